This is an optimization exercise on Yosys and OpenROAD, whose aim is small area, a short achievable clock period and few clock cycles, not a production implementation.
Where RTL was checked, it was by simulation tests only, not by an equivalence proof against the original.
Runs are listed by start time; runs that overlapped did not see each other's results, and the first one shown may already differ from the original design.
Some runs may be left out. An edit can pass the tests and still lose a function that they never use.
Only the layout flow was run in runs 2, 7 and 14; the RTL was not checked for function there.
Power is estimated from default activity; no workload was simulated.

File: config.mk
export PLATFORM = sky130hd
export DESIGN_NAME = ambient_light_backlight_controller
export DESIGN_NICKNAME = ambient_light_backlight_controller
export VERILOG_FILES = /design/flow/design.v
export SDC_FILE = /design/flow/constraint.sdc
export NUM_CORES = 4
export LEC_CHECK = 0
export CAP_MARGIN = 20
export CORE_MARGIN = 2
export CORE_UTILIZATION = 40
export SLEW_MARGIN = 20
File: constraint.sdc
create_clock -name core_clock -period 10.0 [get_ports {clock}]
set_input_delay 2.0000 -clock core_clock [delete_from_list [all_inputs] [get_ports {clock}]]
set_output_delay 2.0000 -clock core_clock [all_outputs]
set_load 0.01 [all_outputs]
File: design.v
package als_pkg;
   localparam int LEVEL_W = 10;
   typedef enum logic [2:0] {
      CSR_ALPHA_UP        = 3'd0,
      CSR_ALPHA_DOWN      = 3'd1,
      CSR_CURVE_MIDPOINT  = 3'd2,
      CSR_HYSTERESIS_BAND = 3'd3,
      CSR_RAMP_SHIFT      = 3'd4,
      CSR_MIN_LEVEL       = 3'd5,
      CSR_MAX_LEVEL       = 3'd6
   } als_csr_type;
   localparam logic [7:0]  ALPHA_UP_RST   = 8'd77;
   localparam logic [7:0]  ALPHA_DOWN_RST = 8'd20;
   localparam logic [9:0]  MIDPOINT_RST   = 10'd50;
   localparam logic [5:0]  BAND_RST       = 6'd6;
   localparam logic [2:0]  SHIFT_RST      = 3'd3;
   localparam logic [9:0]  MIN_LEVEL_RST  = 10'd2;
   localparam logic [9:0]  MAX_LEVEL_RST  = 10'd510;
   localparam logic [7:0]  SLIDER_RST     = 8'd128;
   localparam logic [7:0]  SLIDER_FULL    = 8'd255;
   typedef struct packed {
      logic wr_en;
      logic clear;
      logic start;
   } als_win_ctl_type;
   function automatic logic [LEVEL_W-1:0] als_clamp(input logic signed [12:0] v,
                                                    input logic [LEVEL_W-1:0] lo,
                                                    input logic [LEVEL_W-1:0] hi);
      logic [LEVEL_W-1:0] r;
      if (v < $signed({3'b000, lo})) begin
         r = lo;
      end else if (v > $signed({3'b000, hi})) begin
         r = hi;
      end else begin
         r = v[LEVEL_W-1:0];
      end
      als_clamp = r;
   endfunction
endpackage
module als_div #(
   parameter int NUMW = 27,
   parameter int DENW = 18
) (
   input  logic            clock,
   input  logic            reset,
   input  logic            start,
   input  logic [NUMW-1:0] dividend,
   input  logic [DENW-1:0] divisor,
   output logic            busy,
   output logic            done,
   output logic [NUMW-1:0] quotient
);
   localparam int CNTW = $clog2(NUMW + 1);
   logic [NUMW-1:0] dvd_ff;
   logic [DENW-1:0] rem_ff;
   logic [DENW-1:0] dsr_ff;
   logic [CNTW-1:0] cnt_ff;
   logic            busy_ff;
   logic            done_ff;
   logic [DENW:0]   rem_sh;
   logic            fits;
   assign rem_sh = {rem_ff, dvd_ff[NUMW-1]};
   assign fits   = rem_sh >= {1'b0, dsr_ff};
   always_ff @(posedge clock) begin
      if (reset) begin
         busy_ff <= 1'b0;
         done_ff <= 1'b0;
         cnt_ff  <= '0;
      end else begin
         done_ff <= 1'b0;
         if (start) begin
            dvd_ff  <= dividend;
            dsr_ff  <= divisor;
            rem_ff  <= '0;
            cnt_ff  <= CNTW'(NUMW);
            busy_ff <= 1'b1;
         end else if (busy_ff) begin
            if (fits) begin
               rem_ff <= DENW'(rem_sh - {1'b0, dsr_ff});
            end else begin
               rem_ff <= rem_sh[DENW-1:0];
            end
            dvd_ff <= {dvd_ff[NUMW-2:0], fits};
            cnt_ff <= cnt_ff - 1'b1;
            if (cnt_ff == CNTW'(1)) begin
               busy_ff <= 1'b0;
               done_ff <= 1'b1;
            end
         end
      end
   end
   assign busy     = busy_ff;
   assign done     = done_ff;
   assign quotient = dvd_ff;
endmodule
module als_window #(
   parameter int WINDOW_SIZE = 5,
   parameter int LUX_BITS    = 16
) (
   input  logic                clock,
   input  logic                reset,
   input  als_pkg::als_win_ctl_type ctl,
   input  logic [LUX_BITS-1:0] wr_data,
   output logic                done,
   output logic [LUX_BITS-1:0] median
);
   localparam int CW = $clog2(WINDOW_SIZE + 1);
   localparam int IW = (WINDOW_SIZE > 1) ? $clog2(WINDOW_SIZE) : 1;
   typedef enum logic [2:0] {M_IDLE, M_LOAD, M_SCAN, M_NEXT, M_DONE} med_state_type;
   med_state_type       state_ff;
   logic [LUX_BITS-1:0] win_ff [WINDOW_SIZE];
   logic [CW-1:0]       count_ff;
   logic [CW-1:0]       index_ff;
   logic [CW-1:0]       i_ff;
   logic [CW-1:0]       j_ff;
   logic [CW-1:0]       rank_ff;
   logic [LUX_BITS-1:0] cand_ff;
   logic [LUX_BITS-1:0] lo_ff;
   logic [LUX_BITS-1:0] hi_ff;
   logic [CW-1:0]       rd_idx;
   logic [LUX_BITS-1:0] rd_val;
   logic [CW-1:0]       last_idx;
   logic [CW-1:0]       k_lo;
   logic [CW-1:0]       k_hi;
   logic                below;
   logic [LUX_BITS:0]   mid_sum;
   assign rd_idx   = (state_ff == M_LOAD) ? i_ff : j_ff;
   assign rd_val   = win_ff[rd_idx[IW-1:0]];
   assign last_idx = count_ff - 1'b1;
   assign k_lo     = last_idx >> 1;
   assign k_hi     = count_ff >> 1;
   assign below    = (rd_val < cand_ff) || ((rd_val == cand_ff) && (j_ff < i_ff));
   assign mid_sum  = {1'b0, lo_ff} + {1'b0, hi_ff};
   always_ff @(posedge clock) begin
      if (ctl.wr_en) begin
         win_ff[index_ff[IW-1:0]] <= wr_data;
      end
   end
   always_ff @(posedge clock) begin
      if (reset) begin
         state_ff <= M_IDLE;
         count_ff <= '0;
         index_ff <= '0;
      end else begin
         if (ctl.clear) begin
            count_ff <= '0;
            index_ff <= '0;
         end else if (ctl.wr_en) begin
            index_ff <= (index_ff == CW'(WINDOW_SIZE - 1)) ? '0 : index_ff + 1'b1;
            if (count_ff != CW'(WINDOW_SIZE)) begin
               count_ff <= count_ff + 1'b1;
            end
         end
         unique case (state_ff)
            M_IDLE: begin
               if (ctl.start) begin
                  i_ff <= '0;
                  if (count_ff == '0) begin
                     lo_ff    <= '0;
                     hi_ff    <= '0;
                     state_ff <= M_DONE;
                  end else begin
                     state_ff <= M_LOAD;
                  end
               end
            end
            M_LOAD: begin
               cand_ff  <= rd_val;
               j_ff     <= '0;
               rank_ff  <= '0;
               state_ff <= M_SCAN;
            end
            M_SCAN: begin
               if (below) begin
                  rank_ff <= rank_ff + 1'b1;
               end
               if (j_ff == last_idx) begin
                  state_ff <= M_NEXT;
               end else begin
                  j_ff <= j_ff + 1'b1;
               end
            end
            M_NEXT: begin
               if (rank_ff == k_lo) begin
                  lo_ff <= cand_ff;
               end
               if (rank_ff == k_hi) begin
                  hi_ff <= cand_ff;
               end
               if (i_ff == last_idx) begin
                  state_ff <= M_DONE;
               end else begin
                  i_ff     <= i_ff + 1'b1;
                  state_ff <= M_LOAD;
               end
            end
            M_DONE: begin
               state_ff <= M_IDLE;
            end
            default: begin
               state_ff <= M_IDLE;
            end
         endcase
      end
   end
   assign done   = (state_ff == M_DONE);
   assign median = mid_sum[LUX_BITS:1];
endmodule
module ambient_light_backlight_controller #(
   parameter int WINDOW_SIZE = 5,
   parameter int LUX_BITS    = 16
) (
   input  logic       clock,
   input  logic       reset,
   input  logic        req_valid,
   output logic        req_ready,
   input  logic        req_kind,
   input  logic [15:0] req_lux_sample,
   input  logic        req_auto_mode,
   input  logic        req_slider_valid,
   input  logic [7:0]  req_slider_level,
   output logic        rsp_valid,
   input  logic        rsp_ready,
   output logic [9:0]  rsp_backlight_level,
   output logic        rsp_level_written,
   output logic [9:0]  rsp_target_level,
   output logic [15:0] rsp_filtered_lux,
   input  logic       csr_wr_en,
   input  logic [2:0] csr_index,
   input  logic [9:0] csr_wr_data
);
   localparam int FW   = LUX_BITS + 8;            
   localparam int FX_W = LUX_BITS + 1;            
   localparam int NUMW = FX_W + als_pkg::LEVEL_W;          
   localparam int DENW = FX_W + 1;                
   localparam int EXT_W = (LUX_BITS > 16 ? LUX_BITS : 16) + 1;
   localparam int FXE  = (FX_W > 17) ? FX_W : 17;
   typedef enum logic [3:0] {
      S_IDLE, S_MED_GO, S_MED_WAIT, S_EMA, S_EMA_MUL, S_EMA_UPD, S_FLUX, S_CURVE,
      S_CURVE_WAIT, S_SLIDE, S_SMAP_GO, S_SMAP_WAIT, S_SMAP_DONE, S_TARGET, S_RAMP,
      S_OUT
   } seq_state_type;
   logic [7:0]  alpha_up_ff, alpha_down_ff;
   logic [9:0]  midpoint_ff;
   logic [5:0]  band_ff;
   logic [2:0]  shift_ff;
   logic [9:0]  min_ff, max_ff;
   seq_state_type       state_ff;
   logic                mode_ff;
   logic                sv_ff;
   logic [7:0]          sw_ff;
   logic [7:0]          manual_ff;
   logic                last_mode_ff, last_mode_valid_ff;
   logic [FW-1:0]       filt_ff;
   logic                filt_valid_ff;
   logic                up_ff;
   logic [FW-1:0]       diff_ff;
   logic [FW+7:0]       prod_ff;
   logic [LUX_BITS-1:0] med_ff;
   logic [FX_W-1:0]     flux_ff;
   logic [9:0]          auto_ff;
   logic signed [10:0]  offset_ff;
   logic [7:0]          last_slider_ff;
   logic                last_slider_valid_ff;
   logic [9:0]          smap_ff;
   logic                neg_ff;
   logic [9:0]          goal_ff;
   logic                goal_valid_ff;
   logic [9:0]          cur_ff;
   logic                cur_valid_ff;
   logic                written_ff;
   logic                rsp_valid_ff;
   logic [9:0]          rsp_level_ff;
   logic                rsp_written_ff;
   logic [9:0]          rsp_target_ff;
   logic [15:0]         rsp_flux_ff;
   logic                req_fire;
   logic                mode_change;
   logic [EXT_W-1:0]    lux_ext;
   logic [EXT_W-1:0]    lux_max_ext;
   logic [LUX_BITS-1:0] lux_sat;
   als_pkg::als_win_ctl_type     win_ctl;
   logic                med_done;
   logic [LUX_BITS-1:0] med_val;
   logic                div_start;
   logic [NUMW-1:0]     div_dvd;
   logic [DENW-1:0]     div_dsr;
   logic                div_busy;
   logic                div_done;
   logic [NUMW-1:0]     div_quot;
   logic [FW-1:0]       med_q;
   logic [7:0]          alpha_sel;
   logic [FW+7:0]       ema_prod;
   logic [FW-1:0]       ema_step;
   logic [FW:0]         filt_round;
   logic [NUMW-1:0]     curve_num;
   logic [DENW-1:0]     curve_den;
   logic signed [10:0]  lvl_span;
   logic [9:0]          span_abs;
   logic [17:0]         slider_prod;
   logic [9:0]          smap_q;
   logic [10:0]         smap_calc;
   logic signed [10:0]  off_calc;
   logic signed [12:0]  tgt_sum;
   logic [9:0]          tgt;
   logic [9:0]          tgt_dist;
   logic [9:0]          ramp_dist;
   logic [9:0]          ramp_raw;
   logic [9:0]          ramp_step;
   logic [FXE-1:0]      flux_ext;
   logic [15:0]         flux_out;
   logic                offset_capture;
   assign req_ready = (state_ff == S_IDLE) && !reset;
   assign req_fire       = req_valid && req_ready;
   assign mode_change    = !last_mode_valid_ff || (req_auto_mode != last_mode_ff);
   assign lux_ext     = EXT_W'(req_lux_sample);
   assign lux_max_ext = EXT_W'((64'd1 << LUX_BITS) - 64'd1);
   assign lux_sat     = (lux_ext > lux_max_ext) ? lux_max_ext[LUX_BITS-1:0]
                                                : lux_ext[LUX_BITS-1:0];
   assign win_ctl.wr_en = req_fire && !req_kind;
   assign win_ctl.clear = req_fire && req_kind && mode_change;
   assign win_ctl.start = (state_ff == S_MED_GO);
   als_window #(.WINDOW_SIZE(WINDOW_SIZE), .LUX_BITS(LUX_BITS)) u_window (
      .clock   (clock),
      .reset   (reset),
      .ctl     (win_ctl),
      .wr_data (lux_sat),
      .done    (med_done),
      .median  (med_val)
   );
   assign med_q      = {med_ff, 8'h00};
   assign alpha_sel  = up_ff ? alpha_up_ff : alpha_down_ff;
   assign ema_prod   = diff_ff * alpha_sel;
   assign ema_step   = prod_ff[FW+7:8];
   assign filt_round = {1'b0, filt_ff} + (FW+1)'(128);
   assign curve_num = flux_ff * max_ff;
   assign curve_den = {1'b0, flux_ff} + DENW'(midpoint_ff);
   assign lvl_span    = $signed({1'b0, max_ff}) - $signed({1'b0, min_ff});
   assign span_abs    = lvl_span[10] ? 10'(-lvl_span) : lvl_span[9:0];
   assign slider_prod = sw_ff * span_abs;
   assign smap_q      = div_quot[9:0];
   assign smap_calc   = neg_ff ? ({1'b0, min_ff} - {1'b0, smap_q})
                               : ({1'b0, min_ff} + {1'b0, smap_q});
   always_comb begin
      div_start = 1'b0;
      div_dvd   = NUMW'(slider_prod);
      div_dsr   = DENW'(als_pkg::SLIDER_FULL);
      if (state_ff == S_CURVE) begin
         div_start = (flux_ff != '0);
         div_dvd   = curve_num;
         div_dsr   = curve_den;
      end else if (state_ff == S_SMAP_GO) begin
         div_start = (sw_ff != als_pkg::SLIDER_FULL) && (sw_ff != 8'h00);
      end
   end
   als_div #(.NUMW(NUMW), .DENW(DENW)) u_div (
      .clock    (clock),
      .reset    (reset),
      .start    (div_start),
      .dividend (div_dvd),
      .divisor  (div_dsr),
      .busy     (div_busy),
      .done     (div_done),
      .quotient (div_quot)
   );
   assign off_calc  = $signed({1'b0, smap_ff}) - $signed({1'b0, auto_ff});
   assign tgt_sum   = $signed({3'b000, auto_ff}) + {{2{offset_ff[10]}}, offset_ff};
   assign tgt       = als_pkg::als_clamp(tgt_sum, min_ff, max_ff);
   assign tgt_dist  = (tgt > goal_ff) ? (tgt - goal_ff) : (goal_ff - tgt);
   assign ramp_dist = (goal_ff > cur_ff) ? (goal_ff - cur_ff) : (cur_ff - goal_ff);
   assign ramp_raw  = ramp_dist >> shift_ff;
   assign ramp_step = (ramp_raw == '0) ? 10'd1 : ramp_raw;
   assign offset_capture = sv_ff && last_slider_valid_ff && (sw_ff != last_slider_ff);
   assign flux_ext = FXE'(flux_ff);
   assign flux_out = (flux_ext > FXE'(16'hFFFF)) ? 16'hFFFF : flux_ext[15:0];
   always_ff @(posedge clock) begin
      if (reset) begin
         alpha_up_ff   <= als_pkg::ALPHA_UP_RST;
         alpha_down_ff <= als_pkg::ALPHA_DOWN_RST;
         midpoint_ff   <= als_pkg::MIDPOINT_RST;
         band_ff       <= als_pkg::BAND_RST;
         shift_ff      <= als_pkg::SHIFT_RST;
         min_ff        <= als_pkg::MIN_LEVEL_RST;
         max_ff        <= als_pkg::MAX_LEVEL_RST;
      end else if (csr_wr_en) begin
         unique case (csr_index)
            als_pkg::CSR_ALPHA_UP:        alpha_up_ff   <= csr_wr_data[7:0];
            als_pkg::CSR_ALPHA_DOWN:      alpha_down_ff <= csr_wr_data[7:0];
            als_pkg::CSR_CURVE_MIDPOINT:  midpoint_ff   <= csr_wr_data;
            als_pkg::CSR_HYSTERESIS_BAND: band_ff       <= csr_wr_data[5:0];
            als_pkg::CSR_RAMP_SHIFT:      shift_ff      <= csr_wr_data[2:0];
            als_pkg::CSR_MIN_LEVEL:       min_ff        <= csr_wr_data;
            als_pkg::CSR_MAX_LEVEL:       max_ff        <= csr_wr_data;
            default: begin
            end
         endcase
      end
   end
   always_ff @(posedge clock) begin
      if (reset) begin
         state_ff             <= S_IDLE;
         manual_ff            <= als_pkg::SLIDER_RST;
         last_mode_valid_ff   <= 1'b0;
         filt_valid_ff        <= 1'b0;
         filt_ff              <= '0;
         offset_ff            <= '0;
         last_slider_valid_ff <= 1'b0;
         goal_valid_ff        <= 1'b0;
         cur_valid_ff         <= 1'b0;
         rsp_valid_ff         <= 1'b0;
      end else begin
         if (rsp_valid_ff && rsp_ready && (state_ff != S_OUT)) begin
            rsp_valid_ff <= 1'b0;
         end
         unique case (state_ff)
            S_IDLE: begin
               if (req_fire && req_kind) begin
                  written_ff <= 1'b0;
                  mode_ff    <= req_auto_mode;
                  sv_ff      <= req_slider_valid;
                  if (req_auto_mode || req_slider_valid) begin
                     sw_ff <= req_slider_level;
                  end else begin
                     sw_ff <= manual_ff;
                  end
                  if (!req_auto_mode && req_slider_valid) begin
                     manual_ff <= req_slider_level;
                  end
                  if (mode_change) begin
                     last_mode_ff         <= req_auto_mode;
                     last_mode_valid_ff   <= 1'b1;
                     filt_valid_ff        <= 1'b0;
                     filt_ff              <= '0;
                     goal_valid_ff        <= 1'b0;
                     offset_ff            <= '0;
                     last_slider_valid_ff <= 1'b0;
                  end
                  state_ff <= req_auto_mode ? S_MED_GO : S_SMAP_GO;
               end
            end
            S_MED_GO: begin
               state_ff <= S_MED_WAIT;
            end
            S_MED_WAIT: begin
               if (med_done) begin
                  med_ff   <= med_val;
                  state_ff <= S_EMA;
               end
            end
            S_EMA: begin
               if (!filt_valid_ff) begin
                  filt_ff       <= med_q;
                  filt_valid_ff <= 1'b1;
                  state_ff      <= S_FLUX;
               end else begin
                  up_ff    <= (med_q > filt_ff);
                  diff_ff  <= (med_q > filt_ff) ? (med_q - filt_ff) : (filt_ff - med_q);
                  state_ff <= S_EMA_MUL;
               end
            end
            S_EMA_MUL: begin
               prod_ff  <= ema_prod;
               state_ff <= S_EMA_UPD;
            end
            S_EMA_UPD: begin
               filt_ff  <= up_ff ? (filt_ff + ema_step) : (filt_ff - ema_step);
               state_ff <= S_FLUX;
            end
            S_FLUX: begin
               flux_ff  <= filt_round[FW:8];
               state_ff <= S_CURVE;
            end
            S_CURVE: begin
               if (flux_ff == '0) begin
                  auto_ff  <= min_ff;
                  state_ff <= S_SLIDE;
               end else begin
                  state_ff <= S_CURVE_WAIT;
               end
            end
            S_CURVE_WAIT: begin
               if (div_done) begin
                  auto_ff  <= als_pkg::als_clamp({3'b000, div_quot[9:0]}, min_ff, max_ff);
                  state_ff <= S_SLIDE;
               end
            end
            S_SLIDE: begin
               if (sv_ff) begin
                  last_slider_ff       <= sw_ff;
                  last_slider_valid_ff <= 1'b1;
               end
               state_ff <= offset_capture ? S_SMAP_GO : S_TARGET;
            end
            S_SMAP_GO: begin
               neg_ff <= lvl_span[10];
               if (sw_ff == als_pkg::SLIDER_FULL) begin
                  smap_ff  <= max_ff;
                  state_ff <= S_SMAP_DONE;
               end else if (sw_ff == 8'h00) begin
                  smap_ff  <= min_ff;
                  state_ff <= S_SMAP_DONE;
               end else begin
                  state_ff <= S_SMAP_WAIT;
               end
            end
            S_SMAP_WAIT: begin
               if (div_done) begin
                  smap_ff  <= smap_calc[9:0];
                  state_ff <= S_SMAP_DONE;
               end
            end
            S_SMAP_DONE: begin
               if (mode_ff) begin
                  offset_ff <= off_calc;
                  state_ff  <= S_TARGET;
               end else begin
                  written_ff   <= !cur_valid_ff || (cur_ff != smap_ff);
                  cur_ff       <= smap_ff;
                  cur_valid_ff <= 1'b1;
                  state_ff     <= S_OUT;
               end
            end
            S_TARGET: begin
               if (!goal_valid_ff || (tgt_dist > {4'b0000, band_ff})) begin
                  goal_ff <= tgt;
               end
               goal_valid_ff <= 1'b1;
               state_ff      <= S_RAMP;
            end
            S_RAMP: begin
               if (!cur_valid_ff) begin
                  cur_ff       <= goal_ff;
                  cur_valid_ff <= 1'b1;
                  written_ff   <= 1'b1;
               end else if (cur_ff != goal_ff) begin
                  cur_ff     <= (goal_ff > cur_ff) ? (cur_ff + ramp_step)
                                                   : (cur_ff - ramp_step);
                  written_ff <= 1'b1;
               end
               state_ff <= S_OUT;
            end
            S_OUT: begin
               if (!rsp_valid_ff || rsp_ready) begin
                  rsp_valid_ff   <= 1'b1;
                  rsp_level_ff   <= cur_ff;
                  rsp_written_ff <= written_ff;
                  rsp_target_ff  <= mode_ff ? goal_ff : smap_ff;
                  rsp_flux_ff    <= mode_ff ? flux_out : 16'h0000;
                  state_ff       <= S_IDLE;
               end
            end
            default: begin
               state_ff <= S_IDLE;
            end
         endcase
      end
   end
   assign rsp_valid           = rsp_valid_ff;
   assign rsp_backlight_level = rsp_level_ff;
   assign rsp_level_written   = rsp_written_ff;
   assign rsp_target_level    = rsp_target_ff;
   assign rsp_filtered_lux    = rsp_flux_ff;
endmodule
File: run.sh
#!/bin/bash
# synth_recipe.tcl (not shown) runs the flow's synth.tcl, then flattens the netlist and writes it again
# the make line also repeats each setting of config.mk as NAME=value (left out here)
make -C /OpenROAD-flow-scripts/flow DESIGN_CONFIG=/design/flow/config.mk WORK_HOME=/design/flow/orfs CLKGATE_MAP_FILE= SYNTH_SCRIPT=/design/flow/synth_recipe.tcl finish
==> results of run 1 <==
[worst max-delay path by stage]
| stage | end | cells after the start |
|---|---|---|
| floorplan | goal_ff[0] | 37 |
| global placement | u_div.dvd_ff[17] | 32 |
| detailed placement | u_div.dvd_ff[17] | 32 |
| CTS | u_div.dvd_ff[17] | 32 |
| global route | u_div.dvd_ff[17] | 32 |
| finish | u_div.dvd_ff[17] | 32 |
[flip-flops by register name, summed over array words and instances (netlist names), 17 cells and up]
register,count
u_window.win_ff,80
u_div.dvd_ff,27
diff_ff,24
filt_ff,24
prod_ff,24
u_div.dsr_ff,18
u_div.rem_ff,18
flux_ff,17
[per-stage QoR]
stage	std cells	hold WS [ns]	total power [mW]	instance area (um2)	setup WS [ns]
after floorplan	4624	0.400	4.55	44000	2.15
after global placement	5997	0.429	5.19	46400	1.34
after detailed placement	5997	0.422	5.20	46400	1.17
after CTS	6108	0.441	7.45	48400	1.13
after global routing	6110	0.446	7.91	48400	0.216
final	6110	0.442	7.38	48400	1.09
[metal layers]
layer | global-route usage | vias to the layer above | share of wire
li1 | - | 15704 | -
met1 | 0.295 | 16138 | 0.46
met2 | 0.340 | 798 | 0.46
met3 | 0.0274 | 167 | 0.053
met4 | 0.0538 | 0 | 0.024
met5 | 0 | - | 0
[cell type report]
| class | count | area share |
|---|---|---|
| multi-input combinational | 3428 | 0.570 |
| sequential | 504 | 0.287 |
| inverter | 518 | 0.0401 |
| tap | 1414 | 0.0365 |
| clock buffer | 73 | 0.0316 |
| timing repair buffer | 135 | 0.0257 |
| clock inverter | 38 | 0.00927 |
[cells in the final DEF (no fill, tap or decap), types with 44 or more instances in the layout]
cell type,n
sky130_fd_sc_hd__nand3_1,88
sky130_fd_sc_hd__nand2_1,558
sky130_fd_sc_hd__ha_1,411
sky130_fd_sc_hd__xnor2_1,165
sky130_fd_sc_hd__a21oi_1,261
sky130_fd_sc_hd__inv_1,515
sky130_fd_sc_hd__mux2i_1,71
sky130_fd_sc_hd__nor2b_1,127
sky130_fd_sc_hd__clkdlybuf4s50_1,82
sky130_fd_sc_hd__nor3_1,63
sky130_fd_sc_hd__nor2_1,323
sky130_fd_sc_hd__fa_1,312
sky130_fd_sc_hd__xor2_1,100
sky130_fd_sc_hd__buf_4,51
sky130_fd_sc_hd__nand2b_1,56
sky130_fd_sc_hd__edfxtp_1,380
sky130_fd_sc_hd__o21ai_0,179
sky130_fd_sc_hd__clkbuf_16,59
sky130_fd_sc_hd__a21o_1,83
sky130_fd_sc_hd__and2_1,128
sky130_fd_sc_hd__dfxtp_1,124
sky130_fd_sc_hd__mux2_2,44
[critical path, delay by kind of cell, from the launching register on]
| kind | cells | cell delay (ns) |
|---|---|---|
| simple gates | 4 | 0.48 |
| compound gates | 16 | 3.48 |
| buf+inv | 3 | 0.32 |
| xor+xnor | 2 | 0.90 |
| flops | 1 | 0.55 |
| fa+ha+maj | 7 | 2.92 |
[power groups by stage]
stage                     clock [mW]  sequential, mW  combinational, mW
after floorplan                    0            2.44               2.10
after global placement             0            2.49               2.70
after detailed placement           0            2.49               2.71
after CTS                       2.26            2.45               2.74
after global routing            2.33            2.46               3.11
final                           2.20            2.45               2.73
[kinds of logic after synthesis]
logic type / count (synthesis)
and+or+nand+nor: 1499
DFF: 504
muxes: 137
buffers and inverters: 692
AOI/OAI and AO/OA: 804
xor gates and xnor gates: 265
adders and majority gates: 723
==> metrics.md, run 1 <==
| Metric | Value |
|---|---|
| Result of the run | complete, no violations |
| Endpoint required time on the critical path | 10.40 ns |
| IO buf count | 83 |
| Std-Cell Rows | 121 |
| Post-synth top flop | sky130_fd_sc_hd__edfxtp_1 |
| Complex-gate fraction of the synthesized area | 0.114 |
| Summed negative setup slack over all endpoints | 0 ns |
| Filler cells | 10.6k |
| Initial antenna violation count | 2 |
| IR drop worst, VDD | 0.139 mV |
| Number of antenna-violating nets in the routed design | 0 |
| Top-Level Pins | 84 |
| Pwr/cell area | 152 mW/mm2 |
| Post-CTS Resized | 0 |
| HP Class | reg -> reg |
| Die ar. | 0.113 mm2 |
| Area occupied by multi-input gates | 0.0276 mm2 |
| P_sw | 2.57 mW |
| Portion of the clock cycle consumed by the worst path in the final layout | 0.891 |
| Starting utilization of the core area | 0.404 |
| Crit path arrival time | 9.31 ns |
| Area fraction of the dominant cell type after synthesis | 0.259 |
| Clock Sinks | 504 |
| Die W | 336 um |
| Clock Pin Slew Worst Setup and Hold Paths | 0.06 ns |
| Fin. max-slew vios | 0 |
| Final weighted congestion of routability-driven global placement | 0.915 |
| Post-Route Utilization | 0.444 |
| End point of the worst hold path | rsp_written_ff |
| Count of flip-flops with a built-in enable after synthesis | 380 |
| FF+latch area | 0.0139 mm2 |
| Parity-gate share of the synthesized area counting xor and xnor cells | 0.0527 |
| Most repeated cell in the gate-level netlist after synthesis | sky130_fd_sc_hd__nand2_1 |
| Tightest slew margin relative to the limit | 0.257 |
| Hold Vio Cnt, Final | 0 |
| Hold_buf cts | 0 |
| Maximum clock skew at final layout | 0.0593 ns |
| Number of buffers added by the clock tree synthesis step | 59 |
| Layout overhead on the synthesized area | 10.0% |
| CP Max Fanout | 22 |
| Number of buffers inserted by post-CTS setup repair | 0 |
| Clock Latency Late Sink | 0.70 ns |
| Simple-Gate Fraction of Synth Area | 0.162 |
| Multiplexer share of the synthesized area | 0.0372 |
| Vertical die dimension | 336 um |
| ANT cells | 0 |
| Synthesized instance count | 4,624 |
| Total gr overflow | 0 |
| Adder-cell share of the synthesized area | 0.259 |
| Share of cells above drive strength 1 | 0.0530 |
| Routed Wire Length | 117 mm |
| Worst-Margin Slew | 1.09 ns |
| Crit path launch | max_ff[0] |
| First-pass GRT wire length | 186 mm |
| Level count of the clock H-tree | 2 |
| Cell accounting for the most synthesized area | sky130_fd_sc_hd__edfxtp_1 |
| Buffer levels on the longest clock path | 3 |
| Fmax | 0.112 GHz |
| Fraction of power consumed by the clock network | 0.298 |
| Final HPWL DP | 87.6 mm |
| Via count | 32.8k |
| Critical setup path kind | reg -> reg |
| Tmin final | 8.91 ns |
| Worst Reg-to-Reg Cells | 32 |
| Beginning of the worst hold path | written_ff |
| TritonCTS clock tree | built |
| Post-synthesis async set-or-reset flop share | 0 |
| Lkg Pwr | 20.7 nW |
| Iteration count of the initial detailed-routing pass | 6 |
| Setup repair after global routing missed its margin | no |
| Worst reg2reg endpoint | u_div.dvd_ff[17] |
| Largest net degree at the start of global routing | 61 |
| Mean cell area of the mapped netlist | 9.52 um2 |
| Top cells by area in the synthesized netlist | sky130_fd_sc_hd__edfxtp_1 26%, sky130_fd_sc_hd__fa_1 14%, sky130_fd_sc_hd__ha_1 12% |
| CP Launch Type | register |
| Post-layout nets | 5,414 |
| Floorplan Core Area | 0.109 mm2 |
| Yosys warning count | 3 |
| Drt via density | 5.37 |
| Distinct cells, synth | 89 |
| Clk root buf | sky130_fd_sc_hd__clkbuf_16 |
| Global Route Usage Sum | 0.209 |
| Relative contribution of sequential cells to total power | 0.332 |
| Largest stage delay on the critical path | 0.76 ns |
| Hold Path Cell Cnt | 0 |
| Register area share after synthesis | 0.316 |
| Number of violations of the max-capacitance limit | 0 |
| Flip-flop and latch count after synthesis | 504 |
| DRC errors left | 0 |
| Final setup fails | 0 |
| Via count of the first global-routing pass | 32.9k |
| Most frequent cells after synthesis | 558 x sky130_fd_sc_hd__nand2_1, 515 x sky130_fd_sc_hd__inv_1, 411 x sky130_fd_sc_hd__ha_1, 380 x sky130_fd_sc_hd__edfxtp_1, 325 x sky130_fd_sc_hd__nor2_1 |
| Largest family of logic cells by synthesized area | adder cells |
| Internal power component | 4.81 mW |
| CP endpoint kind | register |
| Net Sw Frac | 0.349 |
| Critical R2R Launch | max_ff[0] |
| Routed WL per cell | 19.1 um |
| R2R Setup Slk | 1.09 ns |
| Combinational share of power | 0.370 |
| Highest-delay cell along the critical path | sky130_fd_sc_hd__xnor2_1 |
| Area of the mapped netlist | 0.0440 mm2 |
| Detailed router's first-iteration violation count | 2,380 |
Testbench counts, summed over its fixed seeds: cycles 76,204.
==> run 2: changes to the inputs <==
==> design.v (replaced) <==
package als_pkg;
   localparam int LEVEL_W = 10;
   localparam logic [7:0]  ALPHA_UP_RST   = 8'd77;
   localparam logic [7:0]  ALPHA_DOWN_RST = 8'd20;
   localparam logic [9:0]  MIDPOINT_RST   = 10'd50;
   localparam logic [5:0]  BAND_RST       = 6'd6;
   localparam logic [2:0]  SHIFT_RST      = 3'd3;
   localparam logic [9:0]  MIN_LEVEL_RST  = 10'd2;
   localparam logic [9:0]  MAX_LEVEL_RST  = 10'd510;
   localparam logic [7:0]  SLIDER_RST     = 8'd128;
endpackage
module als_div_steps #(
   parameter int STEPS = 5
) (
   input  logic [16:0]      r_in,
   input  logic [16:0]      d,
   input  logic [STEPS-1:0] n_bits,    
   output logic [16:0]      r_out,
   output logic [STEPS-1:0] q_bits
);
   logic [16:0] r [STEPS+1];
   logic [17:0] t [STEPS];
   logic [18:0] diff [STEPS];
   always_comb begin
      r[0] = r_in;
      for (int s = 0; s < STEPS; s++) begin
         t[s]    = {r[s], n_bits[STEPS-1-s]};
         diff[s] = {1'b0, t[s]} - {2'b00, d};
         q_bits[STEPS-1-s] = !diff[s][18];
         r[s+1]  = diff[s][18] ? t[s][16:0] : diff[s][16:0];
      end
      r_out = r[STEPS];
   end
endmodule
module als_median5 (
   input  logic [15:0] w0,
   input  logic [15:0] w1,
   input  logic [15:0] w2,
   input  logic [15:0] w3,
   input  logic [15:0] w4,
   input  logic [2:0]  count,
   output logic [15:0] median
);
   logic [15:0] w [5];
   logic [4:0]  valid;
   logic        le [5][5];
   logic [2:0]  rank [5];
   logic [2:0]  k_lo, k_hi;
   logic [15:0] lo, hi;
   logic [16:0] sum;
   assign w[0] = w0;
   assign w[1] = w1;
   assign w[2] = w2;
   assign w[3] = w3;
   assign w[4] = w4;
   always_comb begin
      for (int i = 0; i < 5; i++) begin
         valid[i] = (3'(i) < count);
      end
      for (int i = 0; i < 5; i++) begin
         for (int j = 0; j < 5; j++) begin
            le[i][j] = 1'b0;
         end
      end
      for (int i = 0; i < 5; i++) begin
         for (int j = i + 1; j < 5; j++) begin
            le[i][j] = (w[i] <= w[j]);
         end
      end
      for (int i = 0; i < 5; i++) begin
         rank[i] = 3'd0;
         for (int j = 0; j < 5; j++) begin
            if (j < i) begin
               rank[i] = rank[i] + 3'(valid[j] & le[j][i]);
            end else if (j > i) begin
               rank[i] = rank[i] + 3'(valid[j] & !le[i][j]);
            end
         end
      end
      k_lo = (count - 3'd1) >> 1;
      k_hi = count >> 1;
      lo = '0;
      hi = '0;
      for (int i = 0; i < 5; i++) begin
         if (valid[i] && rank[i] == k_lo) lo = lo | w[i];
         if (valid[i] && rank[i] == k_hi) hi = hi | w[i];
      end
      sum = {1'b0, lo} + {1'b0, hi};
   end
   assign median = sum[16:1];
endmodule
module ambient_light_backlight_controller (
   input  logic       clock,
   input  logic       reset,
   input  logic        req_valid,
   output logic        req_ready,
   input  logic        req_kind,
   input  logic [15:0] req_lux_sample,
   input  logic        req_auto_mode,
   input  logic        req_slider_valid,
   input  logic [7:0]  req_slider_level,
   output logic        rsp_valid,
   input  logic        rsp_ready,
   output logic [9:0]  rsp_backlight_level,
   output logic        rsp_level_written,
   output logic [9:0]  rsp_target_level,
   output logic [15:0] rsp_filtered_lux,
   input  logic       csr_wr_en,
   input  logic [2:0] csr_index,
   input  logic [9:0] csr_wr_data
);
   localparam int KA = 4;    
   logic [7:0]  alpha_up_ff, alpha_down_ff;
   logic [9:0]  midpoint_ff;
   logic [5:0]  band_ff;
   logic [2:0]  shift_ff;
   logic [9:0]  min_ff, max_ff;
   logic        ready_ff;
   logic        req_fire, tick_fire, samp_fire, mode_change;
   logic        last_mode_ff, last_mode_valid_ff;
   logic [7:0]  manual_ff;
   logic [15:0] win_ff [5];
   logic [2:0]  count_ff;
   logic [2:0]  index_ff;
   logic [15:0] med_val;
   logic [23:0] filt_ff;
   logic [7:0]  last_slider_ff;
   logic        last_slider_valid_ff;
   logic signed [10:0] offset_ff;
   logic [9:0]  goal_ff;
   logic        goal_valid_ff;
   logic [9:0]  cur_ff;
   logic        cur_valid_ff;
   logic        v1, v2, v3, v4, v5;
   logic        ld1, ld2, ld3, ld4, ld5, ld_rsp;
   logic [15:0] med1;
   logic        am1, mc1, sv1;
   logic [7:0]  sw1;
   logic        am2, mc2, cap2;
   logic [9:0]  smap2;
   logic        am3, mc3, cap3;
   logic [9:0]  smap3;
   logic [15:0] flux3;
   logic [16:0] rem3;
   logic [9-KA:0] nlo3;
   logic [KA-1:0] qa3;
   logic        am4, mc4, cap4;
   logic [9:0]  smap4;
   logic [15:0] flux4;
   logic [9:0]  auto4;
   logic        am5;
   logic [9:0]  smap5;
   logic [15:0] flux5;
   logic        rsp_valid_ff;
   logic        rsp_written_ff;
   logic [9:0]  rsp_target_ff;
   logic [15:0] rsp_flux_ff;
   assign req_ready   = ready_ff;
   assign req_fire    = req_valid && ready_ff && !reset;
   assign tick_fire   = req_fire && req_kind;
   assign samp_fire   = req_fire && !req_kind;
   assign mode_change = !last_mode_valid_ff || (req_auto_mode != last_mode_ff);
   assign ld_rsp = !rsp_valid_ff || rsp_ready;
   assign ld5    = !v5 || ld_rsp;
   assign ld4    = !v4 || ld5;
   assign ld3    = !v3 || ld4;
   assign ld2    = !v2 || ld3;
   assign ld1    = !v1 || ld2;
   logic v1_n, v2_n, v3_n, v4_n, v5_n, rv_n;
   assign v1_n = ld1 ? tick_fire : v1;
   assign v2_n = ld2 ? v1 : v2;
   assign v3_n = ld3 ? v2 : v3;
   assign v4_n = ld4 ? v3 : v4;
   assign v5_n = ld5 ? v4 : v5;
   assign rv_n = ld_rsp ? v5 : rsp_valid_ff;
   always_ff @(posedge clock) begin
      if (reset) begin
         v1 <= 1'b0; v2 <= 1'b0; v3 <= 1'b0; v4 <= 1'b0; v5 <= 1'b0;
         rsp_valid_ff <= 1'b0;
         ready_ff     <= 1'b1;
      end else begin
         v1 <= v1_n; v2 <= v2_n; v3 <= v3_n; v4 <= v4_n; v5 <= v5_n;
         rsp_valid_ff <= rv_n;
         ready_ff     <= !(v1_n && v2_n && v3_n && v4_n && v5_n && rv_n);
      end
   end
   always_ff @(posedge clock) begin
      if (reset) begin
         alpha_up_ff   <= als_pkg::ALPHA_UP_RST;
         alpha_down_ff <= als_pkg::ALPHA_DOWN_RST;
         midpoint_ff   <= als_pkg::MIDPOINT_RST;
         band_ff       <= als_pkg::BAND_RST;
         shift_ff      <= als_pkg::SHIFT_RST;
         min_ff        <= als_pkg::MIN_LEVEL_RST;
         max_ff        <= als_pkg::MAX_LEVEL_RST;
      end else if (csr_wr_en) begin
         case (csr_index)
            3'd0: alpha_up_ff   <= csr_wr_data[7:0];
            3'd1: alpha_down_ff <= csr_wr_data[7:0];
            3'd2: midpoint_ff   <= csr_wr_data;
            3'd3: band_ff       <= csr_wr_data[5:0];
            3'd4: shift_ff      <= csr_wr_data[2:0];
            3'd5: min_ff        <= csr_wr_data;
            3'd6: max_ff        <= csr_wr_data;
            default: begin
            end
         endcase
      end
   end
   always_ff @(posedge clock) begin
      if (samp_fire) begin
         win_ff[index_ff] <= req_lux_sample;
      end
   end
   always_ff @(posedge clock) begin
      if (reset) begin
         count_ff           <= '0;
         index_ff           <= '0;
         last_mode_valid_ff <= 1'b0;
         manual_ff          <= als_pkg::SLIDER_RST;
      end else begin
         if (tick_fire && mode_change) begin
            count_ff <= '0;
            index_ff <= '0;
         end else if (samp_fire) begin
            index_ff <= (index_ff == 3'd4) ? 3'd0 : index_ff + 3'd1;
            if (count_ff != 3'd5) begin
               count_ff <= count_ff + 3'd1;
            end
         end
         if (tick_fire) begin
            last_mode_ff       <= req_auto_mode;
            last_mode_valid_ff <= 1'b1;
            if (!req_auto_mode && req_slider_valid) begin
               manual_ff <= req_slider_level;
            end
         end
      end
   end
   als_median5 u_median (
      .w0     (win_ff[0]),
      .w1     (win_ff[1]),
      .w2     (win_ff[2]),
      .w3     (win_ff[3]),
      .w4     (win_ff[4]),
      .count  (count_ff),
      .median (med_val)
   );
   always_ff @(posedge clock) begin
      if (ld1) begin
         med1 <= mode_change ? 16'h0000 : med_val;
         am1  <= req_auto_mode;
         mc1  <= mode_change;
         sv1  <= req_slider_valid;
         sw1  <= (req_auto_mode || req_slider_valid) ? req_slider_level : manual_ff;
      end
   end
   logic signed [24:0] ema_err;
   logic signed [8:0]  ema_alpha;
   logic signed [33:0] ema_prod;
   logic signed [33:0] ema_acc;
   logic [23:0]        filt_new;
   assign ema_err   = $signed({1'b0, med1, 8'h00}) - $signed({1'b0, filt_ff});
   assign ema_alpha = $signed({1'b0, ema_err[24] ? alpha_down_ff : alpha_up_ff});
   assign ema_prod  = ema_err * ema_alpha;
   assign ema_acc   = $signed({2'b00, filt_ff, 8'h00}) + ema_prod
                    + $signed({26'd0, {8{ema_err[24]}}});
   assign filt_new  = mc1 ? 24'd0 : ema_acc[31:8];
   logic [10:0] lvl_span;
   logic [9:0]  span_abs;
   logic [17:0] slider_prod;
   logic [17:0] slider_p1;
   logic [34:0] slider_scaled;
   logic [9:0]  smap_q;
   logic [9:0]  smap1;
   assign lvl_span      = {1'b0, max_ff} - {1'b0, min_ff};
   assign span_abs      = lvl_span[10] ? 10'(-lvl_span) : lvl_span[9:0];
   assign slider_prod   = sw1 * span_abs;
   assign slider_p1     = slider_prod + 18'd1;
   assign slider_scaled = {17'd0, slider_p1} + {9'd0, slider_p1, 8'd0} + {1'b0, slider_p1, 16'd0};
   assign smap_q        = slider_scaled[33:24];
   assign smap1         = lvl_span[10] ? (min_ff - smap_q) : (min_ff + smap_q);
   logic ls_valid_in;
   logic cap1;
   assign ls_valid_in = !mc1 && last_slider_valid_ff;
   assign cap1        = sv1 && ls_valid_in && (sw1 != last_slider_ff);
   always_ff @(posedge clock) begin
      if (v1 && ld2) begin
         filt_ff <= filt_new;
         if (sv1) begin
            last_slider_ff       <= sw1;
            last_slider_valid_ff <= 1'b1;
         end else begin
            last_slider_valid_ff <= ls_valid_in;
         end
      end
      if (ld2) begin
         am2   <= am1;
         mc2   <= mc1;
         cap2  <= cap1;
         smap2 <= smap1;
      end
   end
   logic [15:0] flux2;
   logic [25:0] curve_num;
   logic [16:0] den2;
   logic [16:0] rem2;
   logic [KA-1:0] qa2;
   assign flux2     = am2 ? (filt_ff[23:8] + {15'd0, filt_ff[7]}) : 16'd0;
   assign curve_num = flux2 * max_ff;
   assign den2      = {1'b0, flux2} + {7'd0, midpoint_ff};
   als_div_steps #(.STEPS(KA)) u_div_a (
      .r_in   ({1'b0, curve_num[25:10]}),
      .d      (den2),
      .n_bits (curve_num[9:10-KA]),
      .r_out  (rem2),
      .q_bits (qa2)
   );
   always_ff @(posedge clock) begin
      if (ld3) begin
         am3   <= am2;
         mc3   <= mc2;
         cap3  <= cap2;
         smap3 <= smap2;
         flux3 <= flux2;
         rem3  <= rem2;
         nlo3  <= curve_num[9-KA:0];
         qa3   <= qa2;
      end
   end
   logic [16:0]   den3;
   logic [16:0]   rem3_out;
   logic [9-KA:0] qb3;
   logic [9:0]    quot3;
   logic [9:0]    auto3;
   assign den3 = {1'b0, flux3} + {7'd0, midpoint_ff};
   als_div_steps #(.STEPS(10-KA)) u_div_b (
      .r_in   (rem3),
      .d      (den3),
      .n_bits (nlo3),
      .r_out  (rem3_out),
      .q_bits (qb3)
   );
   assign quot3 = {qa3, qb3};
   always_comb begin
      if (flux3 == 16'd0 || quot3 < min_ff) begin
         auto3 = min_ff;
      end else if (quot3 > max_ff) begin
         auto3 = max_ff;
      end else begin
         auto3 = quot3;
      end
   end
   always_ff @(posedge clock) begin
      if (ld4) begin
         am4   <= am3;
         mc4   <= mc3;
         cap4  <= cap3;
         smap4 <= smap3;
         flux4 <= flux3;
         auto4 <= auto3;
      end
   end
   logic signed [10:0] off_in;
   logic signed [12:0] tgt_sum;
   logic [9:0]         tgt;
   logic [9:0]         tgt_dist;
   logic               goal_move;
   assign off_in   = mc4 ? 11'sd0 : offset_ff;
   assign tgt_sum  = cap4 ? $signed({3'b000, smap4})
                          : ($signed({3'b000, auto4}) + {{2{off_in[10]}}, off_in});
   always_comb begin
      if (tgt_sum < $signed({3'b000, min_ff})) begin
         tgt = min_ff;
      end else if (tgt_sum > $signed({3'b000, max_ff})) begin
         tgt = max_ff;
      end else begin
         tgt = tgt_sum[9:0];
      end
   end
   assign tgt_dist  = (tgt > goal_ff) ? (tgt - goal_ff) : (goal_ff - tgt);
   assign goal_move = mc4 || !goal_valid_ff || (tgt_dist > {4'b0000, band_ff});
   always_ff @(posedge clock) begin
      if (v4 && ld5) begin
         if (goal_move) begin
            goal_ff <= tgt;
         end
         goal_valid_ff <= 1'b1;
         offset_ff     <= cap4 ? ($signed({1'b0, smap4}) - $signed({1'b0, auto4})) : off_in;
      end
      if (ld5) begin
         am5   <= am4;
         smap5 <= smap4;
         flux5 <= flux4;
      end
   end
   logic [9:0] dest;
   logic [9:0] ramp_dist;
   logic [9:0] ramp_raw;
   logic [9:0] ramp_step;
   logic [9:0] cur_new;
   logic       cur_moves;
   assign dest      = am5 ? goal_ff : smap5;
   assign cur_moves = !cur_valid_ff || (cur_ff != dest);
   assign ramp_dist = (dest > cur_ff) ? (dest - cur_ff) : (cur_ff - dest);
   assign ramp_raw  = ramp_dist >> shift_ff;
   assign ramp_step = (ramp_raw == 10'd0) ? 10'd1 : ramp_raw;
   always_comb begin
      if (!cur_valid_ff || !am5) begin
         cur_new = dest;
      end else if (cur_ff == dest) begin
         cur_new = cur_ff;
      end else if (dest > cur_ff) begin
         cur_new = cur_ff + ramp_step;
      end else begin
         cur_new = cur_ff - ramp_step;
      end
   end
   always_ff @(posedge clock) begin
      if (reset) begin
         cur_valid_ff <= 1'b0;
      end else if (v5 && ld_rsp) begin
         cur_valid_ff <= 1'b1;
      end
      if (v5 && ld_rsp) begin
         cur_ff         <= cur_new;
         rsp_written_ff <= cur_moves;
         rsp_target_ff  <= dest;
         rsp_flux_ff    <= flux5;
      end
   end
   assign rsp_valid           = rsp_valid_ff;
   assign rsp_backlight_level = cur_ff;
   assign rsp_level_written   = rsp_written_ff;
   assign rsp_target_level    = rsp_target_ff;
   assign rsp_filtered_lux    = rsp_flux_ff;
endmodule
==> run 2 against run 1 <==
Cell area is 36% higher. Maximum frequency is 48% lower. Synthesized area is 15% higher. Critical endpoint is now auto4[0]. The layout now fails its checks (negative setup slack). Global-route usage is 1.8 points higher.
==> metrics.md, run 2 <==
| Metric | Value |
|---|---|
| Post-synth top flop | sky130_fd_sc_hd__edfxtp_1 |
| Clock Pin Slew Worst Setup and Hold Paths | 0.06 ns |
| Routed WL per cell | 17.6 um |
| Post-layout nets | 7,810 |
| Final HPWL DP | 121 mm |
| Most repeated cell in the gate-level netlist after synthesis | sky130_fd_sc_hd__ha_1 |
| Register area share after synthesis | 0.229 |
| Number of antenna-violating nets in the routed design | 0 |
| CP Launch Type | register |
| R2R Setup Slk | -7.21 ns |
| CP endpoint kind | register |
| Via count | 43.5k |
| Clk root buf | sky130_fd_sc_hd__clkbuf_16 |
| Number of flip-flops in the largest register | 80 |
| Area fraction of the dominant cell type after synthesis | 0.198 |
| Portion of the clock cycle consumed by the worst path in the final layout | 1.72 |
| Critical R2R Launch | flux3[0] |
| Detailed router's first-iteration violation count | 2,728 |
| Crit path launch | flux3[0] |
| Floorplan Core Area | 0.126 mm2 |
| Largest net degree at the start of global routing | 60 |
| IO buf count | 83 |
| Global Route Usage Sum | 0.228 |
| Layout checks that failed | negative setup slack |
| Hold Vio Cnt, Final | 0 |
| Via count of the first global-routing pass | 44.7k |
| Die ar. | 0.130 mm2 |
| Drt via density | 5.20 |
| Worst reg2reg endpoint | auto4[0] |
| Final weighted congestion of routability-driven global placement | 0.920 |
| Layout overhead on the synthesized area | 30.0% |
| Result of the run | complete, but fails checks |
| Critical path's most frequent cell | sky130_fd_sc_hd__a21oi_2 |
| Mean cell area of the mapped netlist | 9.11 um2 |
| Final setup fails | 39 |
| Vertical die dimension | 360 um |
| CP Max Fanout | 6 |
| Most frequent standard cell in the layout excluding fill and tap cells | sky130_fd_sc_hd__buf_4 |
| Fin. max-slew vios | 0 |
| Number of buffers added by the clock tree synthesis step | 50 |
| Fin area | 0.0659 mm2 |
| Critical setup path kind | reg -> reg |
| Area occupied by multi-input gates | 0.0382 mm2 |
| Synthesized instance count | 5,564 |
| Flip-flop and latch count after synthesis | 412 |
| FF+latch area | 0.0116 mm2 |
| Std-Cell Rows | 130 |
| Post-layout worst setup margin | -7.21 ns |
| HP Class | reg -> reg |
| Clock Sinks | 412 |
| Post-placement cell area | 0.0612 mm2 |
| First-pass GRT wire length | 238 mm |
| Level count of the clock H-tree | 2 |
| Crit path arrival time | 17.62 ns |
| Tightest slew margin relative to the limit | 0.258 |
| Share of cells above drive strength 1 | 0.260 |
| Maximum clock skew at final layout | 0.0618 ns |
| Worst Reg-to-Reg Cells | 106 |
| Fmax | 0.0581 GHz |
| Yosys warning count | 13 |
| Die W | 360 um |
| TritonCTS clock tree | built |
| Worst-Margin Slew | 1.11 ns |
| Top-Level Pins | 84 |
| Buffer levels on the longest clock path | 3 |
| Post-synthesis async set-or-reset flop share | 0 |
| Filler cells | 11.4k |
| Hold Path Cell Cnt | 0 |
| Count of flip-flops with a built-in enable after synthesis | 334 |
| Largest stage delay on the critical path | 0.43 ns |
| Total gr overflow | 0 |
| Cell accounting for the most synthesized area | sky130_fd_sc_hd__edfxtp_1 |
| Top cells by area in the synthesized netlist | sky130_fd_sc_hd__edfxtp_1 20%, sky130_fd_sc_hd__ha_1 18%, sky130_fd_sc_hd__fa_1 14% |
| Starting utilization of the core area | 0.403 |
| Most frequent cells in the layout | 1,093 x sky130_fd_sc_hd__buf_4, 674 x sky130_fd_sc_hd__ha_1, 663 x sky130_fd_sc_hd__inv_1 |
| Endpoint required time on the critical path | 10.42 ns |
| Place WS | -7.75 ns |
| Post-Route Utilization | 0.524 |
| Most frequent cells after synthesis | 716 x sky130_fd_sc_hd__ha_1, 688 x sky130_fd_sc_hd__inv_1, 546 x sky130_fd_sc_hd__nand2_1, 386 x sky130_fd_sc_hd__nor2_1 |
| Area of the mapped netlist | 0.0507 mm2 |
| Setup repair after global routing missed its margin | yes |
| Capture point of the worst path | auto4[0] |
| Initial antenna violation count | 9 |
| Number of violations of the max-capacitance limit | 0 |
| DRC errors left | 0 |
| Iteration count of the initial detailed-routing pass | 10 |
| Tmin final | 17.21 ns |
| Clock Latency Late Sink | 0.67 ns |
| Highest-delay cell along the critical path | sky130_fd_sc_hd__edfxtp_1 |
| Distinct cells, synth | 93 |
| Routed Wire Length | 148 mm |
run 2: cell type report:
| class | instances | area share |
|---|---|---|
| Clock inverter | 40 | 0.00690 |
| Inverter | 692 | 0.0397 |
| Tap cell | 1650 | 0.0314 |
| Multi-Input combinational cell | 4308 | 0.580 |
| Timing Repair Buffer | 1222 | 0.146 |
| Sequential cell | 412 | 0.176 |
| Antenna cell | 2 | 0.0000760 |
| Clock buffer | 54 | 0.0192 |
run 2: how the worst min path moves through the flow:
stage	from	to	slack, ns
floorplan	am1	am2	0.40
detailed placement	flux4[10]	flux5[10]	0.40
finish	flux4[9]	flux5[9]	0.41
global route	flux4[9]	flux5[9]	0.42
global placement	flux4[8]	flux5[8]	0.40
CTS	flux4[9]	flux5[9]	0.41
run 2: critical path, delay by kind of cell (launching register included):
kind                       cells  cell delay (ns)
adders and majority gates     11             3.14
and+or+nand+nor               32             3.12
xor gates and xnor gates       1             0.21
DFF                            1             0.43
buffers and inverters          4             0.41
AOI/OAI and AO/OA             52             8.15
muxes                          6             1.43
run 2: metrics by stage:
step / cells / TNS [ns] / hold WS [ns]
finish: 8380 / -209.76 / 0.409
global route: 8379 / -244.90 / 0.421
CTS: 8327 / -203.66 / 0.409
detailed placement: 8112 / -223.85 / 0.405
global placement: 8112 / -214.30 / 0.401
floorplan: 5564 / -201.64 / 0.400
run 2: kinds of logic (layout without fill, tap and decap cells):
logic type      count (synthesis)  count (layout)  share of synthesized area
flops                         412             412                      0.229
mux                           164             164                     0.0350
compound gates               1066            1067                      0.135
simple gates                 1626            1626                      0.153
fa+ha+maj                    1086            1086                      0.322
other cells                     0               2                          0
buf+inv                       845            2008                     0.0630
xor+xnor                      365             365                     0.0631
run 2: repair_timing:
action                                  CTS  global route
hold buffers                              0             0
gates cloned                              3             0
endpoints found under the hold margin     0             0
pin swaps                               146           166
setup buffers                           119            54
gates resized for setup                 179           176
endpoints found under the setup margin   48            61
run 2: layer usage:
layer	vias up	wire length, um	track usage
met4	6	3400	0.0527
met3	198	6440	0.0234
met1	21005	68200	0.311
met5	-	42	0
li1	21403	-	-
met2	936	69900	0.387
Power of run 2 is left out: the tool's default activity adds up to more than one toggle a clock period on the data nets, which glitch-free logic cannot reach.
==> run 3: changes to the inputs <==
==> design.v (replaced) <==
package als_pkg;
   localparam int LEVEL_W = 10;
   localparam logic [7:0]  ALPHA_UP_RST   = 8'd77;
   localparam logic [7:0]  ALPHA_DOWN_RST = 8'd20;
   localparam logic [9:0]  MIDPOINT_RST   = 10'd50;
   localparam logic [5:0]  BAND_RST       = 6'd6;
   localparam logic [2:0]  SHIFT_RST      = 3'd3;
   localparam logic [9:0]  MIN_LEVEL_RST  = 10'd2;
   localparam logic [9:0]  MAX_LEVEL_RST  = 10'd510;
   localparam logic [7:0]  SLIDER_RST     = 8'd128;
endpackage
module als_div_steps #(
   parameter int STEPS = 4
) (
   input  logic [16:0]      r_in,
   input  logic [16:0]      d,
   input  logic [STEPS-1:0] n_bits,    
   output logic [16:0]      r_out,
   output logic [STEPS-1:0] q_bits
);
   logic [16:0] r [STEPS+1];
   logic [17:0] t [STEPS];
   logic [18:0] diff [STEPS];
   always_comb begin
      r[0] = r_in;
      for (int s = 0; s < STEPS; s++) begin
         t[s]    = {r[s], n_bits[STEPS-1-s]};
         diff[s] = {1'b0, t[s]} - {2'b00, d};
         q_bits[STEPS-1-s] = !diff[s][18];
         r[s+1]  = diff[s][18] ? t[s][16:0] : diff[s][16:0];
      end
      r_out = r[STEPS];
   end
endmodule
module als_mul #(
   parameter int WA = 10,
   parameter int WB = 10
) (
   input  logic [WA-1:0]    a,
   input  logic [WB-1:0]    b,
   output logic [WA+WB-1:0] p
);
   localparam int W = WA + WB;
   logic [W-1:0] s [WB+1];
   logic [W-1:0] c [WB+1];
   logic [W-1:0] row [WB];
   always_comb begin
      for (int k = 0; k < WB; k++) begin
         row[k] = b[k] ? (W'(a) << k) : '0;
      end
      s[0] = '0;
      c[0] = '0;
      for (int k = 0; k < WB; k++) begin
         s[k+1] = s[k] ^ c[k] ^ row[k];
         c[k+1] = ((s[k] & c[k]) | (s[k] & row[k]) | (c[k] & row[k])) << 1;
      end
   end
   assign p = s[WB] + c[WB];
endmodule
module als_window (
   input  logic        clock,
   input  logic        reset,
   input  logic        wr_en,
   input  logic        clear,
   input  logic [15:0] wr_data,
   output logic [15:0] median
);
   logic [15:0] win_ff [5];
   logic [2:0]  count_ff;
   logic [2:0]  index_ff;
   logic        below_ff [5][5];
   logic [4:0]  le_new;
   logic [4:0]  valid;
   logic        below [5][5];
   logic [2:0]  rank [5];
   logic [2:0]  k_lo, k_hi;
   logic [15:0] lo, hi;
   logic [16:0] sum;
   always_comb begin
      for (int k = 0; k < 5; k++) begin
         le_new[k] = (win_ff[k] <= wr_data);
      end
   end
   always_ff @(posedge clock) begin
      if (wr_en) begin
         win_ff[index_ff] <= wr_data;
         for (int p = 0; p < 5; p++) begin
            for (int q = p + 1; q < 5; q++) begin
               if (3'(q) == index_ff) begin
                  below_ff[p][q] <= le_new[p];
               end else if (3'(p) == index_ff) begin
                  below_ff[p][q] <= !le_new[q];
               end
            end
         end
      end
   end
   always_ff @(posedge clock) begin
      if (reset) begin
         count_ff <= '0;
         index_ff <= '0;
      end else if (clear) begin
         count_ff <= '0;
         index_ff <= '0;
      end else if (wr_en) begin
         index_ff <= (index_ff == 3'd4) ? 3'd0 : index_ff + 3'd1;
         if (count_ff != 3'd5) begin
            count_ff <= count_ff + 3'd1;
         end
      end
   end
   always_comb begin
      for (int i = 0; i < 5; i++) begin
         valid[i] = (3'(i) < count_ff);
      end
      for (int p = 0; p < 5; p++) begin
         below[p][p] = 1'b0;
         for (int q = p + 1; q < 5; q++) begin
            below[p][q] = below_ff[p][q];
            below[q][p] = !below_ff[p][q];
         end
      end
      for (int i = 0; i < 5; i++) begin
         rank[i] = 3'd0;
         for (int j = 0; j < 5; j++) begin
            if (j != i) begin
               rank[i] = rank[i] + 3'(valid[j] & below[j][i]);
            end
         end
      end
      k_lo = (count_ff - 3'd1) >> 1;
      k_hi = count_ff >> 1;
      lo = '0;
      hi = '0;
      for (int i = 0; i < 5; i++) begin
         if (valid[i] && rank[i] == k_lo) lo = lo | win_ff[i];
         if (valid[i] && rank[i] == k_hi) hi = hi | win_ff[i];
      end
      sum = {1'b0, lo} + {1'b0, hi};
   end
   assign median = sum[16:1];
endmodule
module ambient_light_backlight_controller (
   input  logic       clock,
   input  logic       reset,
   input  logic        req_valid,
   output logic        req_ready,
   input  logic        req_kind,
   input  logic [15:0] req_lux_sample,
   input  logic        req_auto_mode,
   input  logic        req_slider_valid,
   input  logic [7:0]  req_slider_level,
   output logic        rsp_valid,
   input  logic        rsp_ready,
   output logic [9:0]  rsp_backlight_level,
   output logic        rsp_level_written,
   output logic [9:0]  rsp_target_level,
   output logic [15:0] rsp_filtered_lux,
   input  logic       csr_wr_en,
   input  logic [2:0] csr_index,
   input  logic [9:0] csr_wr_data
);
   logic [7:0]  alpha_up_ff, alpha_down_ff;
   logic [9:0]  midpoint_ff;
   logic [5:0]  band_ff;
   logic [2:0]  shift_ff;
   logic [9:0]  min_ff, max_ff;
   logic [20:0]        kdiv_ff;
   logic signed [10:0] span_ff;
   logic [9:0]         span_abs_ff;
   logic        ready_ff;
   logic        req_fire, tick_fire, samp_fire, mode_change;
   logic        last_mode_ff, last_mode_valid_ff;
   logic [7:0]  manual_ff;
   logic [15:0] med_val;
   logic [23:0] filt_ff;
   logic [7:0]  last_slider_ff;
   logic        last_slider_valid_ff;
   logic signed [10:0] offset_ff;
   logic [9:0]  goal_ff;
   logic        goal_valid_ff;
   logic [9:0]  cur_ff;
   logic        cur_valid_ff;
   logic        v1, v2, v2b, v2c, v3, v4;
   logic        ld1, ld2, ld2b, ld2c, ld3, ld4, ld_rsp;
   logic [15:0] med1;
   logic        am1, mc1, sv1;
   logic [7:0]  sw1;
   logic        am2, mc2, cap2;
   logic [17:0] sprod2;
   logic        am2b, mc2b, cap2b;
   logic [9:0]  smap2b;
   logic [16:0] rem2b, den2b;
   logic [7:0]  xlo2b;
   logic [1:0]  q2b;
   logic        am2c, mc2c, cap2c;
   logic [9:0]  smap2c;
   logic [16:0] rem2c, den2c;
   logic [4:0]  xlo2c;
   logic [4:0]  q2c;
   logic        v2d, ld2d;
   logic        am2d, mc2d, cap2d;
   logic [9:0]  smap2d;
   logic [16:0] rem2d, den2d;
   logic [1:0]  xlo2d;
   logic [7:0]  q2d;
   logic        am3, mc3, cap3;
   logic [9:0]  smap3;
   logic [15:0] flux3;
   logic [9:0]  auto3;
   logic        am4;
   logic [9:0]  dest4;
   logic [15:0] flux4;
   logic        rsp_valid_ff;
   logic        rsp_written_ff;
   logic [9:0]  rsp_target_ff;
   logic [15:0] rsp_flux_ff;
   assign req_ready   = ready_ff;
   assign req_fire    = req_valid && ready_ff && !reset;
   assign tick_fire   = req_fire && req_kind;
   assign samp_fire   = req_fire && !req_kind;
   assign mode_change = !last_mode_valid_ff || (req_auto_mode != last_mode_ff);
   assign ld_rsp = !rsp_valid_ff || rsp_ready;
   assign ld4    = !v4 || ld_rsp;
   assign ld3    = !v3 || ld4;
   assign ld2d   = !v2d || ld3;
   assign ld2c   = !v2c || ld2d;
   assign ld2b   = !v2b || ld2c;
   assign ld2    = !v2 || ld2b;
   assign ld1    = !v1 || ld2;
   logic v1_n, v2_n, v2b_n, v2c_n, v2d_n, v3_n, v4_n, rv_n;
   assign v1_n  = ld1 ? tick_fire : v1;
   assign v2_n  = ld2 ? v1 : v2;
   assign v2b_n = ld2b ? v2 : v2b;
   assign v2c_n = ld2c ? v2b : v2c;
   assign v2d_n = ld2d ? v2c : v2d;
   assign v3_n  = ld3 ? v2d : v3;
   assign v4_n  = ld4 ? v3 : v4;
   assign rv_n  = ld_rsp ? v4 : rsp_valid_ff;
   always_ff @(posedge clock) begin
      if (reset) begin
         v1 <= 1'b0; v2 <= 1'b0; v2b <= 1'b0; v2c <= 1'b0; v2d <= 1'b0;
         v3 <= 1'b0; v4 <= 1'b0;
         rsp_valid_ff <= 1'b0;
         ready_ff     <= 1'b1;
      end else begin
         v1 <= v1_n; v2 <= v2_n; v2b <= v2b_n; v2c <= v2c_n; v2d <= v2d_n;
         v3 <= v3_n; v4 <= v4_n;
         rsp_valid_ff <= rv_n;
         ready_ff     <= !(v1_n && v2_n && v2b_n && v2c_n && v2d_n && v3_n && v4_n && rv_n);
      end
   end
   always_ff @(posedge clock) begin
      if (reset) begin
         alpha_up_ff   <= als_pkg::ALPHA_UP_RST;
         alpha_down_ff <= als_pkg::ALPHA_DOWN_RST;
         midpoint_ff   <= als_pkg::MIDPOINT_RST;
         band_ff       <= als_pkg::BAND_RST;
         shift_ff      <= als_pkg::SHIFT_RST;
         min_ff        <= als_pkg::MIN_LEVEL_RST;
         max_ff        <= als_pkg::MAX_LEVEL_RST;
      end else if (csr_wr_en) begin
         case (csr_index)
            3'd0: alpha_up_ff   <= csr_wr_data[7:0];
            3'd1: alpha_down_ff <= csr_wr_data[7:0];
            3'd2: midpoint_ff   <= csr_wr_data;
            3'd3: band_ff       <= csr_wr_data[5:0];
            3'd4: shift_ff      <= csr_wr_data[2:0];
            3'd5: min_ff        <= csr_wr_data;
            3'd6: max_ff        <= csr_wr_data;
            default: begin
            end
         endcase
      end
   end
   logic [19:0] max_mid;
   als_mul #(.WA(10), .WB(10)) u_max_mid (
      .a (max_ff),
      .b (midpoint_ff),
      .p (max_mid)
   );
   logic signed [10:0] span;
   assign span = $signed({1'b0, max_ff}) - $signed({1'b0, min_ff});
   always_ff @(posedge clock) begin
      kdiv_ff     <= {1'b0, max_mid} + {11'd0, midpoint_ff} - 21'd1;
      span_ff     <= span;
      span_abs_ff <= span[10] ? 10'(-span) : span[9:0];
   end
   als_window u_window (
      .clock   (clock),
      .reset   (reset),
      .wr_en   (samp_fire),
      .clear   (tick_fire && mode_change),
      .wr_data (req_lux_sample),
      .median  (med_val)
   );
   always_ff @(posedge clock) begin
      if (reset) begin
         last_mode_valid_ff <= 1'b0;
         manual_ff          <= als_pkg::SLIDER_RST;
      end else if (tick_fire) begin
         last_mode_ff       <= req_auto_mode;
         last_mode_valid_ff <= 1'b1;
         if (!req_auto_mode && req_slider_valid) begin
            manual_ff <= req_slider_level;
         end
      end
   end
   always_ff @(posedge clock) begin
      if (ld1) begin
         med1 <= mode_change ? 16'h0000 : med_val;
         am1  <= req_auto_mode;
         mc1  <= mode_change;
         sv1  <= req_slider_valid;
         sw1  <= (req_auto_mode || req_slider_valid) ? req_slider_level : manual_ff;
      end
   end
   logic [24:0] ema_err;
   logic        ema_fall;
   logic [7:0]  ema_alpha;
   logic [31:0] ema_e32;
   logic [31:0] ema_row [9];
   logic [31:0] ema_s [7];
   logic [31:0] ema_c [7];
   logic [31:0] ema_acc;
   logic [23:0] filt_new;
   function automatic logic [63:0] csa(input logic [31:0] a, input logic [31:0] b,
                                       input logic [31:0] c);
      logic [31:0] s, k;
      s = a ^ b ^ c;
      k = ((a & b) | (a & c) | (b & c)) << 1;
      csa = {s, k};
   endfunction
   assign ema_err   = {1'b0, med1, 8'h00} - {1'b0, filt_ff};
   assign ema_fall  = ema_err[24];
   assign ema_alpha = ema_fall ? alpha_down_ff : alpha_up_ff;
   assign ema_e32   = {{7{ema_err[24]}}, ema_err};
   always_comb begin
      for (int k = 0; k < 8; k++) begin
         ema_row[k] = ema_alpha[k] ? (ema_e32 << k) : 32'd0;
      end
      ema_row[8] = {filt_ff, {8{ema_fall}}};
      {ema_s[0], ema_c[0]} = csa(ema_row[0], ema_row[1], ema_row[2]);
      {ema_s[1], ema_c[1]} = csa(ema_row[3], ema_row[4], ema_row[5]);
      {ema_s[2], ema_c[2]} = csa(ema_row[6], ema_row[7], ema_row[8]);
      {ema_s[3], ema_c[3]} = csa(ema_s[0], ema_c[0], ema_s[1]);
      {ema_s[4], ema_c[4]} = csa(ema_c[1], ema_s[2], ema_c[2]);
      {ema_s[5], ema_c[5]} = csa(ema_s[3], ema_c[3], ema_s[4]);
      {ema_s[6], ema_c[6]} = csa(ema_s[5], ema_c[5], ema_c[4]);
   end
   assign ema_acc  = ema_s[6] + ema_c[6];
   assign filt_new = mc1 ? 24'd0 : ema_acc[31:8];
   logic [17:0] slider_prod;
   als_mul #(.WA(10), .WB(8)) u_slider_mul (
      .a (span_abs_ff),
      .b (sw1),
      .p (slider_prod)
   );
   logic ls_valid_in;
   logic cap1;
   assign ls_valid_in = !mc1 && last_slider_valid_ff;
   assign cap1        = sv1 && ls_valid_in && (sw1 != last_slider_ff);
   always_ff @(posedge clock) begin
      if (v1 && ld2) begin
         filt_ff <= filt_new;
         if (sv1) begin
            last_slider_ff       <= sw1;
            last_slider_valid_ff <= 1'b1;
         end else begin
            last_slider_valid_ff <= ls_valid_in;
         end
      end
      if (ld2) begin
         am2    <= am1;
         mc2    <= mc1;
         cap2   <= cap1;
         sprod2 <= slider_prod;
      end
   end
   logic [10:0] slider_ab;
   logic [2:0]  slider_k;
   logic [9:0]  smap_q;
   logic [9:0]  smap2;
   assign slider_ab = {1'b0, sprod2[17:8]} + {3'd0, sprod2[7:0]};
   assign slider_k  = 3'(slider_ab >= 11'd255) + 3'(slider_ab >= 11'd510)
                    + 3'(slider_ab >= 11'd765) + 3'(slider_ab >= 11'd1020);
   assign smap_q    = sprod2[17:8] + {7'd0, slider_k};
   assign smap2     = span_ff[10] ? (min_ff - smap_q) : (min_ff + smap_q);
   logic [20:0] x2;
   logic [16:0] d2;
   logic [16:0] rem2_out, rem2b_out, rem2c_out;
   logic [1:0]  q2_bits;
   logic [2:0]  q2b_bits;
   logic [2:0]  q2c_bits;
   logic [1:0]  q2d_bits;
   assign x2 = kdiv_ff + {5'd0, filt_ff[23:8]} + {20'd0, filt_ff[7]};
   assign d2 = {1'b0, filt_ff[23:8]} + {7'd0, midpoint_ff} + {16'd0, filt_ff[7]};
   als_div_steps #(.STEPS(2)) u_div_a (
      .r_in   ({6'd0, x2[20:10]}),
      .d      (d2),
      .n_bits (x2[9:8]),
      .r_out  (rem2_out),
      .q_bits (q2_bits)
   );
   always_ff @(posedge clock) begin
      if (ld2b) begin
         am2b   <= am2;
         mc2b   <= mc2;
         cap2b  <= cap2;
         smap2b <= smap2;
         rem2b  <= rem2_out;
         den2b  <= d2;
         xlo2b  <= x2[7:0];
         q2b    <= q2_bits;
      end
   end
   als_div_steps #(.STEPS(3)) u_div_b (
      .r_in   (rem2b),
      .d      (den2b),
      .n_bits (xlo2b[7:5]),
      .r_out  (rem2b_out),
      .q_bits (q2b_bits)
   );
   always_ff @(posedge clock) begin
      if (ld2c) begin
         am2c   <= am2b;
         mc2c   <= mc2b;
         cap2c  <= cap2b;
         smap2c <= smap2b;
         rem2c  <= rem2b_out;
         den2c  <= den2b;
         xlo2c  <= xlo2b[4:0];
         q2c    <= {q2b, q2b_bits};
      end
   end
   als_div_steps #(.STEPS(3)) u_div_c (
      .r_in   (rem2c),
      .d      (den2c),
      .n_bits (xlo2c[4:2]),
      .r_out  (rem2c_out),
      .q_bits (q2c_bits)
   );
   always_ff @(posedge clock) begin
      if (ld2d) begin
         am2d   <= am2c;
         mc2d   <= mc2c;
         cap2d  <= cap2c;
         smap2d <= smap2c;
         rem2d  <= rem2c_out;
         den2d  <= den2c;
         xlo2d  <= xlo2c[1:0];
         q2d    <= {q2c, q2c_bits};
      end
   end
   logic [9:0]  c2d;
   logic [15:0] flux2d;
   logic        auto_low;
   als_div_steps #(.STEPS(2)) u_div_d (
      .r_in   (rem2d),
      .d      (den2d),
      .n_bits (xlo2d),
      .r_out  (),
      .q_bits (q2d_bits)
   );
   assign c2d      = {q2d, q2d_bits};
   assign flux2d   = 16'(den2d - {7'd0, midpoint_ff});
   assign auto_low = (flux2d == 16'd0) || (span_ff < $signed({1'b0, c2d}));
   always_ff @(posedge clock) begin
      if (ld3) begin
         am3   <= am2d;
         mc3   <= mc2d;
         cap3  <= cap2d;
         smap3 <= smap2d;
         flux3 <= am2d ? flux2d : 16'd0;
         auto3 <= auto_low ? min_ff : (max_ff - c2d);
      end
   end
   logic signed [10:0] off_in;
   logic signed [12:0] tgt_sum;
   logic [9:0]         tgt;
   logic [9:0]         tgt_dist;
   logic               goal_move;
   logic [9:0]         goal_new;
   assign off_in   = mc3 ? 11'sd0 : offset_ff;
   assign tgt_sum  = cap3 ? $signed({3'b000, smap3})
                          : ($signed({3'b000, auto3}) + {{2{off_in[10]}}, off_in});
   always_comb begin
      if (tgt_sum < $signed({3'b000, min_ff})) begin
         tgt = min_ff;
      end else if (tgt_sum > $signed({3'b000, max_ff})) begin
         tgt = max_ff;
      end else begin
         tgt = tgt_sum[9:0];
      end
   end
   assign tgt_dist  = (tgt > goal_ff) ? (tgt - goal_ff) : (goal_ff - tgt);
   assign goal_move = mc3 || !goal_valid_ff || (tgt_dist > {4'b0000, band_ff});
   assign goal_new  = goal_move ? tgt : goal_ff;
   always_ff @(posedge clock) begin
      if (v3 && ld4) begin
         goal_ff       <= goal_new;
         goal_valid_ff <= 1'b1;
         offset_ff     <= cap3 ? ($signed({1'b0, smap3}) - $signed({1'b0, auto3})) : off_in;
      end
      if (ld4) begin
         am4   <= am3;
         dest4 <= am3 ? goal_new : smap3;
         flux4 <= flux3;
      end
   end
   logic       up4;
   logic [9:0] ramp_dist;
   logic [9:0] ramp_raw;
   logic [9:0] ramp_step;
   logic [9:0] cur_new;
   logic       cur_moves;
   assign up4       = dest4 > cur_ff;
   assign cur_moves = !cur_valid_ff || (cur_ff != dest4);
   assign ramp_dist = up4 ? (dest4 - cur_ff) : (cur_ff - dest4);
   assign ramp_raw  = ramp_dist >> shift_ff;
   assign ramp_step = (ramp_raw == 10'd0) ? 10'd1 : ramp_raw;
   always_comb begin
      if (!cur_valid_ff || !am4) begin
         cur_new = dest4;
      end else if (cur_ff == dest4) begin
         cur_new = cur_ff;
      end else if (up4) begin
         cur_new = cur_ff + ramp_step;
      end else begin
         cur_new = cur_ff - ramp_step;
      end
   end
   always_ff @(posedge clock) begin
      if (reset) begin
         cur_valid_ff <= 1'b0;
      end else if (v4 && ld_rsp) begin
         cur_valid_ff <= 1'b1;
      end
      if (v4 && ld_rsp) begin
         cur_ff         <= cur_new;
         rsp_written_ff <= cur_moves;
         rsp_target_ff  <= dest4;
         rsp_flux_ff    <= flux4;
      end
   end
   assign rsp_valid           = rsp_valid_ff;
   assign rsp_backlight_level = cur_ff;
   assign rsp_level_written   = rsp_written_ff;
   assign rsp_target_level    = rsp_target_ff;
   assign rsp_filtered_lux    = rsp_flux_ff;
endmodule
==> run 3 against run 2 <==
The run now finishes clean. Die area rose by 5.4%. Sequential share of layout area increased by 10 points. Clock skew decreased by 0.013 ns. Critical path type unchanged. Setup slack improved by 7.7 ns. Synthesized area grew 5.4%. Flip-flop and latch count rose by 176.
==> metrics.md, run 3 <==
| Metric | Value |
|---|---|
| Result of the run | complete, no violations |
| Share of cells above drive strength 1 | 0.0656 |
| Number of buffers added by the clock tree synthesis step | 73 |
| Most frequent cells after synthesis | 705 x sky130_fd_sc_hd__inv_1, 575 x sky130_fd_sc_hd__ha_1, 548 x sky130_fd_sc_hd__nand2_1, 467 x sky130_fd_sc_hd__edfxtp_1, 463 x sky130_fd_sc_hd__nor2_1 |
| Number of flip-flops in the largest register | 80 |
| Worst-Margin Slew | 0.986 ns |
| Mean cell area of the mapped netlist | 9.58 um2 |
| Portion of the clock cycle consumed by the worst path in the final layout | 0.951 |
| Post-synthesis async set-or-reset flop share | 0 |
| Tmin final | 9.51 ns |
| CP Launch Type | register |
| Number of antenna-violating nets in the routed design | 0 |
| Filler cells | 12.6k |
| Post-layout worst setup margin | 0.488 ns |
| Global Route Usage Sum | 0.205 |
| Place WS | 0.491 ns |
| Largest net degree at the start of global routing | 58 |
| Distinct cells, synth | 104 |
| Cell accounting for the most synthesized area | sky130_fd_sc_hd__edfxtp_1 |
| TritonCTS clock tree | built |
| Most repeated cell in the gate-level netlist after synthesis | sky130_fd_sc_hd__inv_1 |
| Detailed router's first-iteration violation count | 2,682 |
| Tightest slew margin relative to the limit | 0.342 |
| Die W | 369 um |
| Via count | 39.7k |
| CP Max Fanout | 15 |
| Worst Reg-to-Reg Cells | 30 |
| Flip-flop and latch count after synthesis | 588 |
| Routed WL per cell | 18.4 um |
| Area occupied by multi-input gates | 0.0339 mm2 |
| Register area share after synthesis | 0.308 |
| Iteration count of the initial detailed-routing pass | 7 |
| Critical R2R Launch | filt_ff[0] |
| Critical setup path kind | reg -> reg |
| Starting utilization of the core area | 0.402 |
| Clock Sinks | 588 |
| Worst reg2reg endpoint | filt_ff[23] |
| Vertical die dimension | 369 um |
| Count of flip-flops with a built-in enable after synthesis | 467 |
| Hold Vio Cnt, Final | 0 |
| Std-Cell Rows | 134 |
| HP Class | reg -> reg |
| Final HPWL DP | 109 mm |
| Most frequent cells in the layout | 701 x sky130_fd_sc_hd__inv_1, 575 x sky130_fd_sc_hd__ha_1, 547 x sky130_fd_sc_hd__nand2_1 |
| Hold Path Cell Cnt | 0 |
| Synthesized instance count | 5,577 |
| Highest-delay cell along the critical path | sky130_fd_sc_hd__a311oi_1 |
| Fin. max-slew vios | 0 |
| CP endpoint kind | register |
| Clock Pin Slew Worst Setup and Hold Paths | 0.06 ns |
| Via count of the first global-routing pass | 40.1k |
| Level count of the clock H-tree | 3 |
| Number of violations of the max-capacitance limit | 0 |
| Routed Wire Length | 138 mm |
| Area of the mapped netlist | 0.0534 mm2 |
| First-pass GRT wire length | 221 mm |
| Clock Latency Late Sink | 0.70 ns |
| Post-synth top flop | sky130_fd_sc_hd__edfxtp_1 |
| Top cells by area in the synthesized netlist | sky130_fd_sc_hd__edfxtp_1 26%, sky130_fd_sc_hd__ha_1 13%, sky130_fd_sc_hd__fa_1 13% |
| Final weighted congestion of routability-driven global placement | 0.896 |
| Largest stage delay on the critical path | 0.71 ns |
| Initial antenna violation count | 3 |
| Floorplan Core Area | 0.133 mm2 |
| IO buf count | 83 |
| Area fraction of the dominant cell type after synthesis | 0.263 |
| ANT cells | 0 |
| Drt via density | 5.31 |
| End point of the worst hold path | smap3[8] |
| Fmax | 0.105 GHz |
| Layout overhead on the synthesized area | 10.6% |
| Endpoint required time on the critical path | 10.42 ns |
| Top-Level Pins | 84 |
| Total gr overflow | 0 |
| Beginning of the worst hold path | smap2d[8] |
| Die ar. | 0.136 mm2 |
| Clk root buf | sky130_fd_sc_hd__clkbuf_16 |
| R2R Setup Slk | 0.49 ns |
| FF+latch area | 0.0164 mm2 |
| Maximum clock skew at final layout | 0.0488 ns |
| Most frequent standard cell in the layout excluding fill and tap cells | sky130_fd_sc_hd__inv_1 |
| Yosys warning count | 24 |
| DRC errors left | 0 |
| Final setup fails | 0 |
| Post-layout nets | 6,619 |
| Buffer levels on the longest clock path | 3 |
| Crit path arrival time | 9.93 ns |
[run 3: cell count changes after synthesis, sizes merged, moves of 24 or more]
cell | previous run | this run
nand2b | 97 | 68
a21oi | 363 | 307
edfxtp | 334 | 467
a21boi | 23 | 48
clkbuf | 140 | 99
o21bai | 70 | 46
dfxtp | 78 | 121
nor2 | 386 | 463
and3 | 84 | 22
buf | 13 | 37
ha | 716 | 575
mux2 | 91 | 118
[run 3: stage by stage]
step / setup TNS (ns) / instance area (um2) / util / std cells / hold slack (ns)
after floorplan: 0 / 53400 / - / 5578 / 0.400
after global placement: 0 / 56300 / 0.424 / 7339 / 0.400
after detailed placement: 0 / 56300 / 0.424 / 7340 / 0.405
after CTS: 0 / 58900 / 0.443 / 7475 / 0.414
after global routing: -0.0475 / 59100 / 0.444 / 7486 / 0.421
final: 0 / 59100 / 0.444 / 7486 / 0.412
[run 3: cells by family (layout without fill, tap and decap cells)]
group	after synthesis	after routing	share of synthesized area
compound gates	1083	1083	0.133
xor+xnor	347	347	0.0577
fa+ha+maj	917	917	0.263
buf+inv	846	986	0.0602
flops	588	588	0.308
mux	200	200	0.0407
other cells	1	2	0.0000702
simple gates	1595	1595	0.137
[run 3: routing by layer]
metal,GRT usage,up-vias,part of all wire
met1,0.285,19237,0.47
met4,0.0681,4,0.031
li1,-,19349,-
met2,0.326,913,0.45
met3,0.0285,243,0.051
met5,0,-,0.00020
[run 3: worst max-delay path by stage]
stage / from / slack [ns] / cells after the start / end
floorplan: xlo2b[7] / 1.19 / 45 / rem2c[10]
global placement: filt_ff[0] / 0.57 / 30 / filt_ff[22]
detailed placement: den2b[0] / 0.49 / 40 / rem2c[10]
CTS: den2b[0] / 0.47 / 40 / rem2c[15]
global route: mc3 / -0.03 / 44 / dest4[9]
finish: filt_ff[0] / 0.49 / 30 / filt_ff[23]
[run 3: repair_timing]
| item | 4_1_cts | 5_1_grt |
|---|---|---|
| hold buffers | 0 | 0 |
| setup endpoints to repair | 0 | 70 |
| setup buffers | 0 | 11 |
| gates resized for setup | 0 | 17 |
[run 3: worst max-delay path, delay by kind of cell (launching register included)]
kind | cells | cell delay (ns)
fa+ha+maj | 6 | 2.73
xor+xnor | 1 | 0.15
buf+inv | 4 | 0.57
simple gates | 6 | 1.28
flops | 1 | 0.54
compound gates | 13 | 3.94
[run 3: area by class of cell]
class | instances | share of cell area
Timing Repair Buffer | 141 | 0.0217
Clock inverter | 47 | 0.00940
Inverter | 710 | 0.0452
Clock buffer | 88 | 0.0342
Multi-Input combinational cell | 4144 | 0.574
Tap cell | 1768 | 0.0374
Sequential cell | 588 | 0.278
Testbench counts for the RTL of run 3, summed over its fixed seeds: cycles 3,959.
Power of run 3 is not shown: the default activity estimate is doubtful for this run.
==> run 4: changes to the inputs <==
--- a/design.v
+++ b/design.v
@@ -182,25 +182,25 @@
    logic [9:0]  cur_ff;
    logic        cur_valid_ff;
    logic        v1, v2, v2b, v2c, v3, v4;
-   logic        ld1, ld2, ld2b, ld2c, ld3, ld4, ld_rsp;
+   logic        ld1, ld2, ld2b, ld2c, ld3, ld4;
    logic [15:0] med1;
    logic        am1, mc1, sv1;
    logic [7:0]  sw1;
    logic        am2, mc2, cap2;
-   logic [17:0] sprod2;
+   logic [7:0]  sw2;
    logic        am2b, mc2b, cap2b;
-   logic [9:0]  smap2b;
+   logic [7:0]  sw2b;
    logic [16:0] rem2b, den2b;
    logic [7:0]  xlo2b;
    logic [1:0]  q2b;
    logic        am2c, mc2c, cap2c;
-   logic [9:0]  smap2c;
+   logic [7:0]  sw2c;
    logic [16:0] rem2c, den2c;
    logic [4:0]  xlo2c;
    logic [4:0]  q2c;
    logic        v2d, ld2d;
    logic        am2d, mc2d, cap2d;
-   logic [9:0]  smap2d;
+   logic [17:0] sprod2d;
    logic [16:0] rem2d, den2d;
    logic [1:0]  xlo2d;
    logic [7:0]  q2d;
@@ -211,24 +211,19 @@
    logic        am4;
    logic [9:0]  dest4;
    logic [15:0] flux4;
-   logic        rsp_valid_ff;
-   logic        rsp_written_ff;
-   logic [9:0]  rsp_target_ff;
-   logic [15:0] rsp_flux_ff;
    assign req_ready   = ready_ff;
    assign req_fire    = req_valid && ready_ff && !reset;
    assign tick_fire   = req_fire && req_kind;
    assign samp_fire   = req_fire && !req_kind;
    assign mode_change = !last_mode_valid_ff || (req_auto_mode != last_mode_ff);
-   assign ld_rsp = !rsp_valid_ff || rsp_ready;
-   assign ld4    = !v4 || ld_rsp;
+   assign ld4    = !v4 || rsp_ready;
    assign ld3    = !v3 || ld4;
    assign ld2d   = !v2d || ld3;
    assign ld2c   = !v2c || ld2d;
    assign ld2b   = !v2b || ld2c;
    assign ld2    = !v2 || ld2b;
    assign ld1    = !v1 || ld2;
-   logic v1_n, v2_n, v2b_n, v2c_n, v2d_n, v3_n, v4_n, rv_n;
+   logic v1_n, v2_n, v2b_n, v2c_n, v2d_n, v3_n, v4_n;
    assign v1_n  = ld1 ? tick_fire : v1;
    assign v2_n  = ld2 ? v1 : v2;
    assign v2b_n = ld2b ? v2 : v2b;
@@ -236,18 +231,15 @@
    assign v2d_n = ld2d ? v2c : v2d;
    assign v3_n  = ld3 ? v2d : v3;
    assign v4_n  = ld4 ? v3 : v4;
-   assign rv_n  = ld_rsp ? v4 : rsp_valid_ff;
    always_ff @(posedge clock) begin
       if (reset) begin
          v1 <= 1'b0; v2 <= 1'b0; v2b <= 1'b0; v2c <= 1'b0; v2d <= 1'b0;
          v3 <= 1'b0; v4 <= 1'b0;
-         rsp_valid_ff <= 1'b0;
          ready_ff     <= 1'b1;
       end else begin
          v1 <= v1_n; v2 <= v2_n; v2b <= v2b_n; v2c <= v2c_n; v2d <= v2d_n;
          v3 <= v3_n; v4 <= v4_n;
-         rsp_valid_ff <= rv_n;
-         ready_ff     <= !(v1_n && v2_n && v2b_n && v2c_n && v2d_n && v3_n && v4_n && rv_n);
+         ready_ff     <= !(v1_n && v2_n && v2b_n && v2c_n && v2d_n && v3_n && v4_n);
       end
    end
    always_ff @(posedge clock) begin
@@ -350,12 +342,6 @@
    end
    assign ema_acc  = ema_s[6] + ema_c[6];
    assign filt_new = mc1 ? 24'd0 : ema_acc[31:8];
-   logic [17:0] slider_prod;
-   als_mul #(.WA(10), .WB(8)) u_slider_mul (
-      .a (span_abs_ff),
-      .b (sw1),
-      .p (slider_prod)
-   );
    logic ls_valid_in;
    logic cap1;
    assign ls_valid_in = !mc1 && last_slider_valid_ff;
@@ -374,18 +360,9 @@
          am2    <= am1;
          mc2    <= mc1;
          cap2   <= cap1;
-         sprod2 <= slider_prod;
+         sw2    <= sw1;
       end
    end
-   logic [10:0] slider_ab;
-   logic [2:0]  slider_k;
-   logic [9:0]  smap_q;
-   logic [9:0]  smap2;
-   assign slider_ab = {1'b0, sprod2[17:8]} + {3'd0, sprod2[7:0]};
-   assign slider_k  = 3'(slider_ab >= 11'd255) + 3'(slider_ab >= 11'd510)
-                    + 3'(slider_ab >= 11'd765) + 3'(slider_ab >= 11'd1020);
-   assign smap_q    = sprod2[17:8] + {7'd0, slider_k};
-   assign smap2     = span_ff[10] ? (min_ff - smap_q) : (min_ff + smap_q);
    logic [20:0] x2;
    logic [16:0] d2;
    logic [16:0] rem2_out, rem2b_out, rem2c_out;
@@ -407,7 +384,7 @@
          am2b   <= am2;
          mc2b   <= mc2;
          cap2b  <= cap2;
-         smap2b <= smap2;
+         sw2b   <= sw2;
          rem2b  <= rem2_out;
          den2b  <= d2;
          xlo2b  <= x2[7:0];
@@ -426,7 +403,7 @@
          am2c   <= am2b;
          mc2c   <= mc2b;
          cap2c  <= cap2b;
-         smap2c <= smap2b;
+         sw2c   <= sw2b;
          rem2c  <= rem2b_out;
          den2c  <= den2b;
          xlo2c  <= xlo2b[4:0];
@@ -440,18 +417,33 @@
       .r_out  (rem2c_out),
       .q_bits (q2c_bits)
    );
+   logic [17:0] slider_prod;
+   als_mul #(.WA(10), .WB(8)) u_slider_mul (
+      .a (span_abs_ff),
+      .b (sw2c),
+      .p (slider_prod)
+   );
    always_ff @(posedge clock) begin
       if (ld2d) begin
          am2d   <= am2c;
          mc2d   <= mc2c;
          cap2d  <= cap2c;
-         smap2d <= smap2c;
+         sprod2d <= slider_prod;
          rem2d  <= rem2c_out;
          den2d  <= den2c;
          xlo2d  <= xlo2c[1:0];
          q2d    <= {q2c, q2c_bits};
       end
    end
+   logic [10:0] slider_ab;
+   logic [2:0]  slider_k;
+   logic [9:0]  smap_q;
+   logic [9:0]  smap2d;
+   assign slider_ab = {1'b0, sprod2d[17:8]} + {3'd0, sprod2d[7:0]};
+   assign slider_k  = 3'(slider_ab >= 11'd255) + 3'(slider_ab >= 11'd510)
+                    + 3'(slider_ab >= 11'd765) + 3'(slider_ab >= 11'd1020);
+   assign smap_q    = sprod2d[17:8] + {7'd0, slider_k};
+   assign smap2d    = span_ff[10] ? (min_ff - smap_q) : (min_ff + smap_q);
    logic [9:0]  c2d;
    logic [15:0] flux2d;
    logic        auto_low;
@@ -533,19 +525,16 @@
    always_ff @(posedge clock) begin
       if (reset) begin
          cur_valid_ff <= 1'b0;
-      end else if (v4 && ld_rsp) begin
+      end else if (v4 && rsp_ready) begin
          cur_valid_ff <= 1'b1;
       end
-      if (v4 && ld_rsp) begin
-         cur_ff         <= cur_new;
-         rsp_written_ff <= cur_moves;
-         rsp_target_ff  <= dest4;
-         rsp_flux_ff    <= flux4;
+      if (v4 && rsp_ready) begin
+         cur_ff <= cur_new;
       end
    end
-   assign rsp_valid           = rsp_valid_ff;
-   assign rsp_backlight_level = cur_ff;
-   assign rsp_level_written   = rsp_written_ff;
-   assign rsp_target_level    = rsp_target_ff;
-   assign rsp_filtered_lux    = rsp_flux_ff;
+   assign rsp_valid           = v4;
+   assign rsp_backlight_level = cur_new;
+   assign rsp_level_written   = cur_moves;
+   assign rsp_target_level    = dest4;
+   assign rsp_filtered_lux    = flux4;
 endmodule
==> run 4 against run 3 <==
Routed wire length decreased by 2.3%. Global-route usage about the same. Via count decreased by 2.2%. First-iteration DRC count decreased by 7.8%. Critical path type is now reg -> out. Cell count decreased by 1.3%. Count of clock-buffer cells in the layout decreased by 4. Still clean. Non-clock buffer count increased by 21. Flip-flop and latch count decreased by 34. Register-to-register slack improved by 0.17 ns.
==> metrics.md, run 4 <==
| Metric | Value |
|---|---|
| Vertical die dimension | 365 um |
| Cell accounting for the most synthesized area | sky130_fd_sc_hd__edfxtp_1 |
| Final weighted congestion of routability-driven global placement | 0.903 |
| Number of antenna-violating nets in the routed design | 0 |
| Tmin final | 9.50 ns |
| Largest family of logic cells by synthesized area | adder cells |
| Clock Sinks | 554 |
| Most frequent standard cell in the layout excluding fill and tap cells | sky130_fd_sc_hd__inv_1 |
| Via count | 38.9k |
| Simple-Gate Fraction of Synth Area | 0.140 |
| Area of the mapped netlist | 0.0522 mm2 |
| Final HPWL DP | 108 mm |
| Post-layout worst setup margin | 0.499 ns |
| Top-Level Pins | 84 |
| Mean cell area of the mapped netlist | 9.50 um2 |
| Post-layout nets | 6,549 |
| Number of violations of the max-capacitance limit | 0 |
| Hold_buf cts | 0 |
| IO buf count | 83 |
| Multiplexer share of the synthesized area | 0.0423 |
| CP Launch Type | register |
| Via count of the first global-routing pass | 38.9k |
| Global Route Usage Sum | 0.205 |
| Highest-delay cell along the critical path | sky130_fd_sc_hd__clkdlybuf4s50_1 |
| Final setup fails | 0 |
| Hold Vio Cnt, Final | 0 |
| CP bufs+invs | 4 |
| Endpoint required time on the critical path | 8.00 ns |
| HP Class | reg -> reg |
| Distinct cells, synth | 105 |
| Tightest slew margin relative to the limit | 0.321 |
| Result of the run | complete, no violations |
| Worst-Margin Slew | 1.02 ns |
| Critical R2R Launch | den2c[0] |
| Top cells by area in the synthesized netlist | sky130_fd_sc_hd__edfxtp_1 25%, sky130_fd_sc_hd__ha_1 14%, sky130_fd_sc_hd__fa_1 13% |
| Fin. max-slew vios | 0 |
| Std-Cell Rows | 132 |
| Summed negative setup slack over all endpoints | 0 ns |
| Total gr overflow | 0 |
| First-pass GRT wire length | 216 mm |
| Synthesized instance count | 5,492 |
| Yosys warning count | 24 |
| Die ar. | 0.133 mm2 |
| Post-synthesis async set-or-reset flop share | 0 |
| Maximum clock skew at final layout | 0.0286 ns |
| Smallest hold slack | 0.411 ns |
| Complex-gate fraction of the synthesized area | 0.133 |
| Register area share after synthesis | 0.296 |
| ANT cells | 0 |
| Largest stage delay on the critical path | 0.60 ns |
| Number of buffers added by the clock tree synthesis step | 69 |
| Most frequent cells after synthesis | 690 x sky130_fd_sc_hd__inv_1, 573 x sky130_fd_sc_hd__ha_1, 566 x sky130_fd_sc_hd__nand2_1, 434 x sky130_fd_sc_hd__edfxtp_1, 417 x sky130_fd_sc_hd__nor2_1 |
| Area fraction of the dominant cell type after synthesis | 0.250 |
| Share of cells above drive strength 1 | 0.0718 |
| Die W | 365 um |
| Beginning of the worst hold path | mc2c |
| Adder-cell share of the synthesized area | 0.268 |
| Crit path arrival time | 7.50 ns |
| Layout overhead on the synthesized area | 10.7% |
| TritonCTS clock tree | built |
| Routed Wire Length | 135 mm |
| Floorplan Core Area | 0.129 mm2 |
| Flip-flop and latch count after synthesis | 554 |
| Clock Latency Late Sink | 0.66 ns |
| Level count of the clock H-tree | 3 |
| Post-synth top flop | sky130_fd_sc_hd__edfxtp_1 |
| Drt via density | 5.26 |
| Category of cells accounting for the largest share of critical-path delay | compound AO/OA/AOI/OAI gates |
| Fmax | 0.105 GHz |
| Starting utilization of the core area | 0.403 |
| DRC errors left | 0 |
| Number of flip-flops in the largest register | 80 |
| Portion of the clock cycle consumed by the worst path in the final layout | 0.950 |
| CP Max Fanout | 6 |
| Place WS | 0.317 ns |
| Buffer levels on the longest clock path | 3 |
| Critical setup path kind | reg -> out |
| Parity-gate share of the synthesized area counting xor and xnor cells | 0.0597 |
| Crit path launch | dest4[0] |
| Count of flip-flops with a built-in enable after synthesis | 434 |
| Iteration count of the initial detailed-routing pass | 6 |
| Filler cells | 12.5k |
| Clk root buf | sky130_fd_sc_hd__clkbuf_16 |
| Routed WL per cell | 18.2 um |
| Initial antenna violation count | 0 |
| CP endpoint kind | output pin |
| Detailed router's first-iteration violation count | 2,473 |
| Clock Pin Slew Worst Setup and Hold Paths | 0.06 ns |
| Most repeated cell in the gate-level netlist after synthesis | sky130_fd_sc_hd__inv_1 |
| Most frequent cells in the layout | 686 x sky130_fd_sc_hd__inv_1, 571 x sky130_fd_sc_hd__ha_1, 564 x sky130_fd_sc_hd__nand2_1 |
| Largest net degree at the start of global routing | 56 |
-- run 4: stage by stage --
step	cells	utilization	instance area [um2]
after CTS	7379	0.445	57700
final	7385	0.446	57800
after global placement	7255	0.427	55300
after floorplan	5493	-	52200
after detailed placement	7255	0.427	55300
after global routing	7385	0.446	57800
-- run 4: logic make-up (layout without fill, tap and decap cells) --
| family | after synthesis | count (layout) |
|---|---|---|
| and+or+nand+nor | 1583 | 1583 |
| AOI/OAI and AO/OA | 1051 | 1051 |
| adders and majority gates | 914 | 914 |
| buffers and inverters | 834 | 984 |
| DFF | 554 | 554 |
| xor gates and xnor gates | 354 | 354 |
| muxes | 201 | 201 |
| other | 1 | 2 |
-- run 4: cell type report --
class | instances | area (um2) | share of cell area
inverter | 698 | 2620 | 0.0453
timing repair buffer | 162 | 1430 | 0.0247
clock buffer | 84 | 1890 | 0.0327
tap | 1742 | 2180 | 0.0377
multi-input combinational | 4105 | 33800 | 0.585
sequential | 554 | 15400 | 0.267
clock inverter | 40 | 453 | 0.00784
-- run 4: metal layers --
metal | GRT usage | wire (um) | vias to the layer above
li1 | - | - | 19098
met1 | 0.279 | 61800 | 18687
met2 | 0.343 | 62800 | 901
met3 | 0.0251 | 6710 | 168
met4 | 0.0548 | 3310 | 0
met5 | 0 | 0 | -
-- run 4: worst reg2reg max path: cells and delay by family, from the launching register on --
family	cells	cell delay [ns]
AND/OR/NAND/NOR	5	0.69
adder cells (fa/ha/maj)	4	1.23
buffers and inverters	1	0.06
flip-flops	1	0.42
AO/OA/AOI/OAI	24	5.48
multiplexers	3	1.19
-- run 4: path summary, 6_finish.rpt --
check | end | slack [ns] | cells past startpoint
max | rsp_backlight_level[7] | 0.50 | 32
min | mc2d | 0.41 | 0
max reg2reg | rem2d[15] | 0.66 | 37
min reg2reg | mc2d | 0.41 | 0
-- run 4: repair_timing --
item                                    4_1_cts  5_1_grt
resized for setup                             4       23
endpoints found under the hold margin         0        0
setup buffers                                 0        6
endpoints found under the setup margin        1       73
pin swaps                                     0        3
Testbench counts for the RTL of run 4, summed over its fixed seeds: cycles 3,920.
Power of run 4 is not shown: the default activity estimate is doubtful for this run.
==> run 5: changes to the inputs <==
--- a/config.mk
+++ b/config.mk
@@ -8,4 +8,5 @@
 export CAP_MARGIN = 20
 export CORE_MARGIN = 2
 export CORE_UTILIZATION = 40
+export SETUP_SLACK_MARGIN = 1.5
 export SLEW_MARGIN = 20
==> run 5 against run 4 <==
Synthesized cell count is the same. Synthesized area is the same. First-iteration DRC count grew 13%. Routed wire length grew 2.3%. Count of clock-buffer cells in the layout grew 2. Utilization grew 2.0 points. Cell count grew 2.4%. Global-route usage grew 0.18 points. Maximum frequency grew 8.3%. Sequential share of layout area shrank 1.2 points. Still clean.
==> metrics.md, run 5 <==
| Metric | Value |
|---|---|
| Result of the run | complete, no violations |
| Crit path arrival time | 6.77 ns |
| Yosys warning count | 24 |
| Final HPWL DP | 107 mm |
| Number of flip-flops in the largest register | 80 |
| Routed WL per cell | 18.2 um |
| Crit path launch | dest4[0] |
| Cell accounting for the most synthesized area | sky130_fd_sc_hd__edfxtp_1 |
| Fin. max-slew vios | 0 |
| Mean cell area of the mapped netlist | 9.50 um2 |
| Critical setup path kind | reg -> out |
| Most frequent cells after synthesis | 690 x sky130_fd_sc_hd__inv_1, 573 x sky130_fd_sc_hd__ha_1, 566 x sky130_fd_sc_hd__nand2_1, 434 x sky130_fd_sc_hd__edfxtp_1, 417 x sky130_fd_sc_hd__nor2_1 |
| Clock Latency Late Sink | 0.68 ns |
| Count of flip-flops with a built-in enable after synthesis | 434 |
| Distinct cells, synth | 105 |
| Critical path's most frequent cell | sky130_fd_sc_hd__a21o_1 |
| Std-Cell Rows | 132 |
| Floorplan Core Area | 0.129 mm2 |
| Top cells by area in the synthesized netlist | sky130_fd_sc_hd__edfxtp_1 25%, sky130_fd_sc_hd__ha_1 14%, sky130_fd_sc_hd__fa_1 13% |
| Finished Layout Cells | 7,563 |
| Largest net degree at the start of global routing | 66 |
| Number of buffers added by the clock tree synthesis step | 70 |
| CP endpoint kind | output pin |
| Largest stage delay on the critical path | 0.43 ns |
| Endpoint required time on the critical path | 8.00 ns |
| Initial antenna violation count | 2 |
| Post-synthesis async set-or-reset flop share | 0 |
| Portion of the clock cycle consumed by the worst path in the final layout | 0.877 |
| Hold Vio Cnt, Final | 0 |
| Clock Sinks | 554 |
| Setup repair after global routing missed its margin | yes |
| Top-Level Pins | 84 |
| First-pass GRT wire length | 218 mm |
| Beginning of the worst hold path | mc2 |
| Number of antenna-violating nets in the routed design | 0 |
| TritonCTS clock tree | built |
| Summed negative setup slack over all endpoints | 0 ns |
| Drt via density | 5.27 |
| Level count of the clock H-tree | 3 |
| Die ar. | 0.133 mm2 |
| Most frequent cells in the layout | 676 x sky130_fd_sc_hd__inv_1, 559 x sky130_fd_sc_hd__nand2_1, 551 x sky130_fd_sc_hd__ha_1 |
| Final weighted congestion of routability-driven global placement | 0.906 |
| Filler cells | 12.3k |
| HP Class | reg -> reg |
| DRC errors left | 0 |
| Via count | 39.8k |
| Tightest slew margin relative to the limit | 0.267 |
| CP Launch Type | register |
| Critical R2R Launch | mc3 |
| CP Max Fanout | 5 |
| Highest-delay cell along the critical path | sky130_fd_sc_hd__a221o_2 |
| Maximum clock skew at final layout | 0.0311 ns |
| Total placed cells including tap cells | 7,253 |
| Global Route Usage Sum | 0.207 |
| Synthesized instance count | 5,492 |
| Most repeated cell in the gate-level netlist after synthesis | sky130_fd_sc_hd__inv_1 |
| Share of cells above drive strength 1 | 0.129 |
| Buffer levels on the longest clock path | 3 |
| Area of the mapped netlist | 0.0522 mm2 |
| Routed Wire Length | 138 mm |
| Post-synth top flop | sky130_fd_sc_hd__edfxtp_1 |
| Clk root buf | sky130_fd_sc_hd__clkbuf_16 |
| Most frequent standard cell in the layout excluding fill and tap cells | sky130_fd_sc_hd__inv_1 |
| Layout overhead on the synthesized area | 15.8% |
| ANT cells | 0 |
| Register area share after synthesis | 0.296 |
| Post-layout nets | 6,723 |
| Clock Pin Slew Worst Setup and Hold Paths | 0.07 ns |
| Area fraction of the dominant cell type after synthesis | 0.250 |
| Iteration count of the initial detailed-routing pass | 8 |
| Tmin final | 8.77 ns |
| Final setup fails | 0 |
| Flip-flop and latch count after synthesis | 554 |
| Detailed router's first-iteration violation count | 2,785 |
| Vertical die dimension | 365 um |
| Via count of the first global-routing pass | 39.7k |
| Worst-Margin Slew | 1.10 ns |
| Number of violations of the max-capacitance limit | 0 |
| IO buf count | 83 |
| Hold_buf cts | 0 |
| Fmax | 0.114 GHz |
| Post-Route Utilization | 0.467 |
| Total gr overflow | 0 |
| Die W | 365 um |
| Starting utilization of the core area | 0.403 |
## run 5: cell counts after synthesis
Identical to the previous run, type by type.
## run 5: final timing paths
path	to	slack [ns]	cells after the start
min reg2reg	mc2b	0.41	0
min	mc2b	0.41	0
max reg2reg	dest4[1]	1.45	42
max	rsp_backlight_level[9]	1.23	33
## run 5: routing by layer
layer,routed length [um],GRT usage,up-vias
met5,0,0,-
met1,63000,0.278,19352
li1,-,-,19465
met4,3430,0.0535,0
met2,65400,0.352,833
met3,5880,0.0253,193
## run 5: critical path, delay by kind of cell (launching register included)
family / cells / cell delay [ns]
buffers and inverters: 4 / 0.44
XOR/XNOR: 1 / 0.14
AND/OR/NAND/NOR: 8 / 0.74
AO/OA/AOI/OAI: 15 / 3.14
flip-flops: 1 / 0.40
multiplexers: 1 / 0.29
adder cells (fa/ha/maj): 4 / 0.93
## run 5: final cells by class
type                    instances  area (um2)  area share
well taps                    1742        2180      0.0361
clock inverters                43         520     0.00861
inverters                     698        2640      0.0437
repair inverters                1        7.51    0.000124
repair buffers                331        2820      0.0466
multi-input cells            4108       34900       0.578
clock buffers                  86        1900      0.0315
flip-flops and latches        554       15400       0.255
## run 5: stage by stage
| step | hold slack [ns] | setup slack, ns | area, um2 |
|---|---|---|---|
| final | 0.412 | 1.23 | 60400 |
| after global routing | 0.423 | 0.883 | 60400 |
| after CTS | 0.414 | 1.08 | 59000 |
| after detailed placement | 0.405 | 0.253 | 55300 |
| after global placement | 0.401 | 0.315 | 55300 |
| after floorplan | 0.400 | 1.51 | 52200 |
## run 5: cells by family after synthesis
group / share of synthesized area
fa+ha+maj: 0.268
flops: 0.296
xor+xnor: 0.0597
simple gates: 0.140
other cells: 0.0000719
buf+inv: 0.0612
mux: 0.0423
compound gates: 0.133
## run 5: what timing repair did
| item | 4_1_cts | 5_1_grt |
|---|---|---|
| gates resized for setup | 133 | 195 |
| setup buffers | 86 | 90 |
| endpoints found under the setup margin | 93 | 99 |
| gates cloned | 3 | 2 |
| pin swaps | 57 | 129 |
Power of run 5 is not shown: the default activity estimate is doubtful for this run.
==> run 6: changes to the inputs <==
--- a/design.v
+++ b/design.v
@@ -265,16 +265,18 @@
          endcase
       end
    end
-   logic [19:0] max_mid;
-   als_mul #(.WA(10), .WB(10)) u_max_mid (
-      .a (max_ff),
-      .b (midpoint_ff),
-      .p (max_mid)
+   logic [19:0] mul_p;
+   als_mul #(.WA(10), .WB(10)) u_mul (
+      .a (v2c ? span_abs_ff : max_ff),
+      .b (v2c ? {2'b00, sw2c} : midpoint_ff),
+      .p (mul_p)
    );
    logic signed [10:0] span;
    assign span = $signed({1'b0, max_ff}) - $signed({1'b0, min_ff});
    always_ff @(posedge clock) begin
-      kdiv_ff     <= {1'b0, max_mid} + {11'd0, midpoint_ff} - 21'd1;
+      if (!v2c) begin
+         kdiv_ff <= {1'b0, mul_p} + {11'd0, midpoint_ff} - 21'd1;
+      end
       span_ff     <= span;
       span_abs_ff <= span[10] ? 10'(-span) : span[9:0];
    end
@@ -417,18 +419,12 @@
       .r_out  (rem2c_out),
       .q_bits (q2c_bits)
    );
-   logic [17:0] slider_prod;
-   als_mul #(.WA(10), .WB(8)) u_slider_mul (
-      .a (span_abs_ff),
-      .b (sw2c),
-      .p (slider_prod)
-   );
    always_ff @(posedge clock) begin
       if (ld2d) begin
          am2d   <= am2c;
          mc2d   <= mc2c;
          cap2d  <= cap2c;
-         sprod2d <= slider_prod;
+         sprod2d <= mul_p[17:0];
          rem2d  <= rem2c_out;
          den2d  <= den2c;
          xlo2d  <= xlo2c[1:0];
--- a/config.mk
+++ b/config.mk
@@ -8,5 +8,4 @@
 export CAP_MARGIN = 20
 export CORE_MARGIN = 2
 export CORE_UTILIZATION = 40
-export SETUP_SLACK_MARGIN = 1.5
 export SLEW_MARGIN = 20
==> run 6 against run 5 <==
Cell count shrank 4.8%. Non-clock buffer count shrank 168. Cell area shrank 6.3%. Global-route usage grew 0.15 points. Routed wire length shrank 1.1%. Flip-flop and latch count is the same. First-iteration DRC count shrank 7.3%. Clock skew grew 0.0078 ns. Synthesized area shrank 2.4%. Count of clock-buffer cells in the layout shrank 3. Setup slack lost 0.84 ns. Utilization shrank 1.7 points. Critical path type unchanged. Largest cell class unchanged. Highest routed layer unchanged.
==> metrics.md, run 6 <==
| Metric | Value |
|---|---|
| Layout overhead on the synthesized area | 11.1% |
| Number of buffers added by the clock tree synthesis step | 70 |
| Final weighted congestion of routability-driven global placement | 0.927 |
| Routed WL per cell | 18.9 um |
| Mean cell area of the mapped netlist | 9.46 um2 |
| Global Route Usage Sum | 0.208 |
| Worst-Margin Slew | 1.07 ns |
| Largest stage delay on the critical path | 0.61 ns |
| Result of the run | complete, no violations |
| Flip-flop and latch count after synthesis | 554 |
| Cell accounting for the most synthesized area | sky130_fd_sc_hd__edfxtp_1 |
| Most frequent cells after synthesis | 653 x sky130_fd_sc_hd__inv_1, 556 x sky130_fd_sc_hd__ha_1, 508 x sky130_fd_sc_hd__nand2_1, 455 x sky130_fd_sc_hd__edfxtp_1, 443 x sky130_fd_sc_hd__nor2_1 |
| Floorplan Core Area | 0.126 mm2 |
| Clock Pin Slew Worst Setup and Hold Paths | 0.06 ns |
| CP Max Fanout | 7 |
| Starting utilization of the core area | 0.404 |
| Most frequent standard cell in the layout excluding fill and tap cells | sky130_fd_sc_hd__inv_1 |
| Die W | 361 um |
| Via count of the first global-routing pass | 38.5k |
| Synthesized instance count | 5,383 |
| Level count of the clock H-tree | 3 |
| First-pass GRT wire length | 216 mm |
| Top-Level Pins | 84 |
| CP Launch Type | register |
| Tmin final | 9.61 ns |
| Clk root buf | sky130_fd_sc_hd__clkbuf_16 |
| IO buf count | 83 |
| Share of cells above drive strength 1 | 0.0710 |
| Smallest hold slack | 0.403 ns |
| Post-layout nets | 6,379 |
| Top cells by area in the synthesized netlist | sky130_fd_sc_hd__edfxtp_1 27%, sky130_fd_sc_hd__ha_1 14%, sky130_fd_sc_hd__fa_1 11% |
| Yosys warning count | 20 |
| CP endpoint kind | output pin |
| Clock Latency Late Sink | 0.66 ns |
| Post-Route Utilization | 0.449 |
| Endpoint required time on the critical path | 8.00 ns |
| Fin area | 0.0566 mm2 |
| Count of flip-flops with a built-in enable after synthesis | 455 |
| Iteration count of the initial detailed-routing pass | 6 |
| Area of the mapped netlist | 0.0509 mm2 |
| Highest-delay cell along the critical path | sky130_fd_sc_hd__clkdlybuf4s50_1 |
| DRC errors left | 0 |
| Distinct cells, synth | 90 |
| Detailed router's first-iteration violation count | 2,583 |
| Number of antenna-violating nets in the routed design | 0 |
| Crit path arrival time | 7.61 ns |
| Area fraction of the dominant cell type after synthesis | 0.268 |
| Number of flip-flops in the largest register | 80 |
| Via count | 38.9k |
| Number of violations of the max-capacitance limit | 0 |
| Total gr overflow | 0 |
| Std-Cell Rows | 130 |
| HP Class | reg -> reg |
| Post-synthesis async set-or-reset flop share | 0 |
| Most repeated cell in the gate-level netlist after synthesis | sky130_fd_sc_hd__inv_1 |
| Final setup fails | 0 |
| Portion of the clock cycle consumed by the worst path in the final layout | 0.961 |
| Fmax | 0.104 GHz |
| Summed negative setup slack over all endpoints | 0 ns |
| Critical path's most frequent cell | sky130_fd_sc_hd__a21o_1 |
| Register area share after synthesis | 0.307 |
| Drt via density | 5.41 |
| ANT cells | 0 |
| Clock Sinks | 554 |
| Hold_buf cts | 0 |
| Setup repair after global routing missed its margin | no |
| Maximum clock skew at final layout | 0.0388 ns |
| CP bufs+invs | 4 |
| Routed Wire Length | 136 mm |
| Initial antenna violation count | 2 |
| Final HPWL DP | 109 mm |
| Fin. max-slew vios | 0 |
| Category of cells accounting for the largest share of critical-path delay | compound AO/OA/AOI/OAI gates |
| Post-synth top flop | sky130_fd_sc_hd__edfxtp_1 |
| Most frequent cells in the layout | 651 x sky130_fd_sc_hd__inv_1, 556 x sky130_fd_sc_hd__ha_1, 505 x sky130_fd_sc_hd__nand2_1 |
| Buffer levels on the longest clock path | 3 |
| Critical setup path kind | reg -> out |
| Post-placement cell area | 0.0540 mm2 |
| TritonCTS clock tree | built |
| Vertical die dimension | 361 um |
| Largest net degree at the start of global routing | 68 |
| Hold Vio Cnt, Final | 0 |
| Die ar. | 0.130 mm2 |
| Tightest slew margin relative to the limit | 0.285 |
run 6: kinds of logic (layout without fill, tap and decap cells):
family,after synthesis,in the layout,share of synthesized area
xor+xnor,350,350,0.0611
mux,193,193,0.0411
compound gates,1103,1103,0.142
simple gates,1555,1555,0.141
flops,554,554,0.307
buf+inv,785,950,0.0587
other cells,1,2,0.0000736
fa+ha+maj,842,842,0.249
run 6: path summary, 6_finish.rpt:
path                            startpoint                endpoint  slack, ns  depth (start not counted)
worst max-delay path              dest4[0]  rsp_backlight_level[7]       0.39                         31
worst min-delay path                  mc2c                    mc2d       0.40                          0
worst max register to register  filt_ff[0]             filt_ff[22]       0.67                         30
worst min register to register        mc2c                    mc2d       0.40                          0
run 6: layer usage:
layer  up-vias  routed length (um)  global-route usage
met5         -                   0                   0
li1      18983                   -                   -
met4         0                3850              0.0632
met3       196                5700              0.0214
met2       917               63400               0.348
met1     18844               63300               0.284
run 6: layout make-up:
| cell class | instances | area, um2 |
|---|---|---|
| clock buffers | 83 | 1850 |
| clock inverters | 46 | 622 |
| fillers | 11915 | 69400 |
| inverters | 658 | 2470 |
| multi-input cells | 4045 | 32500 |
| flip-flops and latches | 554 | 15600 |
| well taps | 1650 | 2060 |
| repair buffers | 163 | 1430 |
run 6: stage by stage:
step,setup WS (ns),instances
floorplan,1.50,5384
global placement,0.359,7064
detailed placement,0.339,7064
CTS,0.0302,7197
global route,0.0104,7199
finish,0.391,7199
run 6: worst reg2reg max path, delay by kind of cell (launching register included):
kind / cells / cell delay [ns]
flops: 1 / 0.51
buf+inv: 4 / 0.56
xor+xnor: 1 / 0.18
compound gates: 13 / 4.17
fa+ha+maj: 6 / 2.69
simple gates: 6 / 0.98
run 6: what timing repair did:
action	in CTS	in global routing
hold endpoints to repair	0	0
pin swaps	2	4
setup buffers	4	2
endpoints found under the setup margin	1	30
gates resized for setup	6	22
Testbench counts for the RTL of run 6, summed over its fixed seeds: cycles 3,920.
Power of run 6 is not shown: the default activity estimate is doubtful for this run.
==> run 7: changes to the inputs <==
--- a/design.v
+++ b/design.v
@@ -271,14 +271,12 @@
       .b (v2c ? {2'b00, sw2c} : midpoint_ff),
       .p (mul_p)
    );
-   logic signed [10:0] span;
-   assign span = $signed({1'b0, max_ff}) - $signed({1'b0, min_ff});
+   assign span_ff = $signed({1'b0, max_ff}) - $signed({1'b0, min_ff});
    always_ff @(posedge clock) begin
       if (!v2c) begin
          kdiv_ff <= {1'b0, mul_p} + {11'd0, midpoint_ff} - 21'd1;
       end
-      span_ff     <= span;
-      span_abs_ff <= span[10] ? 10'(-span) : span[9:0];
+      span_abs_ff <= span_ff[10] ? 10'(-span_ff) : span_ff[9:0];
    end
    als_window u_window (
       .clock   (clock),
--- a/config.mk
+++ b/config.mk
@@ -8,4 +8,5 @@
 export CAP_MARGIN = 20
 export CORE_MARGIN = 2
 export CORE_UTILIZATION = 40
+export SETUP_SLACK_MARGIN = 3.0
 export SLEW_MARGIN = 20
==> run 7 against run 6 <==
Clock skew down 0.0047 ns. Maximum frequency up 2.9%. First-iteration DRC count up 17%. Utilization up 4.9 points. Synthesized area down 0.66%. Cell count up 4.4%. Still clean on timing, DRC and antenna.
==> metrics.md, run 7 <==
| Metric | Value |
|---|---|
| R2R Setup Slk | 1.28 ns |
| Post-synth top flop | sky130_fd_sc_hd__edfxtp_1 |
| Smallest hold slack | 0.407 ns |
| Global Route Usage Sum | 0.223 |
| Register area share after synthesis | 0.305 |
| Summed negative setup slack over all endpoints | 0 ns |
| Worst Reg-to-Reg Cells | 52 |
| Top-Level Pins | 84 |
| Floorplan Core Area | 0.126 mm2 |
| Setup repair after global routing missed its margin | yes |
| CP Max Fanout | 7 |
| Buffer levels on the longest clock path | 3 |
| Level count of the clock H-tree | 3 |
| Maximum clock skew at final layout | 0.0342 ns |
| Critical setup path kind | reg -> out |
| Number of stages on the worst setup path | 34 |
| Yosys warning count | 20 |
| Iteration count of the initial detailed-routing pass | 5 |
| Category of cells accounting for the largest share of critical-path delay | compound AO/OA/AOI/OAI gates |
| Die ar. | 0.129 mm2 |
| Clock Latency Late Sink | 0.67 ns |
| Clock Sinks | 544 |
| ANT cells | 0 |
| Tightest slew margin relative to the limit | 0.295 |
| Number of buffers added by the clock tree synthesis step | 68 |
| Most frequent cells after synthesis | 650 x sky130_fd_sc_hd__inv_1, 556 x sky130_fd_sc_hd__ha_1, 495 x sky130_fd_sc_hd__nand2_1, 455 x sky130_fd_sc_hd__edfxtp_1, 448 x sky130_fd_sc_hd__nor2_1 |
| Most frequent standard cell in the layout excluding fill and tap cells | sky130_fd_sc_hd__inv_1 |
| Fin. max-slew vios | 0 |
| HP Class | reg -> reg |
| Std-Cell Rows | 130 |
| Capture point of the worst path | rsp_backlight_level[9] |
| Layout overhead on the synthesized area | 23.6% |
| Crit path launch | dest4[0] |
| Highest-delay cell along the critical path | sky130_fd_sc_hd__mux4_2 |
| Vertical die dimension | 360 um |
| CP endpoint kind | output pin |
| Via count | 40.7k |
| Number of violations of the max-capacitance limit | 0 |
| Flip-flop and latch count after synthesis | 544 |
| CP bufs+invs | 6 |
| IO buf count | 83 |
| First-pass GRT wire length | 229 mm |
| Final weighted congestion of routability-driven global placement | 0.910 |
| Clk root buf | sky130_fd_sc_hd__clkbuf_16 |
| Clock Pin Slew Worst Setup and Hold Paths | 0.06 ns |
| Most repeated cell in the gate-level netlist after synthesis | sky130_fd_sc_hd__inv_1 |
| Result of the run | complete, no violations |
| Post-layout nets | 6,698 |
| Initial antenna violation count | 2 |
| Mean cell area of the mapped netlist | 9.53 um2 |
| Number of flip-flops in the largest register | 80 |
| Drt via density | 5.41 |
| Area fraction of the dominant cell type after synthesis | 0.270 |
| Worst-Margin Slew | 1.06 ns |
| Top cells by area in the synthesized netlist | sky130_fd_sc_hd__edfxtp_1 27%, sky130_fd_sc_hd__ha_1 14%, sky130_fd_sc_hd__fa_1 11% |
| Cell accounting for the most synthesized area | sky130_fd_sc_hd__edfxtp_1 |
| Largest stage delay on the critical path | 0.51 ns |
| Number of antenna-violating nets in the routed design | 0 |
| Total gr overflow | 0 |
| Hold Vio Cnt, Final | 0 |
| Critical path's most frequent cell | sky130_fd_sc_hd__buf_6 |
| Most frequent cells in the layout | 605 x sky130_fd_sc_hd__inv_1, 508 x sky130_fd_sc_hd__ha_1, 478 x sky130_fd_sc_hd__nand2_1 |
| Count of flip-flops with a built-in enable after synthesis | 455 |
| Distinct cells, synth | 98 |
| Crit path arrival time | 7.34 ns |
| Routed WL per cell | 19.7 um |
| Portion of the clock cycle consumed by the worst path in the final layout | 0.934 |
| Synthesized instance count | 5,313 |
| Area of the mapped netlist | 0.0506 mm2 |
| Post-synthesis async set-or-reset flop share | 0 |
| Starting utilization of the core area | 0.403 |
| Detailed router's first-iteration violation count | 3,011 |
| Critical R2R Launch | dest4[0] |
| CP Launch Type | register |
| Beginning of the worst hold path | sw2[4] |
| Fmax | 0.107 GHz |
| Tmin final | 9.34 ns |
| DRC errors left | 0 |
| Share of cells above drive strength 1 | 0.209 |
| Largest net degree at the start of global routing | 68 |
| TritonCTS clock tree | built |
| Via count of the first global-routing pass | 40.5k |
| Endpoint required time on the critical path | 8.00 ns |
| Filler cells | 11.4k |
| Final setup fails | 0 |
| Worst reg2reg endpoint | cur_ff[5] |
| Routed Wire Length | 148 mm |
| Final HPWL DP | 109 mm |
| Die W | 360 um |
-- run 7: area by class of cell --
type	instances	area (um2)	share of cell area
Tap cell	1650	2060	0.0330
Timing Repair Buffer	540	4880	0.0779
Clock buffer	80	1830	0.0293
Sequential cell	544	15500	0.247
Timing Repair inverter	1	8.76	0.000140
Multi-Input combinational cell	4004	35400	0.566
Clock inverter	44	424	0.00678
Inverter	652	2500	0.0400
-- run 7: stage by stage --
| stage | instance area [um2] | setup slack (ns) | utilization | cells |
|---|---|---|---|---|
| 3_5_place_dp | 54300 | 0.521 | 0.433 | 6983 |
| 4_1_cts | 60000 | 0.746 | 0.478 | 7382 |
| 3_3_place_gp | 54300 | 0.574 | 0.433 | 6983 |
| 6_report | 62600 | 0.660 | 0.498 | 7515 |
| 5_1_grt | 62600 | 0.388 | 0.498 | 7515 |
| 2_1_floorplan | 51600 | 1.64 | - | 5314 |
-- run 7: logic make-up after synthesis --
logic type	Yosys count	share of synthesized area
AND/OR/NAND/NOR	1519	0.138
AO/OA/AOI/OAI	1082	0.142
adder cells (fa/ha/maj)	842	0.251
buffers and inverters	772	0.0582
flip-flops	544	0.305
XOR/XNOR	350	0.0618
multiplexers	203	0.0444
other	1	0.0000741
-- run 7: worst reg2reg max path: cells and delay by family (launching register included) --
family | cells | cell delay, ns
buffers and inverters | 28 | 3.18
AOI/OAI and AO/OA | 10 | 1.83
muxes | 3 | 1.10
adders and majority gates | 4 | 1.07
and+or+nand+nor | 6 | 0.71
DFF | 1 | 0.41
xor gates and xnor gates | 1 | 0.17
-- run 7: how the worst min path moves through the flow --
| stage | to | slack, ns | depth (start not counted) |
|---|---|---|---|
| after CTS | sw2c[5] | 0.40 | 0 |
| after floorplan | am2 | 0.40 | 0 |
| final | sw2b[4] | 0.41 | 0 |
| after global placement | mc2c | 0.40 | 0 |
| after global routing | cap2d | 0.42 | 0 |
| after detailed placement | sw2c[0] | 0.40 | 0 |
-- run 7: per-layer routing --
layer	wire [um]	GRT usage	share of wire
met5	14	0	0.000094
met1	67700	0.310	0.46
met4	4500	0.0662	0.030
met3	7700	0.0304	0.052
met2	68500	0.363	0.46
-- run 7: what timing repair did --
action	4_1_cts	5_1_grt
gates cloned	10	6
setup buffers	265	126
setup endpoints to repair	129	146
pin swaps	167	216
gates resized for setup	321	323
hold buffers	0	0
Power of run 7 is not shown: the default activity estimate is doubtful for this run.
==> run 8: changes to the inputs <==
--- a/design.v
+++ b/design.v
@@ -10,7 +10,8 @@
    localparam logic [7:0]  SLIDER_RST     = 8'd128;
 endpackage
 module als_div_steps #(
-   parameter int STEPS = 4
+   parameter int STEPS = 4,
+   parameter int RW    = 17
 ) (
    input  logic [16:0]      r_in,
    input  logic [16:0]      d,
@@ -28,34 +29,42 @@
          diff[s] = {1'b0, t[s]} - {2'b00, d};
          q_bits[STEPS-1-s] = !diff[s][18];
          r[s+1]  = diff[s][18] ? t[s][16:0] : diff[s][16:0];
+         if (RW + s + 1 < 17) begin
+            r[s+1] = r[s+1] & (17'h1ffff >> (16 - RW - s));
+         end
       end
       r_out = r[STEPS];
    end
 endmodule
-module als_mul #(
-   parameter int WA = 10,
-   parameter int WB = 10
-) (
-   input  logic [WA-1:0]    a,
-   input  logic [WB-1:0]    b,
-   output logic [WA+WB-1:0] p
+module als_mul10 (
+   input  logic [9:0]  a,
+   input  logic [9:0]  b,
+   output logic [19:0] p
 );
-   localparam int W = WA + WB;
-   logic [W-1:0] s [WB+1];
-   logic [W-1:0] c [WB+1];
-   logic [W-1:0] row [WB];
+   logic [19:0] row [10];
+   logic [19:0] s [8];
+   logic [19:0] c [8];
+   function automatic logic [39:0] csa(input logic [19:0] x, input logic [19:0] y,
+                                       input logic [19:0] z);
+      logic [19:0] sum, cry;
+      sum = x ^ y ^ z;
+      cry = ((x & y) | (x & z) | (y & z)) << 1;
+      csa = {sum, cry};
+   endfunction
    always_comb begin
-      for (int k = 0; k < WB; k++) begin
-         row[k] = b[k] ? (W'(a) << k) : '0;
-      end
-      s[0] = '0;
-      c[0] = '0;
-      for (int k = 0; k < WB; k++) begin
-         s[k+1] = s[k] ^ c[k] ^ row[k];
-         c[k+1] = ((s[k] & c[k]) | (s[k] & row[k]) | (c[k] & row[k])) << 1;
+      for (int k = 0; k < 10; k++) begin
+         row[k] = b[k] ? (20'(a) << k) : 20'd0;
       end
+      {s[0], c[0]} = csa(row[0], row[1], row[2]);
+      {s[1], c[1]} = csa(row[3], row[4], row[5]);
+      {s[2], c[2]} = csa(row[6], row[7], row[8]);
+      {s[3], c[3]} = csa(s[0], c[0], s[1]);
+      {s[4], c[4]} = csa(c[1], s[2], c[2]);
+      {s[5], c[5]} = csa(s[3], c[3], s[4]);
+      {s[6], c[6]} = csa(s[5], c[5], c[4]);
+      {s[7], c[7]} = csa(s[6], c[6], row[9]);
    end
-   assign p = s[WB] + c[WB];
+   assign p = s[7] + c[7];
 endmodule
 module als_window (
    input  logic        clock,
@@ -190,12 +199,14 @@
    logic [7:0]  sw2;
    logic        am2b, mc2b, cap2b;
    logic [7:0]  sw2b;
-   logic [16:0] rem2b, den2b;
+   logic [12:0] rem2b;
+   logic [16:0] den2b;
    logic [7:0]  xlo2b;
    logic [1:0]  q2b;
    logic        am2c, mc2c, cap2c;
    logic [7:0]  sw2c;
-   logic [16:0] rem2c, den2c;
+   logic [15:0] rem2c;
+   logic [16:0] den2c;
    logic [4:0]  xlo2c;
    logic [4:0]  q2c;
    logic        v2d, ld2d;
@@ -266,7 +277,7 @@
       end
    end
    logic [19:0] mul_p;
-   als_mul #(.WA(10), .WB(10)) u_mul (
+   als_mul10 u_mul (
       .a (v2c ? span_abs_ff : max_ff),
       .b (v2c ? {2'b00, sw2c} : midpoint_ff),
       .p (mul_p)
@@ -324,7 +335,7 @@
       csa = {s, k};
    endfunction
    assign ema_err   = {1'b0, med1, 8'h00} - {1'b0, filt_ff};
-   assign ema_fall  = ema_err[24];
+   assign ema_fall  = (med1 < filt_ff[23:8]) || ((med1 == filt_ff[23:8]) && (filt_ff[7:0] != 8'd0));
    assign ema_alpha = ema_fall ? alpha_down_ff : alpha_up_ff;
    assign ema_e32   = {{7{ema_err[24]}}, ema_err};
    always_comb begin
@@ -372,7 +383,7 @@
    logic [1:0]  q2d_bits;
    assign x2 = kdiv_ff + {5'd0, filt_ff[23:8]} + {20'd0, filt_ff[7]};
    assign d2 = {1'b0, filt_ff[23:8]} + {7'd0, midpoint_ff} + {16'd0, filt_ff[7]};
-   als_div_steps #(.STEPS(2)) u_div_a (
+   als_div_steps #(.STEPS(2), .RW(11)) u_div_a (
       .r_in   ({6'd0, x2[20:10]}),
       .d      (d2),
       .n_bits (x2[9:8]),
@@ -385,14 +396,14 @@
          mc2b   <= mc2;
          cap2b  <= cap2;
          sw2b   <= sw2;
-         rem2b  <= rem2_out;
+         rem2b  <= rem2_out[12:0];
          den2b  <= d2;
          xlo2b  <= x2[7:0];
          q2b    <= q2_bits;
       end
    end
-   als_div_steps #(.STEPS(3)) u_div_b (
-      .r_in   (rem2b),
+   als_div_steps #(.STEPS(3), .RW(13)) u_div_b (
+      .r_in   ({4'd0, rem2b}),
       .d      (den2b),
       .n_bits (xlo2b[7:5]),
       .r_out  (rem2b_out),
@@ -404,14 +415,14 @@
          mc2c   <= mc2b;
          cap2c  <= cap2b;
          sw2c   <= sw2b;
-         rem2c  <= rem2b_out;
+         rem2c  <= rem2b_out[15:0];
          den2c  <= den2b;
          xlo2c  <= xlo2b[4:0];
          q2c    <= {q2b, q2b_bits};
       end
    end
-   als_div_steps #(.STEPS(3)) u_div_c (
-      .r_in   (rem2c),
+   als_div_steps #(.STEPS(3), .RW(16)) u_div_c (
+      .r_in   ({1'd0, rem2c}),
       .d      (den2c),
       .n_bits (xlo2c[4:2]),
       .r_out  (rem2c_out),
@@ -463,24 +474,27 @@
    end
    logic signed [10:0] off_in;
    logic signed [12:0] tgt_sum;
+   logic               tgt_below, tgt_above;
    logic [9:0]         tgt;
-   logic [9:0]         tgt_dist;
+   logic signed [13:0] dist_sum;
+   logic signed [10:0] dist_min, dist_max;
+   logic               far_sum, far_min, far_max;
    logic               goal_move;
    logic [9:0]         goal_new;
    assign off_in   = mc3 ? 11'sd0 : offset_ff;
    assign tgt_sum  = cap3 ? $signed({3'b000, smap3})
                           : ($signed({3'b000, auto3}) + {{2{off_in[10]}}, off_in});
-   always_comb begin
-      if (tgt_sum < $signed({3'b000, min_ff})) begin
-         tgt = min_ff;
-      end else if (tgt_sum > $signed({3'b000, max_ff})) begin
-         tgt = max_ff;
-      end else begin
-         tgt = tgt_sum[9:0];
-      end
-   end
-   assign tgt_dist  = (tgt > goal_ff) ? (tgt - goal_ff) : (goal_ff - tgt);
-   assign goal_move = mc3 || !goal_valid_ff || (tgt_dist > {4'b0000, band_ff});
+   assign tgt_below = tgt_sum < $signed({3'b000, min_ff});
+   assign tgt_above = tgt_sum > $signed({3'b000, max_ff});
+   assign tgt       = tgt_below ? min_ff : (tgt_above ? max_ff : tgt_sum[9:0]);
+   assign dist_sum = $signed({tgt_sum[12], tgt_sum}) - $signed({4'b0000, goal_ff});
+   assign dist_min = $signed({1'b0, min_ff}) - $signed({1'b0, goal_ff});
+   assign dist_max = $signed({1'b0, max_ff}) - $signed({1'b0, goal_ff});
+   assign far_sum  = (dist_sum > $signed({8'd0, band_ff})) || (dist_sum < -$signed({8'd0, band_ff}));
+   assign far_min  = (dist_min > $signed({5'd0, band_ff})) || (dist_min < -$signed({5'd0, band_ff}));
+   assign far_max  = (dist_max > $signed({5'd0, band_ff})) || (dist_max < -$signed({5'd0, band_ff}));
+   assign goal_move = mc3 || !goal_valid_ff
+                   || (tgt_below ? far_min : (tgt_above ? far_max : far_sum));
    assign goal_new  = goal_move ? tgt : goal_ff;
    always_ff @(posedge clock) begin
       if (v3 && ld4) begin
--- a/config.mk
+++ b/config.mk
@@ -8,5 +8,5 @@
 export CAP_MARGIN = 20
 export CORE_MARGIN = 2
 export CORE_UTILIZATION = 40
-export SETUP_SLACK_MARGIN = 3.0
+export SETUP_SLACK_MARGIN = 1.5
 export SLEW_MARGIN = 20
==> run 8 against run 7 <==
Clock skew increased by 0.0023 ns. Register-to-register slack improved by 0.33 ns. Non-clock buffer count down 255. Flip-flop and latch count down 5. Die area is 1.8% higher. Critical path depth down 5. Count of clock-buffer cells in the layout up 4. Cell count down 2.0%. Still clean on timing, DRC and antenna. Synthesized cell count is 2.0% higher. Global-route usage shrank 0.45 points. Synthesized area rose by 1.8%.
==> metrics.md, run 8 <==
| Metric | Value |
|---|---|
| Result of the run | complete, no violations |
| Std-Cell Rows | 131 |
| Clk root buf | sky130_fd_sc_hd__clkbuf_16 |
| Summed negative setup slack over all endpoints | 0 ns |
| Clock Latency Late Sink | 0.67 ns |
| Worst Reg-to-Reg Cells | 41 |
| Finished Layout Cells | 7,363 |
| Iteration count of the initial detailed-routing pass | 6 |
| Distinct cells, synth | 90 |
| Drt via density | 5.49 |
| Critical setup path kind | reg -> out |
| Die W | 363 um |
| Fin. max-slew vios | 0 |
| Worst-Margin Slew | 1.01 ns |
| Total met2 wirelength after detailed routing | 66.9 mm |
| End point of the worst hold path | sw2c[5] |
| Yosys warning count | 28 |
| Buffer levels on the longest clock path | 3 |
| Post-synth top flop | sky130_fd_sc_hd__edfxtp_1 |
| HP Class | reg -> reg |
| Filler cells | 12.1k |
| Top cells by area in the synthesized netlist | sky130_fd_sc_hd__edfxtp_1 26%, sky130_fd_sc_hd__ha_1 15%, sky130_fd_sc_hd__fa_1 11% |
| Most repeated cell in the gate-level netlist after synthesis | sky130_fd_sc_hd__ha_1 |
| Floorplan Core Area | 0.128 mm2 |
| Number of flip-flops in the largest register | 80 |
| IO buf count | 83 |
| Number of buffers added by the clock tree synthesis step | 68 |
| R2R Setup Slk | 1.61 ns |
| Area of the mapped netlist | 0.0515 mm2 |
| Level count of the clock H-tree | 3 |
| Via count | 40.5k |
| Layout overhead on the synthesized area | 15.0% |
| Share of cells above drive strength 1 | 0.119 |
| Pwr/cell area | 341 mW/mm2 |
| Detailed router's first-iteration violation count | 3,009 |
| Via count of the first global-routing pass | 40.6k |
| DRC errors left | 0 |
| Global Route Usage Sum | 0.219 |
| Highest-delay cell along the critical path | sky130_fd_sc_hd__mux4_2 |
| Hold_buf cts | 0 |
| Endpoint required time on the critical path | 8.00 ns |
| Count of flip-flops with a built-in enable after synthesis | 450 |
| Cell accounting for the most synthesized area | sky130_fd_sc_hd__edfxtp_1 |
| Synthesized instance count | 5,419 |
| Lkg Pwr | 26.2 nW |
| Met1 wire length | 65.4 mm |
| Top-Level Pins | 84 |
| Maximum clock skew at final layout | 0.0364 ns |
| Largest net degree at the start of global routing | 66 |
| Total power of the final layout | 20.2 mW |
| First-pass GRT wire length | 228 mm |
| Routed Wire Length | 145 mm |
| Hold Vio Cnt, Final | 0 |
| Final weighted congestion of routability-driven global placement | 0.909 |
| CP Launch Type | register |
| Critical path's most frequent cell | sky130_fd_sc_hd__a21o_1 |
| Fmax | 0.113 GHz |
| Hold Path Cell Cnt | 0 |
| Post-layout nets | 6,600 |
| Highest metal layer with signal wires | met4 |
| Clock Sinks | 539 |
| Critical R2R Launch | xlo2c[4] |
| IR drop worst, VDD | 0.321 mV |
| Post-synthesis async set-or-reset flop share | 0 |
| Most frequent cells after synthesis | 626 x sky130_fd_sc_hd__ha_1, 611 x sky130_fd_sc_hd__inv_1, 479 x sky130_fd_sc_hd__nand2_1, 455 x sky130_fd_sc_hd__nor2_1, 450 x sky130_fd_sc_hd__edfxtp_1 |
| Tmin final | 8.83 ns |
| Largest stage delay on the critical path | 0.49 ns |
| Mean cell area of the mapped netlist | 9.51 um2 |
| TritonCTS clock tree | built |
| Setup repair after global routing missed its margin | yes |
| Clock Pin Slew Worst Setup and Hold Paths | 0.06 ns |
| Total gr overflow | 0 |
| Total placed cells including tap cells | 7,108 |
| Number of antenna-violating nets in the routed design | 0 |
| Crit path arrival time | 6.83 ns |
| Vertical die dimension | 363 um |
| Met3 layer wire length in the routed design | 7.33 mm |
| Register area share after synthesis | 0.297 |
| CP Max Fanout | 8 |
| Portion of the clock cycle consumed by the worst path in the final layout | 0.883 |
| Final HPWL DP | 112 mm |
| Most frequent cells in the layout | 608 x sky130_fd_sc_hd__ha_1, 597 x sky130_fd_sc_hd__inv_1, 472 x sky130_fd_sc_hd__nand2_1 |
| Starting utilization of the core area | 0.404 |
| Die ar. | 0.132 mm2 |
| Worst reg2reg endpoint | rem2d[7] |
| Final setup fails | 0 |
| CP endpoint kind | output pin |
| Initial antenna violation count | 5 |
| Most frequent standard cell in the layout excluding fill and tap cells | sky130_fd_sc_hd__ha_1 |
| Smallest hold slack | 0.410 ns |
| Number of violations of the max-capacitance limit | 0 |
| Area fraction of the dominant cell type after synthesis | 0.262 |
| Beginning of the worst hold path | sw2b[5] |
| Tightest slew margin relative to the limit | 0.326 |
| Flip-flop and latch count after synthesis | 539 |
| Routed WL per cell | 19.7 um |
[run 8: power by group]
part	total, mW	internal [mW]	switching, mW
logic	14.2	6.89	7.28
clock network	2.52	1.47	1.05
registers	3.51	3.23	0.275
total	20.2	11.6	8.60
[run 8: worst max path at each step]
stage	start	to	slack, ns	cells past startpoint
final	dest4[0]	rsp_backlight_level[9]	1.17	29
after global routing	dest4[0]	rsp_backlight_level[9]	0.94	29
after CTS	dest4[0]	rsp_backlight_level[9]	1.19	34
after detailed placement	cur_ff[3]	rsp_backlight_level[9]	0.61	30
after global placement	dest4[8]	rsp_backlight_level[9]	0.61	30
after floorplan	den2b[1]	rem2c[10]	1.53	41
[run 8: area by class of cell]
type / count / area, um2 / share of cell area
tap: 1662 / 2080 / 0.0351
timing repair buffer: 285 / 2510 / 0.0424
clock inverter: 40 / 455 / 0.00768
multi-input combinational: 4140 / 34800 / 0.587
clock buffer: 84 / 1810 / 0.0306
antenna: 1 / 2.50 / 0.0000422
inverter: 612 / 2310 / 0.0389
sequential: 539 / 15300 / 0.258
[run 8: through the flow]
step           instance area [um2]  setup WS (ns)   util
2_1_floorplan                51700           1.53      -
6_report                     59300           1.17  0.464
5_1_grt                      59300          0.944  0.464
3_3_place_gp                 54700          0.612  0.428
4_1_cts                      58000           1.19  0.454
3_5_place_dp                 54700          0.609  0.428
[run 8: cell families (layout without fill, tap and decap cells)]
logic type / Yosys count / in the layout / share of synthesized area
AO/OA/AOI/OAI: 1123 / 1123 / 0.144
AND/OR/NAND/NOR: 1559 / 1560 / 0.141
other: 0 / 1 / 0
multiplexers: 194 / 194 / 0.0411
flip-flops: 539 / 539 / 0.297
buffers and inverters: 741 / 1021 / 0.0545
adder cells (fa/ha/maj): 909 / 909 / 0.262
XOR/XNOR: 354 / 354 / 0.0602
[run 8: layer usage]
metal  global-route usage  vias up
li1                     -    19506
met1                0.297    19642
met2                0.360     1068
met3               0.0281      237
met4               0.0739        0
met5                    0        -
[run 8: timing repair]
item	in CTS	in global routing
pin swaps	70	80
setup endpoints to repair	75	74
endpoints found under the hold margin	0	0
gates resized for setup	152	176
setup buffers	61	63
gates cloned	1	4
[run 8: critical path, delay by kind of cell, from the launching register on]
family	cells	cell delay [ns]
fa+ha+maj	3	0.89
flops	1	0.39
buf+inv	5	0.58
compound gates	13	2.73
xor+xnor	3	0.49
simple gates	4	0.60
mux	1	0.49
Testbench counts for the RTL of run 8, summed over its fixed seeds: cycles 3,920.
==> run 9: changes to the inputs <==
--- a/config.mk
+++ b/config.mk
@@ -5,6 +5,7 @@
 export SDC_FILE = /design/flow/constraint.sdc
 export NUM_CORES = 4
 export LEC_CHECK = 0
+export ABC_AREA = 1
 export CAP_MARGIN = 20
 export CORE_MARGIN = 2
 export CORE_UTILIZATION = 40
==> run 9 against run 8 <==
Count of clock-buffer cells in the layout decreased by 4. Synthesized area grew 1.9%. Non-clock buffer count is 167 lower. Synthesized cell count grew 16%. Largest cell class unchanged. Setup slack better by 0.65 ns. Utilization fell by 2.0 points. Critical endpoint unchanged. Still clean on timing, DRC and antenna. Clock skew is 0.0018 ns lower. Critical path depth increased by 10.
==> metrics.md, run 9 <==
| Metric | Value |
|---|---|
| Result of the run | complete, no violations |
| Most frequent standard cell in the layout excluding fill and tap cells | sky130_fd_sc_hd__nand2_1 |
| Mean cell area of the mapped netlist | 8.33 um2 |
| Drt via density | 5.28 |
| Tmin final | 8.17 ns |
| Count of flip-flops with a built-in enable after synthesis | 450 |
| Post-synthesis async set-or-reset flop share | 0 |
| Final HPWL DP | 122 mm |
| Clock Latency Late Sink | 0.65 ns |
| Most frequent cells in the layout | 1,056 x sky130_fd_sc_hd__nand2_1, 1,045 x sky130_fd_sc_hd__inv_1, 619 x sky130_fd_sc_hd__ha_1 |
| Critical path's most frequent cell | sky130_fd_sc_hd__nand2_1 |
| Top cells by area in the synthesized netlist | sky130_fd_sc_hd__edfxtp_1 26%, sky130_fd_sc_hd__ha_1 15%, sky130_fd_sc_hd__fa_1 11% |
| Most frequent cells after synthesis | 1,058 x sky130_fd_sc_hd__nand2_1, 1,053 x sky130_fd_sc_hd__inv_1, 626 x sky130_fd_sc_hd__ha_1, 536 x sky130_fd_sc_hd__a21oi_1, 535 x sky130_fd_sc_hd__nor2_1 |
| Starting utilization of the core area | 0.404 |
| First-pass GRT wire length | 236 mm |
| Layout overhead on the synthesized area | 9.93% |
| Initial antenna violation count | 3 |
| IO buf count | 83 |
| Number of flip-flops in the largest register | 80 |
| Number of antenna-violating nets in the routed design | 0 |
| Total gr overflow | 0 |
| Area of the mapped netlist | 0.0525 mm2 |
| TritonCTS clock tree | built |
| Post-synth top flop | sky130_fd_sc_hd__edfxtp_1 |
| Register area share after synthesis | 0.291 |
| Number of buffers added by the clock tree synthesis step | 68 |
| Top-Level Pins | 84 |
| Endpoint required time on the critical path | 8.00 ns |
| Critical setup path kind | reg -> out |
| Largest stage delay on the critical path | 0.42 ns |
| Setup repair after global routing missed its margin | yes |
| Fin. max-slew vios | 0 |
| Via count | 43.3k |
| Routed WL per cell | 18.5 um |
| Clock Sinks | 539 |
| Maximum clock skew at final layout | 0.0346 ns |
| Final weighted congestion of routability-driven global placement | 0.928 |
| DRC errors left | 0 |
| Distinct cells, synth | 85 |
| Level count of the clock H-tree | 3 |
| Clk root buf | sky130_fd_sc_hd__clkbuf_16 |
| Die W | 366 um |
| Hold Vio Cnt, Final | 0 |
| Area fraction of the dominant cell type after synthesis | 0.257 |
| Flip-flop and latch count after synthesis | 539 |
| Hold_buf cts | 0 |
| Most repeated cell in the gate-level netlist after synthesis | sky130_fd_sc_hd__nand2_1 |
| Floorplan Core Area | 0.130 mm2 |
| Iteration count of the initial detailed-routing pass | 6 |
| Filler cells | 12.8k |
| Synthesized instance count | 6,306 |
| Highest-delay cell along the critical path | sky130_fd_sc_hd__edfxtp_1 |
| Clock Pin Slew Worst Setup and Hold Paths | 0.06 ns |
| Yosys warning count | 28 |
| Summed negative setup slack over all endpoints | 0 ns |
| CP Max Fanout | 15 |
| Crit path arrival time | 6.17 ns |
| Std-Cell Rows | 132 |
| Vertical die dimension | 366 um |
| Portion of the clock cycle consumed by the worst path in the final layout | 0.817 |
| Via count of the first global-routing pass | 42.2k |
| Share of cells above drive strength 1 | 0.0530 |
| Detailed router's first-iteration violation count | 3,307 |
| CP endpoint kind | output pin |
| Buffer levels on the longest clock path | 3 |
| Fmax | 0.122 GHz |
| Final setup fails | 0 |
| Die ar. | 0.134 mm2 |
| Routed Wire Length | 152 mm |
| Cell accounting for the most synthesized area | sky130_fd_sc_hd__edfxtp_1 |
| Number of violations of the max-capacitance limit | 0 |
| HP Class | reg -> reg |
| Worst-Margin Slew | 1.10 ns |
| Post-layout nets | 7,356 |
| Global Route Usage Sum | 0.222 |
| Tightest slew margin relative to the limit | 0.264 |
| Largest net degree at the start of global routing | 67 |
| CP Launch Type | register |
[run 9: layout make-up]
class | count | area, um2 | area share
Antenna cell | 3 | 7.51 | 0.000130
Clock buffer | 80 | 1790 | 0.0310
Clock inverter | 42 | 418 | 0.00724
Inverter | 1076 | 4060 | 0.0703
Multi-Input combinational cell | 4595 | 32900 | 0.569
Sequential cell | 539 | 15300 | 0.265
Tap cell | 1742 | 2180 | 0.0377
Timing Repair Buffer | 118 | 1090 | 0.0189
Timing Repair inverter | 4 | 27.5 | 0.000477
[run 9: repair_timing]
action                                  CTS  global route
gates resized for setup                  13            34
setup buffers                             1             5
pin swaps                                 0             1
gates cloned                              0             4
endpoints found under the setup margin    2            59
hold endpoints to repair                  0             0
[run 9: layer usage]
| layer | share of wire | GRT usage | up-vias |
|---|---|---|---|
| li1 | - | - | 21286 |
| met1 | 0.45 | 0.301 | 20596 |
| met2 | 0.47 | 0.371 | 1159 |
| met3 | 0.052 | 0.0277 | 238 |
| met4 | 0.028 | 0.0654 | 0 |
| met5 | 0 | 0 | - |
[run 9: critical path, delay by kind of cell, from the launching register on]
kind	cells	cell delay [ns]
adder cells (fa/ha/maj)	3	0.88
AO/OA/AOI/OAI	8	1.19
XOR/XNOR	1	0.23
flip-flops	1	0.42
AND/OR/NAND/NOR	20	2.02
buffers and inverters	7	0.76
[run 9: stage by stage]
stage / utilization / hold WS [ns] / setup slack, ns / cells / instance area [um2]
finish: 0.444 / 0.417 / 1.83 / 8199 / 57700
global route: 0.444 / 0.422 / 1.25 / 8196 / 57700
floorplan: - / 0.400 / 2.38 / 6306 / 52500
detailed placement: 0.426 / 0.405 / 1.65 / 8062 / 55300
CTS: 0.443 / 0.417 / 1.45 / 8185 / 57600
global placement: 0.426 / 0.401 / 1.77 / 8062 / 55300
[run 9: path summary, 6_finish.rpt]
path	endpoint	slack [ns]	from	depth (start not counted)
hold / removal	sw2b[6]	0.42	sw2[6]	0
setup / recovery	rsp_backlight_level[9]	1.83	dest4[8]	39
setup reg to reg	filt_ff[23]	2.04	filt_ff[21]	26
hold reg to reg	sw2b[6]	0.42	sw2[6]	0
[run 9: cell families after synthesis]
group           share of synthesized area
fa+ha+maj                           0.257
buf+inv                            0.0861
compound gates                      0.137
xor+xnor                           0.0554
simple gates                        0.172
mux                               0.00191
flops                               0.291
Power of run 9 is not shown: the default activity estimate is doubtful for this run.
==> run 10: changes to the inputs <==
--- a/config.mk
+++ b/config.mk
@@ -8,6 +8,6 @@
 export ABC_AREA = 1
 export CAP_MARGIN = 20
 export CORE_MARGIN = 2
-export CORE_UTILIZATION = 40
+export CORE_UTILIZATION = 55
 export SETUP_SLACK_MARGIN = 1.5
 export SLEW_MARGIN = 20
==> run 10 against run 9 <==
Non-clock buffer count rose by 20. Sequential share of layout area rose by 0.10 points. Still clean. Maximum frequency rose by 0.65%. Clock skew fell by 0.0080 ns. Critical endpoint unchanged.
==> metrics.md, run 10 <==
| Metric | Value |
|---|---|
| Result of the run | complete, no violations |
| FF+latch area | 0.0153 mm2 |
| Adder-cell share of the synthesized area | 0.257 |
| Top-Level Pins | 84 |
| Portion of the clock cycle consumed by the worst path in the final layout | 0.812 |
| Largest family of logic cells by synthesized area | adder cells |
| Top cells by area in the synthesized netlist | sky130_fd_sc_hd__edfxtp_1 26%, sky130_fd_sc_hd__ha_1 15%, sky130_fd_sc_hd__fa_1 11% |
| CP endpoint kind | output pin |
| Most frequent cells in the layout | 1,051 x sky130_fd_sc_hd__nand2_1, 1,044 x sky130_fd_sc_hd__inv_1, 616 x sky130_fd_sc_hd__ha_1 |
| Via count of the first global-routing pass | 42.3k |
| Most frequent standard cell in the layout excluding fill and tap cells | sky130_fd_sc_hd__nand2_1 |
| Tmin final | 8.12 ns |
| Setup repair after global routing missed its margin | no |
| Clock Sinks | 539 |
| Endpoint required time on the critical path | 8.00 ns |
| Number of antenna-violating nets in the routed design | 0 |
| Parity-gate share of the synthesized area counting xor and xnor cells | 0.0554 |
| Summed negative setup slack over all endpoints | 0 ns |
| Layout overhead on the synthesized area | 9.50% |
| Final weighted congestion of routability-driven global placement | 0.954 |
| Area occupied by multi-input gates | 0.0331 mm2 |
| IO buf count | 83 |
| Cell accounting for the most synthesized area | sky130_fd_sc_hd__edfxtp_1 |
| Fin. max-slew vios | 0 |
| Die W | 313 um |
| Tightest slew margin relative to the limit | 0.260 |
| Final HPWL DP | 122 mm |
| Highest-delay cell along the critical path | sky130_fd_sc_hd__fa_2 |
| Filler cells | 8,626 |
| Flip-flop and latch count after synthesis | 539 |
| Level count of the clock H-tree | 3 |
| Count of flip-flops with a built-in enable after synthesis | 450 |
| Mean cell area of the mapped netlist | 8.33 um2 |
| Iteration count of the initial detailed-routing pass | 6 |
| Post-layout nets | 7,373 |
| Most frequent cells after synthesis | 1,058 x sky130_fd_sc_hd__nand2_1, 1,053 x sky130_fd_sc_hd__inv_1, 626 x sky130_fd_sc_hd__ha_1, 536 x sky130_fd_sc_hd__a21oi_1, 535 x sky130_fd_sc_hd__nor2_1 |
| Vertical die dimension | 313 um |
| Clk root buf | sky130_fd_sc_hd__clkbuf_16 |
| Area of the mapped netlist | 0.0525 mm2 |
| Routed WL per cell | 19.7 um |
| Buffer levels on the longest clock path | 3 |
| Register area share after synthesis | 0.291 |
| Critical path's most frequent cell | sky130_fd_sc_hd__nand2_1 |
| CP Max Fanout | 6 |
| Largest stage delay on the critical path | 0.44 ns |
| Detailed router's first-iteration violation count | 3,400 |
| Category of cells accounting for the largest share of critical-path delay | simple AND/OR/NAND/NOR gates |
| Most repeated cell in the gate-level netlist after synthesis | sky130_fd_sc_hd__nand2_1 |
| Die ar. | 0.0980 mm2 |
| Global Route Usage Sum | 0.311 |
| Largest net degree at the start of global routing | 67 |
| Share of cells above drive strength 1 | 0.0581 |
| Maximum clock skew at final layout | 0.0266 ns |
| Std-Cell Rows | 113 |
| Total gr overflow | 0 |
| Starting utilization of the core area | 0.554 |
| DRC errors left | 0 |
| CP Launch Type | register |
| Hold_buf cts | 0 |
| Hold Vio Cnt, Final | 0 |
| TritonCTS clock tree | built |
| Clock Latency Late Sink | 0.63 ns |
| Yosys warning count | 28 |
| First-pass GRT wire length | 238 mm |
| Multiplexer share of the synthesized area | 0.00191 |
| Worst-Margin Slew | 1.11 ns |
| Critical setup path kind | reg -> out |
| Simple-Gate Fraction of Synth Area | 0.172 |
| Post-synthesis async set-or-reset flop share | 0 |
| Routed Wire Length | 153 mm |
| Clock Pin Slew Worst Setup and Hold Paths | 0.05 ns |
| CP bufs+invs | 9 |
| HP Class | reg -> reg |
| Via count | 43.4k |
| Number of flip-flops in the largest register | 80 |
| Post-synth top flop | sky130_fd_sc_hd__edfxtp_1 |
| Synthesized instance count | 6,306 |
| Crit path arrival time | 6.12 ns |
| Distinct cells, synth | 85 |
| Area fraction of the dominant cell type after synthesis | 0.257 |
| Final setup fails | 0 |
| Number of violations of the max-capacitance limit | 0 |
| Floorplan Core Area | 0.0949 mm2 |
| Complex-gate fraction of the synthesized area | 0.137 |
| Initial antenna violation count | 5 |
| Fmax | 0.123 GHz |
| Drt via density | 5.61 |
| Number of buffers added by the clock tree synthesis step | 67 |
## run 10: cell counts after synthesis
Identical to the previous run, type by type.
## run 10: timing repair
action,4_1_cts,5_1_grt
setup buffers,14,12
gates cloned,1,1
setup endpoints to repair,5,59
gates resized for setup,23,55
pin swaps,3,18
## run 10: final cells by class
| cell class | instances | area share |
|---|---|---|
| tap | 1265 | 0.0275 |
| antenna | 4 | 0.000174 |
| timing repair buffer | 138 | 0.0221 |
| sequential | 539 | 0.266 |
| timing repair inverter | 1 | 0.0000870 |
| multi-input combinational | 4596 | 0.575 |
| clock buffer | 87 | 0.0323 |
| clock inverter | 32 | 0.00622 |
| inverter | 1076 | 0.0707 |
## run 10: cell families after synthesis
logic type | count (synthesis)
xor+xnor | 330
flops | 539
fa+ha+maj | 909
compound gates | 1251
mux | 9
buf+inv | 1172
simple gates | 2096
## run 10: worst paths after layout
path | from | to | slack, ns | depth (start not counted)
worst min register to register | flux3[13] | flux4[13] | 0.42 | 0
worst min-delay path | flux3[13] | flux4[13] | 0.42 | 0
worst max register to register | v2c | kdiv_ff[20] | 2.12 | 30
worst max-delay path | dest4[0] | rsp_backlight_level[9] | 1.88 | 39
## run 10: routing by layer
| layer | part of all wire | up-vias | track usage |
|---|---|---|---|
| li1 | - | 21313 | - |
| met1 | 0.44 | 20545 | 0.426 |
| met2 | 0.47 | 1340 | 0.512 |
| met3 | 0.057 | 250 | 0.0390 |
| met4 | 0.033 | 0 | 0.104 |
| met5 | 0 | - | 0 |
## run 10: stage by stage
stage               std cells  setup slack [ns]  hold WS [ns]   util  area [um2]
floorplan                6306              2.38         0.400      -       52500
global placement         7585              1.43         0.403  0.577       54700
detailed placement       7586              1.41         0.405  0.577       54700
CTS                      7720              1.47         0.418  0.603       57200
global route             7737              1.35         0.431  0.606       57500
finish                   7738              1.88         0.418  0.606       57500
Power of run 10 is not shown: the default activity estimate is doubtful for this run.
==> run 11: changes to the inputs <==
--- a/config.mk
+++ b/config.mk
@@ -8,6 +8,6 @@
 export ABC_AREA = 1
 export CAP_MARGIN = 20
 export CORE_MARGIN = 2
-export CORE_UTILIZATION = 55
-export SETUP_SLACK_MARGIN = 1.5
+export CORE_UTILIZATION = 40
+export SETUP_SLACK_MARGIN = 3.5
 export SLEW_MARGIN = 20
==> run 11 against run 10 <==
Count of clock-buffer cells in the layout down 5. Global-route usage decreased by 7.0 points. Setup slack better by 0.34 ns. Clock skew grew 0.0076 ns. Non-clock buffer count rose by 498. Flip-flop and latch count did not move. Critical path type unchanged. Highest routed layer is now met5.
==> metrics.md, run 11 <==
| Metric | Value |
|---|---|
| CP Max Fanout | 3 |
| Setup repair after global routing missed its margin | yes |
| Number of violations of the max-capacitance limit | 0 |
| Mean cell area of the mapped netlist | 8.33 um2 |
| Most repeated cell in the gate-level netlist after synthesis | sky130_fd_sc_hd__nand2_1 |
| Post-synthesis async set-or-reset flop share | 0 |
| Register area share after synthesis | 0.291 |
| Final weighted congestion of routability-driven global placement | 0.940 |
| Most frequent cells after synthesis | 1,058 x sky130_fd_sc_hd__nand2_1, 1,053 x sky130_fd_sc_hd__inv_1, 626 x sky130_fd_sc_hd__ha_1, 536 x sky130_fd_sc_hd__a21oi_1, 535 x sky130_fd_sc_hd__nor2_1 |
| Clock Sinks | 539 |
| First-pass GRT wire length | 256 mm |
| Post-layout nets | 7,894 |
| Share of cells above drive strength 1 | 0.238 |
| Post-layout worst setup margin | 2.22 ns |
| Clk root buf | sky130_fd_sc_hd__clkbuf_16 |
| Hold Vio Cnt, Final | 0 |
| Tmin final | 7.78 ns |
| Endpoint required time on the critical path | 8.00 ns |
| Vertical die dimension | 366 um |
| Largest stage delay on the critical path | 0.47 ns |
| Place WS | 1.54 ns |
| Worst Reg-to-Reg Cells | 51 |
| Level count of the clock H-tree | 3 |
| Routed Wire Length | 173 mm |
| Initial antenna violation count | 3 |
| IO buf count | 83 |
| DRC errors left | 0 |
| Via count | 47.0k |
| Most frequent cells in the layout | 931 x sky130_fd_sc_hd__inv_1, 928 x sky130_fd_sc_hd__nand2_1, 520 x sky130_fd_sc_hd__ha_1 |
| Portion of the clock cycle consumed by the worst path in the final layout | 0.778 |
| Drt via density | 5.38 |
| Tightest slew margin relative to the limit | 0.172 |
| Post-synth top flop | sky130_fd_sc_hd__edfxtp_1 |
| Number of flip-flops in the largest register | 80 |
| Clock Latency Late Sink | 0.68 ns |
| Buffer levels on the longest clock path | 3 |
| Number of buffers added by the clock tree synthesis step | 69 |
| CP endpoint kind | output pin |
| Final setup fails | 0 |
| Area fraction of the dominant cell type after synthesis | 0.257 |
| Synthesized instance count | 6,306 |
| Fmax | 0.129 GHz |
| Hold_buf cts | 0 |
| Die ar. | 0.134 mm2 |
| Fin. max-slew vios | 0 |
| CP Launch Type | register |
| Result of the run | complete, no violations |
| Starting utilization of the core area | 0.404 |
| Yosys warning count | 28 |
| Summed negative setup slack over all endpoints | 0 ns |
| Layout overhead on the synthesized area | 28.2% |
| Final HPWL DP | 123 mm |
| Largest net degree at the start of global routing | 67 |
| Highest-delay cell along the critical path | sky130_fd_sc_hd__edfxtp_1 |
| Distinct cells, synth | 85 |
| Clock Pin Slew Worst Setup and Hold Paths | 0.06 ns |
| Flip-flop and latch count after synthesis | 539 |
| Global Route Usage Sum | 0.241 |
| Std-Cell Rows | 132 |
| TritonCTS clock tree | built |
| Number of antenna-violating nets in the routed design | 0 |
| HP Class | reg -> reg |
| Detailed router's first-iteration violation count | 3,846 |
| Critical path's most frequent cell | sky130_fd_sc_hd__buf_4 |
| Iteration count of the initial detailed-routing pass | 6 |
| Area of the mapped netlist | 0.0525 mm2 |
| Die W | 366 um |
| Most frequent standard cell in the layout excluding fill and tap cells | sky130_fd_sc_hd__inv_1 |
| Top cells by area in the synthesized netlist | sky130_fd_sc_hd__edfxtp_1 26%, sky130_fd_sc_hd__ha_1 15%, sky130_fd_sc_hd__fa_1 11% |
| Count of flip-flops with a built-in enable after synthesis | 450 |
| Hold Path Cell Cnt | 0 |
| Critical setup path kind | reg -> out |
| Cell accounting for the most synthesized area | sky130_fd_sc_hd__edfxtp_1 |
| Maximum clock skew at final layout | 0.0342 ns |
| Crit path arrival time | 5.78 ns |
| Via count of the first global-routing pass | 45.2k |
| Top-Level Pins | 84 |
| Routed WL per cell | 19.8 um |
| Floorplan Core Area | 0.130 mm2 |
| Worst-Margin Slew | 1.23 ns |
| Total gr overflow | 0 |
## run 11: critical path: cells and delay by family, from the launching register on
| family | cells | cell delay (ns) |
|---|---|---|
| buffers and inverters | 35 | 4.43 |
| AO/OA/AOI/OAI | 1 | 0.21 |
| flip-flops | 1 | 0.47 |
## run 11: per-layer routing
layer,wire length (um),track usage
met3,9590,0.0296
met4,7270,0.0871
met5,25,0
met1,74100,0.319
met2,81700,0.405
## run 11: cells by family (layout without fill, tap and decap cells)
kind of cell / after synthesis / after routing / share of synthesized area
simple gates: 2096 / 2103 / 0.172
mux: 9 / 9 / 0.00191
xor+xnor: 330 / 330 / 0.0554
buf+inv: 1172 / 1849 / 0.0861
flops: 539 / 539 / 0.291
fa+ha+maj: 909 / 909 / 0.257
other cells: 0 / 1 / 0
compound gates: 1251 / 1254 / 0.137
## run 11: metrics by stage
step           cell area [um2]  std cells  utilization  hold WS [ns]
2_1_floorplan            52700       6306            -         0.400
3_3_place_gp             55500       8062        0.427         0.400
3_5_place_dp             55500       8065        0.427         0.405
4_1_cts                  62600       8506        0.482         0.396
5_1_grt                  67400       8736        0.518         0.403
6_report                 67400       8736        0.518         0.403
## run 11: path summary, 6_finish.rpt
kind / from / end / slack (ns)
worst max-delay path: dest4[0] / rsp_backlight_level[0] / 2.22
worst min-delay path: sw2[3] / sw2b[3] / 0.40
worst max register to register: filt_ff[8] / rem2b[1] / 2.97
worst min register to register: sw2[3] / sw2b[3] / 0.40
## run 11: layout make-up
cell class	count	area [um2]
timing repair inverter	13	126
clock inverter	42	541
sequential	539	15300
multi-input combinational	4605	37400
clock buffer	82	1860
fill	11780	62600
timing repair buffer	636	5740
tap	1742	2180
antenna	1	2.50
inverter	1076	4190
## run 11: repair_timing
item,4_1_cts,5_1_grt
pin swaps,193,434
setup endpoints to repair,105,120
setup buffers,295,217
cloned,22,10
hold endpoints to repair,0,0
gates resized for setup,538,731
Power of run 11 is not shown: the default activity estimate is doubtful for this run.
==> run 12: changes to the inputs <==
--- a/config.mk
+++ b/config.mk
@@ -9,5 +9,5 @@
 export CAP_MARGIN = 20
 export CORE_MARGIN = 2
 export CORE_UTILIZATION = 40
-export SETUP_SLACK_MARGIN = 3.5
+export SETUP_SLACK_MARGIN = 2.5
 export SLEW_MARGIN = 20
==> run 12 against run 11 <==
Synthesized area is the same. Still clean on timing, DRC and antenna. Maximum frequency is 0.40% higher. Register-to-register slack worse by 0.05 ns. Largest cell class unchanged. First-iteration DRC count is 19% lower. Critical path type unchanged. Die area did not move.
==> metrics.md, run 12 <==
| Metric | Value |
|---|---|
| Die W | 366 um |
| Distinct cells, synth | 85 |
| Number of flip-flops in the largest register | 80 |
| Portion of the clock cycle consumed by the worst path in the final layout | 0.775 |
| Count of flip-flops with a built-in enable after synthesis | 450 |
| Tightest slew margin relative to the limit | 0.232 |
| End point of the worst hold path | am2c |
| DRC errors left | 0 |
| CP endpoint kind | output pin |
| Critical path's most frequent cell | sky130_fd_sc_hd__nand3_4 |
| Most frequent standard cell in the layout excluding fill and tap cells | sky130_fd_sc_hd__inv_1 |
| Via count of the first global-routing pass | 43.0k |
| IO buf count | 83 |
| Setup repair after global routing missed its margin | yes |
| Via count | 44.1k |
| Largest stage delay on the critical path | 0.48 ns |
| Total gr overflow | 0 |
| Final HPWL DP | 122 mm |
| Beginning of the worst hold path | am2b |
| Summed negative setup slack over all endpoints | 0 ns |
| Top-Level Pins | 84 |
| Tmin final | 7.75 ns |
| First-pass GRT wire length | 241 mm |
| HP Class | reg -> reg |
| Synthesized instance count | 6,306 |
| Share of cells above drive strength 1 | 0.104 |
| Critical setup path kind | reg -> out |
| Die ar. | 0.134 mm2 |
| Hold Vio Cnt, Final | 0 |
| Number of antenna-violating nets in the routed design | 0 |
| Fin. max-slew vios | 0 |
| Cell accounting for the most synthesized area | sky130_fd_sc_hd__edfxtp_1 |
| Drt via density | 5.28 |
| Post-synth top flop | sky130_fd_sc_hd__edfxtp_1 |
| Top cells by area in the synthesized netlist | sky130_fd_sc_hd__edfxtp_1 26%, sky130_fd_sc_hd__ha_1 15%, sky130_fd_sc_hd__fa_1 11% |
| Hold Path Cell Cnt | 0 |
| Clock Pin Slew Worst Setup and Hold Paths | 0.06 ns |
| Clock Sinks | 539 |
| Post-synthesis async set-or-reset flop share | 0 |
| FF+latch area | 0.0153 mm2 |
| Routed Wire Length | 156 mm |
| Vertical die dimension | 366 um |
| Initial antenna violation count | 6 |
| Mean cell area of the mapped netlist | 8.33 um2 |
| Hold_buf cts | 0 |
| Fmax | 0.129 GHz |
| Most frequent cells in the layout | 1,022 x sky130_fd_sc_hd__inv_1, 1,016 x sky130_fd_sc_hd__nand2_1, 603 x sky130_fd_sc_hd__ha_1 |
| Clock Latency Late Sink | 0.67 ns |
| Largest net degree at the start of global routing | 65 |
| Endpoint required time on the critical path | 8.00 ns |
| Filler cells | 12.7k |
| Floorplan Core Area | 0.130 mm2 |
| Clk root buf | sky130_fd_sc_hd__clkbuf_16 |
| Global Route Usage Sum | 0.227 |
| Buffer levels on the longest clock path | 3 |
| Detailed router's first-iteration violation count | 3,115 |
| Worst Reg-to-Reg Cells | 29 |
| TritonCTS clock tree | built |
| Most repeated cell in the gate-level netlist after synthesis | sky130_fd_sc_hd__nand2_1 |
| Starting utilization of the core area | 0.404 |
| Crit path launch | dest4[0] |
| CP Launch Type | register |
| Highest-delay cell along the critical path | sky130_fd_sc_hd__edfxtp_1 |
| Maximum clock skew at final layout | 0.0300 ns |
| Result of the run | complete, no violations |
| Area occupied by multi-input gates | 0.0340 mm2 |
| Most frequent cells after synthesis | 1,058 x sky130_fd_sc_hd__nand2_1, 1,053 x sky130_fd_sc_hd__inv_1, 626 x sky130_fd_sc_hd__ha_1, 536 x sky130_fd_sc_hd__a21oi_1, 535 x sky130_fd_sc_hd__nor2_1 |
| Yosys warning count | 28 |
| Crit path arrival time | 5.75 ns |
| Area fraction of the dominant cell type after synthesis | 0.257 |
| Register area share after synthesis | 0.291 |
| Final setup fails | 0 |
| Final weighted congestion of routability-driven global placement | 0.942 |
| Post-layout nets | 7,502 |
| Number of buffers added by the clock tree synthesis step | 69 |
| R2R Setup Slk | 2.92 ns |
| Flip-flop and latch count after synthesis | 539 |
| Critical R2R Launch | filt_ff[15] |
| Worst-Margin Slew | 1.15 ns |
| Routed WL per cell | 18.7 um |
| Number of violations of the max-capacitance limit | 0 |
| Iteration count of the initial detailed-routing pass | 6 |
| Worst reg2reg endpoint | filt_ff[18] |
| CP Max Fanout | 7 |
| Layout overhead on the synthesized area | 14.5% |
| Area of the mapped netlist | 0.0525 mm2 |
| Level count of the clock H-tree | 3 |
| Std-Cell Rows | 132 |
## run 12: changes by cell type in the layout (fill, tap and decap cells not counted), sizes merged
cell           delta
dlygate4sd2       +1
a21o              -2
inv              +10
clkdlybuf4s50     +4
clkinv            -5
bufinv            -4
nand3             -1
buf             -380
bufbuf            -2
nand2             -1
clkinvlp          -9
## run 12: metrics by stage
step	cells	hold WS, ns	utilization	worst slack [ns]	area [um2]
after floorplan	6306	0.400	-	2.74	52500
after global placement	8059	0.401	0.425	1.74	55300
after detailed placement	8059	0.405	0.425	1.66	55300
after CTS	8255	0.418	0.450	2.18	58500
after global routing	8347	0.421	0.463	1.87	60200
final	8347	0.410	0.463	2.25	60200
## run 12: cells by family after synthesis
group,share of synthesized area
AOI/OAI and AO/OA,0.137
xor gates and xnor gates,0.0554
adders and majority gates,0.257
buffers and inverters,0.0861
DFF,0.291
muxes,0.00191
and+or+nand+nor,0.172
## run 12: worst max path at each step
stage | end | slack [ns] | cells past startpoint
after floorplan | kdiv_ff[20] | 2.74 | 31
after detailed placement | rem2b[5] | 1.66 | 44
after global routing | rsp_backlight_level[9] | 1.87 | 38
after global placement | rem2b[5] | 1.74 | 48
after CTS | rsp_backlight_level[9] | 2.18 | 39
final | rsp_backlight_level[8] | 2.25 | 36
## run 12: what timing repair did
item,CTS,global route
setup buffers,63,86
setup endpoints to repair,83,81
pin swaps,56,116
cloned,6,4
resized for setup,118,233
## run 12: area by class of cell
type	instances	area share
antenna	1	0.0000416
multi-input combinational	4601	0.565
clock buffer	84	0.0305
timing repair buffer	257	0.0369
tap	1742	0.0362
sequential	539	0.255
clock inverter	43	0.00753
inverter	1076	0.0686
timing repair inverter	4	0.000499
## run 12: routing by layer
layer	routed length, um	GRT usage
met1	69600	0.303
met2	73600	0.381
met3	8010	0.0288
met4	4730	0.0727
met5	0	0
## run 12: worst max-delay path: cells and delay by family (launching register included)
family	cells	cell delay, ns
AND/OR/NAND/NOR	16	1.75
buffers and inverters	9	0.98
AO/OA/AOI/OAI	7	0.91
adder cells (fa/ha/maj)	3	0.79
flip-flops	1	0.48
XOR/XNOR	1	0.15
Power of run 12 is not shown: the default activity estimate is doubtful for this run.
==> run 13: changes to the inputs <==
--- a/config.mk
+++ b/config.mk
@@ -9,5 +9,5 @@
 export CAP_MARGIN = 20
 export CORE_MARGIN = 2
 export CORE_UTILIZATION = 40
-export SETUP_SLACK_MARGIN = 2.5
+export SETUP_SLACK_MARGIN = 2.0
 export SLEW_MARGIN = 20
==> run 13 against run 12 <==
Via count fell by 0.96%. Flip-flop and latch count unchanged. Setup slack better by 0.011 ns. Routed wire length is 1.7% lower. Maximum frequency rose by 0.14%. Global-route usage down 0.38 points. Highest routed layer unchanged.
==> metrics.md, run 13 <==
| Metric | Value |
|---|---|
| Result of the run | complete, no violations |
| Routed WL per cell | 18.5 um |
| Share of cells above drive strength 1 | 0.0773 |
| Post-synthesis async set-or-reset flop share | 0 |
| Hold_buf cts | 0 |
| Via count of the first global-routing pass | 42.3k |
| Global Route Usage Sum | 0.223 |
| Cell accounting for the most synthesized area | sky130_fd_sc_hd__edfxtp_1 |
| Post-synth top flop | sky130_fd_sc_hd__edfxtp_1 |
| Die W | 366 um |
| IO buf count | 83 |
| Capture point of the worst path | rsp_backlight_level[9] |
| Buffer levels on the longest clock path | 3 |
| Setup repair after global routing missed its margin | yes |
| R2R Setup Slk | 2.48 ns |
| Finished Layout Cells | 8,276 |
| First-pass GRT wire length | 237 mm |
| Category of cells accounting for the largest share of critical-path delay | simple AND/OR/NAND/NOR gates |
| Final HPWL DP | 122 mm |
| Critical R2R Launch | max_ff[2] |
| DRC errors left | 0 |
| TritonCTS clock tree | built |
| Highest-delay cell along the critical path | sky130_fd_sc_hd__edfxtp_1 |
| Detailed router's first-iteration violation count | 3,269 |
| Number of stages on the worst setup path | 38 |
| Critical setup path kind | reg -> out |
| Most frequent cells after synthesis | 1,058 x sky130_fd_sc_hd__nand2_1, 1,053 x sky130_fd_sc_hd__inv_1, 626 x sky130_fd_sc_hd__ha_1, 536 x sky130_fd_sc_hd__a21oi_1, 535 x sky130_fd_sc_hd__nor2_1 |
| Top-Level Pins | 84 |
| Count of flip-flops with a built-in enable after synthesis | 450 |
| Worst-Margin Slew | 1.09 ns |
| Initial antenna violation count | 3 |
| Final setup fails | 0 |
| Portion of the clock cycle consumed by the worst path in the final layout | 0.774 |
| Total gr overflow | 0 |
| Final weighted congestion of routability-driven global placement | 0.928 |
| Filler cells | 12.7k |
| CP Launch Type | register |
| Maximum clock skew at final layout | 0.0279 ns |
| Number of violations of the max-capacitance limit | 0 |
| Clock Latency Late Sink | 0.65 ns |
| Worst Reg-to-Reg Cells | 30 |
| Total placed cells including tap cells | 8,062 |
| CP bufs+invs | 7 |
| Number of buffers added by the clock tree synthesis step | 68 |
| Tmin final | 7.74 ns |
| Crit path arrival time | 5.74 ns |
| CP Max Fanout | 15 |
| Std-Cell Rows | 132 |
| Die ar. | 0.134 mm2 |
| Flip-flop and latch count after synthesis | 539 |
| Worst reg2reg endpoint | kdiv_ff[20] |
| Largest stage delay on the critical path | 0.46 ns |
| CP endpoint kind | output pin |
| Iteration count of the initial detailed-routing pass | 6 |
| Top cells by area in the synthesized netlist | sky130_fd_sc_hd__edfxtp_1 26%, sky130_fd_sc_hd__ha_1 15%, sky130_fd_sc_hd__fa_1 11% |
| Crit path launch | dest4[0] |
| Area fraction of the dominant cell type after synthesis | 0.257 |
| Number of antenna-violating nets in the routed design | 0 |
| Fin. max-slew vios | 0 |
| HP Class | reg -> reg |
| Most frequent standard cell in the layout excluding fill and tap cells | sky130_fd_sc_hd__nand2_1 |
| Mean cell area of the mapped netlist | 8.33 um2 |
| Register area share after synthesis | 0.291 |
| Layout overhead on the synthesized area | 12.2% |
| Clock Sinks | 539 |
| Most frequent cells in the layout | 1,034 x sky130_fd_sc_hd__nand2_1, 1,026 x sky130_fd_sc_hd__inv_1, 611 x sky130_fd_sc_hd__ha_1 |
| Hold Vio Cnt, Final | 0 |
| Yosys warning count | 28 |
| Floorplan Core Area | 0.130 mm2 |
| Via count | 43.7k |
| Area of the mapped netlist | 0.0525 mm2 |
| Vertical die dimension | 366 um |
| Endpoint required time on the critical path | 8.00 ns |
| Clk root buf | sky130_fd_sc_hd__clkbuf_16 |
| Fmax | 0.129 GHz |
| Starting utilization of the core area | 0.404 |
| Largest net degree at the start of global routing | 67 |
| Summed negative setup slack over all endpoints | 0 ns |
| Tightest slew margin relative to the limit | 0.273 |
| Smallest hold slack | 0.418 ns |
| Level count of the clock H-tree | 3 |
| Clock Pin Slew Worst Setup and Hold Paths | 0.06 ns |
| Most repeated cell in the gate-level netlist after synthesis | sky130_fd_sc_hd__nand2_1 |
| Synthesized instance count | 6,306 |
| Number of flip-flops in the largest register | 80 |
| Post-layout nets | 7,433 |
| Routed Wire Length | 153 mm |
| Distinct cells, synth | 85 |
| Drt via density | 5.28 |
[run 13: cell count changes in the layout (fill, tap and decap cells not counted), sizes merged, moves of 2 or more]
cell	delta
buf	-66
clkinvlp	-7
nand2	-2
inv	+7
clkdlybuf4s50	+3
clkbuf	-6
diode	+2
[run 13: worst reg2reg max path, delay by kind of cell (launching register included)]
family                     cells  cell delay, ns
AOI/OAI and AO/OA             10            1.67
and+or+nand+nor                7            0.89
xor gates and xnor gates       2            0.27
buffers and inverters          4            0.55
DFF                            1            0.67
adders and majority gates      7            3.22
[run 13: kinds of logic after synthesis]
| kind of cell | synth area share |
|---|---|
| flops | 0.291 |
| mux | 0.00191 |
| fa+ha+maj | 0.257 |
| buf+inv | 0.0861 |
| xor+xnor | 0.0554 |
| compound gates | 0.137 |
| simple gates | 0.172 |
[run 13: cell type report]
type | instances | area [um2] | share of cell area
diodes | 3 | 7.51 | 0.000127
clock buffers | 80 | 1790 | 0.0304
clock inverters | 42 | 418 | 0.00709
inverters | 1076 | 4080 | 0.0693
multi-input cells | 4597 | 33400 | 0.566
flip-flops and latches | 539 | 15300 | 0.260
well taps | 1742 | 2180 | 0.0370
repair buffers | 192 | 1740 | 0.0295
repair inverters | 5 | 32.5 | 0.000552
[run 13: worst min-delay path by stage]
| stage | cells past startpoint | from | end | slack (ns) |
|---|---|---|---|---|
| floorplan | 0 | am1 | am2 | 0.40 |
| global placement | 0 | sw2[5] | sw2b[5] | 0.40 |
| detailed placement | 0 | flux3[11] | flux4[11] | 0.40 |
| CTS | 0 | sw2[3] | sw2b[3] | 0.42 |
| global route | 0 | q2c[4] | q2d[7] | 0.42 |
| finish | 0 | cap2 | cap2b | 0.42 |
[run 13: routing by layer]
| metal | wire length (um) | track usage | up-vias |
|---|---|---|---|
| met4 | 4490 | 0.0673 | 0 |
| met1 | 68400 | 0.302 | 20794 |
| met5 | 0 | 0 | - |
| met2 | 72100 | 0.372 | 1193 |
| met3 | 8330 | 0.0283 | 239 |
| li1 | - | - | 21440 |
[run 13: through the flow]
stage	util	cell area [um2]	setup WS, ns
floorplan	-	52500	2.38
global placement	0.426	55300	1.77
detailed placement	0.426	55300	1.65
CTS	0.444	57800	1.91
global route	0.453	58900	1.92
finish	0.453	58900	2.26
[run 13: repair_timing]
action / 4_1_cts / 5_1_grt
cloned: 3 / 4
pin swaps: 2 / 72
setup buffers: 7 / 73
resized for setup: 42 / 143
endpoints found under the hold margin: 0 / 0
setup endpoints to repair: 26 / 77
Power of run 13 is not shown: the default activity estimate is doubtful for this run.
==> run 14: changes to the inputs <==
--- a/design.v
+++ b/design.v
@@ -190,31 +190,22 @@
    logic        goal_valid_ff;
    logic [9:0]  cur_ff;
    logic        cur_valid_ff;
-   logic        v1, v2, v2b, v2c, v3, v4;
-   logic        ld1, ld2, ld2b, ld2c, ld3, ld4;
+   logic        v1, v2, v3, v4;
+   logic        ld1, ld2, ld3, ld4, adv2;
    logic [15:0] med1;
    logic        am1, mc1, sv1;
    logic [7:0]  sw1;
    logic        am2, mc2, cap2;
    logic [7:0]  sw2;
-   logic        am2b, mc2b, cap2b;
-   logic [7:0]  sw2b;
-   logic [12:0] rem2b;
-   logic [16:0] den2b;
-   logic [7:0]  xlo2b;
-   logic [1:0]  q2b;
-   logic        am2c, mc2c, cap2c;
-   logic [7:0]  sw2c;
-   logic [15:0] rem2c;
-   logic [16:0] den2c;
-   logic [4:0]  xlo2c;
-   logic [4:0]  q2c;
-   logic        v2d, ld2d;
-   logic        am2d, mc2d, cap2d;
-   logic [17:0] sprod2d;
-   logic [16:0] rem2d, den2d;
-   logic [1:0]  xlo2d;
-   logic [7:0]  q2d;
+   logic [1:0]  ub;                   
+   logic [1:0]  ucnt [2];             
+   logic [16:0] urem [2];
+   logic [16:0] uden [2];
+   logic [9:0]  uxq [2];              
+   logic [1:0]  uam, umc, ucap;
+   logic [17:0] usprod [2];
+   logic        dp, rp;               
+   logic [1:0]  u_take, u_done;
    logic        am3, mc3, cap3;
    logic [9:0]  smap3;
    logic [15:0] flux3;
@@ -229,29 +220,46 @@
    assign mode_change = !last_mode_valid_ff || (req_auto_mode != last_mode_ff);
    assign ld4    = !v4 || rsp_ready;
    assign ld3    = !v3 || ld4;
-   assign ld2d   = !v2d || ld3;
-   assign ld2c   = !v2c || ld2d;
-   assign ld2b   = !v2b || ld2c;
-   assign ld2    = !v2 || ld2b;
-   assign ld1    = !v1 || ld2;
-   logic v1_n, v2_n, v2b_n, v2c_n, v2d_n, v3_n, v4_n;
-   assign v1_n  = ld1 ? tick_fire : v1;
-   assign v2_n  = ld2 ? v1 : v2;
-   assign v2b_n = ld2b ? v2 : v2b;
-   assign v2c_n = ld2c ? v2b : v2c;
-   assign v2d_n = ld2d ? v2c : v2d;
-   assign v3_n  = ld3 ? v2d : v3;
-   assign v4_n  = ld4 ? v3 : v4;
+   logic       fin_ok;
+   assign fin_ok    = ub[rp] && (ucnt[rp] == 2'd2);
+   assign u_done[0] = fin_ok && ld3 && !rp;
+   assign u_done[1] = fin_ok && ld3 && rp;
+   assign adv2      = v2 && (!ub[dp] || u_done[dp]);
+   assign u_take[0] = adv2 && !dp;
+   assign u_take[1] = adv2 && dp;
+   assign ld2       = !v2 || adv2;
+   assign ld1       = !v1 || ld2;
+   logic       v1_n, v2_n, v3_n, v4_n, dp_n;
+   logic [1:0] ub_n;
+   logic [1:0] ucnt_n [2];
+   assign v1_n = ld1 ? tick_fire : v1;
+   assign v2_n = ld2 ? v1 : v2;
+   assign v3_n = ld3 ? fin_ok : v3;
+   assign v4_n = ld4 ? v3 : v4;
+   assign dp_n = dp ^ adv2;
+   always_comb begin
+      for (int u = 0; u < 2; u++) begin
+         ub_n[u]   = u_take[u] || (ub[u] && !u_done[u]);
+         ucnt_n[u] = u_take[u] ? 2'd0 : ((ub[u] && ucnt[u] != 2'd2) ? ucnt[u] + 2'd1 : ucnt[u]);
+      end
+   end
    always_ff @(posedge clock) begin
       if (reset) begin
-         v1 <= 1'b0; v2 <= 1'b0; v2b <= 1'b0; v2c <= 1'b0; v2d <= 1'b0;
-         v3 <= 1'b0; v4 <= 1'b0;
-         ready_ff     <= 1'b1;
+         v1 <= 1'b0; v2 <= 1'b0; v3 <= 1'b0; v4 <= 1'b0;
+         ub <= 2'b00;
+         dp <= 1'b0;
+         rp <= 1'b0;
+         ready_ff <= 1'b1;
       end else begin
-         v1 <= v1_n; v2 <= v2_n; v2b <= v2b_n; v2c <= v2c_n; v2d <= v2d_n;
-         v3 <= v3_n; v4 <= v4_n;
-         ready_ff     <= !(v1_n && v2_n && v2b_n && v2c_n && v2d_n && v3_n && v4_n);
+         v1 <= v1_n; v2 <= v2_n; v3 <= v3_n; v4 <= v4_n;
+         ub <= ub_n;
+         dp <= dp_n;
+         rp <= rp ^ (fin_ok && ld3);
+         ready_ff <= !v1_n || !v2_n || !ub_n[dp_n]
+                  || ((ucnt_n[dp_n] == 2'd2) && (!v3_n || !v4_n));
       end
+      ucnt[0] <= ucnt_n[0];
+      ucnt[1] <= ucnt_n[1];
    end
    always_ff @(posedge clock) begin
       if (reset) begin
@@ -278,13 +286,13 @@
    end
    logic [19:0] mul_p;
    als_mul10 u_mul (
-      .a (v2c ? span_abs_ff : max_ff),
-      .b (v2c ? {2'b00, sw2c} : midpoint_ff),
+      .a (v2 ? span_abs_ff : max_ff),
+      .b (v2 ? {2'b00, sw2} : midpoint_ff),
       .p (mul_p)
    );
    assign span_ff = $signed({1'b0, max_ff}) - $signed({1'b0, min_ff});
    always_ff @(posedge clock) begin
-      if (!v2c) begin
+      if (!v2) begin
          kdiv_ff <= {1'b0, mul_p} + {11'd0, midpoint_ff} - 21'd1;
       end
       span_abs_ff <= span_ff[10] ? 10'(-span_ff) : span_ff[9:0];
@@ -376,11 +384,8 @@
    end
    logic [20:0] x2;
    logic [16:0] d2;
-   logic [16:0] rem2_out, rem2b_out, rem2c_out;
+   logic [16:0] rem2_out;
    logic [1:0]  q2_bits;
-   logic [2:0]  q2b_bits;
-   logic [2:0]  q2c_bits;
-   logic [1:0]  q2d_bits;
    assign x2 = kdiv_ff + {5'd0, filt_ff[23:8]} + {20'd0, filt_ff[7]};
    assign d2 = {1'b0, filt_ff[23:8]} + {7'd0, midpoint_ff} + {16'd0, filt_ff[7]};
    als_div_steps #(.STEPS(2), .RW(11)) u_div_a (
@@ -390,86 +395,62 @@
       .r_out  (rem2_out),
       .q_bits (q2_bits)
    );
-   always_ff @(posedge clock) begin
-      if (ld2b) begin
-         am2b   <= am2;
-         mc2b   <= mc2;
-         cap2b  <= cap2;
-         sw2b   <= sw2;
-         rem2b  <= rem2_out[12:0];
-         den2b  <= d2;
-         xlo2b  <= x2[7:0];
-         q2b    <= q2_bits;
-      end
-   end
-   als_div_steps #(.STEPS(3), .RW(13)) u_div_b (
-      .r_in   ({4'd0, rem2b}),
-      .d      (den2b),
-      .n_bits (xlo2b[7:5]),
-      .r_out  (rem2b_out),
-      .q_bits (q2b_bits)
-   );
-   always_ff @(posedge clock) begin
-      if (ld2c) begin
-         am2c   <= am2b;
-         mc2c   <= mc2b;
-         cap2c  <= cap2b;
-         sw2c   <= sw2b;
-         rem2c  <= rem2b_out[15:0];
-         den2c  <= den2b;
-         xlo2c  <= xlo2b[4:0];
-         q2c    <= {q2b, q2b_bits};
-      end
-   end
-   als_div_steps #(.STEPS(3), .RW(16)) u_div_c (
-      .r_in   ({1'd0, rem2c}),
-      .d      (den2c),
-      .n_bits (xlo2c[4:2]),
-      .r_out  (rem2c_out),
-      .q_bits (q2c_bits)
-   );
-   always_ff @(posedge clock) begin
-      if (ld2d) begin
-         am2d   <= am2c;
-         mc2d   <= mc2c;
-         cap2d  <= cap2c;
-         sprod2d <= mul_p[17:0];
-         rem2d  <= rem2c_out;
-         den2d  <= den2c;
-         xlo2d  <= xlo2c[1:0];
-         q2d    <= {q2c, q2c_bits};
+   logic [16:0] u_rout [2];
+   logic [2:0]  u_q [2];
+   for (genvar g = 0; g < 2; g++) begin : g_unit
+      als_div_steps #(.STEPS(3)) u_steps (
+         .r_in   (urem[g]),
+         .d      (uden[g]),
+         .n_bits (uxq[g][9:7]),
+         .r_out  (u_rout[g]),
+         .q_bits (u_q[g])
+      );
+      always_ff @(posedge clock) begin
+         if (u_take[g]) begin
+            urem[g]   <= {4'd0, rem2_out[12:0]};
+            uden[g]   <= d2;
+            uxq[g]    <= {x2[7:0], q2_bits};
+            uam[g]    <= am2;
+            umc[g]    <= mc2;
+            ucap[g]   <= cap2;
+            usprod[g] <= mul_p[17:0];
+         end else if (ub[g] && ucnt[g] != 2'd2) begin
+            urem[g] <= u_rout[g];
+            uxq[g]  <= {uxq[g][6:0], u_q[g]};
+         end
       end
    end
+   logic [9:0]  c_f;
+   logic [16:0] den_f;
+   logic [17:0] sprod_f;
+   logic        am_f, mc_f, cap_f;
+   assign c_f     = {uxq[rp][7:0], u_q[rp][2:1]};
+   assign den_f   = uden[rp];
+   assign sprod_f = usprod[rp];
+   assign am_f    = uam[rp];
+   assign mc_f    = umc[rp];
+   assign cap_f   = ucap[rp];
    logic [10:0] slider_ab;
    logic [2:0]  slider_k;
    logic [9:0]  smap_q;
-   logic [9:0]  smap2d;
-   assign slider_ab = {1'b0, sprod2d[17:8]} + {3'd0, sprod2d[7:0]};
+   logic [9:0]  smap_f;
+   assign slider_ab = {1'b0, sprod_f[17:8]} + {3'd0, sprod_f[7:0]};
    assign slider_k  = 3'(slider_ab >= 11'd255) + 3'(slider_ab >= 11'd510)
                     + 3'(slider_ab >= 11'd765) + 3'(slider_ab >= 11'd1020);
-   assign smap_q    = sprod2d[17:8] + {7'd0, slider_k};
-   assign smap2d    = span_ff[10] ? (min_ff - smap_q) : (min_ff + smap_q);
-   logic [9:0]  c2d;
-   logic [15:0] flux2d;
+   assign smap_q    = sprod_f[17:8] + {7'd0, slider_k};
+   assign smap_f    = span_ff[10] ? (min_ff - smap_q) : (min_ff + smap_q);
+   logic [15:0] flux_f;
    logic        auto_low;
-   als_div_steps #(.STEPS(2)) u_div_d (
-      .r_in   (rem2d),
-      .d      (den2d),
-      .n_bits (xlo2d),
-      .r_out  (),
-      .q_bits (q2d_bits)
-   );
-   assign c2d      = {q2d, q2d_bits};
-   assign flux2d   = 16'(den2d - {7'd0, midpoint_ff});
-   assign auto_low = (flux2d == 16'd0) || (span_ff < $signed({1'b0, c2d}));
+   assign flux_f   = 16'(den_f - {7'd0, midpoint_ff});
+   assign auto_low = (flux_f == 16'd0) || (span_ff < $signed({1'b0, c_f}));
    always_ff @(posedge clock) begin
       if (ld3) begin
-         am3   <= am2d;
-         mc3   <= mc2d;
-         cap3  <= cap2d;
-         smap3 <= smap2d;
-         flux3 <= am2d ? flux2d : 16'd0;
-         auto3 <= auto_low ? min_ff : (max_ff - c2d);
+         am3   <= am_f;
+         mc3   <= mc_f;
+         cap3  <= cap_f;
+         smap3 <= smap_f;
+         flux3 <= am_f ? flux_f : 16'd0;
+         auto3 <= auto_low ? min_ff : (max_ff - c_f);
       end
    end
    logic signed [10:0] off_in;
==> run 14 against run 13 <==
Still clean on timing, DRC and antenna. Hold slack worse by 0.0030 ns. Cell count is 0.56% higher. Non-clock buffer count is 20 higher. Die area is 1.8% lower. Critical path depth is 4 higher. Global-route usage is 0.82 points higher. Synthesized area is 1.8% lower. Cell area is 1.2% lower. Critical path type unchanged. Critical endpoint unchanged.
==> metrics.md, run 14 <==
| Metric | Value |
|---|---|
| Initial antenna violation count | 2 |
| Count of flip-flops with a built-in enable after synthesis | 402 |
| P_sw | 8.84 mW |
| Level count of the clock H-tree | 3 |
| Internal power component | 9.09 mW |
| Yosys warning count | 37 |
| Number of antenna-violating nets in the routed design | 0 |
| Routed Wire Length | 155 mm |
| Portion of the clock cycle consumed by the worst path in the final layout | 0.786 |
| Floorplan Core Area | 0.128 mm2 |
| Post-synthesis async set-or-reset flop share | 0 |
| Die W | 363 um |
| Summed negative setup slack over all endpoints | 0 ns |
| Die ar. | 0.132 mm2 |
| First-pass GRT wire length | 239 mm |
| Largest stage delay on the critical path | 0.46 ns |
| Number of buffers added by the clock tree synthesis step | 66 |
| Fin. max-slew vios | 0 |
| Clock Latency Late Sink | 0.67 ns |
| Number of violations of the max-capacitance limit | 0 |
| Area fraction of the dominant cell type after synthesis | 0.234 |
| Pwr/cell area | 308 mW/mm2 |
| Endpoint required time on the critical path | 8.00 ns |
| Area of the mapped netlist | 0.0516 mm2 |
| Buffer levels on the longest clock path | 3 |
| Iteration count of the initial detailed-routing pass | 6 |
| Result of the run | complete, no violations |
| Flip-flop and latch count after synthesis | 504 |
| Relative contribution of sequential cells to total power | 0.174 |
| Tmin final | 7.86 ns |
| Total power of the final layout | 17.9 mW |
| Share of cells above drive strength 1 | 0.0836 |
| Most frequent standard cell in the layout excluding fill and tap cells | sky130_fd_sc_hd__nand2_1 |
| Clk root buf | sky130_fd_sc_hd__clkbuf_16 |
| Largest net degree at the start of global routing | 67 |
| CP endpoint kind | output pin |
| Maximum clock skew at final layout | 0.0468 ns |
| Clock Pin Slew Worst Setup and Hold Paths | 0.08 ns |
| Mean cell area of the mapped netlist | 8.01 um2 |
| Layout overhead on the synthesized area | 12.9% |
| Via count | 44.1k |
| Most repeated cell in the gate-level netlist after synthesis | sky130_fd_sc_hd__nand2_1 |
| Fmax | 0.127 GHz |
| Number of flip-flops in the largest register | 80 |
| Detailed router's first-iteration violation count | 3,632 |
| Distinct cells, synth | 74 |
| Std-Cell Rows | 131 |
| Setup repair after global routing missed its margin | yes |
| Net Sw Frac | 0.493 |
| Post-layout nets | 7,539 |
| IO buf count | 83 |
| Via count of the first global-routing pass | 42.5k |
| Final setup fails | 0 |
| Synthesized instance count | 6,439 |
| Highest-delay cell along the critical path | sky130_fd_sc_hd__edfxtp_1 |
| Fraction of power consumed by the clock network | 0.132 |
| Final weighted congestion of routability-driven global placement | 0.940 |
| Vertical die dimension | 363 um |
| Top-Level Pins | 84 |
| Hold Vio Cnt, Final | 0 |
| Final HPWL DP | 123 mm |
| CP Max Fanout | 4 |
| HP Class | reg -> reg |
| TritonCTS clock tree | built |
| Register area share after synthesis | 0.274 |
| Combinational share of power | 0.694 |
| Top cells by area in the synthesized netlist | sky130_fd_sc_hd__edfxtp_1 23%, sky130_fd_sc_hd__ha_1 15%, sky130_fd_sc_hd__fa_1 11% |
| Most frequent cells in the layout | 1,184 x sky130_fd_sc_hd__nand2_1, 1,053 x sky130_fd_sc_hd__inv_1, 586 x sky130_fd_sc_hd__ha_1 |
| IR drop worst, VDD | 0.431 mV |
| Most frequent cells after synthesis | 1,220 x sky130_fd_sc_hd__nand2_1, 1,079 x sky130_fd_sc_hd__inv_1, 605 x sky130_fd_sc_hd__ha_1, 530 x sky130_fd_sc_hd__nor2_1, 508 x sky130_fd_sc_hd__a21oi_1 |
| Tightest slew margin relative to the limit | 0.265 |
| Crit path arrival time | 5.86 ns |
| Starting utilization of the core area | 0.404 |
| Cell accounting for the most synthesized area | sky130_fd_sc_hd__edfxtp_1 |
| Total gr overflow | 0 |
| Critical setup path kind | reg -> out |
| Worst-Margin Slew | 1.10 ns |
| Routed WL per cell | 18.6 um |
| CP Launch Type | register |
| Global Route Usage Sum | 0.231 |
| Hold_buf cts | 0 |
| Post-synth top flop | sky130_fd_sc_hd__edfxtp_1 |
| Drt via density | 5.30 |
| Clock Sinks | 504 |
| Lkg Pwr | 27.5 nW |
| DRC errors left | 0 |
[run 14: changes by cell type after synthesis, sizes merged, moves of 16 or more]
cell    change
nand2     +155
edfxtp     -48
nand3      +43
a21oi      -30
inv        +23
or2        +23
ha         -21
o211ai     +21
o21ai      -19
xnor2      -18
a32o       +16
[run 14: logic make-up after synthesis]
group | after synthesis | share of synthesized area
muxes | 19 | 0.00390
xor gates and xnor gates | 319 | 0.0545
DFF | 504 | 0.274
buffers and inverters | 1219 | 0.0906
AOI/OAI and AO/OA | 1203 | 0.134
and+or+nand+nor | 2288 | 0.187
adders and majority gates | 887 | 0.256
[run 14: layout make-up]
class	count	area, um2
Fill cell	12663	69600
Timing Repair inverter	1	7.51
Antenna cell	1	2.50
Tap cell	1662	2080
Sequential cell	504	14100
Multi-Input combinational cell	4719	33800
Clock inverter	41	402
Clock buffer	79	1740
Timing Repair Buffer	212	1890
Inverter	1103	4220
[run 14: per-stage QoR]
step,instances,setup slack [ns],util,cell area (um2),hold WS (ns)
floorplan,6439,2.48,-,51600,0.400
global placement,8104,1.70,0.425,54300,0.403
detailed placement,8105,1.68,0.425,54300,0.405
CTS,8229,1.87,0.443,56700,0.410
global route,8322,1.68,0.456,58200,0.424
finish,8322,2.14,0.456,58200,0.415
[run 14: metal layers]
layer | wire (um) | track usage | up-vias
li1 | - | - | 21613
met1 | 71700 | 0.327 | 20951
met2 | 69700 | 0.369 | 1292
met3 | 8920 | 0.0272 | 229
met4 | 4690 | 0.0741 | 2
met5 | 13 | 0 | -
[run 14: path summary, 6_finish.rpt]
| kind | startpoint | end | slack (ns) | depth (start not counted) |
|---|---|---|---|---|
| worst max-delay path | dest4[0] | rsp_backlight_level[9] | 2.14 | 42 |
| worst min-delay path | flux3[15] | flux4[15] | 0.41 | 0 |
| worst max register to register | rp | smap3[9] | 2.34 | 42 |
| worst min register to register | flux3[15] | flux4[15] | 0.41 | 0 |
[run 14: power groups by stage]
stage / Sequential [mW] / Clock (mW) / Combinational (mW)
2_1_floorplan: 3.10 / 0 / 9.01
3_3_place_gp: 3.16 / 0 / 11.5
3_5_place_dp: 3.16 / 0 / 11.6
4_1_cts: 3.12 / 2.42 / 11.8
5_1_grt: 3.14 / 2.50 / 14.1
6_report: 3.12 / 2.37 / 12.4
[run 14: what timing repair did]
item,CTS,global route
gates resized for setup,47,210
setup buffers,4,86
pin swaps,2,76
setup endpoints to repair,51,65
gates cloned,0,4
[run 14: critical path: cells and delay by family, from the launching register on]
family,cells,cell delay (ns)
AOI/OAI and AO/OA,4,0.62
buffers and inverters,6,0.48
DFF,1,0.46
xor gates and xnor gates,1,0.19
and+or+nand+nor,27,2.30
adders and majority gates,4,1.14
==> run 15: changes to the inputs <==
--- a/design.v
+++ b/design.v
@@ -385,13 +385,13 @@
    logic [20:0] x2;
    logic [16:0] d2;
    logic [16:0] rem2_out;
-   logic [1:0]  q2_bits;
+   logic [0:0]  q2_bits;
    assign x2 = kdiv_ff + {5'd0, filt_ff[23:8]} + {20'd0, filt_ff[7]};
    assign d2 = {1'b0, filt_ff[23:8]} + {7'd0, midpoint_ff} + {16'd0, filt_ff[7]};
-   als_div_steps #(.STEPS(2), .RW(11)) u_div_a (
+   als_div_steps #(.STEPS(1), .RW(11)) u_div_a (
       .r_in   ({6'd0, x2[20:10]}),
       .d      (d2),
-      .n_bits (x2[9:8]),
+      .n_bits (x2[9]),
       .r_out  (rem2_out),
       .q_bits (q2_bits)
    );
@@ -407,9 +407,9 @@
       );
       always_ff @(posedge clock) begin
          if (u_take[g]) begin
-            urem[g]   <= {4'd0, rem2_out[12:0]};
+            urem[g]   <= {5'd0, rem2_out[11:0]};
             uden[g]   <= d2;
-            uxq[g]    <= {x2[7:0], q2_bits};
+            uxq[g]    <= {x2[8:0], q2_bits};
             uam[g]    <= am2;
             umc[g]    <= mc2;
             ucap[g]   <= cap2;
@@ -424,7 +424,7 @@
    logic [16:0] den_f;
    logic [17:0] sprod_f;
    logic        am_f, mc_f, cap_f;
-   assign c_f     = {uxq[rp][7:0], u_q[rp][2:1]};
+   assign c_f     = {uxq[rp][6:0], u_q[rp]};
    assign den_f   = uden[rp];
    assign sprod_f = usprod[rp];
    assign am_f    = uam[rp];
==> run 15 against run 14 <==
Still clean on timing, DRC and antenna. Cell area fell by 0.86%. Utilization fell by 0.10 points. Critical path depth rose by 1. Count of clock-buffer cells in the layout fell by 15. Hold slack improved by 0.0037 ns. Cell count fell by 1.0%. Synthesized cell count fell by 1.7%. Total power rose by 1.5%. Maximum frequency fell by 0.12%. Synthesized area fell by 1.1%.
==> metrics.md, run 15 <==
| Metric | Value |
|---|---|
| Area fraction of the dominant cell type after synthesis | 0.235 |
| Critical path's most frequent cell | sky130_fd_sc_hd__nand2_1 |
| Initial antenna violation count | 3 |
| Starting utilization of the core area | 0.402 |
| CP Launch Type | register |
| Most frequent cells after synthesis | 1,145 x sky130_fd_sc_hd__nand2_1, 1,107 x sky130_fd_sc_hd__inv_1, 592 x sky130_fd_sc_hd__ha_1, 549 x sky130_fd_sc_hd__nor2_1, 478 x sky130_fd_sc_hd__a21oi_1 |
| Share of cells above drive strength 1 | 0.0934 |
| Count of flip-flops with a built-in enable after synthesis | 400 |
| IO buf count | 83 |
| Setup repair after global routing missed its margin | yes |
| Category of cells accounting for the largest share of critical-path delay | simple AND/OR/NAND/NOR gates |
| Largest net degree at the start of global routing | 57 |
| Number of buffers added by the clock tree synthesis step | 60 |
| Post-synthesis async set-or-reset flop share | 0 |
| Internal power component | 8.92 mW |
| Fin. max-slew vios | 0 |
| Number of violations of the max-capacitance limit | 0 |
| Yosys warning count | 37 |
| Iteration count of the initial detailed-routing pass | 6 |
| Worst-Margin Slew | 1.10 ns |
| Via count | 43.6k |
| Final weighted congestion of routability-driven global placement | 0.954 |
| Die ar. | 0.130 mm2 |
| Maximum clock skew at final layout | 0.0304 ns |
| Net Sw Frac | 0.510 |
| ANT cells | 0 |
| Layout overhead on the synthesized area | 13.1% |
| Via count of the first global-routing pass | 42.6k |
| Register area share after synthesis | 0.276 |
| Synthesized instance count | 6,332 |
| Number of antenna-violating nets in the routed design | 0 |
| Clk root buf | sky130_fd_sc_hd__clkbuf_16 |
| Std-Cell Rows | 131 |
| Total gr overflow | 0 |
| Fraction of power consumed by the clock network | 0.127 |
| Cell accounting for the most synthesized area | sky130_fd_sc_hd__edfxtp_1 |
| Lkg Pwr | 27.2 nW |
| Area of the mapped netlist | 0.0510 mm2 |
| Fmax | 0.127 GHz |
| Hold Vio Cnt, Final | 0 |
| Final HPWL DP | 126 mm |
| Critical setup path kind | reg -> out |
| TritonCTS clock tree | built |
| IR drop worst, VDD | 0.756 mV |
| Vertical die dimension | 361 um |
| Flip-flop and latch count after synthesis | 504 |
| Detailed router's first-iteration violation count | 3,272 |
| Total power of the final layout | 18.2 mW |
| Floorplan Core Area | 0.127 mm2 |
| Place WS | 1.34 ns |
| Post-synth top flop | sky130_fd_sc_hd__edfxtp_1 |
| Routed WL per cell | 19.0 um |
| Clock Pin Slew Worst Setup and Hold Paths | 0.06 ns |
| Post-layout nets | 7,439 |
| CP bufs+invs | 7 |
| Summed negative setup slack over all endpoints | 0 ns |
| Most frequent cells in the layout | 1,101 x sky130_fd_sc_hd__nand2_1, 1,076 x sky130_fd_sc_hd__inv_1, 569 x sky130_fd_sc_hd__ha_1 |
| Clock Latency Late Sink | 0.70 ns |
| Combinational share of power | 0.702 |
| Level count of the clock H-tree | 2 |
| Pwr/cell area | 315 mW/mm2 |
| Top-Level Pins | 84 |
| Global Route Usage Sum | 0.234 |
| Buffer levels on the longest clock path | 3 |
| Most frequent standard cell in the layout excluding fill and tap cells | sky130_fd_sc_hd__nand2_1 |
| Routed Wire Length | 156 mm |
| Number of flip-flops in the largest register | 80 |
| First-pass GRT wire length | 241 mm |
| Tightest slew margin relative to the limit | 0.270 |
| Clock Sinks | 504 |
| Result of the run | complete, no violations |
| CP Max Fanout | 7 |
| P_sw | 9.29 mW |
| Relative contribution of sequential cells to total power | 0.170 |
| Final setup fails | 0 |
| Distinct cells, synth | 78 |
| Smallest hold slack | 0.418 ns |
| Crit path arrival time | 5.87 ns |
| Drt via density | 5.30 |
| DRC errors left | 0 |
| Die W | 361 um |
| Tmin final | 7.87 ns |
| Top cells by area in the synthesized netlist | sky130_fd_sc_hd__edfxtp_1 24%, sky130_fd_sc_hd__ha_1 15%, sky130_fd_sc_hd__fa_1 11% |
| CP endpoint kind | output pin |
| Portion of the clock cycle consumed by the worst path in the final layout | 0.787 |
| Mean cell area of the mapped netlist | 8.06 um2 |
| Post-layout worst setup margin | 2.13 ns |
| Most repeated cell in the gate-level netlist after synthesis | sky130_fd_sc_hd__nand2_1 |
| Largest stage delay on the critical path | 0.46 ns |
| Highest-delay cell along the critical path | sky130_fd_sc_hd__edfxtp_1 |
| HP Class | reg -> reg |
| Endpoint required time on the critical path | 8.00 ns |
-- run 15: cell types whose count changed after synthesis, moves of 17 or more --
| cell | change |
|---|---|
| sky130_fd_sc_hd__inv_1 | +28 |
| sky130_fd_sc_hd__nor2_1 | +19 |
| sky130_fd_sc_hd__nand2_1 | -75 |
| sky130_fd_sc_hd__a221oi_1 | +28 |
| sky130_fd_sc_hd__nand4_1 | +20 |
| sky130_fd_sc_hd__nand3_1 | -51 |
| sky130_fd_sc_hd__a21oi_1 | -30 |
| sky130_fd_sc_hd__o211ai_1 | -23 |
| sky130_fd_sc_hd__o221ai_1 | +17 |
| sky130_fd_sc_hd__o21ai_0 | +27 |
| sky130_fd_sc_hd__o21ai_1 | -19 |
-- run 15: path summary, 6_finish.rpt --
kind | start | cells past startpoint | slack [ns] | end
hold / removal | flux3[3] | 0 | 0.42 | flux4[3]
setup / recovery | dest4[7] | 43 | 2.13 | rsp_backlight_level[9]
setup reg to reg | v2 | 31 | 2.46 | kdiv_ff[20]
hold reg to reg | flux3[3] | 0 | 0.42 | flux4[3]
-- run 15: what timing repair did --
action	CTS	global route
hold buffers	0	0
gates resized for setup	75	225
endpoints found under the setup margin	30	41
setup buffers	31	68
pin swaps	6	96
cloned	3	1
-- run 15: cell type report --
class                           count  area [um2]
Clock buffer                       64        1530
Clock inverter                     50         515
Fill cell                       12462       69300
Inverter                         1124        4270
Multi-Input combinational cell   4598       33200
Sequential cell                   504       14100
Tap cell                         1662        2080
Timing Repair Buffer              229        1960
Timing Repair inverter              4        30.0
-- run 15: cell families (layout without fill, tap and decap cells) --
family | after synthesis | count (layout) | synth area share
simple gates | 2199 | 2199 | 0.182
buf+inv | 1230 | 1471 | 0.0922
compound gates | 1189 | 1189 | 0.135
fa+ha+maj | 873 | 873 | 0.255
flops | 504 | 504 | 0.276
xor+xnor | 308 | 308 | 0.0530
mux | 29 | 29 | 0.00589
-- run 15: through the flow --
step	cells	cell area [um2]	util
global route	8235	57700	0.454
detailed placement	8018	53900	0.424
finish	8235	57700	0.454
global placement	8018	53900	0.424
CTS	8166	56400	0.444
floorplan	6332	51000	-
-- run 15: routing by layer --
layer | GRT usage | part of all wire | up-vias
li1 | - | - | 21340
met4 | 0.0741 | 0.035 | 2
met1 | 0.304 | 0.43 | 20841
met3 | 0.0269 | 0.054 | 269
met2 | 0.407 | 0.48 | 1197
met5 | 0 | 0.000083 | -
-- run 15: power by group through the flow --
stage,Clock [mW],Sequential [mW],Combinational [mW]
final,2.32,3.10,12.8
after global routing,2.43,3.12,14.2
after CTS,2.36,3.09,12.1
after detailed placement,0,3.14,11.7
after global placement,0,3.14,11.7
after floorplan,0,3.07,8.47
Testbench counts for the RTL of run 15, summed over its fixed seeds: cycles 3,925.
==> run 16: changes to the inputs <==
--- a/design.v
+++ b/design.v
@@ -174,7 +174,7 @@
    logic [5:0]  band_ff;
    logic [2:0]  shift_ff;
    logic [9:0]  min_ff, max_ff;
-   logic [20:0]        kdiv_ff;
+   logic [19:0]        kdiv_ff;
    logic signed [10:0] span_ff;
    logic [9:0]         span_abs_ff;
    logic        ready_ff;
@@ -196,14 +196,14 @@
    logic        am1, mc1, sv1;
    logic [7:0]  sw1;
    logic        am2, mc2, cap2;
-   logic [7:0]  sw2;
+   logic [17:0] sprod2;
    logic [1:0]  ub;                   
    logic [1:0]  ucnt [2];             
    logic [16:0] urem [2];
    logic [16:0] uden [2];
    logic [9:0]  uxq [2];              
    logic [1:0]  uam, umc, ucap;
-   logic [17:0] usprod [2];
+   logic [9:0]  usmap [2];
    logic        dp, rp;               
    logic [1:0]  u_take, u_done;
    logic        am3, mc3, cap3;
@@ -286,14 +286,14 @@
    end
    logic [19:0] mul_p;
    als_mul10 u_mul (
-      .a (v2 ? span_abs_ff : max_ff),
-      .b (v2 ? {2'b00, sw2} : midpoint_ff),
+      .a (v1 ? span_abs_ff : max_ff),
+      .b (v1 ? {2'b00, sw1} : midpoint_ff),
       .p (mul_p)
    );
    assign span_ff = $signed({1'b0, max_ff}) - $signed({1'b0, min_ff});
    always_ff @(posedge clock) begin
-      if (!v2) begin
-         kdiv_ff <= {1'b0, mul_p} + {11'd0, midpoint_ff} - 21'd1;
+      if (!v1) begin
+         kdiv_ff <= mul_p;
       end
       span_abs_ff <= span_ff[10] ? 10'(-span_ff) : span_ff[9:0];
    end
@@ -379,14 +379,15 @@
          am2    <= am1;
          mc2    <= mc1;
          cap2   <= cap1;
-         sw2    <= sw1;
+         sprod2 <= mul_p[17:0];
       end
    end
    logic [20:0] x2;
    logic [16:0] d2;
    logic [16:0] rem2_out;
    logic [0:0]  q2_bits;
-   assign x2 = kdiv_ff + {5'd0, filt_ff[23:8]} + {20'd0, filt_ff[7]};
+   assign x2 = {1'b0, kdiv_ff} + {11'd0, midpoint_ff} + {5'd0, filt_ff[23:8]}
+             + {20'd0, filt_ff[7]} - 21'd1;
    assign d2 = {1'b0, filt_ff[23:8]} + {7'd0, midpoint_ff} + {16'd0, filt_ff[7]};
    als_div_steps #(.STEPS(1), .RW(11)) u_div_a (
       .r_in   ({6'd0, x2[20:10]}),
@@ -395,6 +396,15 @@
       .r_out  (rem2_out),
       .q_bits (q2_bits)
    );
+   logic [10:0] slider_ab;
+   logic [2:0]  slider_k;
+   logic [9:0]  smap_q;
+   logic [9:0]  smap2;
+   assign slider_ab = {1'b0, sprod2[17:8]} + {3'd0, sprod2[7:0]};
+   assign slider_k  = 3'(slider_ab >= 11'd255) + 3'(slider_ab >= 11'd510)
+                    + 3'(slider_ab >= 11'd765) + 3'(slider_ab >= 11'd1020);
+   assign smap_q    = sprod2[17:8] + {7'd0, slider_k};
+   assign smap2    = span_ff[10] ? (min_ff - smap_q) : (min_ff + smap_q);
    logic [16:0] u_rout [2];
    logic [2:0]  u_q [2];
    for (genvar g = 0; g < 2; g++) begin : g_unit
@@ -413,7 +423,7 @@
             uam[g]    <= am2;
             umc[g]    <= mc2;
             ucap[g]   <= cap2;
-            usprod[g] <= mul_p[17:0];
+            usmap[g]  <= smap2;
          end else if (ub[g] && ucnt[g] != 2'd2) begin
             urem[g] <= u_rout[g];
             uxq[g]  <= {uxq[g][6:0], u_q[g]};
@@ -422,23 +432,12 @@
    end
    logic [9:0]  c_f;
    logic [16:0] den_f;
-   logic [17:0] sprod_f;
    logic        am_f, mc_f, cap_f;
    assign c_f     = {uxq[rp][6:0], u_q[rp]};
    assign den_f   = uden[rp];
-   assign sprod_f = usprod[rp];
    assign am_f    = uam[rp];
    assign mc_f    = umc[rp];
    assign cap_f   = ucap[rp];
-   logic [10:0] slider_ab;
-   logic [2:0]  slider_k;
-   logic [9:0]  smap_q;
-   logic [9:0]  smap_f;
-   assign slider_ab = {1'b0, sprod_f[17:8]} + {3'd0, sprod_f[7:0]};
-   assign slider_k  = 3'(slider_ab >= 11'd255) + 3'(slider_ab >= 11'd510)
-                    + 3'(slider_ab >= 11'd765) + 3'(slider_ab >= 11'd1020);
-   assign smap_q    = sprod_f[17:8] + {7'd0, slider_k};
-   assign smap_f    = span_ff[10] ? (min_ff - smap_q) : (min_ff + smap_q);
    logic [15:0] flux_f;
    logic        auto_low;
    assign flux_f   = 16'(den_f - {7'd0, midpoint_ff});
@@ -448,7 +447,7 @@
          am3   <= am_f;
          mc3   <= mc_f;
          cap3  <= cap_f;
-         smap3 <= smap_f;
+         smap3 <= usmap[rp];
          flux3 <= am_f ? flux_f : 16'd0;
          auto3 <= auto_low ? min_ff : (max_ff - c_f);
       end
--- a/config.mk
+++ b/config.mk
@@ -6,8 +6,8 @@
 export NUM_CORES = 4
 export LEC_CHECK = 0
 export ABC_AREA = 1
-export CAP_MARGIN = 20
+export CAP_MARGIN = 5
 export CORE_MARGIN = 2
 export CORE_UTILIZATION = 40
 export SETUP_SLACK_MARGIN = 2.0
-export SLEW_MARGIN = 20
+export SLEW_MARGIN = 5
==> run 16 against run 15 <==
Die area shrank 2.1%. Critical path depth fell by 5. Combinational power is 19% lower. Count of clock-buffer cells in the layout rose by 8. Hold slack improved by 0.00074 ns. Total power is 14% lower. Utilization is 0.15 points higher. Cell area shrank 2.2%. Via count is 2.3% lower. First-iteration DRC count grew 11%. Sequential power fell by 5%.
==> metrics.md, run 16 <==
| Metric | Value |
|---|---|
| Result of the run | complete, no violations |
| Filler cells | 12.1k |
| Complex-gate fraction of the synthesized area | 0.136 |
| Share of cells above drive strength 1 | 0.0784 |
| Final setup fails | 0 |
| CP Launch Type | register |
| Synthesized instance count | 6,148 |
| IR drop worst, VDD | 0.242 mV |
| Post-synthesis async set-or-reset flop share | 0 |
| Routed Wire Length | 153 mm |
| Floorplan Core Area | 0.124 mm2 |
| Pwr/cell area | 278 mW/mm2 |
| Fmax | 0.128 GHz |
| Layout overhead on the synthesized area | 13.0% |
| Final weighted congestion of routability-driven global placement | 0.953 |
| Cell accounting for the most synthesized area | sky130_fd_sc_hd__edfxtp_1 |
| Area occupied by multi-input gates | 0.0325 mm2 |
| Highest-delay cell along the critical path | sky130_fd_sc_hd__edfxtp_1 |
| Top-Level Pins | 84 |
| Most frequent cells in the layout | 1,055 x sky130_fd_sc_hd__inv_1, 1,042 x sky130_fd_sc_hd__nand2_1, 564 x sky130_fd_sc_hd__ha_1 |
| Portion of the clock cycle consumed by the worst path in the final layout | 0.784 |
| Final HPWL DP | 120 mm |
| Flip-flop and latch count after synthesis | 497 |
| FF+latch area | 0.0139 mm2 |
| Tightest slew margin relative to the limit | 0.194 |
| Post-layout worst setup margin | 2.16 ns |
| Largest net degree at the start of global routing | 67 |
| Number of flip-flops in the largest register | 80 |
| Clock Pin Slew Worst Setup and Hold Paths | 0.06 ns |
| Iteration count of the initial detailed-routing pass | 6 |
| Critical setup path kind | reg -> out |
| CP Max Fanout | 9 |
| Via count of the first global-routing pass | 41.4k |
| Clock Sinks | 497 |
| Global Route Usage Sum | 0.236 |
| Die ar. | 0.128 mm2 |
| Simple-Gate Fraction of Synth Area | 0.174 |
| Area fraction of the dominant cell type after synthesis | 0.236 |
| Most frequent cells after synthesis | 1,074 x sky130_fd_sc_hd__inv_1, 1,067 x sky130_fd_sc_hd__nand2_1, 593 x sky130_fd_sc_hd__ha_1, 554 x sky130_fd_sc_hd__nor2_1, 476 x sky130_fd_sc_hd__a21oi_1 |
| First-pass GRT wire length | 236 mm |
| DRC errors left | 0 |
| Endpoint required time on the critical path | 8.00 ns |
| Distinct cells, synth | 67 |
| Std-Cell Rows | 129 |
| Multiplexer share of the synthesized area | 0.00543 |
| Lkg Pwr | 26.6 nW |
| Number of violations of the max-capacitance limit | 0 |
| Fin. max-slew vios | 0 |
| Count of flip-flops with a built-in enable after synthesis | 393 |
| Number of antenna-violating nets in the routed design | 0 |
| Relative contribution of sequential cells to total power | 0.187 |
| Maximum clock skew at final layout | 0.0587 ns |
| Yosys warning count | 37 |
| Total gr overflow | 0 |
| Post-layout nets | 7,239 |
| Post-synth top flop | sky130_fd_sc_hd__edfxtp_1 |
| Largest stage delay on the critical path | 0.51 ns |
| Clk root buf | sky130_fd_sc_hd__clkbuf_16 |
| Level count of the clock H-tree | 2 |
| IO buf count | 83 |
| Register area share after synthesis | 0.278 |
| Initial antenna violation count | 4 |
| Clock Latency Late Sink | 0.71 ns |
| Tmin final | 7.84 ns |
| Combinational share of power | 0.664 |
| Largest family of logic cells by synthesized area | adder cells |
| P_sw | 7.74 mW |
| Top cells by area in the synthesized netlist | sky130_fd_sc_hd__edfxtp_1 24%, sky130_fd_sc_hd__ha_1 15%, sky130_fd_sc_hd__fa_1 12% |
| Critical path's most frequent cell | sky130_fd_sc_hd__nand2_2 |
| Most frequent standard cell in the layout excluding fill and tap cells | sky130_fd_sc_hd__inv_1 |
| Hold Vio Cnt, Final | 0 |
| Most repeated cell in the gate-level netlist after synthesis | sky130_fd_sc_hd__inv_1 |
| Place WS | 1.11 ns |
| TritonCTS clock tree | built |
| Summed negative setup slack over all endpoints | 0 ns |
| Buffer levels on the longest clock path | 3 |
| Number of buffers added by the clock tree synthesis step | 61 |
| Starting utilization of the core area | 0.404 |
| CP endpoint kind | output pin |
| Parity-gate share of the synthesized area counting xor and xnor cells | 0.0512 |
| Post-placement cell area | 0.0528 mm2 |
| Setup repair after global routing missed its margin | yes |
| Vertical die dimension | 357 um |
| Internal power component | 7.97 mW |
| Detailed router's first-iteration violation count | 3,616 |
| Net Sw Frac | 0.493 |
| Fin area | 0.0564 mm2 |
| Routed WL per cell | 19.1 um |
| Worst-Margin Slew | 1.21 ns |
| Drt via density | 5.33 |
| Mean cell area of the mapped netlist | 8.13 um2 |
| ANT cells | 0 |
| Crit path arrival time | 5.84 ns |
| Adder-cell share of the synthesized area | 0.264 |
| Via count | 42.6k |
| Fraction of power consumed by the clock network | 0.149 |
| HP Class | reg -> reg |
| Area of the mapped netlist | 0.0500 mm2 |
| Die W | 357 um |
==> run 16: path summary, 6_finish.rpt <==
| path | cells after the start | slack, ns | start | endpoint |
|---|---|---|---|---|
| setup / recovery | 38 | 2.16 | cur_ff[3] | rsp_backlight_level[9] |
| hold / removal | 0 | 0.42 | flux3[13] | flux4[13] |
| setup reg to reg | 28 | 2.41 | filt_ff[21] | filt_ff[23] |
| hold reg to reg | 0 | 0.42 | flux3[13] | flux4[13] |
==> run 16: per-stage QoR <==
| step | hold WS (ns) | util | total power [mW] | instances |
|---|---|---|---|---|
| final | 0.419 | 0.456 | 15.7 | 8002 |
| after global routing | 0.428 | 0.456 | 17.1 | 8002 |
| after CTS | 0.420 | 0.447 | 15.3 | 7950 |
| after detailed placement | 0.405 | 0.427 | 12.8 | 7808 |
| after global placement | 0.408 | 0.427 | 12.6 | 7808 |
| after floorplan | 0.400 | - | 10.1 | 6148 |
==> run 16: worst max-delay path, delay by kind of cell (launching register included) <==
| kind | cells | cell delay (ns) |
|---|---|---|
| simple gates | 23 | 2.27 |
| fa+ha+maj | 3 | 0.95 |
| compound gates | 5 | 0.73 |
| flops | 1 | 0.51 |
| buf+inv | 6 | 0.47 |
| xor+xnor | 1 | 0.19 |
==> run 16: cell type report <==
cell class                      count  area share
Clock buffer                       72      0.0283
Multi-Input combinational cell   4456       0.575
Sequential cell                   497       0.246
Timing Repair Buffer              202      0.0318
Timing Repair inverter              2    0.000266
Tap cell                         1637      0.0363
Clock inverter                     44     0.00909
Inverter                         1092      0.0734
==> run 16: power by group through the flow <==
stage / clock network, mW / registers [mW] / logic (mW)
6_report: 2.34 / 2.94 / 10.4
5_1_grt: 2.46 / 2.96 / 11.7
4_1_cts: 2.39 / 2.94 / 10.0
3_5_place_dp: 0 / 2.98 / 9.82
3_3_place_gp: 0 / 2.98 / 9.67
2_1_floorplan: 0 / 2.91 / 7.18
==> run 16: kinds of logic (layout without fill, tap and decap cells) <==
family,Yosys count,in the layout
DFF,497,497
muxes,26,26
buffers and inverters,1198,1412
xor gates and xnor gates,291,291
AOI/OAI and AO/OA,1175,1175
adders and majority gates,882,882
and+or+nand+nor,2079,2082
==> run 16: timing repair <==
action / in CTS / in global routing
hold buffers: 0 / 0
resized for setup: 75 / 153
gates cloned: 4 / 1
endpoints found under the setup margin: 41 / 40
setup buffers: 22 / 51
pin swaps: 19 / 56
==> run 16: routing by layer <==
layer	vias to the layer above	global-route usage	share of wire
li1	20690	-	-
met1	20329	0.318	0.44
met2	1380	0.390	0.46
met3	246	0.0330	0.069
met4	0	0.0777	0.035
met5	-	0	0
Testbench counts for the RTL of run 16, summed over its fixed seeds: cycles 3,925.
==> run 17: changes to the inputs <==
--- a/config.mk
+++ b/config.mk
@@ -6,8 +6,8 @@
 export NUM_CORES = 4
 export LEC_CHECK = 0
 export ABC_AREA = 1
-export CAP_MARGIN = 5
+export CAP_MARGIN = 20
 export CORE_MARGIN = 2
 export CORE_UTILIZATION = 40
 export SETUP_SLACK_MARGIN = 2.0
-export SLEW_MARGIN = 5
+export SLEW_MARGIN = 20
==> run 17 against run 16 <==
Sequential share of layout area up 0.14 points. Critical endpoint is now rsp_backlight_level[7]. Cell count down 0.11%. Via count down 0.19%. Combinational power about the same. Cell area down 0.56%. Largest cell class unchanged. Count of clock-buffer cells in the layout down 1. Synthesized cell count unchanged.
==> metrics.md, run 17 <==
| Metric | Value |
|---|---|
| Result of the run | complete, no violations |
| Number of buffers added by the clock tree synthesis step | 60 |
| Initial antenna violation count | 5 |
| P_sw | 7.67 mW |
| Flip-flop and latch count after synthesis | 497 |
| Internal power component | 7.86 mW |
| Mean cell area of the mapped netlist | 8.13 um2 |
| Starting utilization of the core area | 0.404 |
| Post-layout nets | 7,231 |
| Hold Vio Cnt, Final | 0 |
| Setup repair after global routing missed its margin | yes |
| Most frequent standard cell in the layout excluding fill and tap cells | sky130_fd_sc_hd__inv_1 |
| Net Sw Frac | 0.494 |
| Routed WL per cell | 19.0 um |
| Relative contribution of sequential cells to total power | 0.189 |
| Top-Level Pins | 84 |
| Combinational share of power | 0.666 |
| IR drop worst, VDD | 0.257 mV |
| Critical setup path kind | reg -> out |
| Fin. max-slew vios | 0 |
| Number of antenna-violating nets in the routed design | 0 |
| Total gr overflow | 0 |
| First-pass GRT wire length | 235 mm |
| Pwr/cell area | 277 mW/mm2 |
| FF+latch area | 0.0139 mm2 |
| Fraction of power consumed by the clock network | 0.145 |
| Level count of the clock H-tree | 2 |
| Routed Wire Length | 152 mm |
| Largest net degree at the start of global routing | 67 |
| Hold_buf cts | 0 |
| Buffer levels on the longest clock path | 3 |
| Final weighted congestion of routability-driven global placement | 0.953 |
| Area fraction of the dominant cell type after synthesis | 0.236 |
| Cell accounting for the most synthesized area | sky130_fd_sc_hd__edfxtp_1 |
| Clock Latency Late Sink | 0.70 ns |
| Highest-delay cell along the critical path | sky130_fd_sc_hd__clkdlybuf4s50_1 |
| Detailed router's first-iteration violation count | 3,675 |
| DRC errors left | 0 |
| Post-synthesis async set-or-reset flop share | 0 |
| Number of flip-flops in the largest register | 80 |
| TritonCTS clock tree | built |
| CP endpoint kind | output pin |
| Number of violations of the max-capacitance limit | 0 |
| Final HPWL DP | 121 mm |
| Die W | 357 um |
| Filler cells | 12.2k |
| Place WS | 1.11 ns |
| Clock Pin Slew Worst Setup and Hold Paths | 0.06 ns |
| Die ar. | 0.128 mm2 |
| Global Route Usage Sum | 0.236 |
| Clock Sinks | 497 |
| Post-Route Utilization | 0.453 |
| Smallest hold slack | 0.423 ns |
| Std-Cell Rows | 129 |
| Top cells by area in the synthesized netlist | sky130_fd_sc_hd__edfxtp_1 24%, sky130_fd_sc_hd__ha_1 15%, sky130_fd_sc_hd__fa_1 12% |
| Via count of the first global-routing pass | 41.3k |
| Endpoint required time on the critical path | 8.00 ns |
| Lkg Pwr | 26.6 nW |
| Register area share after synthesis | 0.278 |
| ANT cells | 0 |
| Worst-Margin Slew | 1.22 ns |
| Distinct cells, synth | 67 |
| Fmax | 0.128 GHz |
| Floorplan Core Area | 0.124 mm2 |
| Portion of the clock cycle consumed by the worst path in the final layout | 0.779 |
| Vertical die dimension | 357 um |
| Most frequent cells after synthesis | 1,074 x sky130_fd_sc_hd__inv_1, 1,067 x sky130_fd_sc_hd__nand2_1, 593 x sky130_fd_sc_hd__ha_1, 554 x sky130_fd_sc_hd__nor2_1, 476 x sky130_fd_sc_hd__a21oi_1 |
| Most repeated cell in the gate-level netlist after synthesis | sky130_fd_sc_hd__inv_1 |
| Maximum clock skew at final layout | 0.0507 ns |
| Yosys warning count | 37 |
| HP Class | reg -> reg |
| Critical path's most frequent cell | sky130_fd_sc_hd__nand2_2 |
| Via count | 42.6k |
| Tmin final | 7.79 ns |
| Drt via density | 5.33 |
| Post-layout worst setup margin | 2.21 ns |
| Area occupied by multi-input gates | 0.0323 mm2 |
| Tightest slew margin relative to the limit | 0.184 |
| Summed negative setup slack over all endpoints | 0 ns |
| Most frequent cells in the layout | 1,055 x sky130_fd_sc_hd__inv_1, 1,046 x sky130_fd_sc_hd__nand2_1, 571 x sky130_fd_sc_hd__ha_1 |
| Layout overhead on the synthesized area | 12.3% |
| CP Max Fanout | 8 |
| Largest stage delay on the critical path | 0.63 ns |
| Post-synth top flop | sky130_fd_sc_hd__edfxtp_1 |
| Final setup fails | 0 |
| Count of flip-flops with a built-in enable after synthesis | 393 |
| Area of the mapped netlist | 0.0500 mm2 |
| Share of cells above drive strength 1 | 0.0738 |
| Iteration count of the initial detailed-routing pass | 6 |
| Crit path arrival time | 5.79 ns |
| Synthesized instance count | 6,148 |
| Clk root buf | sky130_fd_sc_hd__clkbuf_16 |
| IO buf count | 83 |
| CP Launch Type | register |
[run 17: cell types whose count changed in the layout (fill, tap and decap cells not counted), sizes merged, moves of 2 or more]
cell    delta
buf        -5
bufinv     -2
clkinv     +2
clkbuf     -2
[run 17: path summary, 6_finish.rpt]
path                       endpoint  cells past startpoint  slack [ns]   startpoint
max          rsp_backlight_level[7]                     33        2.21    cur_ff[3]
min                       flux4[14]                      0        0.42    flux3[14]
max reg2reg                auto3[8]                     47        2.27  uden[0][13]
min reg2reg               flux4[14]                      0        0.42    flux3[14]
[run 17: metrics by stage]
stage	cells	cell area [um2]	power, mW
5_1_grt	7993	56100	17.0
2_1_floorplan	6148	50000	10.1
6_report	7993	56100	15.5
4_1_cts	7950	55300	15.2
3_3_place_gp	7808	52800	12.6
3_5_place_dp	7809	52800	12.8
[run 17: metal layers]
metal,wire (um),track usage,share of wire
met4,5650,0.0855,0.037
met5,13,0,0.000085
met2,69700,0.387,0.46
met3,10400,0.0344,0.069
met1,66300,0.317,0.44
[run 17: cell families (layout without fill, tap and decap cells)]
logic type / count (synthesis) / after routing / synth area share
and+or+nand+nor: 2079 / 2082 / 0.174
DFF: 497 / 497 / 0.278
adders and majority gates: 882 / 882 / 0.264
AOI/OAI and AO/OA: 1175 / 1175 / 0.136
xor gates and xnor gates: 291 / 291 / 0.0512
buffers and inverters: 1198 / 1403 / 0.0913
muxes: 26 / 26 / 0.00543
[run 17: worst max-delay path, delay by kind of cell, from the launching register on]
family	cells	cell delay, ns
xor+xnor	2	0.32
compound gates	4	0.67
fa+ha+maj	3	0.80
flops	1	0.48
buf+inv	4	0.89
simple gates	20	1.96
[run 17: cell type report]
type / instances / share of cell area
flip-flops and latches: 497 / 0.247
clock inverters: 43 / 0.00782
clock buffers: 71 / 0.0280
well taps: 1637 / 0.0365
repair inverters: 2 / 0.000267
repair buffers: 195 / 0.0306
multi-input cells: 4456 / 0.576
inverters: 1092 / 0.0737
[run 17: repair_timing]
item	4_1_cts	5_1_grt
pin swaps	21	46
gates cloned	4	1
setup buffers	23	41
setup endpoints to repair	41	44
resized for setup	76	123
[run 17: power groups by stage]
| stage | Clock [mW] | Sequential, mW | Combinational (mW) |
|---|---|---|---|
| finish | 2.25 | 2.94 | 10.3 |
| global route | 2.37 | 2.96 | 11.6 |
| CTS | 2.29 | 2.93 | 9.99 |
| detailed placement | 0 | 2.98 | 9.81 |
| global placement | 0 | 2.98 | 9.67 |
| floorplan | 0 | 2.91 | 7.18 |
==> run 18: changes to the inputs <==
--- a/config.mk
+++ b/config.mk
@@ -9,5 +9,6 @@
 export CAP_MARGIN = 20
 export CORE_MARGIN = 2
 export CORE_UTILIZATION = 40
+export PLACE_DENSITY = 0.75
 export SETUP_SLACK_MARGIN = 2.0
 export SLEW_MARGIN = 20
==> run 18 against run 17 <==
Cell area shrank 0.33%. Sequential share of layout area grew 0.082 points. Utilization shrank 0.15 points. Synthesized cell count is the same. Maximum frequency is essentially flat. Global-route usage shrank 0.92 points. Register-to-register slack gained 0.18 ns. Clock skew grew 0.022 ns. First-iteration DRC count grew 15%. Sequential power is essentially flat. Total power shrank 0.84%. Count of clock-buffer cells in the layout shrank 9. Highest routed layer is now met4.
==> metrics.md, run 18 <==
| Metric | Value |
|---|---|
| Result of the run | complete, no violations |
| Clock Sinks | 497 |
| Share of cells above drive strength 1 | 0.0737 |
| Area of the mapped netlist | 0.0500 mm2 |
| Drt via density | 5.44 |
| First-pass GRT wire length | 229 mm |
| Crit path arrival time | 5.80 ns |
| Mean cell area of the mapped netlist | 8.13 um2 |
| Final setup fails | 0 |
| ANT cells | 0 |
| Critical setup path kind | reg -> out |
| Endpoint required time on the critical path | 8.00 ns |
| Die W | 357 um |
| Flip-flop and latch count after synthesis | 497 |
| Total gr overflow | 0 |
| Most frequent standard cell in the layout excluding fill and tap cells | sky130_fd_sc_hd__inv_1 |
| Hold Vio Cnt, Final | 0 |
| Floorplan Core Area | 0.124 mm2 |
| Tightest slew margin relative to the limit | 0.248 |
| Summed negative setup slack over all endpoints | 0 ns |
| Std-Cell Rows | 129 |
| DRC errors left | 0 |
| Buffer levels on the longest clock path | 3 |
| Number of antenna-violating nets in the routed design | 0 |
| Fin. max-slew vios | 0 |
| Area fraction of the dominant cell type after synthesis | 0.236 |
| TritonCTS clock tree | built |
| Top-Level Pins | 84 |
| Fmax | 0.128 GHz |
| Vertical die dimension | 357 um |
| Finished Layout Cells | 7,990 |
| Layout overhead on the synthesized area | 12.0% |
| HP Class | reg -> reg |
| CP endpoint kind | output pin |
| Total placed cells including tap cells | 7,804 |
| FF+latch area | 0.0139 mm2 |
| Count of flip-flops with a built-in enable after synthesis | 393 |
| Post-layout nets | 7,233 |
| Most frequent cells in the layout | 1,051 x sky130_fd_sc_hd__inv_1, 1,041 x sky130_fd_sc_hd__nand2_1, 575 x sky130_fd_sc_hd__ha_1 |
| Synthesized instance count | 6,148 |
| Number of flip-flops in the largest register | 80 |
| Final HPWL DP | 116 mm |
| Most repeated cell in the gate-level netlist after synthesis | sky130_fd_sc_hd__inv_1 |
| Critical path's most frequent cell | sky130_fd_sc_hd__inv_1 |
| Detailed router's first-iteration violation count | 4,226 |
| Starting utilization of the core area | 0.404 |
| Final weighted congestion of routability-driven global placement | 0.978 |
| Post-synth top flop | sky130_fd_sc_hd__edfxtp_1 |
| Yosys warning count | 37 |
| Tmin final | 7.80 ns |
| Hold_buf cts | 0 |
| Clock Pin Slew Worst Setup and Hold Paths | 0.07 ns |
| Initial antenna violation count | 2 |
| Lkg Pwr | 26.5 nW |
| Clock Latency Late Sink | 0.67 ns |
| Most frequent cells after synthesis | 1,074 x sky130_fd_sc_hd__inv_1, 1,067 x sky130_fd_sc_hd__nand2_1, 593 x sky130_fd_sc_hd__ha_1, 554 x sky130_fd_sc_hd__nor2_1, 476 x sky130_fd_sc_hd__a21oi_1 |
| Register area share after synthesis | 0.278 |
| R2R Setup Slk | 2.45 ns |
| CP Launch Type | register |
| Maximum clock skew at final layout | 0.0729 ns |
| Largest stage delay on the critical path | 0.50 ns |
| Top cells by area in the synthesized netlist | sky130_fd_sc_hd__edfxtp_1 24%, sky130_fd_sc_hd__ha_1 15%, sky130_fd_sc_hd__fa_1 12% |
| Distinct cells, synth | 67 |
| Post-synthesis async set-or-reset flop share | 0 |
| Via count of the first global-routing pass | 41.9k |
| Pwr/cell area | 275 mW/mm2 |
| Setup repair after global routing missed its margin | yes |
| Die ar. | 0.128 mm2 |
| CP Max Fanout | 7 |
| Post-Route Utilization | 0.452 |
| Clk root buf | sky130_fd_sc_hd__clkbuf_16 |
| Total power of the final layout | 15.4 mW |
| IR drop worst, VDD | 0.266 mV |
| Number of violations of the max-capacitance limit | 0 |
| Worst-Margin Slew | 1.12 ns |
| Level count of the clock H-tree | 2 |
| Iteration count of the initial detailed-routing pass | 7 |
| Routed Wire Length | 148 mm |
| Via count | 43.5k |
| Global Route Usage Sum | 0.227 |
| Cell accounting for the most synthesized area | sky130_fd_sc_hd__edfxtp_1 |
| IO buf count | 83 |
| Highest-delay cell along the critical path | sky130_fd_sc_hd__edfxtp_1 |
| Number of buffers added by the clock tree synthesis step | 56 |
| Routed WL per cell | 18.6 um |
| Filler cells | 11.7k |
| Portion of the clock cycle consumed by the worst path in the final layout | 0.780 |
| Largest net degree at the start of global routing | 66 |
| Area occupied by multi-input gates | 0.0323 mm2 |
## run 18: cell counts after synthesis
Identical to the previous run, type by type.
## run 18: report_power, final
group / switching (mW) / internal [mW] / total [mW]
logic: 6.53 / 3.81 / 10.3
clock network: 0.961 / 1.16 / 2.12
registers: 0.149 / 2.79 / 2.94
## run 18: layer usage
metal	global-route usage	wire (um)	up-vias
met1	0.311	63200	20759
met4	0.0778	5430	0
met2	0.369	67600	1734
met3	0.0282	12100	312
met5	0	0	-
li1	-	-	20692
## run 18: path summary, 6_finish.rpt
path | depth (start not counted) | from | endpoint
worst max-delay path | 37 | dest4[6] | rsp_backlight_level[8]
worst min-delay path | 0 | flux3[5] | flux4[5]
worst max register to register | 32 | filt_ff[0] | filt_ff[22]
worst min register to register | 0 | flux3[5] | flux4[5]
## run 18: cell type report
cell class,instances,area share
timing repair inverter,3,0.000403
clock buffer,62,0.0256
multi-input combinational,4453,0.577
clock inverter,43,0.00743
sequential,497,0.248
tap,1637,0.0366
inverter,1092,0.0737
timing repair buffer,203,0.0313
## run 18: what timing repair did
| action | CTS | global route |
|---|---|---|
| endpoints found under the hold margin | 0 | 0 |
| setup buffers | 22 | 56 |
| pin swaps | 15 | 55 |
| resized for setup | 57 | 147 |
| endpoints found under the setup margin | 51 | 54 |
| gates cloned | 0 | 3 |
## run 18: stage by stage
stage	setup slack, ns	hold WS [ns]	instance area (um2)
after global routing	1.84	0.426	55900
after CTS	1.78	0.422	55000
after detailed placement	0.851	0.405	52800
final	2.20	0.419	55900
after global placement	0.860	0.402	52800
after floorplan	2.83	0.400	50000
## run 18: worst max-delay path, delay by kind of cell (launching register included)
kind,cells,cell delay [ns]
XOR/XNOR,2,0.35
buffers and inverters,9,0.92
flip-flops,1,0.50
adder cells (fa/ha/maj),3,0.84
AND/OR/NAND/NOR,18,1.90
AO/OA/AOI/OAI,5,0.62
## run 18: kinds of logic after synthesis
kind of cell,count (synthesis),synth area share
AOI/OAI and AO/OA,1175,0.136
adders and majority gates,882,0.264
DFF,497,0.278
muxes,26,0.00543
xor gates and xnor gates,291,0.0512
buffers and inverters,1198,0.0913
and+or+nand+nor,2079,0.174
==> run 19: changes to the inputs <==
--- a/config.mk
+++ b/config.mk
@@ -9,6 +9,6 @@
 export CAP_MARGIN = 20
 export CORE_MARGIN = 2
 export CORE_UTILIZATION = 40
-export PLACE_DENSITY = 0.75
+export PLACE_DENSITY = 0.85
 export SETUP_SLACK_MARGIN = 2.0
 export SLEW_MARGIN = 20
==> run 19 against run 18 <==
Via count rose by 1.3%. Clock power rose by 7%. Count of clock-buffer cells in the layout is 5 higher. Sequential power hardly changed. Critical endpoint unchanged. Synthesized cell count did not move. Routed wire length is 2.1% lower. Non-clock buffer count is 19 lower. First-iteration DRC count is 10% higher.
==> metrics.md, run 19 <==
| Metric | Value |
|---|---|
| Fmax | 0.125 GHz |
| Post-synth top flop | sky130_fd_sc_hd__edfxtp_1 |
| Filler cells | 11.6k |
| Summed negative setup slack over all endpoints | 0 ns |
| Setup repair after global routing missed its margin | yes |
| CP Max Fanout | 11 |
| Global Route Usage Sum | 0.221 |
| Result of the run | complete, no violations |
| Smallest hold slack | 0.418 ns |
| Floorplan Core Area | 0.124 mm2 |
| Relative contribution of sequential cells to total power | 0.190 |
| Register area share after synthesis | 0.278 |
| Maximum clock skew at final layout | 0.0365 ns |
| Pwr/cell area | 276 mW/mm2 |
| Hold Vio Cnt, Final | 0 |
| Final weighted congestion of routability-driven global placement | 0.983 |
| Layout overhead on the synthesized area | 12.0% |
| Portion of the clock cycle consumed by the worst path in the final layout | 0.801 |
| Std-Cell Rows | 129 |
| Post-synthesis async set-or-reset flop share | 0 |
| Total gr overflow | 0 |
| Worst reg2reg endpoint | auto3[8] |
| Tmin final | 8.01 ns |
| Share of cells above drive strength 1 | 0.0697 |
| Final HPWL DP | 113 mm |
| Area fraction of the dominant cell type after synthesis | 0.236 |
| Lkg Pwr | 26.5 nW |
| Combinational share of power | 0.663 |
| End point of the worst hold path | flux4[15] |
| Starting utilization of the core area | 0.404 |
| Cell accounting for the most synthesized area | sky130_fd_sc_hd__edfxtp_1 |
| Vertical die dimension | 357 um |
| Fraction of power consumed by the clock network | 0.147 |
| Die ar. | 0.128 mm2 |
| Count of flip-flops with a built-in enable after synthesis | 393 |
| Critical path's most frequent cell | sky130_fd_sc_hd__nor2_1 |
| Flip-flop and latch count after synthesis | 497 |
| Synthesized instance count | 6,148 |
| Routed Wire Length | 145 mm |
| Most frequent cells in the layout | 1,058 x sky130_fd_sc_hd__inv_1, 1,043 x sky130_fd_sc_hd__nand2_1, 578 x sky130_fd_sc_hd__ha_1 |
| Most frequent cells after synthesis | 1,074 x sky130_fd_sc_hd__inv_1, 1,067 x sky130_fd_sc_hd__nand2_1, 593 x sky130_fd_sc_hd__ha_1, 554 x sky130_fd_sc_hd__nor2_1, 476 x sky130_fd_sc_hd__a21oi_1 |
| Via count of the first global-routing pass | 43.1k |
| Most frequent standard cell in the layout excluding fill and tap cells | sky130_fd_sc_hd__inv_1 |
| Routed WL per cell | 18.2 um |
| IO buf count | 83 |
| Initial antenna violation count | 1 |
| First-pass GRT wire length | 226 mm |
| P_sw | 7.53 mW |
| CP Launch Type | register |
| Clock Latency Late Sink | 0.68 ns |
| Most repeated cell in the gate-level netlist after synthesis | sky130_fd_sc_hd__inv_1 |
| Iteration count of the initial detailed-routing pass | 9 |
| Net Sw Frac | 0.487 |
| Largest net degree at the start of global routing | 59 |
| DRC errors left | 0 |
| Crit path arrival time | 6.01 ns |
| Detailed router's first-iteration violation count | 4,656 |
| Distinct cells, synth | 67 |
| R2R Setup Slk | 2.25 ns |
| Top cells by area in the synthesized netlist | sky130_fd_sc_hd__edfxtp_1 24%, sky130_fd_sc_hd__ha_1 15%, sky130_fd_sc_hd__fa_1 12% |
| Endpoint required time on the critical path | 8.00 ns |
| Number of buffers added by the clock tree synthesis step | 59 |
| Drt via density | 5.52 |
| Critical setup path kind | reg -> out |
| Largest stage delay on the critical path | 0.47 ns |
| Clock Sinks | 497 |
| TritonCTS clock tree | built |
| Internal power component | 7.92 mW |
| Final setup fails | 0 |
| Fin. max-slew vios | 0 |
| Worst-Margin Slew | 1.09 ns |
| CP endpoint kind | output pin |
| Critical R2R Launch | uden[1][11] |
| Number of violations of the max-capacitance limit | 0 |
| ANT cells | 0 |
| Highest-delay cell along the critical path | sky130_fd_sc_hd__edfxtp_1 |
| Yosys warning count | 37 |
| HP Class | reg -> reg |
| Clock Pin Slew Worst Setup and Hold Paths | 0.06 ns |
| Buffer levels on the longest clock path | 3 |
| Number of flip-flops in the largest register | 80 |
| Tightest slew margin relative to the limit | 0.266 |
| Number of antenna-violating nets in the routed design | 0 |
| Mean cell area of the mapped netlist | 8.13 um2 |
| Clk root buf | sky130_fd_sc_hd__clkbuf_16 |
| Worst Reg-to-Reg Cells | 47 |
| Via count | 44.1k |
| Die W | 357 um |
| Area of the mapped netlist | 0.0500 mm2 |
| Post-layout nets | 7,218 |
| Top-Level Pins | 84 |
| Level count of the clock H-tree | 2 |
| IR drop worst, VDD | 0.251 mV |
| Hold Path Cell Cnt | 0 |
| Beginning of the worst hold path | flux3[15] |
[run 19: cell counts after synthesis]
No cell type changed its count.
[run 19: per-layer routing]
layer	wire, um	global-route usage
met5	10	0
met4	7670	0.101
met3	14200	0.0436
met2	66800	0.365
met1	56700	0.279
[run 19: kinds of logic (layout without fill, tap and decap cells)]
| kind of cell | Yosys count | count (layout) | share of synthesized area |
|---|---|---|---|
| AO/OA/AOI/OAI | 1175 | 1175 | 0.136 |
| XOR/XNOR | 291 | 291 | 0.0512 |
| adder cells (fa/ha/maj) | 882 | 882 | 0.264 |
| buffers and inverters | 1198 | 1388 | 0.0913 |
| flip-flops | 497 | 497 | 0.278 |
| multiplexers | 26 | 26 | 0.00543 |
| AND/OR/NAND/NOR | 2079 | 2082 | 0.174 |
[run 19: per-stage QoR]
stage,cells,power [mW],util,instance area [um2],worst slack [ns]
floorplan,6148,10.1,-,50000,2.83
global placement,7803,12.1,0.426,52700,1.47
detailed placement,7803,12.5,0.426,52700,1.29
CTS,7933,14.9,0.445,55100,1.89
global route,7978,16.7,0.452,55900,1.58
finish,7978,15.5,0.452,55900,1.99
[run 19: how the worst max path moves through the flow]
stage | depth (start not counted) | end | startpoint | slack (ns)
global placement | 46 | auto3[8] | uden[1][11] | 1.47
floorplan | 48 | auto3[8] | uden[0][11] | 2.83
CTS | 45 | auto3[8] | uden[0][13] | 1.89
finish | 36 | rsp_backlight_level[8] | dest4[0] | 1.99
global route | 34 | rsp_backlight_level[9] | dest4[0] | 1.58
detailed placement | 45 | auto3[8] | uden[0][13] | 1.29
[run 19: power groups by stage]
stage / combinational (mW) / clock (mW) / sequential (mW)
2_1_floorplan: 7.18 / 0 / 2.91
3_3_place_gp: 9.17 / 0 / 2.96
3_5_place_dp: 9.54 / 0 / 2.97
4_1_cts: 9.71 / 2.30 / 2.93
5_1_grt: 11.4 / 2.37 / 2.95
6_report: 10.2 / 2.27 / 2.94
[run 19: layout make-up]
class / count / area, um2 / share of cell area
inverter: 1092 / 4120 / 0.0737
clock inverter: 44 / 463 / 0.00828
multi-input combinational: 4456 / 32300 / 0.577
tap: 1637 / 2050 / 0.0366
timing repair buffer: 184 / 1600 / 0.0286
sequential: 497 / 13900 / 0.248
timing repair inverter: 1 / 7.51 / 0.000134
clock buffer: 67 / 1560 / 0.0279
[run 19: worst max-delay path, delay by kind of cell, from the launching register on]
kind	cells	cell delay, ns
and+or+nand+nor	17	1.94
DFF	1	0.47
AOI/OAI and AO/OA	6	0.83
adders and majority gates	3	0.94
xor gates and xnor gates	2	0.38
buffers and inverters	8	0.75
[run 19: repair_timing]
item,4_1_cts,5_1_grt
resized for setup,59,127
pin swaps,17,57
setup endpoints to repair,25,49
hold buffers,0,0
setup buffers,17,42
gates cloned,2,2

## afterwards: timing with drivers on the ports
How much do the figures lean on ideal ports? The routed layouts below were timed once more, with nothing changed but the port constraints. Step 1 sets driving cells, clkbuf_16 on the clock port and buf_2 on the other inputs (assumed; they add their load-dependent delay and slew). Step 2 adds t to the input delays and takes it off the output delays; t is the mean of the earliest and latest rising clock arrival at the registers after step 1. Input paths then give back, and output paths get back, about the clock's delay inside the block. Slacks: no drivers / after step 1 / after step 2; pairs: no drivers / after step 1.
| run | t (ns) | setup slack, ns | worst register clock-pin slew, ns |
|---|---|---|---|
| run 1 | 0.732 | 1.090 / 1.090 / 1.090 | 0.07 / 0.07 |
| run 2 | 0.711 | -7.206 / -7.206 / -7.206 | 0.07 / 0.07 |
| run 3 | 0.744 | 0.488 / 0.488 / 0.488 | 0.07 / 0.07 |
| run 4 | 0.724 | 0.499 / 0.424 / 0.664 | 0.07 / 0.07 |
| run 5 | 0.736 | 1.228 / 1.156 / 1.451 | 0.07 / 0.07 |
| run 6 | 0.708 | 0.391 / 0.319 / 0.673 | 0.07 / 0.07 |
| run 7 | 0.724 | 0.660 / 0.591 / 1.279 | 0.07 / 0.07 |
| run 8 | 0.733 | 1.173 / 1.096 / 1.613 | 0.07 / 0.07 |
| run 9 | 0.712 | 1.826 / 1.752 / 2.045 | 0.07 / 0.07 |
| run 10 | 0.685 | 1.878 / 1.811 / 2.118 | 0.07 / 0.07 |
| run 11 | 0.738 | 2.219 / 2.142 / 2.881 | 0.06 / 0.06 |
| run 12 | 0.734 | 2.250 / 2.176 / 2.909 | 0.07 / 0.07 |
| run 13 | 0.711 | 2.261 / 2.187 / 2.477 | 0.07 / 0.07 |
| run 14 | 0.726 | 2.137 / 2.064 / 2.340 | 0.08 / 0.08 |
| run 15 | 0.750 | 2.127 / 2.058 / 2.456 | 0.07 / 0.07 |
| run 16 | 0.752 | 2.159 / 2.090 / 2.414 | 0.07 / 0.07 |
| run 17 | 0.740 | 2.207 / 2.138 / 2.271 | 0.07 / 0.07 |
| run 18 | 0.699 | 2.200 / 2.132 / 2.449 | 0.07 / 0.07 |
| run 19 | 0.737 | 1.994 / 1.923 / 2.246 | 0.07 / 0.07 |
